Context: an optimization exercise on an open-source flow, tuned for small area, a short achievable clock period and few clock cycles. The choices shown serve that exercise and are no tape-out recipe. RTL that was checked went through simulation tests only; none was proved equivalent to the original. Runs are listed by start time; runs that overlapped did not see each other's results, and the first one shown may already differ from the original design. The series may have gaps, and a smaller design here may also do less where the tests do not look. No functional check of the RTL was part of runs 2 to 4. Power is estimated from default activity; no workload was simulated.

$ cat flow/design.v
package cpu_pkg;
    localparam int IMEM_DEPTH = 64;
    localparam int DMEM_DEPTH = 64;
    localparam int NUM_REGS   = 16;
    typedef logic [31:0] word_t;
    typedef logic [3:0]  reg_idx_t;
    typedef logic [10:0] imm_t;       
    typedef logic [5:0]  mem_addr_t;  
    localparam logic [4:0] OP_NOP  = 5'd0;
    localparam logic [4:0] OP_ADD  = 5'd1;
    localparam logic [4:0] OP_SUB  = 5'd2;
    localparam logic [4:0] OP_AND  = 5'd3;
    localparam logic [4:0] OP_ORR  = 5'd4;
    localparam logic [4:0] OP_EOR  = 5'd5;
    localparam logic [4:0] OP_ADDI = 5'd6;
    localparam logic [4:0] OP_LDR  = 5'd7;
    localparam logic [4:0] OP_STR  = 5'd8;
    typedef struct packed {
        logic [3:0] cond;
        logic [4:0] opcode;
        reg_idx_t   rn;
        reg_idx_t   rm;
        reg_idx_t   rd;
        imm_t       imm;
    } instr_t;
    localparam logic [2:0] ALU_ADD = 3'd0;
    localparam logic [2:0] ALU_SUB = 3'd1;
    localparam logic [2:0] ALU_AND = 3'd2;
    localparam logic [2:0] ALU_OR  = 3'd3;
    localparam logic [2:0] ALU_XOR = 3'd4;
    typedef struct packed {
        logic   valid;
        instr_t instr;
    } if_id_t;
    typedef struct packed {
        logic       valid;
        reg_idx_t   rn;
        reg_idx_t   rm;
        word_t      rn_val;
        word_t      rm_val;
        word_t      imm;          
        reg_idx_t   rd;
        logic [2:0] alu_op;
        logic       alu_src_imm;  
        logic       reg_write;
        logic       mem_read;
        logic       mem_write;
    } id_ex_t;
    typedef struct packed {
        logic     valid;
        word_t    alu_result;   
        word_t    store_data;
        reg_idx_t rd;
        logic     reg_write;
        logic     mem_read;
        logic     mem_write;
    } ex_mem_t;
    typedef struct packed {
        logic     valid;
        word_t    result;
        reg_idx_t rd;
        logic     reg_write;
    } mem_wb_t;
endpackage
module pipe_reg #(
    parameter int W = 1
) (
    input  logic         clk,
    input  logic         rst,
    input  logic         hold,
    input  logic         bubble,
    input  logic [W-1:0] d,
    output logic [W-1:0] q
);
    always_ff @(posedge clk) begin
        if (rst) begin
            q <= '0;
        end else if (!hold) begin
            if (bubble) begin
                q <= '0;     
            end else begin
                q <= d;
            end
        end
    end
endmodule
module fetch_stage (
    input  logic                      clk,
    input  logic                      rst,
    input  logic                      run,
    input  logic                      stall,
    input  logic                      load_req,
    input  cpu_pkg::mem_addr_t        load_addr,
    input  cpu_pkg::instr_t           load_instr,
    output logic                      load_ack,
    output cpu_pkg::if_id_t           fetched
);
    logic [31:0]        imem [0:cpu_pkg::IMEM_DEPTH-1];
    cpu_pkg::mem_addr_t pc;
    logic               load_wr;
    assign load_wr = load_req && !load_ack;   
    always_ff @(posedge clk) begin
        if (rst) begin
            load_ack <= 1'b0;
        end else begin
            load_ack <= load_req;
        end
    end
    always_ff @(posedge clk) begin
        if (rst) begin
            for (int i = 0; i < cpu_pkg::IMEM_DEPTH; i++) begin
                imem[i] <= '0;
            end
        end else if (load_wr) begin
            imem[load_addr] <= load_instr;
        end
    end
    always_ff @(posedge clk) begin
        if (rst || !run) begin
            pc <= '0;
        end else if (!stall) begin
            pc <= pc + 1'b1;     
        end
    end
    assign fetched.valid = run;
    assign fetched.instr = imem[pc];
endmodule
module decode_stage (
    input  logic              clk,
    input  logic              rst,
    input  cpu_pkg::if_id_t   fetched,
    input  cpu_pkg::reg_idx_t ex_rd,
    input  logic              ex_mem_read,
    input  logic              wb_write,
    input  cpu_pkg::reg_idx_t wb_rd,
    input  cpu_pkg::word_t    wb_data,
    output cpu_pkg::id_ex_t   decoded,
    output logic              stall
);
    cpu_pkg::instr_t  instr;
    logic [31:0]      regs [0:cpu_pkg::NUM_REGS-1];
    cpu_pkg::word_t   rn_val;
    cpu_pkg::word_t   rm_val;
    logic [2:0]       alu_op;
    logic             is_rr;      
    logic             is_mem;
    logic             reads_rn;
    logic             reads_rm;
    assign instr = fetched.instr;
    always_ff @(posedge clk) begin
        if (rst) begin
            for (int i = 0; i < cpu_pkg::NUM_REGS; i++) begin
                regs[i] <= '0;
            end
        end else if (wb_write) begin
            regs[wb_rd] <= wb_data;
        end
    end
    assign rn_val = (wb_write && wb_rd == instr.rn) ? wb_data : regs[instr.rn];
    assign rm_val = (wb_write && wb_rd == instr.rm) ? wb_data : regs[instr.rm];
    assign is_rr  = instr.opcode == cpu_pkg::OP_ADD || instr.opcode == cpu_pkg::OP_SUB ||
                    instr.opcode == cpu_pkg::OP_AND || instr.opcode == cpu_pkg::OP_ORR ||
                    instr.opcode == cpu_pkg::OP_EOR;
    assign is_mem = instr.opcode == cpu_pkg::OP_LDR || instr.opcode == cpu_pkg::OP_STR;
    assign reads_rn = fetched.valid && (is_rr || is_mem || instr.opcode == cpu_pkg::OP_ADDI);
    assign reads_rm = fetched.valid && (is_rr || instr.opcode == cpu_pkg::OP_STR);
    always_comb begin
        case (instr.opcode)
            cpu_pkg::OP_SUB: alu_op = cpu_pkg::ALU_SUB;
            cpu_pkg::OP_AND: alu_op = cpu_pkg::ALU_AND;
            cpu_pkg::OP_ORR: alu_op = cpu_pkg::ALU_OR;
            cpu_pkg::OP_EOR: alu_op = cpu_pkg::ALU_XOR;
            default:         alu_op = cpu_pkg::ALU_ADD;  
        endcase
    end
    always_comb begin
        decoded.valid       = fetched.valid;
        decoded.rn          = instr.rn;
        decoded.rm          = instr.rm;
        decoded.rn_val      = rn_val;
        decoded.rm_val      = rm_val;
        decoded.imm         = {21'd0, instr.imm};
        decoded.rd          = instr.rd;
        decoded.alu_op      = alu_op;
        decoded.alu_src_imm = !is_rr;
        decoded.reg_write   = fetched.valid && (is_rr || instr.opcode == cpu_pkg::OP_ADDI
                                                      || instr.opcode == cpu_pkg::OP_LDR);
        decoded.mem_read    = fetched.valid && instr.opcode == cpu_pkg::OP_LDR;
        decoded.mem_write   = fetched.valid && instr.opcode == cpu_pkg::OP_STR;
    end
    assign stall = ex_mem_read && ((reads_rn && ex_rd == instr.rn) ||
                                   (reads_rm && ex_rd == instr.rm));
endmodule
module execute_stage (
    input  cpu_pkg::id_ex_t   issued,
    input  logic              em_write,
    input  cpu_pkg::reg_idx_t em_rd,
    input  cpu_pkg::word_t    em_data,    
    input  logic              mw_write,
    input  cpu_pkg::reg_idx_t mw_rd,
    input  cpu_pkg::word_t    mw_data,
    output cpu_pkg::ex_mem_t  executed
);
    cpu_pkg::word_t op_a;
    cpu_pkg::word_t rm_fwd;
    cpu_pkg::word_t op_b;
    cpu_pkg::word_t alu_res;
    always_comb begin
        if (em_write && em_rd == issued.rn)      op_a = em_data;
        else if (mw_write && mw_rd == issued.rn) op_a = mw_data;
        else                                     op_a = issued.rn_val;
        if (em_write && em_rd == issued.rm)      rm_fwd = em_data;
        else if (mw_write && mw_rd == issued.rm) rm_fwd = mw_data;
        else                                     rm_fwd = issued.rm_val;
    end
    assign op_b = issued.alu_src_imm ? issued.imm : rm_fwd;
    always_comb begin
        case (issued.alu_op)
            cpu_pkg::ALU_SUB: alu_res = op_a - op_b;
            cpu_pkg::ALU_AND: alu_res = op_a & op_b;
            cpu_pkg::ALU_OR:  alu_res = op_a | op_b;
            cpu_pkg::ALU_XOR: alu_res = op_a ^ op_b;
            default:          alu_res = op_a + op_b;
        endcase
    end
    always_comb begin
        executed.valid      = issued.valid;
        executed.alu_result = alu_res;
        executed.store_data = rm_fwd;        
        executed.rd         = issued.rd;
        executed.reg_write  = issued.reg_write;
        executed.mem_read   = issued.mem_read;
        executed.mem_write  = issued.mem_write;
    end
endmodule
module memory_stage (
    input  logic              clk,
    input  logic              rst,
    input  cpu_pkg::ex_mem_t  accessed_in,
    output cpu_pkg::mem_wb_t  result
);
    logic [31:0]        dmem [0:cpu_pkg::DMEM_DEPTH-1];
    cpu_pkg::mem_addr_t addr;
    cpu_pkg::word_t     load_data;
    assign addr = accessed_in.alu_result[5:0];
    always_ff @(posedge clk) begin
        if (rst) begin
            for (int i = 0; i < cpu_pkg::DMEM_DEPTH; i++) begin
                dmem[i] <= '0;
            end
        end else if (accessed_in.valid && accessed_in.mem_write) begin
            dmem[addr] <= accessed_in.store_data;
        end
    end
    assign load_data = dmem[addr];   
    always_comb begin
        result.valid     = accessed_in.valid;
        result.result    = accessed_in.mem_read ? load_data : accessed_in.alu_result;
        result.rd        = accessed_in.rd;
        result.reg_write = accessed_in.reg_write;
    end
endmodule
module cpu_top (
    input  logic        clk,
    input  logic        rst,
    input  logic        run,
    input  logic        load_req,
    input  logic [5:0]  load_addr,
    input  logic [31:0] load_instr,
    output logic        load_ack,
    output logic        retire_valid,
    output logic [3:0]  retire_rd,
    output logic [31:0] retire_data
);
    cpu_pkg::if_id_t  fetch_d;
    cpu_pkg::if_id_t  if_id_q;
    cpu_pkg::id_ex_t  decode_d;
    cpu_pkg::id_ex_t  id_ex_q;
    cpu_pkg::ex_mem_t exec_d;
    cpu_pkg::ex_mem_t ex_mem_q;
    cpu_pkg::mem_wb_t mem_d;
    cpu_pkg::mem_wb_t mem_wb_q;
    logic             stall;
    logic             wb_write;
    logic             em_write;
    fetch_stage u_fetch (
        .clk        (clk),
        .rst        (rst),
        .run        (run),
        .stall      (stall),
        .load_req   (load_req),
        .load_addr  (load_addr),
        .load_instr (load_instr),
        .load_ack   (load_ack),
        .fetched    (fetch_d)
    );
    pipe_reg #(.W($bits(fetch_d))) if_id_r (
        .clk(clk), .rst(rst), .hold(stall), .bubble(1'b0), .d(fetch_d), .q(if_id_q)
    );
    decode_stage u_decode (
        .clk         (clk),
        .rst         (rst),
        .fetched     (if_id_q),
        .ex_rd       (id_ex_q.rd),
        .ex_mem_read (id_ex_q.valid && id_ex_q.mem_read),
        .wb_write    (wb_write),
        .wb_rd       (mem_wb_q.rd),
        .wb_data     (mem_wb_q.result),
        .decoded     (decode_d),
        .stall       (stall)
    );
    pipe_reg #(.W($bits(decode_d))) id_ex_r (
        .clk(clk), .rst(rst), .hold(1'b0), .bubble(stall), .d(decode_d), .q(id_ex_q)
    );
    execute_stage u_execute (
        .issued   (id_ex_q),
        .em_write (em_write),
        .em_rd    (ex_mem_q.rd),
        .em_data  (ex_mem_q.alu_result),
        .mw_write (wb_write),
        .mw_rd    (mem_wb_q.rd),
        .mw_data  (mem_wb_q.result),
        .executed (exec_d)
    );
    pipe_reg #(.W($bits(exec_d))) ex_mem_r (
        .clk(clk), .rst(rst), .hold(1'b0), .bubble(1'b0), .d(exec_d), .q(ex_mem_q)
    );
    memory_stage u_memory (
        .clk         (clk),
        .rst         (rst),
        .accessed_in (ex_mem_q),
        .result      (mem_d)
    );
    pipe_reg #(.W($bits(mem_d))) mem_wb_r (
        .clk(clk), .rst(rst), .hold(1'b0), .bubble(1'b0), .d(mem_d), .q(mem_wb_q)
    );
    assign wb_write = mem_wb_q.valid && mem_wb_q.reg_write;
    assign em_write = ex_mem_q.valid && ex_mem_q.reg_write;
    assign retire_valid = wb_write;      
    assign retire_rd    = mem_wb_q.rd;
    assign retire_data  = mem_wb_q.result;
endmodule
$ cat flow/run.sh
#!/bin/bash
# synth_recipe.tcl (not shown) runs the flow's synth.tcl, then flattens the netlist and writes it again
# the make line also repeats each setting of config.mk as NAME=value (left out here)
make -C /OpenROAD-flow-scripts/flow DESIGN_CONFIG=/design/flow/config.mk WORK_HOME=/design/flow/orfs CLKGATE_MAP_FILE= SYNTH_SCRIPT=/design/flow/synth_recipe.tcl finish
$ cat flow/config.mk
export PLATFORM = sky130hd
export DESIGN_NAME = cpu_top
export DESIGN_NICKNAME = cpu_top
export VERILOG_FILES = /design/flow/design.v
export SDC_FILE = /design/flow/constraint.sdc
export NUM_CORES = 4
export LEC_CHECK = 0
export CAP_MARGIN = 20
export CORE_MARGIN = 2
export CORE_UTILIZATION = 40
export SLEW_MARGIN = 20
$ cat flow/constraint.sdc
create_clock -name core_clock -period 6.0 [get_ports {clk}]
set_input_delay 1.2000 -clock core_clock [delete_from_list [all_inputs] [get_ports {clk}]]
set_output_delay 1.2000 -clock core_clock [all_outputs]
set_load 0.01 [all_outputs]
==> flow_summary_export.csv, run 1 <==
group,metric,value,unit
clock_network,cts_tree,"done",
worst_setup_path,arrival,6.56,ns
worst_setup_path,max_stage_delay,0.91,ns
logic_synthesis,netlist_instances,14600,
worst_setup_path,required,6.80,ns
power_and_ir_drop,p_per_area,318,mW/mm^2
routing,top_layer_used,"met5",
placement,hpwlAfterDp,379000,um
logic_synthesis,asyncSetResetFlopFracSynth,0,%
die,die_width,730,um
worst_setup_path,cp-end-kind,"flop",
power_and_ir_drop,pwr-share-comb,11.9,%
layout,fillers,45600,
routing,vias,124000,
grt,grt_pass1_wl,923000,um
worst_setup_path,crit_path_frequent_cell,"buf_4",
logic_synthesis,synthesis.nets,14700,
power_and_ir_drop,ir_worst_vdd,0.286,mV
sta,fin_crit_sh,96.0,%
grt,grt_use_total,24.0,%
worst_setup_path,cp_max_fo,32,
worst_setup_path,crit_type,"reg2reg",
worst_setup_path,endpoint,"mem_wb_r.q[10]$_SDFF_PP0_",
routing,met1_length,272000,um
routing,dr.pass1.iters,8,
sta,fmax,174,MHz
worst_setup_path,r2r_end,"mem_wb_r.q[10]$_SDFF_PP0_",
layout,final_core_util,44.8,%
logic_synthesis,netlist-cell-type-count,84,
logic_synthesis,synth-main-ff-cell,"edfxtp_1",
placement,place_congestion,0.885,
clock_network,cts_sinks,4593,
flow_run,maxCapViolCount,0,
routing,wirelength,653000,um
grt,grt_max_degree,119,
sta,tns,0,ns
clock_network,clock-root-buffer,"clkbuf_16",
routing,detail-route-antenna-nets,0,
die,rows,266,
sta,tightest_slew,1.25,ns
power_and_ir_drop,sw_frac_of_total,26.5,%
worst_setup_path,r2r-start,"ex_mem_r.q[40]$_SDFF_PP0_",
worst_setup_path,startpoint_type,"flop",
sta,fin_crit,5.76,ns
grt,grt_overflow,0,
routing,dr.first_iter.drc_count,16100,
layout,finalNetCount,14300,
grt,antenna_found_initial,46,
sta,worst_slack,0.241,ns
logic_synthesis,syn-mean-instance-area,14.5,um^2
logic_synthesis,seq_area_frac_synth,64.3,%
logic_synthesis,ys_ff_latch,4593,
sta,finalMaxSlewViolations,0,
clock_network,clk_pin_slew,0.07,ns
die,die_h,730,um
die,dieArea,0.533,mm^2
clock_network,ctsHoldBuffers,0,
worst_setup_path,critPathLaunch,"ex_mem_r.q[40]$_SDFF_PP0_",
logic_synthesis,yosys_warnings,8,
placement,dpl-instance-area,0.220,mm^2
layout,areaGrowthSynthToFinish,11.5,%
clock_network,clockBufferDepth,4,
worst_setup_path,rr_worst_depth,13,
placement,portBuffers,75,
layout,final_layout_size_suffix_gt1_share,17.8,%
layout,final-seq-area,0.136,mm^2
routing,drc,0,
layout,fin_area,0.235,mm^2
worst_setup_path,path_cells,"buf_4 -> buf_4 -> nand2_1 -> nor2_4 -> buf_4 -> a22oi_1 -> a31oi_1 -> a21oi_1 -> nor2_1 -> a21oi_1 -> nor2_1 -> nor4_1 -> a211oi_1",
die,design.core.area,0.525,mm^2
routing,wl_met3,60300,um
placement,pre_cts_ws,0.119,ns
sta,rsz0062_at_grt,"false",
power_and_ir_drop,internal_power,54.9,mW
sta,finalHoldViolations,0,
worst_setup_path,slowest_stage,"a211oi_1",
clock_network,clock_latency,1.04,ns
routing,met2_length,296000,um
hold_path,hp-class,"reg2reg",
power_and_ir_drop,p_sw,19.8,mW
logic_synthesis,synth_area,0.211,mm^2
clock_network,numCtsBuffers,476,
die,initial_core_util,40.2,%
sta,fin_skew,0.104,ns
layout,multi_input_area,0.0695,mm^2
die,pin_count,80,
routing,wire_per_inst,30.4,um
logic_synthesis,synth_edf_count,4352,
power_and_ir_drop,leakagePower,84.3,nW
worst_setup_path,rrSetupSlack,0.24,ns
run_status,status,"complete, no violations",
power_and_ir_drop,power_frac_seq,48.9,%
grt,grt_pass1_vias,121000,
power_and_ir_drop,clkPwrFrac,39.2,%
sta,whs,0.439,ns
sta,relSlewSlack,15.8,%
routing,via_per_inst,5.77,
sta,setup_viol_count_final,0,
clock_network,h-tree-depth,5,
per-stage QoR:
stage / cells / total power, mW
finish: 21500 / 74.7
global placement: 20600 / 45.8
detailed placement: 20600 / 45.9
CTS: 21500 / 74.8
global route: 21500 / 76.5
floorplan: 14600 / 41.3
logic make-up (layout without fill, tap and decap cells):
family | after synthesis | in the layout | synth area share [%]
AO/OA/AOI/OAI | 1561 | 1561 | 5.50
XOR/XNOR | 90 | 90 | 0.381
adder cells (fa/ha/maj) | 98 | 98 | 0.585
buffers and inverters | 1648 | 1613 | 3.04
flip-flops | 4593 | 4593 | 64.3
multiplexers | 1097 | 1097 | 10.6
other | 0 | 10 | 0
AND/OR/NAND/NOR | 5477 | 5477 | 15.6
synth_stat cells (61+ instances only):
master | n | area, um^2
nor3_1 | 61 | 305
mux4_2 | 912 | 20500
and2_1 | 4395 | 27500
xnor2_1 | 63 | 552
nand2_1 | 100 | 375
edfxtp_1 | 4352 | 131000
o21ai_0 | 116 | 581
mux2i_1 | 162 | 1620
dfxtp_1 | 241 | 4820
inv_1 | 85 | 319
nor2_1 | 439 | 1650
a22oi_1 | 710 | 5330
a22o_1 | 129 | 1130
a21oi_1 | 104 | 521
a221oi_1 | 143 | 1250
or2_2 | 150 | 938
nand4_1 | 147 | 920
clkbuf_1 | 1248 | 4680
a31oi_1 | 80 | 500
buf_1 | 239 | 897
ha_1 | 97 | 1210
power groups by stage:
| stage | sequential, mW | clock, mW | combinational, mW |
|---|---|---|---|
| floorplan | 36.9 | 0 | 4.42 |
| global route | 36.6 | 30.8 | 9.10 |
| CTS | 36.5 | 29.6 | 8.72 |
| global placement | 37.2 | 0 | 8.68 |
| detailed placement | 37.2 | 0 | 8.70 |
| finish | 36.5 | 29.3 | 8.88 |
cell type report:
cell class / count / share of cell area [%]
Clock inverter: 287 / 1.11
Inverter: 85 / 0.136
Clock buffer: 602 / 5.36
Sequential cell: 4593 / 57.7
Antenna cell: 10 / 0.0106
Timing Repair Buffer: 639 / 2.42
Tap cell: 6968 / 3.71
Multi-Input combinational cell: 8323 / 29.6
critical path, delay by kind of cell, from the launching register on:
kind	cells	cell delay, ns
AO/OA/AOI/OAI	5	1.83
AND/OR/NAND/NOR	5	1.73
buffers and inverters	3	1.53
flip-flops	1	0.34
routing by layer:
layer / track usage, % / vias to the layer above
met4: 8.11 / 4
met1: 34.5 / 64400
met3: 4.22 / 1005
li1: - / 52900
met2: 36.8 / 5834
met5: 0 / -
sequential cells by signal (all words and copies together) (netlist names):
register          cells
u_decode.regs       512
ex_mem_r.q           72
if_id_r.q            29
id_ex_r.q            95
mem_wb_r.q           38
u_memory.dmem      2048
u_fetch.imem       1792
u_fetch.pc            6
u_fetch.load_ack      1
worst min-delay path by stage:
stage / start / endpoint / depth (start not counted)
floorplan: id_ex_r.q[0]$_SDFF_PP0_ / ex_mem_r.q[0]$_SDFF_PP0_ / 1
global placement: id_ex_r.q[0]$_SDFF_PP0_ / ex_mem_r.q[0]$_SDFF_PP0_ / 1
detailed placement: id_ex_r.q[2]$_SDFF_PP0_ / ex_mem_r.q[2]$_SDFF_PP0_ / 1
CTS: id_ex_r.q[2]$_SDFF_PP0_ / ex_mem_r.q[2]$_SDFF_PP0_ / 1
global route: id_ex_r.q[0]$_SDFF_PP0_ / ex_mem_r.q[0]$_SDFF_PP0_ / 1
finish: id_ex_r.q[2]$_SDFF_PP0_ / ex_mem_r.q[2]$_SDFF_PP0_ / 1
cell usage in the layout (no fill, tap or decap), drive strengths merged, types with 31 or more instances in the layout:
cell,instances
a211oi,48
a21o,46
a21oi,104
a221oi,143
a22o,129
a22oi,710
a311oi,42
a31oi,80
and2,4395
buf,593
bufinv,37
clkbuf,602
clkdlybuf4s50,46
clkinv,233
dfxtp,241
edfxtp,4352
ha,97
inv,93
mux2i,162
mux4,912
nand2,100
nand3,55
nand4,149
nor2,439
nor2b,33
nor3,62
o211ai,31
o21ai,117
or2,151
xnor2,65
repair_timing:
item                                    4_1_cts  5_1_grt
endpoints found under the setup margin        0        9
gates resized for setup                       0       14
setup buffers                                 0        2
Testbench counts, summed over its fixed seeds: cycles 25,321.
==> inputs of run 2 (changes only) <==
==> flow/design.v (replaced) <==
package cpu_pkg;
    localparam int IMEM_DEPTH = 64;
    localparam int DMEM_DEPTH = 64;
    localparam int NUM_REGS   = 16;
    localparam int IW         = 22;   
    localparam logic [4:0] OP_ADD  = 5'd1;
    localparam logic [4:0] OP_SUB  = 5'd2;
    localparam logic [4:0] OP_AND  = 5'd3;
    localparam logic [4:0] OP_ORR  = 5'd4;
    localparam logic [4:0] OP_EOR  = 5'd5;
    localparam logic [4:0] OP_ADDI = 5'd6;
    localparam logic [4:0] OP_LDR  = 5'd7;
    localparam logic [4:0] OP_STR  = 5'd8;
    localparam logic [1:0] T_ALU  = 2'd0;
    localparam logic [1:0] T_ADDI = 2'd1;
    localparam logic [1:0] T_LDR  = 2'd2;
    localparam logic [1:0] T_STR  = 2'd3;
endpackage
module pipe_reg #(
    parameter int W = 1
) (
    input  logic         clk,
    input  logic         clr,
    input  logic [W-1:0] d,
    output logic [W-1:0] q
);
    always_ff @(posedge clk) begin
        if (clr) q <= '0;
        else     q <= d;
    end
endmodule
module fetch_stage (
    input  logic                   clk,
    input  logic                   rst,
    input  logic                   mem_clr,    
    input  logic                   run,
    input  logic                   load_req,
    input  logic [5:0]             load_addr,
    input  logic [31:0]            load_instr,
    output logic                   load_ack,
    output logic                   f_valid,    
    output logic [cpu_pkg::IW-1:0] f_instr
);
    localparam int IW = cpu_pkg::IW;
    logic [IW-2:0] ring [0:63];    
    logic [63:0]   ring_v;
    logic [5:0]    cnt;
    logic          go;
    logic [2:0]    sel;
    logic          req_q;
    logic [5:0]    addr_q;
    logic [IW-1:0] enc_q;
    logic          pend;
    logic          wr;
    logic [4:0] op;
    logic       is_alu;
    logic [IW-1:0] enc;
    assign op     = load_instr[27:23];
    assign is_alu = op == cpu_pkg::OP_ADD || op == cpu_pkg::OP_SUB || op == cpu_pkg::OP_AND ||
                    op == cpu_pkg::OP_ORR || op == cpu_pkg::OP_EOR;
    always_comb begin
        enc        = '0;
        enc[21]    = is_alu || op == cpu_pkg::OP_ADDI || op == cpu_pkg::OP_LDR ||
                     op == cpu_pkg::OP_STR;
        enc[20:19] = is_alu                 ? cpu_pkg::T_ALU  :
                     op == cpu_pkg::OP_ADDI ? cpu_pkg::T_ADDI :
                     op == cpu_pkg::OP_LDR  ? cpu_pkg::T_LDR  : cpu_pkg::T_STR;
        enc[18:15] = load_instr[22:19];
        enc[14:11] = (is_alu || op == cpu_pkg::OP_STR) ? load_instr[18:15] : load_instr[14:11];
        if (is_alu) begin
            enc[10:7] = load_instr[14:11];
            enc[6:5]  = 2'b00;
            enc[4]    = op == cpu_pkg::OP_EOR;
            enc[3]    = op == cpu_pkg::OP_ORR;
            enc[2]    = op == cpu_pkg::OP_AND;
            enc[1]    = op == cpu_pkg::OP_SUB;
            enc[0]    = op == cpu_pkg::OP_ADD;
        end else begin
            enc[10:0] = load_instr[10:0];
        end
    end
    always_ff @(posedge clk) begin
        addr_q <= load_addr;
        enc_q  <= enc;
    end
    assign wr = pend && cnt == addr_q;
    always_ff @(posedge clk) begin
        if (rst) begin
            req_q    <= 1'b0;
            pend     <= 1'b0;
            load_ack <= 1'b0;
        end else begin
            req_q <= load_req;
            if (wr) begin
                pend     <= 1'b0;
                load_ack <= 1'b1;
            end else if (req_q && !load_ack && !pend) begin
                pend <= 1'b1;
            end else if (!req_q) begin
                load_ack <= 1'b0;
            end
        end
    end
    always_ff @(posedge clk) begin
        ring[0] <= wr ? enc_q[IW-2:0] : ring[63];
        for (int i = 1; i < 64; i++) begin
            ring[i] <= ring[i-1];
        end
    end
    always_ff @(posedge clk) begin
        if (mem_clr) begin
            ring_v <= '0;
        end else begin
            ring_v <= {ring_v[62:0], wr ? enc_q[IW-1] : ring_v[63]};
        end
    end
    always_ff @(posedge clk) begin
        if (rst) cnt <= '0;
        else     cnt <= cnt + 1'b1;
    end
    always_ff @(posedge clk) begin
        if (rst) begin
            go  <= 1'b0;
            sel <= '0;
        end else begin
            go <= run && (go || cnt[2:0] == 3'd7);
            if (!go) sel <= cnt[5:3] + 1'b1;
        end
    end
    logic [IW-2:0] tap;
    logic          tap_v;
    always_comb begin
        case (sel)
            3'd0:    begin tap = ring[63]; tap_v = ring_v[63]; end
            3'd1:    begin tap = ring[7];  tap_v = ring_v[7];  end
            3'd2:    begin tap = ring[15]; tap_v = ring_v[15]; end
            3'd3:    begin tap = ring[23]; tap_v = ring_v[23]; end
            3'd4:    begin tap = ring[31]; tap_v = ring_v[31]; end
            3'd5:    begin tap = ring[39]; tap_v = ring_v[39]; end
            3'd6:    begin tap = ring[47]; tap_v = ring_v[47]; end
            default: begin tap = ring[55]; tap_v = ring_v[55]; end
        endcase
    end
    assign f_valid = go;
    assign f_instr = {tap_v, tap};
endmodule
module decode_stage (
    input  logic                   clk,
    input  logic                   rst,
    input  logic                   mem_clr,
    input  logic                   f_valid,
    input  logic [cpu_pkg::IW-1:0] f_instr,
    input  logic                   ex_we,
    input  logic [3:0]             ex_rd,
    input  logic                   wb_we,
    input  logic [3:0]             wb_rd,
    input  logic [31:0]            wb_data,
    output logic                   id_we,
    output logic [3:0]             id_rd,
    output logic                   id_ld,
    output logic                   id_st,
    output logic                   id_sum,     
    output logic                   id_sub,
    output logic                   id_and,
    output logic                   id_or,
    output logic                   id_xor,
    output logic                   id_fwd_a,
    output logic                   id_fwd_b,
    output logic [31:0]            id_a,
    output logic [31:0]            id_b,
    output logic [5:0]             id_imm6
);
    logic [31:0] regs [0:cpu_pkg::NUM_REGS-1];
    logic [15:0] reg_v;
    always_ff @(posedge clk) begin
        if (wb_we) regs[wb_rd] <= wb_data;
    end
    always_ff @(posedge clk) begin
        if (mem_clr)    reg_v <= '0;
        else if (wb_we) reg_v[wb_rd] <= 1'b1;
    end
    logic        v;
    logic [1:0]  t;
    logic [3:0]  rn;
    logic [3:0]  rb;
    logic [10:0] imm;
    logic        is_alu, is_st, is_ld, uses_b;
    logic [3:0]  rd;
    logic [31:0] a_val, b_val;
    assign v      = f_valid && f_instr[21];
    assign t      = f_instr[20:19];
    assign rn     = f_instr[18:15];
    assign rb     = f_instr[14:11];
    assign imm    = f_instr[10:0];
    assign is_alu = t == cpu_pkg::T_ALU;
    assign is_ld  = t == cpu_pkg::T_LDR;
    assign is_st  = t == cpu_pkg::T_STR;
    assign uses_b = is_alu || is_st;
    assign rd     = is_alu ? imm[10:7] : rb;
    assign a_val = (wb_we && wb_rd == rn) ? wb_data : (reg_v[rn] ? regs[rn] : 32'd0);
    assign b_val = (wb_we && wb_rd == rb) ? wb_data : (reg_v[rb] ? regs[rb] : 32'd0);
    always_ff @(posedge clk) begin
        if (rst) begin
            id_we <= 1'b0;
            id_ld <= 1'b0;
            id_st <= 1'b0;
        end else begin
            id_we <= v && !is_st;
            id_ld <= v && is_ld;
            id_st <= v && is_st;
        end
    end
    always_ff @(posedge clk) begin
        id_rd    <= rd;
        id_sum   <= is_alu ? (imm[0] || imm[1]) : (t == cpu_pkg::T_ADDI);
        id_sub   <= is_alu && imm[1];
        id_and   <= is_alu && imm[2];
        id_or    <= is_alu && imm[3];
        id_xor   <= is_alu && imm[4];
        id_fwd_a <= ex_we && ex_rd == rn;
        id_fwd_b <= ex_we && ex_rd == rb && uses_b;
        id_a     <= a_val;
        id_b     <= uses_b ? b_val : {21'd0, imm};
        id_imm6  <= imm[5:0];
    end
endmodule
module execute_stage (
    input  logic        fwd_a,
    input  logic        fwd_b,
    input  logic [31:0] a,
    input  logic [31:0] b,
    input  logic [5:0]  imm6,
    input  logic [31:0] wb_data,
    input  logic        sum,
    input  logic        sub,
    input  logic        op_and,
    input  logic        op_or,
    input  logic        op_xor,
    input  logic        ld,
    input  logic [31:0] ld_data,
    output logic [31:0] store_data,
    output logic [5:0]  addr,
    output logic [31:0] result
);
    logic [31:0] op_a, op_b, s;
    assign op_a = fwd_a ? wb_data : a;
    assign op_b = fwd_b ? wb_data : b;
    assign s    = op_a + (op_b ^ {32{sub}}) + {31'd0, sub};
    assign addr = op_a[5:0] + imm6;
    assign store_data = op_b;
    assign result = ({32{sum}}    & s)
                  | ({32{op_and}} & (op_a & op_b))
                  | ({32{op_or}}  & (op_a | op_b))
                  | ({32{op_xor}} & (op_a ^ op_b))
                  | ({32{ld}}     & ld_data);
endmodule
module memory_stage (
    input  logic        clk,
    input  logic        mem_clr,
    input  logic [5:0]  addr,
    input  logic        we,
    input  logic [31:0] wdata,
    output logic [31:0] rdata
);
    logic [31:0] dmem [0:cpu_pkg::DMEM_DEPTH-1];
    logic [63:0] dmem_v;
    always_ff @(posedge clk) begin
        if (we) dmem[addr] <= wdata;
    end
    always_ff @(posedge clk) begin
        if (mem_clr) dmem_v <= '0;
        else if (we) dmem_v[addr] <= 1'b1;
    end
    assign rdata = dmem_v[addr] ? dmem[addr] : 32'd0;
endmodule
module cpu_top (
    input  logic        clk,
    input  logic        rst,
    input  logic        run,
    input  logic        load_req,
    input  logic [5:0]  load_addr,
    input  logic [31:0] load_instr,
    output logic        load_ack,
    output logic        retire_valid,
    output logic [3:0]  retire_rd,
    output logic [31:0] retire_data
);
    logic                   mem_clr;
    logic                   f_valid;
    logic [cpu_pkg::IW-1:0] f_instr;
    logic        id_we, id_ld, id_st, id_sum, id_sub, id_and, id_or, id_xor;
    logic        id_fwd_a, id_fwd_b;
    logic [3:0]  id_rd;
    logic [31:0] id_a, id_b;
    logic [5:0]  id_imm6;
    logic [31:0] store_data, ld_data, ex_result;
    logic [5:0]  daddr;
    logic        wb_we;
    logic [3:0]  wb_rd;
    logic [31:0] wb_data;
    always_ff @(posedge clk) mem_clr <= rst;
    fetch_stage u_fetch (
        .clk        (clk),
        .rst        (rst),
        .mem_clr    (mem_clr),
        .run        (run),
        .load_req   (load_req),
        .load_addr  (load_addr),
        .load_instr (load_instr),
        .load_ack   (load_ack),
        .f_valid    (f_valid),
        .f_instr    (f_instr)
    );
    decode_stage u_decode (
        .clk      (clk),
        .rst      (rst),
        .mem_clr  (mem_clr),
        .f_valid  (f_valid),
        .f_instr  (f_instr),
        .ex_we    (id_we),
        .ex_rd    (id_rd),
        .wb_we    (wb_we),
        .wb_rd    (wb_rd),
        .wb_data  (wb_data),
        .id_we    (id_we),
        .id_rd    (id_rd),
        .id_ld    (id_ld),
        .id_st    (id_st),
        .id_sum   (id_sum),
        .id_sub   (id_sub),
        .id_and   (id_and),
        .id_or    (id_or),
        .id_xor   (id_xor),
        .id_fwd_a (id_fwd_a),
        .id_fwd_b (id_fwd_b),
        .id_a     (id_a),
        .id_b     (id_b),
        .id_imm6  (id_imm6)
    );
    execute_stage u_execute (
        .fwd_a      (id_fwd_a),
        .fwd_b      (id_fwd_b),
        .a          (id_a),
        .b          (id_b),
        .imm6       (id_imm6),
        .wb_data    (wb_data),
        .sum        (id_sum),
        .sub        (id_sub),
        .op_and     (id_and),
        .op_or      (id_or),
        .op_xor     (id_xor),
        .ld         (id_ld),
        .ld_data    (ld_data),
        .store_data (store_data),
        .addr       (daddr),
        .result     (ex_result)
    );
    memory_stage u_memory (
        .clk     (clk),
        .mem_clr (mem_clr),
        .addr    (daddr),
        .we      (id_st),
        .wdata   (store_data),
        .rdata   (ld_data)
    );
    always_ff @(posedge clk) begin
        if (rst) wb_we <= 1'b0;
        else     wb_we <= id_we;
    end
    always_ff @(posedge clk) begin
        wb_rd   <= id_rd;
        wb_data <= ex_result;
    end
    assign retire_valid = wb_we;
    assign retire_rd    = wb_rd;
    assign retire_data  = wb_data;
endmodule
==> run 2 against run 1 <==
  * Utilization grew 1.6 points
  * Hold slack worse by 0.20 ns
  * Count of clock-buffer cells in the layout shrank 35
  * Register-to-register slack worse by 0.17 ns
  * Still clean
  * Critical path type unchanged
  * Via count fell by 27%
  * Largest cell class unchanged
==> flow_summary_export.csv, run 2 <==
group,metric,value,unit
worst_setup_path,r2r-start,"u_decode.id_fwd_a$_DFF_P_",
logic_synthesis,synth.top_cells.by_area,"edfxtp_1, dfxtp_1, nand2_1",
placement,pre_cts_ws,-0.102,ns
sta,worst_slack,0.0676,ns
layout,largest_register_ffs,2048,
hold_path,hp-class,"reg2reg",
routing,dr.first_iter.drc_count,12600,
clock_network,ctsHoldBuffers,0,
sta,fin_crit,5.93,ns
worst_setup_path,required,6.83,ns
clock_network,ctsResizeCount,1,
logic_synthesis,synthesis.nets,10300,
placement,portBuffers,75,
sta,finalHoldViolations,0,
sta,fin_skew,0.107,ns
layout,mostFrequentLayoutCell,"edfxtp_1",
logic_synthesis,asyncSetResetFlopFracSynth,0,%
routing,dr.pass1.iters,7,
routing,vias,90400,
worst_setup_path,crit_type,"reg2reg",
clock_network,clock_latency,1.00,ns
logic_synthesis,yosys.area.top_type,"edfxtp_1",
grt,grt_pass1_wl,619000,um
sta,finalMaxSlewViolations,0,
run_status,status,"complete, no violations",
worst_setup_path,cp-end-kind,"flop",
routing,wirelength,433000,um
worst_setup_path,rrSetupSlack,0.07,ns
layout,areaGrowthSynthToFinish,15.5,%
placement,hpwlAfterDp,252000,um
logic_synthesis,syn-mean-instance-area,14.4,um^2
worst_setup_path,startpoint_type,"flop",
logic_synthesis,netlist_instances,10100,
grt,grt_use_total,22.7,%
routing,wire_per_inst,27.8,um
clock_network,clock-root-buffer,"clkbuf_16",
layout,fin_area,0.168,mm^2
layout,final_layout_size_suffix_gt1_share,13.4,%
logic_synthesis,synth-main-ff-cell,"edfxtp_1",
logic_synthesis,yosysMostFrequentCell,"edfxtp_1",
clock_network,cts_tree,"done",
logic_synthesis,yosys_warnings,5,
sta,relSlewSlack,19.7,%
flow_run,maxCapViolCount,0,
die,design.core.area,0.362,mm^2
hold_path,min-delay-start,"u_fetch.ring[0][3]$_DFF_P_",
layout,mostFrequentLayoutCells,"edfxtp_1, dfxtp_1, nand2_1, o22ai_1, clkbuf_16",
grt,grt_overflow,0,
clock_network,numCtsBuffers,407,
clock_network,h-tree-depth,5,
sta,tightest_slew,1.19,ns
layout,finalNetCount,10600,
grt,antenna_found_initial,25,
logic_synthesis,ys_ff_latch,4211,
die,die_width,607,um
sta,fin_crit_sh,98.9,%
worst_setup_path,cp_max_fo,34,
die,dieArea,0.369,mm^2
logic_synthesis,seq_area_frac_synth,75.5,%
sta,rsz0062_at_grt,"false",
logic_synthesis,synth_area,0.146,mm^2
grt,grt_max_degree,117,
sta,whs,0.242,ns
routing,detail-route-antenna-nets,0,
die,initial_core_util,40.2,%
placement,place_congestion,0.911,
sta,fmax,169,MHz
logic_synthesis,synth_common_cells,"edfxtp_1, dfxtp_1, nand2_1",
clock_network,post_cts_buffers,0,
die,die_h,607,um
layout,largest_register,"u_memory.dmem",
die,rows,221,
grt,grt_pass1_vias,88400,
clock_network,cts_sinks,4211,
layout,top_regs,"u_memory.dmem x2048, u_fetch.ring x1344, u_decode.regs x512",
placement,dpl-instance-area,0.155,mm^2
clock_network,clk_pin_slew,0.07,ns
routing,via_per_inst,5.79,
worst_setup_path,arrival,6.77,ns
routing,drc,0,
logic_synthesis,synth_edf_count,2560,
logic_synthesis,netlist-cell-type-count,89,
clock_network,clockBufferDepth,4,
logic_synthesis,synth_top_area_share,52.8,%
die,pin_count,80,
sta,setup_viol_count_final,0,
worst_setup_path,critPathLaunch,"u_decode.id_fwd_a$_DFF_P_",
[run 2: per-stage QoR]
| stage | std cells | TNS (ns) | utilization (%) |
|---|---|---|---|
| 4_1_cts | 15600 | 0 | 46.4 |
| 3_5_place_dp | 14900 | -0.102 | 42.8 |
| 2_1_floorplan | 10100 | 0 | - |
| 6_report | 15600 | 0 | 46.4 |
| 3_3_place_gp | 14900 | -0.0723 | 42.8 |
| 5_1_grt | 15600 | 0 | 46.4 |
[run 2: worst max-delay path, cell delays in order (launching register included)]
cell,delay [ns]
dfxtp_2,0.46
mux2i_1,0.37
inv_1,0.15
ha_4,0.19
inv_1,0.08
fa_4,0.81
buf_4,0.29
and2_2,0.38
nand2_4,0.56
buf_12,0.34
o22ai_1,0.13
a31oi_1,0.16
nand4_1,0.38
a32oi_1,0.68
nand4_1,0.32
buf_4,0.30
o221ai_1,0.19
[run 2: worst paths after layout]
path,depth (start not counted),end
setup reg to reg,16,wb_data[5]$_DFF_P_
hold reg to reg,0,u_fetch.ring[1][3]$_DFF_P_
setup / recovery,16,wb_data[5]$_DFF_P_
hold / removal,0,u_fetch.ring[1][3]$_DFF_P_
[run 2: area by class of cell]
| type | count | area, um^2 |
|---|---|---|
| clock buffer | 567 | 11400 |
| sequential | 4211 | 110000 |
| fill | 31000 | 194000 |
| clock inverter | 185 | 1790 |
| antenna | 8 | 20.0 |
| tap | 4794 | 6000 |
| multi-input combinational | 5200 | 33500 |
| inverter | 103 | 404 |
| timing repair buffer | 549 | 5170 |
[run 2: routing by layer]
| layer | share of wire [%] | up-vias | track usage (%) |
|---|---|---|---|
| met5 | 0.018 | - | 0 |
| met4 | 5.1 | 10 | 10.3 |
| met3 | 11 | 1067 | 5.22 |
| met2 | 45 | 5266 | 35.8 |
| met1 | 39 | 45400 | 30.0 |
| li1 | - | 38700 | - |
[run 2: cells by family after synthesis]
| group | synth area share (%) |
|---|---|
| AO/OA/AOI/OAI | 9.23 |
| buffers and inverters | 2.17 |
| AND/OR/NAND/NOR | 7.86 |
| adder cells (fa/ha/maj) | 0.990 |
| multiplexers | 3.69 |
| XOR/XNOR | 0.559 |
| flip-flops | 75.5 |
Power of run 2 is not shown: the default activity estimate is doubtful for this run.
==> inputs of run 3 (changes only) <==
--- a/flow/design.v
+++ b/flow/design.v
@@ -166,6 +166,7 @@
     output logic                   id_xor,
     output logic                   id_fwd_a,
     output logic                   id_fwd_b,
+    output logic                   id_fwd_m,
     output logic [31:0]            id_a,
     output logic [31:0]            id_b,
     output logic [5:0]             id_imm6
@@ -219,6 +220,7 @@
         id_xor   <= is_alu && imm[4];
         id_fwd_a <= ex_we && ex_rd == rn;
         id_fwd_b <= ex_we && ex_rd == rb && uses_b;
+        id_fwd_m <= ex_we && ex_rd == rn && (is_ld || is_st);
         id_a     <= a_val;
         id_b     <= uses_b ? b_val : {21'd0, imm};
         id_imm6  <= imm[5:0];
@@ -227,9 +229,9 @@
 module execute_stage (
     input  logic        fwd_a,
     input  logic        fwd_b,
+    input  logic        fwd_m,      
     input  logic [31:0] a,
     input  logic [31:0] b,
-    input  logic [5:0]  imm6,
     input  logic [31:0] wb_data,
     input  logic        sum,
     input  logic        sub,
@@ -239,14 +241,14 @@
     input  logic        ld,
     input  logic [31:0] ld_data,
     output logic [31:0] store_data,
-    output logic [5:0]  addr,
+    output logic [5:0]  base,
     output logic [31:0] result
 );
     logic [31:0] op_a, op_b, s;
     assign op_a = fwd_a ? wb_data : a;
     assign op_b = fwd_b ? wb_data : b;
     assign s    = op_a + (op_b ^ {32{sub}}) + {31'd0, sub};
-    assign addr = op_a[5:0] + imm6;
+    assign base = fwd_m ? wb_data[5:0] : a[5:0];
     assign store_data = op_b;
     assign result = ({32{sum}}    & s)
                   | ({32{op_and}} & (op_a & op_b))
@@ -257,21 +259,55 @@
 module memory_stage (
     input  logic        clk,
     input  logic        mem_clr,
-    input  logic [5:0]  addr,
+    input  logic [5:0]  base,
+    input  logic [5:0]  off,
     input  logic        we,
     input  logic [31:0] wdata,
     output logic [31:0] rdata
 );
     logic [31:0] dmem [0:cpu_pkg::DMEM_DEPTH-1];
     logic [63:0] dmem_v;
+    logic [63:0] hit;
+    logic [3:0] term [0:5];
+    always_comb begin
+        for (int i = 0; i < 6; i++) begin
+            for (int j = 0; j < 4; j++) begin
+                if (i == 0) begin
+                    term[i][j] = (base[0] ^ off[0]) == j[1];
+                end else begin
+                    term[i][j] = (base[i] ^ off[i] ^ j[1]) ==
+                                 ((base[i-1] & off[i-1]) | ((base[i-1] | off[i-1]) & !j[0]));
+                end
+            end
+        end
+    end
+    always_comb begin
+        for (int k = 0; k < 64; k++) begin
+            logic [6:0] kk;
+            kk     = {k[5:0], 1'b0};
+            hit[k] = 1'b1;
+            for (int i = 0; i < 6; i++) begin
+                hit[k] = hit[k] & term[i][kk[i+1 -: 2]];
+            end
+        end
+    end
     always_ff @(posedge clk) begin
-        if (we) dmem[addr] <= wdata;
+        for (int k = 0; k < 64; k++) begin
+            if (we && hit[k]) dmem[k] <= wdata;
+        end
     end
     always_ff @(posedge clk) begin
-        if (mem_clr) dmem_v <= '0;
-        else if (we) dmem_v[addr] <= 1'b1;
+        for (int k = 0; k < 64; k++) begin
+            if (mem_clr)            dmem_v[k] <= 1'b0;
+            else if (we && hit[k])  dmem_v[k] <= 1'b1;
+        end
+    end
+    always_comb begin
+        rdata = '0;
+        for (int k = 0; k < 64; k++) begin
+            rdata = rdata | ({32{hit[k] && dmem_v[k]}} & dmem[k]);
+        end
     end
-    assign rdata = dmem_v[addr] ? dmem[addr] : 32'd0;
 endmodule
 module cpu_top (
     input  logic        clk,
@@ -289,12 +325,12 @@
     logic                   f_valid;
     logic [cpu_pkg::IW-1:0] f_instr;
     logic        id_we, id_ld, id_st, id_sum, id_sub, id_and, id_or, id_xor;
-    logic        id_fwd_a, id_fwd_b;
+    logic        id_fwd_a, id_fwd_b, id_fwd_m;
     logic [3:0]  id_rd;
     logic [31:0] id_a, id_b;
     logic [5:0]  id_imm6;
     logic [31:0] store_data, ld_data, ex_result;
-    logic [5:0]  daddr;
+    logic [5:0]  dbase;
     logic        wb_we;
     logic [3:0]  wb_rd;
     logic [31:0] wb_data;
@@ -333,6 +369,7 @@
         .id_xor   (id_xor),
         .id_fwd_a (id_fwd_a),
         .id_fwd_b (id_fwd_b),
+        .id_fwd_m (id_fwd_m),
         .id_a     (id_a),
         .id_b     (id_b),
         .id_imm6  (id_imm6)
@@ -340,9 +377,9 @@
     execute_stage u_execute (
         .fwd_a      (id_fwd_a),
         .fwd_b      (id_fwd_b),
+        .fwd_m      (id_fwd_m),
         .a          (id_a),
         .b          (id_b),
-        .imm6       (id_imm6),
         .wb_data    (wb_data),
         .sum        (id_sum),
         .sub        (id_sub),
@@ -352,13 +389,14 @@
         .ld         (id_ld),
         .ld_data    (ld_data),
         .store_data (store_data),
-        .addr       (daddr),
+        .base       (dbase),
         .result     (ex_result)
     );
     memory_stage u_memory (
         .clk     (clk),
         .mem_clr (mem_clr),
-        .addr    (daddr),
+        .base    (dbase),
+        .off     (id_imm6),
         .we      (id_st),
         .wdata   (store_data),
         .rdata   (ld_data)
--- a/flow/config.mk
+++ b/flow/config.mk
@@ -5,7 +5,9 @@
 export SDC_FILE = /design/flow/constraint.sdc
 export NUM_CORES = 4
 export LEC_CHECK = 0
+export ABC_CLOCK_PERIOD_IN_PS = 2800
 export CAP_MARGIN = 20
 export CORE_MARGIN = 2
 export CORE_UTILIZATION = 40
+export SETUP_SLACK_MARGIN = 3.2
 export SLEW_MARGIN = 20
==> run 3 against run 2 <==
  * The flow now stops in global routing
  * Synthesized cell count is 14% lower
  * Synthesized area fell by 3.0%
==> flow_summary_export.csv, run 3 <==
group,metric,value,unit
die,rows,218,
logic_synthesis,synth-main-ff-cell,"edfxtp_1",
grt,grt_overflow,3,
clock_network,numCtsBuffers,405,
logic_synthesis,synth_area,0.141,mm^2
logic_synthesis,synthesis.nets,8866,
grt,grt_use_total,34.6,%
placement,pre_cts_ws,0.716,ns
logic_synthesis,yosys_warnings,7,
logic_synthesis,asyncSetResetFlopFracSynth,0,%
clock_network,ctsHoldBuffers,0,
logic_synthesis,ys_ff_latch,4212,
logic_synthesis,synth_edf_count,2560,
grt,grt_max_degree,85,
placement,place_congestion,0.921,
die,initial_core_util,40.1,%
logic_synthesis,synth.top_cells.by_area,"edfxtp_1, dfxtp_1, a22oi_1",
die,die_h,598,um
clock_network,h-tree-depth,5,
logic_synthesis,yosysMostFrequentCell,"edfxtp_1",
logic_synthesis,seq_area_frac_synth,77.9,%
placement,dpl-instance-area,0.151,mm^2
clock_network,clockBufferDepth,4,
logic_synthesis,netlist-cell-type-count,80,
die,die_width,598,um
logic_synthesis,yosys.area.top_type,"edfxtp_1",
run_status,status,"aborted with a tool error",
clock_network,clock-root-buffer,"clkbuf_16",
clock_network,cts_sinks,4212,
run_status,stop_stage,"global routing",
logic_synthesis,netlist_instances,8706,
logic_synthesis,synth_top_area_share,54.4,%
run_status,error,"[ERROR GRT-0232] Routing congestion too high. Check the congestion heatmap in the GUI.",
die,pin_count,80,
placement,hpwlAfterDp,260000,um
logic_synthesis,synth_common_cells,"edfxtp_1, dfxtp_1, nand2_1",
placement,portBuffers,75,
logic_synthesis,syn-mean-instance-area,16.2,um^2
run 3: cell types whose count changed after synthesis, moves of 73 or more:
cell | before | now
a21oi_1 | 342 | 164
a221oi_1 | 25 | 252
a22o_1 | 28 | 247
a22oi_1 | 24 | 473
buf_2 | 207 | 82
mux2i_1 | 213 | 133
nand2_1 | 1365 | 493
nand3_1 | 222 | 149
nand4_1 | 28 | 188
nor2_1 | 417 | 313
nor3_1 | 164 | 37
o21ai_0 | 235 | 105
o22ai_1 | 491 | 14
run 3: logic make-up after synthesis:
group | Yosys count | share of synthesized area, %
and+or+nand+nor | 1556 | 5.43
muxes | 319 | 3.57
AOI/OAI and AO/OA | 1796 | 9.69
buffers and inverters | 595 | 1.69
adders and majority gates | 118 | 1.05
DFF | 4212 | 77.9
xor gates and xnor gates | 110 | 0.723
run 3: how the worst max path moves through the flow:
stage,cells past startpoint,end,start
after floorplan,14,wb_data[24]$_DFF_P_,u_decode.id_fwd_m$_DFF_P_
after global placement,12,wb_data[9]$_DFF_P_,u_decode.id_fwd_m$_DFF_P_
after detailed placement,12,wb_data[9]$_DFF_P_,u_decode.id_fwd_m$_DFF_P_
after CTS,15,wb_data[9]$_DFF_P_,u_decode.id_fwd_m$_DFF_P_
run 3: layer usage:
metal / GRT usage [%] / overflow
met5: 10.0 / 0
met4: 24.2 / 0
met2: 45.4 / 3
met1: 40.0 / 0
met3: 21.8 / 0
run 3: power by group through the flow:
stage	clock, mW	combinational, mW	sequential (mW)
CTS	25.9	1.02	30.4
detailed placement	0	0.622	31.1
global placement	0	0.617	31.1
floorplan	0	0.408	31.0
run 3: stage by stage:
stage	power, mW	std cells	util, %	hold slack (ns)
after floorplan	31.4	8706	-	0.310
after global placement	31.7	13400	42.9	0.310
after detailed placement	31.7	13400	42.9	0.312
after CTS	57.3	15000	51.5	0.225
run 3: timing repair:
item | 4_1_cts
gates resized for setup | 1427
pin swaps | 292
setup buffers | 663
gates cloned | 225
setup endpoints to repair | 2591
==> inputs of run 4 (changes only) <==
--- a/flow/config.mk
+++ b/flow/config.mk
@@ -8,6 +8,6 @@
 export ABC_CLOCK_PERIOD_IN_PS = 2800
 export CAP_MARGIN = 20
 export CORE_MARGIN = 2
-export CORE_UTILIZATION = 40
+export CORE_UTILIZATION = 60
 export SETUP_SLACK_MARGIN = 3.2
 export SLEW_MARGIN = 20
==> run 4 against run 3 <==
  * The run again fails in global routing
  * Synthesized area unchanged
  * Synthesized cell count stayed put
==> flow_summary_export.csv, run 4 <==
group,metric,value,unit
placement,place_congestion,0.924,
logic_synthesis,ys_ff_latch,4212,
logic_synthesis,synth_top_area_share,54.4,%
logic_synthesis,synth_area,0.141,mm^2
clock_network,ctsHoldBuffers,0,
die,rows,178,
clock_network,h-tree-depth,5,
run_status,stop_stage,"global routing",
die,die_width,489,um
clock_network,cts_sinks,4212,
logic_synthesis,asyncSetResetFlopFracSynth,0,%
logic_synthesis,seq_area_frac_synth,77.9,%
logic_synthesis,synth_common_cells,"edfxtp_1, dfxtp_1, nand2_1",
die,die_h,489,um
die,initial_core_util,60.2,%
logic_synthesis,synth.top_cells.by_area,"edfxtp_1, dfxtp_1, a22oi_1",
placement,hpwlAfterDp,260000,um
logic_synthesis,synth-main-ff-cell,"edfxtp_1",
placement,portBuffers,75,
logic_synthesis,netlist_instances,8706,
clock_network,clock-root-buffer,"clkbuf_16",
logic_synthesis,syn-mean-instance-area,16.2,um^2
logic_synthesis,synth_edf_count,2560,
clock_network,numCtsBuffers,409,
grt,grt_max_degree,82,
die,pin_count,80,
logic_synthesis,yosysMostFrequentCell,"edfxtp_1",
logic_synthesis,yosys.area.top_type,"edfxtp_1",
grt,grt_use_total,53.3,%
run_status,error,"[ERROR GRT-0232] Routing congestion too high. Check the congestion heatmap in the GUI.",
run_status,status,"aborted with a tool error",
grt,grt_overflow,1,
logic_synthesis,netlist-cell-type-count,80,
clock_network,clockBufferDepth,4,
logic_synthesis,yosys_warnings,7,
logic_synthesis,synthesis.nets,8866,
==> run 4: cell counts after synthesis <==
Identical to the previous run, type by type.
==> run 4: per-stage QoR <==
step           power [mW]  std cells  setup slack (ns)  util (%)  cell area, um^2
2_1_floorplan        31.4       8706              2.63         -           144000
3_3_place_gp         31.7      11800             0.659      63.6           149000
3_5_place_dp         31.7      11800             0.565      63.6           149000
4_1_cts              57.1      13400              1.69      76.9           180000
==> run 4: logic make-up after synthesis <==
kind of cell               synth area share [%]
buffers and inverters                      1.69
muxes                                      3.57
and+or+nand+nor                            5.43
xor gates and xnor gates                  0.723
DFF                                        77.9
AOI/OAI and AO/OA                          9.69
adders and majority gates                  1.05
==> run 4: layer usage <==
layer,global-route usage [%],overflow
met4,38.5,0
met1,62.1,0
met5,23.5,0
met2,67.4,1
met3,35.2,0
==> run 4: worst min-delay path by stage <==
stage,from,end,slack [ns]
3_3_place_gp,u_fetch.ring[6][19]$_DFF_P_,u_fetch.ring[7][19]$_DFF_P_,0.31
4_1_cts,u_fetch.ring[11][18]$_DFF_P_,u_fetch.ring[12][18]$_DFF_P_,0.24
2_1_floorplan,u_fetch.ring[9][0]$_DFF_P_,u_fetch.ring[10][0]$_DFF_P_,0.31
3_5_place_dp,u_fetch.ring[30][5]$_DFF_P_,u_fetch.ring[31][5]$_DFF_P_,0.31
==> run 4: what timing repair did <==
action	in CTS
pin swaps	285
resized for setup	1440
setup buffers	659
gates cloned	244
setup endpoints to repair	2384
==> run 4: power by group through the flow <==
stage / Clock, mW / Combinational [mW] / Sequential (mW)
3_3_place_gp: 0 / 0.608 / 31.1
4_1_cts: 25.7 / 1.00 / 30.4
2_1_floorplan: 0 / 0.408 / 31.0
3_5_place_dp: 0 / 0.616 / 31.1
==> inputs of run 5 (changes only) <==
--- a/flow/design.v
+++ b/flow/design.v
@@ -254,58 +254,65 @@
                   | ({32{op_and}} & (op_a & op_b))
                   | ({32{op_or}}  & (op_a | op_b))
                   | ({32{op_xor}} & (op_a ^ op_b))
-                  | ({32{ld}}     & ld_data);
+                  | ld_data;               
 endmodule
 module memory_stage (
     input  logic        clk,
     input  logic        mem_clr,
     input  logic [5:0]  base,
     input  logic [5:0]  off,
+    input  logic        re,
     input  logic        we,
     input  logic [31:0] wdata,
     output logic [31:0] rdata
 );
     logic [31:0] dmem [0:cpu_pkg::DMEM_DEPTH-1];
     logic [63:0] dmem_v;
-    logic [63:0] hit;
-    logic [3:0] term [0:5];
-    always_comb begin
-        for (int i = 0; i < 6; i++) begin
-            for (int j = 0; j < 4; j++) begin
-                if (i == 0) begin
-                    term[i][j] = (base[0] ^ off[0]) == j[1];
-                end else begin
-                    term[i][j] = (base[i] ^ off[i] ^ j[1]) ==
-                                 ((base[i-1] & off[i-1]) | ((base[i-1] | off[i-1]) & !j[0]));
-                end
-            end
-        end
-    end
-    always_comb begin
-        for (int k = 0; k < 64; k++) begin
-            logic [6:0] kk;
-            kk     = {k[5:0], 1'b0};
-            hit[k] = 1'b1;
-            for (int i = 0; i < 6; i++) begin
-                hit[k] = hit[k] & term[i][kk[i+1 -: 2]];
-            end
+    function automatic logic [7:0] sum_hot(input logic [2:0] a, input logic [2:0] b,
+                                           input logic cin);
+        logic [7:0] h;
+        logic [3:0] k;
+        for (int n = 0; n < 8; n++) begin
+            k    = {n[2:0], 1'b0};
+            h[n] = ((a[0] ^ b[0] ^ cin) == k[1]) &&
+                   ((a[1] ^ b[1] ^ ((a[0] & b[0]) | ((a[0] | b[0]) & !k[1]))) == k[2]) &&
+                   ((a[2] ^ b[2] ^ ((a[1] & b[1]) | ((a[1] | b[1]) & !k[2]))) == k[3]);
         end
-    end
+        sum_hot = h;
+    endfunction
+    logic       c3;       
+    logic [7:0] hit_lo;
+    logic [7:0] hit_hi;
+    assign c3 = (base[2] & off[2]) | ((base[2] | off[2]) &
+                ((base[1] & off[1]) | ((base[1] | off[1]) & base[0] & off[0])));
+    assign hit_lo = sum_hot(base[2:0], off[2:0], 1'b0);
+    assign hit_hi = sum_hot(base[5:3], off[5:3], c3);
     always_ff @(posedge clk) begin
-        for (int k = 0; k < 64; k++) begin
-            if (we && hit[k]) dmem[k] <= wdata;
+        for (int g = 0; g < 8; g++) begin
+            for (int w = 0; w < 8; w++) begin
+                if (we && hit_hi[g] && hit_lo[w]) dmem[8*g + w] <= wdata;
+            end
         end
     end
     always_ff @(posedge clk) begin
-        for (int k = 0; k < 64; k++) begin
-            if (mem_clr)            dmem_v[k] <= 1'b0;
-            else if (we && hit[k])  dmem_v[k] <= 1'b1;
+        for (int g = 0; g < 8; g++) begin
+            for (int w = 0; w < 8; w++) begin
+                if (mem_clr)                               dmem_v[8*g + w] <= 1'b0;
+                else if (we && hit_hi[g] && hit_lo[w])     dmem_v[8*g + w] <= 1'b1;
+            end
         end
     end
+    logic [31:0] grp [0:7];
     always_comb begin
+        for (int g = 0; g < 8; g++) begin
+            grp[g] = '0;
+            for (int w = 0; w < 8; w++) begin
+                grp[g] = grp[g] | ({32{hit_lo[w] && dmem_v[8*g + w]}} & dmem[8*g + w]);
+            end
+        end
         rdata = '0;
-        for (int k = 0; k < 64; k++) begin
-            rdata = rdata | ({32{hit[k] && dmem_v[k]}} & dmem[k]);
+        for (int g = 0; g < 8; g++) begin
+            rdata = rdata | ({32{hit_hi[g] && re}} & grp[g]);
         end
     end
 endmodule
@@ -397,6 +404,7 @@
         .mem_clr (mem_clr),
         .base    (dbase),
         .off     (id_imm6),
+        .re      (id_ld),
         .we      (id_st),
         .wdata   (store_data),
         .rdata   (ld_data)
==> flow/config.mk (replaced) <==
export PLATFORM = sky130hd
export DESIGN_NAME = cpu_top
export DESIGN_NICKNAME = cpu_top
export VERILOG_FILES = /design/flow/design.v
export SDC_FILE = /design/flow/constraint.sdc
export NUM_CORES = 4
export LEC_CHECK = 0
export ABC_CLOCK_PERIOD_IN_PS = 3000
export CAP_MARGIN = 20
export CORE_MARGIN = 2
export CORE_UTILIZATION = 50
export SETUP_SLACK_MARGIN = 2.8
export SLEW_MARGIN = 20
export TNS_END_PERCENT = 20
==> run 5 against run 4 <==
  * Now clean on timing, DRC and antenna
  * Synthesized cell count is 7.2% higher
  * Synthesized area is 0.39% higher
==> flow_summary_export.csv, run 5 <==
group,metric,value,unit
logic_synthesis,synth_edf_count,2560,
placement,place_congestion,0.909,
sta,relSlewSlack,21.7,%
die,dieArea,0.288,mm^2
run_status,status,"complete, no violations",
placement,portBuffers,75,
clock_network,cts_tree,"done",
clock_network,numCtsBuffers,407,
logic_synthesis,asyncSetResetFlopFracSynth,0,%
worst_setup_path,cp.depth,16,
sta,setup_viol_count_final,0,
grt,met1_usage,39.4,%
layout,mostFrequentLayoutCell,"edfxtp_1",
layout,mostFrequentLayoutCells,"edfxtp_1, dfxtp_1, nand2_1, a22oi_1, buf_4",
die,die_h,537,um
die,initial_core_util,50.3,%
placement,dpl-instance-area,0.149,mm^2
clock_network,cts_sinks,4212,
worst_setup_path,required,6.78,ns
logic_synthesis,netlist_instances,9332,
grt,met3_usage,5.67,%
sta,tightest_slew,1.17,ns
routing,drc,0,
die,design.core.area,0.282,mm^2
grt,met2_usage,44.2,%
routing,vias,86700,
worst_setup_path,crit_type,"reg2reg",
flow_run,maxCapViolCount,0,
worst_setup_path,crit_path_frequent_cell,"buf_6",
die,pin_count,80,
logic_synthesis,synth_area,0.142,mm^2
power_and_ir_drop,leakagePower,59.3,nW
logic_synthesis,ys_ff_latch,4212,
clock_network,ctsHoldBuffers,0,
routing,via_per_inst,6.14,
worst_setup_path,path_cells,"buf_6 -> mux2_4 -> inv_4 -> ha_4 -> xnor2_4 -> nor3_2 -> buf_6 -> and2_4 -> buf_12 -> a22o_1 -> a221oi_4 -> a31oi_4 -> or4_4 -> nor4_4 -> buf_6 -> nand4_1",
grt,antenna_found_initial,24,
worst_setup_path,slowest_stage,"or4_4",
sta,fin_skew,0.0697,ns
layout,areaGrowthSynthToFinish,21.1,%
logic_synthesis,yosys.area.top_type,"edfxtp_1",
logic_synthesis,yosysMostFrequentCell,"edfxtp_1",
worst_setup_path,rr_worst_depth,16,
logic_synthesis,seq_area_frac_synth,77.5,%
layout,final_layout_size_suffix_gt1_share,20.7,%
grt,grt_max_degree,87,
logic_synthesis,synth-main-ff-cell,"edfxtp_1",
logic_synthesis,netlist-cell-type-count,88,
sta,whs,0.294,ns
logic_synthesis,yosys_warnings,7,
worst_setup_path,arrival,4.72,ns
grt,grt_pass1_vias,83200,
worst_setup_path,max_stage_delay,0.63,ns
layout,largest_register,"u_memory.dmem",
logic_synthesis,synthesis.nets,9492,
routing,dr.first_iter.drc_count,11400,
sta,fin_crit_sh,65.6,%
sta,fmax,254,MHz
logic_synthesis,synth_common_cells,"edfxtp_1, dfxtp_1, nand2_1",
layout,top_regs,"u_memory.dmem x2048, u_fetch.ring x1344, u_decode.regs x512",
routing,wire_per_inst,30.2,um
grt,grt_pass1_wl,598000,um
worst_setup_path,cp_max_fo,22,
logic_synthesis,syn-mean-instance-area,15.2,um^2
power_and_ir_drop,ir_worst_vdd,0.309,mV
clock_network,clk_pin_slew,0.06,ns
grt,busiest_layer,"met2",
layout,largest_register_ffs,2048,
clock_network,clockBufferDepth,4,
hold_path,hp-class,"reg2reg",
sta,rsz0062_at_grt,"true",
sta,tns,0,ns
logic_synthesis,synth.top_cells.by_area,"edfxtp_1, dfxtp_1, a22oi_1",
worst_setup_path,cp-end-kind,"flop",
layout,finalNetCount,10200,
routing,dr.pass1.iters,9,
sta,finalMaxSlewViolations,0,
placement,hpwlAfterDp,230000,um
routing,wirelength,425000,um
die,rows,195,
logic_synthesis,synth_top_area_share,54.2,%
routing,detail-route-antenna-nets,0,
worst_setup_path,startpoint_type,"flop",
sta,fin_crit,3.94,ns
grt,grt_use_total,28.7,%
clock_network,h-tree-depth,5,
power_and_ir_drop,power.total,58.2,mW
sta,finalHoldViolations,0,
layout,fin_area,0.172,mm^2
worst_setup_path,crit_family,"simple AND/OR/NAND/NOR gates",
power_and_ir_drop,p_per_area,339,mW/mm^2
clock_network,clock-root-buffer,"clkbuf_16",
worst_setup_path,path_buf_inv,5,
hold_path,whs_path_depth,0,
die,die_width,537,um
clock_network,clock_latency,0.97,ns
grt,grt_overflow,0,
run 5: final timing paths:
kind                                                  start                          end  slack [ns]
worst max-delay path              u_decode.id_fwd_m$_DFF_P_          wb_data[14]$_DFF_P_        2.06
worst max register to register    u_decode.id_fwd_m$_DFF_P_          wb_data[14]$_DFF_P_        2.06
worst min register to register  u_fetch.ring[1][18]$_DFF_P_  u_fetch.ring[2][18]$_DFF_P_        0.29
worst min-delay path            u_fetch.ring[1][18]$_DFF_P_  u_fetch.ring[2][18]$_DFF_P_        0.29
run 5: worst reg2reg max path, stage by stage, from the launching register on:
cell      delay, ns
dfxtp_4        0.40
buf_6          0.11
mux2_4         0.35
inv_4          0.09
ha_4           0.20
xnor2_4        0.15
nor3_2         0.07
buf_6          0.18
and2_4         0.23
buf_12         0.17
a22o_1         0.27
a221oi_4       0.28
a31oi_4        0.20
or4_4          0.63
nor4_4         0.18
buf_6          0.20
nand4_1        0.10
run 5: layout make-up:
class                      count  area (um^2)
clock buffer                 547        11500
fill                       20600       110000
tap                         3743         4680
multi-input combinational   4462        33800
sequential                  4212       110000
clock inverter               213         2310
antenna                        9         22.5
inverter                      94          359
timing repair buffer         829         9040
run 5: what timing repair did:
| action | in CTS | in global routing |
|---|---|---|
| setup buffers | 247 | 47 |
| pin swaps | 205 | 119 |
| gates resized for setup | 726 | 301 |
| setup endpoints to repair | 2257 | 2187 |
| gates cloned | 45 | 6 |
run 5: metrics by stage:
step	std cells	setup WS, ns	utilization [%]
2_1_floorplan	9332	2.18	-
3_3_place_gp	13000	0.580	52.8
3_5_place_dp	13000	0.657	52.8
4_1_cts	14000	2.14	60.1
5_1_grt	14100	2.01	60.9
6_report	14100	2.06	60.9
run 5: kinds of logic after synthesis:
family / after synthesis / share of synthesized area [%]
xor+xnor: 103 / 0.636
simple gates: 1958 / 6.31
fa+ha+maj: 118 / 1.05
flops: 4212 / 77.5
buf+inv: 675 / 2.02
compound gates: 2033 / 10.6
mux: 233 / 1.80
run 5: report_power, final:
| group | internal (mW) | switching, mW | leakage [nW] |
|---|---|---|---|
| Clock | 15.0 | 10.9 | 6.75 |
| Combinational | 0.455 | 1.05 | 15.4 |
| Sequential | 30.6 | 0.0529 | 37.2 |
| Total | 46.1 | 12.0 | 59.3 |
run 5: routing by layer:
layer,wire length (um),part of all wire [%],vias up
met3,44500,10,960
li1,-,-,37100
met2,192000,45,4995
met1,167000,39,43700
met4,21900,5.1,8
met5,41,0.0096,-
Testbench counts for the RTL of run 5, summed over its fixed seeds: cycles 24,850.
==> inputs of run 6 (changes only) <==
==> flow/design.v (replaced) <==
package cpu_pkg;
    localparam int IMEM_DEPTH = 64;
    localparam int DMEM_DEPTH = 64;
    localparam int NUM_REGS   = 16;
    localparam int IW         = 22;   
    localparam logic [4:0] OP_ADD  = 5'd1;
    localparam logic [4:0] OP_SUB  = 5'd2;
    localparam logic [4:0] OP_AND  = 5'd3;
    localparam logic [4:0] OP_ORR  = 5'd4;
    localparam logic [4:0] OP_EOR  = 5'd5;
    localparam logic [4:0] OP_ADDI = 5'd6;
    localparam logic [4:0] OP_LDR  = 5'd7;
    localparam logic [4:0] OP_STR  = 5'd8;
    localparam logic [1:0] T_ALU  = 2'd0;
    localparam logic [1:0] T_ADDI = 2'd1;
    localparam logic [1:0] T_LDR  = 2'd2;
    localparam logic [1:0] T_STR  = 2'd3;
endpackage
module pipe_reg #(
    parameter int W = 1
) (
    input  logic         clk,
    input  logic         clr,
    input  logic [W-1:0] d,
    output logic [W-1:0] q
);
    always_ff @(posedge clk) begin
        if (clr) q <= '0;
        else     q <= d;
    end
endmodule
module fetch_stage (
    input  logic                   clk,
    input  logic                   rst,
    input  logic                   mem_clr,    
    input  logic                   run,
    input  logic                   stall,      
    input  logic                   load_req,
    input  logic [5:0]             load_addr,
    input  logic [31:0]            load_instr,
    output logic                   load_ack,
    output logic                   if_valid,   
    output logic [cpu_pkg::IW-1:0] if_instr
);
    localparam int IW = cpu_pkg::IW;
    logic [IW-2:0] ring [0:63];    
    logic [63:0]   ring_v;
    logic [5:0]    cnt;
    logic          go;
    logic [7:0]    cnt_lo, cnt_hi;   
    logic [7:0]    tap_lo, tap_hi;   
    logic          req_q;
    logic [5:0]    addr_q;
    logic [IW-1:0] enc_q;
    logic          pend;
    logic          wr;
    logic [4:0]    op;
    logic          is_alu;
    logic [IW-1:0] enc;
    assign op     = load_instr[27:23];
    assign is_alu = op == cpu_pkg::OP_ADD || op == cpu_pkg::OP_SUB || op == cpu_pkg::OP_AND ||
                    op == cpu_pkg::OP_ORR || op == cpu_pkg::OP_EOR;
    always_comb begin
        enc        = '0;
        enc[21]    = is_alu || op == cpu_pkg::OP_ADDI || op == cpu_pkg::OP_LDR ||
                     op == cpu_pkg::OP_STR;
        enc[20:19] = is_alu                 ? cpu_pkg::T_ALU  :
                     op == cpu_pkg::OP_ADDI ? cpu_pkg::T_ADDI :
                     op == cpu_pkg::OP_LDR  ? cpu_pkg::T_LDR  : cpu_pkg::T_STR;
        enc[18:15] = load_instr[22:19];
        enc[14:11] = (is_alu || op == cpu_pkg::OP_STR) ? load_instr[18:15] : load_instr[14:11];
        if (is_alu) begin
            enc[10:7] = load_instr[14:11];
            enc[6:5]  = 2'b00;
            enc[4]    = op == cpu_pkg::OP_EOR;
            enc[3]    = op == cpu_pkg::OP_ORR;
            enc[2]    = op == cpu_pkg::OP_AND;
            enc[1]    = op == cpu_pkg::OP_SUB;
            enc[0]    = op == cpu_pkg::OP_ADD;
        end else begin
            enc[10:0] = load_instr[10:0];
        end
    end
    always_ff @(posedge clk) begin
        addr_q <= load_addr;
        enc_q  <= enc;
    end
    assign wr = pend && cnt == addr_q;
    always_ff @(posedge clk) begin
        if (rst) begin
            req_q    <= 1'b0;
            pend     <= 1'b0;
            load_ack <= 1'b0;
        end else begin
            req_q <= load_req;
            if (wr) begin
                pend     <= 1'b0;
                load_ack <= 1'b1;
            end else if (req_q && !load_ack && !pend) begin
                pend <= 1'b1;
            end else if (!req_q) begin
                load_ack <= 1'b0;
            end
        end
    end
    always_ff @(posedge clk) begin
        ring[0] <= wr ? enc_q[IW-2:0] : ring[63];
        for (int i = 1; i < 64; i++) begin
            ring[i] <= ring[i-1];
        end
    end
    always_ff @(posedge clk) begin
        if (mem_clr) begin
            ring_v <= '0;
        end else begin
            ring_v <= {ring_v[62:0], wr ? enc_q[IW-1] : ring_v[63]};
        end
    end
    always_ff @(posedge clk) begin
        if (rst) begin
            cnt    <= '0;
            cnt_lo <= 8'd1;
            cnt_hi <= 8'd1;
        end else begin
            cnt    <= cnt + 1'b1;
            cnt_lo <= {cnt_lo[6:0], cnt_lo[7]};
            if (cnt_lo[7]) cnt_hi <= {cnt_hi[6:0], cnt_hi[7]};
        end
    end
    always_ff @(posedge clk) begin
        if (rst) go <= 1'b0;
        else     go <= run;
    end
    always_ff @(posedge clk) begin
        if (!go) begin
            tap_lo <= cnt_lo;
            tap_hi <= cnt_hi;
        end else if (stall) begin
            tap_lo <= {tap_lo[6:0], tap_lo[7]};
            if (tap_lo[7]) tap_hi <= {tap_hi[6:0], tap_hi[7]};
        end
    end
    logic [IW-1:0] grp [0:7];
    logic [IW-1:0] tap;
    always_comb begin
        for (int g = 0; g < 8; g++) begin
            grp[g] = '0;
            for (int w = 0; w < 8; w++) begin
                grp[g] = grp[g] | ({IW{tap_lo[w]}} & {ring_v[8*g + w], ring[8*g + w]});
            end
        end
        tap = '0;
        for (int g = 0; g < 8; g++) begin
            tap = tap | ({IW{tap_hi[g]}} & grp[g]);
        end
    end
    always_ff @(posedge clk) begin
        if (rst) begin
            if_valid <= 1'b0;
        end else if (!stall) begin
            if_valid <= go;
        end
    end
    always_ff @(posedge clk) begin
        if (!stall) if_instr <= tap;
    end
endmodule
module decode_stage (
    input  logic                   clk,
    input  logic                   rst,
    input  logic                   mem_clr,
    input  logic                   if_valid,
    input  logic [cpu_pkg::IW-1:0] if_instr,
    input  logic [31:0]            ex_data,
    input  logic                   mem_we,
    input  logic [3:0]             mem_rd,
    input  logic [31:0]            mem_data,
    input  logic                   wb_we,
    input  logic [3:0]             wb_rd,
    input  logic [31:0]            wb_data,
    output logic                   stall,
    output logic                   id_we,
    output logic [3:0]             id_rd,
    output logic                   id_ld,
    output logic                   id_st,
    output logic                   id_sum,     
    output logic                   id_sub,
    output logic                   id_and,
    output logic                   id_or,
    output logic                   id_xor,
    output logic [31:0]            id_a,
    output logic [31:0]            id_b,
    output logic [5:0]             id_imm6
);
    logic [31:0] regs [0:cpu_pkg::NUM_REGS-1];
    logic [15:0] reg_v;
    always_ff @(posedge clk) begin
        if (wb_we) regs[wb_rd] <= wb_data;
    end
    always_ff @(posedge clk) begin
        if (mem_clr)    reg_v <= '0;
        else if (wb_we) reg_v[wb_rd] <= 1'b1;
    end
    logic        v;
    logic [1:0]  t;
    logic [3:0]  rn;
    logic [3:0]  rb;
    logic [10:0] imm;
    logic        is_alu, is_st, is_ld, uses_b;
    logic [3:0]  rd;
    logic [31:0] a_val, b_val;
    logic        ex_a, ex_b;       
    logic        m_a, m_b;         
    assign v      = if_valid && if_instr[21];
    assign t      = if_instr[20:19];
    assign rn     = if_instr[18:15];
    assign rb     = if_instr[14:11];
    assign imm    = if_instr[10:0];
    assign is_alu = t == cpu_pkg::T_ALU;
    assign is_ld  = t == cpu_pkg::T_LDR;
    assign is_st  = t == cpu_pkg::T_STR;
    assign uses_b = is_alu || is_st;
    assign rd     = is_alu ? imm[10:7] : rb;
    assign a_val = (wb_we && wb_rd == rn) ? wb_data : (reg_v[rn] ? regs[rn] : 32'd0);
    assign b_val = (wb_we && wb_rd == rb) ? wb_data : (reg_v[rb] ? regs[rb] : 32'd0);
    assign ex_a  = id_we && id_rd == rn;
    assign ex_b  = id_we && id_rd == rb && uses_b;
    assign m_a   = mem_we && mem_rd == rn;
    assign m_b   = mem_we && mem_rd == rb && uses_b;
    assign stall = v && id_ld && (ex_a || ex_b);
    always_ff @(posedge clk) begin
        if (rst || stall) begin
            id_we <= 1'b0;
            id_ld <= 1'b0;
            id_st <= 1'b0;
        end else begin
            id_we <= v && !is_st;
            id_ld <= v && is_ld;
            id_st <= v && is_st;
        end
    end
    always_ff @(posedge clk) begin
        id_rd   <= rd;
        id_sum  <= is_alu ? (imm[0] || imm[1]) : (t == cpu_pkg::T_ADDI);
        id_sub  <= is_alu && imm[1];
        id_and  <= is_alu && imm[2];
        id_or   <= is_alu && imm[3];
        id_xor  <= is_alu && imm[4];
        id_a    <= ex_a ? ex_data : m_a ? mem_data : a_val;
        id_b    <= !uses_b ? {21'd0, imm} :
                   (ex_b ? ex_data : m_b ? mem_data : b_val) ^ {32{is_alu && imm[1]}};
        id_imm6 <= imm[5:0];
    end
endmodule
module execute_stage (
    input  logic [31:0] a,
    input  logic [31:0] b,
    input  logic [5:0]  imm6,
    input  logic        sum,
    input  logic        sub,
    input  logic        op_and,
    input  logic        op_or,
    input  logic        op_xor,
    output logic [31:0] store_data,
    output logic [7:0]  hit_lo,
    output logic [7:0]  hit_hi,
    output logic [31:0] result      
);
    logic [31:0] op_a, op_b, s;
    assign op_a = a;
    assign op_b = b;
    assign s = op_a + op_b + {31'd0, sub};
    assign store_data = op_b;
    assign result = ({32{sum}}    & s)
                  | ({32{op_and}} & (op_a & op_b))
                  | ({32{op_or}}  & (op_a | op_b))
                  | ({32{op_xor}} & (op_a ^ op_b));
    function automatic logic [7:0] sum_hot(input logic [2:0] x, input logic [2:0] y,
                                           input logic cin);
        logic [7:0] h;
        logic [3:0] k;
        for (int n = 0; n < 8; n++) begin
            k    = {n[2:0], 1'b0};
            h[n] = ((x[0] ^ y[0] ^ cin) == k[1]) &&
                   ((x[1] ^ y[1] ^ ((x[0] & y[0]) | ((x[0] | y[0]) & !k[1]))) == k[2]) &&
                   ((x[2] ^ y[2] ^ ((x[1] & y[1]) | ((x[1] | y[1]) & !k[2]))) == k[3]);
        end
        sum_hot = h;
    endfunction
    logic [5:0] base;
    logic       c3;       
    assign base = op_a[5:0];
    assign c3   = (base[2] & imm6[2]) | ((base[2] | imm6[2]) &
                  ((base[1] & imm6[1]) | ((base[1] | imm6[1]) & base[0] & imm6[0])));
    assign hit_lo = sum_hot(base[2:0], imm6[2:0], 1'b0);
    assign hit_hi = sum_hot(base[5:3], imm6[5:3], c3);
endmodule
module memory_stage (
    input  logic        clk,
    input  logic        mem_clr,
    input  logic [7:0]  hit_lo,
    input  logic [7:0]  hit_hi,
    input  logic        re,
    input  logic        we,
    input  logic [31:0] wdata,
    output logic [31:0] rdata
);
    logic [31:0] dmem [0:cpu_pkg::DMEM_DEPTH-1];
    logic [63:0] dmem_v;
    always_ff @(posedge clk) begin
        for (int g = 0; g < 8; g++) begin
            for (int w = 0; w < 8; w++) begin
                if (we && hit_hi[g] && hit_lo[w]) dmem[8*g + w] <= wdata;
            end
        end
    end
    always_ff @(posedge clk) begin
        for (int g = 0; g < 8; g++) begin
            for (int w = 0; w < 8; w++) begin
                if (mem_clr)                           dmem_v[8*g + w] <= 1'b0;
                else if (we && hit_hi[g] && hit_lo[w]) dmem_v[8*g + w] <= 1'b1;
            end
        end
    end
    logic [31:0] grp [0:7];
    always_comb begin
        for (int g = 0; g < 8; g++) begin
            grp[g] = '0;
            for (int w = 0; w < 8; w++) begin
                grp[g] = grp[g] | ({32{hit_lo[w] && dmem_v[8*g + w]}} & dmem[8*g + w]);
            end
        end
        rdata = '0;
        for (int g = 0; g < 8; g++) begin
            rdata = rdata | ({32{hit_hi[g] && re}} & grp[g]);
        end
    end
endmodule
module cpu_top (
    input  logic        clk,
    input  logic        rst,
    input  logic        run,
    input  logic        load_req,
    input  logic [5:0]  load_addr,
    input  logic [31:0] load_instr,
    output logic        load_ack,
    output logic        retire_valid,
    output logic [3:0]  retire_rd,
    output logic [31:0] retire_data
);
    logic                   mem_clr;
    logic                   stall;
    logic                   if_valid;
    logic [cpu_pkg::IW-1:0] if_instr;
    logic        id_we, id_ld, id_st, id_sum, id_sub, id_and, id_or, id_xor;
    logic [3:0]  id_rd;
    logic [31:0] id_a, id_b;
    logic [5:0]  id_imm6;
    logic [31:0] store_data, alu_result, ld_data;
    logic [7:0]  hit_lo, hit_hi;
    logic        em_we, em_ld, em_st;
    logic [3:0]  em_rd;
    logic [31:0] em_alu, em_sdata;
    logic [7:0]  em_hlo, em_hhi;
    logic        wb_we;
    logic [3:0]  wb_rd;
    logic [31:0] wb_alu, wb_ld, wb_data;
    always_ff @(posedge clk) mem_clr <= rst;
    fetch_stage u_fetch (
        .clk        (clk),
        .rst        (rst),
        .mem_clr    (mem_clr),
        .run        (run),
        .stall      (stall),
        .load_req   (load_req),
        .load_addr  (load_addr),
        .load_instr (load_instr),
        .load_ack   (load_ack),
        .if_valid   (if_valid),
        .if_instr   (if_instr)
    );
    decode_stage u_decode (
        .clk      (clk),
        .rst      (rst),
        .mem_clr  (mem_clr),
        .if_valid (if_valid),
        .if_instr (if_instr),
        .ex_data  (alu_result),
        .mem_we   (em_we),
        .mem_rd   (em_rd),
        .mem_data (em_alu | ld_data),
        .wb_we    (wb_we),
        .wb_rd    (wb_rd),
        .wb_data  (wb_data),
        .stall    (stall),
        .id_we    (id_we),
        .id_rd    (id_rd),
        .id_ld    (id_ld),
        .id_st    (id_st),
        .id_sum   (id_sum),
        .id_sub   (id_sub),
        .id_and   (id_and),
        .id_or    (id_or),
        .id_xor   (id_xor),
        .id_a     (id_a),
        .id_b     (id_b),
        .id_imm6  (id_imm6)
    );
    execute_stage u_execute (
        .a          (id_a),
        .b          (id_b),
        .imm6       (id_imm6),
        .sum        (id_sum),
        .sub        (id_sub),
        .op_and     (id_and),
        .op_or      (id_or),
        .op_xor     (id_xor),
        .store_data (store_data),
        .hit_lo     (hit_lo),
        .hit_hi     (hit_hi),
        .result     (alu_result)
    );
    always_ff @(posedge clk) begin
        if (rst) begin
            em_we <= 1'b0;
            em_st <= 1'b0;
        end else begin
            em_we <= id_we;
            em_st <= id_st;
        end
    end
    always_ff @(posedge clk) begin
        em_ld    <= id_ld;
        em_rd    <= id_rd;
        em_alu   <= alu_result;
        em_sdata <= store_data;
        em_hlo   <= hit_lo;
        em_hhi   <= hit_hi;
    end
    memory_stage u_memory (
        .clk     (clk),
        .mem_clr (mem_clr),
        .hit_lo  (em_hlo),
        .hit_hi  (em_hhi),
        .re      (em_ld),
        .we      (em_st),
        .wdata   (em_sdata),
        .rdata   (ld_data)
    );
    always_ff @(posedge clk) begin
        if (rst) wb_we <= 1'b0;
        else     wb_we <= em_we;
    end
    always_ff @(posedge clk) begin
        wb_rd  <= em_rd;
        wb_alu <= em_alu;
        wb_ld  <= ld_data;
    end
    assign wb_data = wb_alu | wb_ld;
    always_ff @(posedge clk) begin
        if (rst) retire_valid <= 1'b0;
        else     retire_valid <= wb_we;
    end
    always_ff @(posedge clk) begin
        retire_rd   <= wb_rd;
        retire_data <= wb_data;
    end
endmodule
==> flow/config.mk (replaced) <==
export PLATFORM = sky130hd
export DESIGN_NAME = cpu_top
export DESIGN_NICKNAME = cpu_top
export VERILOG_FILES = /design/flow/design.v
export SDC_FILE = /design/flow/constraint.sdc
export NUM_CORES = 4
export LEC_CHECK = 0
export CAP_MARGIN = 20
export CORE_MARGIN = 2
export CORE_UTILIZATION = 50
export SETUP_SLACK_MARGIN = 3.3
export SLEW_MARGIN = 20
export TNS_END_PERCENT = 20
==> run 6 against run 5 <==
  * Sequential share of layout area rose by 0.18 points
  * Routed wire length is 4.7% higher
  * Utilization decreased by 1.9 points
  * Non-clock buffer count shrank 264
  * Hold slack improved by 0.042 ns
  * Synthesized area increased by 7.3%
  * Sequential power up 4%
  * Final cell count is 0.72% higher
  * Via count increased by 4.5%
==> flow_summary_export.csv, run 6 <==
group,metric,value,unit
run_status,status,"complete, no violations",
sta,finalMaxSlewViolations,0,
clock_network,h-tree-depth,5,
worst_setup_path,rrSetupSlack,2.95,ns
sta,tightest_slew,1.14,ns
die,die_width,556,um
routing,dr.first_iter.drc_count,11100,
clock_network,cts_tree,"done",
placement,dpl-instance-area,0.158,mm^2
routing,drc,0,
routing,vias,90600,
grt,grt_max_degree,100,
routing,wirelength,445000,um
worst_setup_path,r2r_end,"u_decode.id_b[8]$_DFF_P_",
layout,finalNetCount,9980,
die,pin_count,80,
placement,portBuffers,75,
layout,top_regs,"u_memory.dmem x2048, u_fetch.ring x1344, u_decode.regs x512",
placement,hpwlAfterDp,236000,um
flow_run,maxCapViolCount,0,
sta,fin_crit,3.05,ns
power_and_ir_drop,internal_power,48.1,mW
grt,grt_pass1_vias,89400,
worst_setup_path,crit_type,"reg2reg",
worst_setup_path,required,6.82,ns
layout,fillers,22400,
die,die_h,556,um
die,dieArea,0.309,mm^2
clock_network,ctsHoldBuffers,0,
sta,fmax,328,MHz
power_and_ir_drop,clkPwrFrac,45.6,%
hold_path,min-delay-start,"u_fetch.ring[61][12]$_DFF_P_",
hold_path,min_to,"u_fetch.ring[62][12]$_DFF_P_",
logic_synthesis,synth.top_cells.by_area,"edfxtp_1, dfxtp_1, a22oi_1",
routing,dr.pass1.iters,6,
clock_network,clock_latency,0.96,ns
die,rows,202,
sta,rsz0062_at_grt,"true",
logic_synthesis,ys_ff_latch,4425,
layout,fin_area,0.179,mm^2
logic_synthesis,synthesis.nets,9636,
clock_network,cts_sinks,4425,
layout,largest_register,"u_memory.dmem",
clock_network,numCtsBuffers,429,
power_and_ir_drop,p_sw,12.3,mW
power_and_ir_drop,sw_frac_of_total,20.3,%
clock_network,clock-root-buffer,"clkbuf_16",
grt,grt_overflow,0,
grt,grt_use_total,28.3,%
sta,setup_viol_count_final,0,
worst_setup_path,r2r-start,"em_hlo[2]$_DFF_P_",
power_and_ir_drop,leakagePower,55.3,nW
logic_synthesis,yosysMostFrequentCell,"edfxtp_1",
sta,tns,0,ns
logic_synthesis,synth_edf_count,2598,
layout,mostFrequentLayoutCells,"edfxtp_1, dfxtp_1, a22oi_1, clkbuf_16, nand4_1",
logic_synthesis,netlist_instances,9507,
worst_setup_path,cp_max_fo,7,
hold_path,whs_path_depth,0,
die,initial_core_util,50.3,%
logic_synthesis,synth_area,0.152,mm^2
worst_setup_path,rr_worst_depth,12,
worst_setup_path,cp-end-kind,"flop",
placement,place_congestion,0.898,
worst_setup_path,arrival,3.86,ns
clock_network,clockBufferDepth,4,
placement,pre_cts_ws,1.66,ns
routing,wire_per_inst,31.3,um
routing,via_per_inst,6.37,
routing,detail-route-antenna-nets,0,
sta,fin_crit_sh,50.8,%
logic_synthesis,netlist-cell-type-count,79,
logic_synthesis,asyncSetResetFlopFracSynth,0,%
layout,mostFrequentLayoutCell,"edfxtp_1",
logic_synthesis,yosys.area.top_type,"edfxtp_1",
grt,antenna_found_initial,11,
power_and_ir_drop,pwr-share-comb,1.4,%
power_and_ir_drop,p_per_area,338,mW/mm^2
logic_synthesis,yosys_warnings,9,
layout,final_layout_size_suffix_gt1_share,20.8,%
logic_synthesis,synth-main-ff-cell,"edfxtp_1",
layout,areaGrowthSynthToFinish,17.3,%
power_and_ir_drop,ir_worst_vdd,0.291,mV
sta,finalHoldViolations,0,
logic_synthesis,syn-mean-instance-area,16.0,um^2
logic_synthesis,seq_area_frac_synth,75.3,%
die,design.core.area,0.303,mm^2
grt,grt_pass1_wl,638000,um
layout,largest_register_ffs,2048,
sta,fin_skew,0.0495,ns
logic_synthesis,synth_top_area_share,51.3,%
logic_synthesis,synth_common_cells,"edfxtp_1, a22oi_1, dfxtp_1",
sta,worst_slack,2.95,ns
worst_setup_path,startpoint_type,"flop",
hold_path,hp-class,"reg2reg",
clock_network,clk_pin_slew,0.06,ns
power_and_ir_drop,power_frac_seq,53.1,%
sta,relSlewSlack,24.3,%
## run 6: layout make-up
type	instances	area (um^2)	share of cell area (%)
sequential	4425	115000	64.2
clock buffer	584	12200	6.84
antenna	9	22.5	0.0126
multi-input combinational	4269	37100	20.8
clock inverter	220	2300	1.29
inverter	161	616	0.345
tap	3978	4980	2.79
timing repair buffer	565	6580	3.68
## run 6: metrics by stage
step	cells	util (%)	hold slack [ns]	total power, mW
floorplan	9507	-	0.331	33.0
global placement	13100	52.1	0.332	33.4
detailed placement	13100	52.1	0.335	33.4
CTS	14200	58.7	0.333	60.5
global route	14200	59.0	0.344	61.8
finish	14200	59.0	0.335	60.3
## run 6: how the worst max path moves through the flow
stage | end | cells after the start | start | slack (ns)
2_1_floorplan | u_decode.regs[1][0]$_DFFE_PP_ | 3 | wb_rd[0]$_DFF_P_ | 2.55
4_1_cts | flop | 7 | u_fetch.tap_lo[5]$_DFFE_PP_ | 2.94
3_5_place_dp | u_decode.id_b[12]$_SDFF_PP0_ | 10 | em_hlo[3]$_DFF_P_ | 1.66
6_report | u_decode.id_b[8]$_DFF_P_ | 12 | em_hlo[2]$_DFF_P_ | 2.95
5_1_grt | u_decode.id_b[10]$_DFF_P_ | 14 | u_decode.id_a[0]$_DFF_P_ | 2.86
3_3_place_gp | u_decode.id_b[12]$_SDFF_PP0_ | 10 | em_hlo[3]$_DFF_P_ | 1.68
## run 6: cell families (layout without fill, tap and decap cells)
family	count (synthesis)	count (layout)	synth area share, %
flip-flops	4425	4425	75.3
AND/OR/NAND/NOR	1215	1219	4.16
XOR/XNOR	78	78	0.449
other	0	9	0
adder cells (fa/ha/maj)	87	87	0.725
buffers and inverters	818	1530	2.08
multiplexers	440	441	5.66
AO/OA/AOI/OAI	2444	2444	11.6
## run 6: worst max-delay path, stage by stage, from the launching register on
cell and delay [ns]:
dfxtp_4 0.37, buf_12 0.14, and2_4 0.20, buf_16 0.16, a22oi_2 0.14, nand4_1 0.36
a22oi_2 0.64, nand4_1 0.23, buf_6 0.20, nor2_4 0.12, o21ai_2 0.06, mux2i_1 0.18
nand3_1 0.08
## run 6: power by group through the flow
stage	Sequential [mW]	Combinational (mW)	Clock, mW
final	32.0	0.829	27.5
after global routing	32.0	0.857	28.9
after CTS	32.0	0.802	27.7
after detailed placement	32.7	0.758	0
after global placement	32.7	0.760	0
after floorplan	32.6	0.383	0
## run 6: what timing repair did
action                                  CTS  global route
setup buffers                           191            32
pin swaps                               208           105
endpoints found under the setup margin  289           169
resized for setup                       742           112
cloned                                   35             1
## run 6: layer usage
layer | vias to the layer above | global-route usage [%] | routed length [um]
met2 | 4424 | 44.3 | 206000
met1 | 46900 | 40.2 | 183000
met4 | 2 | 8.71 | 14800
li1 | 38500 | - | -
met3 | 711 | 5.22 | 41600
met5 | - | 0 | 13
Testbench counts for the RTL of run 6, summed over its fixed seeds: cycles 25,417.
==> inputs of run 7 (changes only) <==
--- a/flow/design.v
+++ b/flow/design.v
@@ -40,7 +40,8 @@
     input  logic [31:0]            load_instr,
     output logic                   load_ack,
     output logic                   if_valid,   
-    output logic [cpu_pkg::IW-1:0] if_instr
+    output logic                   if_uses_b,  
+    output logic [cpu_pkg::IW-2:0] if_instr    
 );
     localparam int IW = cpu_pkg::IW;
     logic [IW-2:0] ring [0:63];    
@@ -127,12 +128,17 @@
             if (cnt_lo[7]) cnt_hi <= {cnt_hi[6:0], cnt_hi[7]};
         end
     end
+    logic start;
+    assign start = run && !mem_clr;
     always_ff @(posedge clk) begin
         if (rst) go <= 1'b0;
-        else     go <= run;
+        else     go <= run && (go || start);
     end
     always_ff @(posedge clk) begin
-        if (!go) begin
+        if (rst) begin
+            tap_lo <= 8'h80;
+            tap_hi <= 8'h80;
+        end else if (!go && !start) begin
             tap_lo <= cnt_lo;
             tap_hi <= cnt_hi;
         end else if (stall) begin
@@ -158,19 +164,23 @@
         if (rst) begin
             if_valid <= 1'b0;
         end else if (!stall) begin
-            if_valid <= go;
+            if_valid <= (go || start) && tap[IW-1];
         end
     end
     always_ff @(posedge clk) begin
-        if (!stall) if_instr <= tap;
+        if (!stall) begin
+            if_instr  <= tap[IW-2:0];
+            if_uses_b <= tap[20:19] == cpu_pkg::T_ALU || tap[20:19] == cpu_pkg::T_STR;
+        end
     end
 endmodule
 module decode_stage (
     input  logic                   clk,
     input  logic                   rst,
     input  logic                   mem_clr,
-    input  logic                   if_valid,
-    input  logic [cpu_pkg::IW-1:0] if_instr,
+    input  logic                   if_valid,   
+    input  logic                   if_uses_b,
+    input  logic [cpu_pkg::IW-2:0] if_instr,
     input  logic [31:0]            ex_data,
     input  logic                   mem_we,
     input  logic [3:0]             mem_rd,
@@ -211,7 +221,7 @@
     logic [31:0] a_val, b_val;
     logic        ex_a, ex_b;       
     logic        m_a, m_b;         
-    assign v      = if_valid && if_instr[21];
+    assign v      = if_valid;
     assign t      = if_instr[20:19];
     assign rn     = if_instr[18:15];
     assign rb     = if_instr[14:11];
@@ -219,7 +229,7 @@
     assign is_alu = t == cpu_pkg::T_ALU;
     assign is_ld  = t == cpu_pkg::T_LDR;
     assign is_st  = t == cpu_pkg::T_STR;
-    assign uses_b = is_alu || is_st;
+    assign uses_b = if_uses_b;
     assign rd     = is_alu ? imm[10:7] : rb;
     assign a_val = (wb_we && wb_rd == rn) ? wb_data : (reg_v[rn] ? regs[rn] : 32'd0);
     assign b_val = (wb_we && wb_rd == rb) ? wb_data : (reg_v[rb] ? regs[rb] : 32'd0);
@@ -227,7 +237,7 @@
     assign ex_b  = id_we && id_rd == rb && uses_b;
     assign m_a   = mem_we && mem_rd == rn;
     assign m_b   = mem_we && mem_rd == rb && uses_b;
-    assign stall = v && id_ld && (ex_a || ex_b);
+    assign stall = v && id_ld && (id_rd == rn || (uses_b && id_rd == rb));
     always_ff @(posedge clk) begin
         if (rst || stall) begin
             id_we <= 1'b0;
@@ -269,7 +279,26 @@
     logic [31:0] op_a, op_b, s;
     assign op_a = a;
     assign op_b = b;
-    assign s = op_a + op_b + {31'd0, sub};
+    logic [31:0] g, p;
+    always_comb begin
+        logic [31:0] gn, pn;
+        g    = op_a & op_b;
+        p    = op_a ^ op_b;
+        g[0] = g[0] | (p[0] & sub);
+        for (int lv = 0; lv < 5; lv++) begin
+            gn = g;
+            pn = p;
+            for (int i = 0; i < 32; i++) begin
+                if (i >= (1 << lv)) begin
+                    gn[i] = g[i] | (p[i] & g[i - (1 << lv)]);
+                    pn[i] = p[i] & p[i - (1 << lv)];
+                end
+            end
+            g = gn;
+            p = pn;
+        end
+    end
+    assign s = (op_a ^ op_b) ^ {g[30:0], sub};
     assign store_data = op_b;
     assign result = ({32{sum}}    & s)
                   | ({32{op_and}} & (op_a & op_b))
@@ -351,7 +380,8 @@
     logic                   mem_clr;
     logic                   stall;
     logic                   if_valid;
-    logic [cpu_pkg::IW-1:0] if_instr;
+    logic                   if_uses_b;
+    logic [cpu_pkg::IW-2:0] if_instr;
     logic        id_we, id_ld, id_st, id_sum, id_sub, id_and, id_or, id_xor;
     logic [3:0]  id_rd;
     logic [31:0] id_a, id_b;
@@ -377,6 +407,7 @@
         .load_instr (load_instr),
         .load_ack   (load_ack),
         .if_valid   (if_valid),
+        .if_uses_b  (if_uses_b),
         .if_instr   (if_instr)
     );
     decode_stage u_decode (
@@ -384,6 +415,7 @@
         .rst      (rst),
         .mem_clr  (mem_clr),
         .if_valid (if_valid),
+        .if_uses_b(if_uses_b),
         .if_instr (if_instr),
         .ex_data  (alu_result),
         .mem_we   (em_we),
--- a/flow/config.mk
+++ b/flow/config.mk
@@ -8,6 +8,6 @@
 export CAP_MARGIN = 20
 export CORE_MARGIN = 2
 export CORE_UTILIZATION = 50
-export SETUP_SLACK_MARGIN = 3.3
+export SETUP_SLACK_MARGIN = 3.2
 export SLEW_MARGIN = 20
-export TNS_END_PERCENT = 20
+export TNS_END_PERCENT = 50
==> run 7 against run 6 <==
  * Still clean
  * Register-to-register slack worse by 0.12 ns
  * Worst setup slack worse by 0.12 ns
  * Sequential cell count stayed put
  * Utilization is 0.87 points higher
  * Largest cell class unchanged
==> flow_summary_export.csv, run 7 <==
group,metric,value,unit
layout,areaGrowthSynthToFinish,19.0,%
logic_synthesis,seq_area_frac_synth,75.1,%
sta,tightest_slew,1.16,ns
sta,fin_crit,3.17,ns
clock_network,clock-root-buffer,"clkbuf_16",
routing,drc,0,
placement,place_congestion,0.885,
sta,fmax,316,MHz
die,pin_count,80,
layout,largest_register,"u_memory.dmem",
logic_synthesis,netlist-cell-type-count,73,
die,design.core.area,0.303,mm^2
grt,met2_usage,44.7,%
clock_network,clockBufferDepth,4,
grt,grt_overflow,0,
routing,detail-route-antenna-nets,0,
routing,dr.first_iter.drc_count,11700,
placement,pre_cts_ws,1.37,ns
power_and_ir_drop,sw_frac_of_total,20.2,%
power_and_ir_drop,p_per_area,331,mW/mm^2
logic_synthesis,synth-main-ff-cell,"edfxtp_1",
routing,vias,91000,
logic_synthesis,synth_area,0.152,mm^2
sta,fin_crit_sh,52.8,%
logic_synthesis,yosys.area.top_type,"edfxtp_1",
power_and_ir_drop,internal_power,47.8,mW
worst_setup_path,cp_max_fo,13,
layout,mostFrequentLayoutCell,"edfxtp_1",
sta,whs,0.315,ns
logic_synthesis,ys_ff_latch,4425,
power_and_ir_drop,leakagePower,58.7,nW
worst_setup_path,arrival,3.96,ns
logic_synthesis,syn-mean-instance-area,16.2,um^2
worst_setup_path,path_cells,"buf_12 -> buf_12 -> and2_4 -> buf_4 -> a22oi_1 -> nand4_1 -> a21oi_1 -> nand4_1 -> buf_6 -> o311ai_2 -> o21ai_1 -> xnor2_1 -> mux2_4",
worst_setup_path,slowest_stage,"dfxtp_4",
hold_path,whs_path_depth,0,
sta,tns,0,ns
routing,wire_per_inst,31.9,um
grt,met3_usage,4.79,%
worst_setup_path,max_stage_delay,0.37,ns
grt,busiest_layer,"met2",
grt,antenna_found_initial,23,
sta,fin_skew,0.0848,ns
placement,dpl-instance-area,0.158,mm^2
clock_network,clock_latency,0.99,ns
clock_network,ctsHoldBuffers,0,
logic_synthesis,netlist_instances,9416,
power_and_ir_drop,clkPwrFrac,46.1,%
worst_setup_path,rr_worst_depth,13,
clock_network,clk_pin_slew,0.07,ns
sta,setup_viol_count_final,0,
clock_network,numCtsBuffers,426,
layout,finalNetCount,9936,
routing,wirelength,452000,um
grt,grt_pass1_wl,642000,um
logic_synthesis,synthesis.nets,9541,
flow_run,maxCapViolCount,0,
clock_network,cts_tree,"done",
run_status,status,"complete, no violations",
worst_setup_path,cp-end-kind,"flop",
routing,dr.pass1.iters,6,
sta,finalHoldViolations,0,
logic_synthesis,synth_top_area_share,50.9,%
logic_synthesis,synth.top_cells.by_area,"edfxtp_1, dfxtp_1, a22oi_1",
die,dieArea,0.309,mm^2
worst_setup_path,crit_type,"reg2reg",
layout,final_layout_size_suffix_gt1_share,23.7,%
power_and_ir_drop,p_sw,12.1,mW
die,initial_core_util,50.3,%
layout,largest_register_ffs,2048,
power_and_ir_drop,ir_worst_vdd,0.315,mV
logic_synthesis,synth_edf_count,2582,
die,rows,202,
clock_network,h-tree-depth,5,
clock_network,cts_sinks,4425,
die,die_h,556,um
grt,grt_max_degree,112,
die,die_width,556,um
grt,met1_usage,39.3,%
sta,relSlewSlack,22.3,%
logic_synthesis,yosysMostFrequentCell,"edfxtp_1",
grt,grt_pass1_vias,90400,
sta,worst_slack,2.83,ns
logic_synthesis,synth_common_cells,"edfxtp_1, dfxtp_1, a22oi_1",
placement,portBuffers,75,
routing,via_per_inst,6.42,
logic_synthesis,yosys_warnings,9,
logic_synthesis,asyncSetResetFlopFracSynth,0,%
layout,fin_area,0.181,mm^2
sta,rsz0062_at_grt,"true",
grt,grt_use_total,28.4,%
worst_setup_path,startpoint_type,"flop",
placement,hpwlAfterDp,244000,um
power_and_ir_drop,pwr-share-comb,0.7,%
layout,top_regs,"u_memory.dmem x2048, u_fetch.ring x1344, u_decode.regs x512",
sta,finalMaxSlewViolations,0,
power_and_ir_drop,power_frac_seq,53.2,%
hold_path,hp-class,"reg2reg",
worst_setup_path,required,6.79,ns
layout,mostFrequentLayoutCells,"edfxtp_1, dfxtp_1, a22oi_1, clkbuf_16",
-- run 7: power by group through the flow --
stage	registers [mW]	clock network [mW]	logic [mW]
floorplan	32.5	0	0.248
global placement	32.6	0	0.406
detailed placement	32.6	0	0.403
CTS	31.9	27.9	0.410
global route	31.9	29.1	0.452
finish	31.9	27.6	0.437
-- run 7: per-stage QoR --
step	power (mW)	util, %	cells
2_1_floorplan	32.7	-	9416
3_3_place_gp	33.0	52.1	13100
3_5_place_dp	33.0	52.1	13100
4_1_cts	60.2	59.0	14100
5_1_grt	61.4	59.8	14200
6_report	60.0	59.8	14200
-- run 7: worst paths after layout --
check	from	end	slack, ns
min reg2reg	em_rd[0]$_DFF_P_	wb_rd[0]$_DFF_P_	0.31
max reg2reg	em_hlo[1]$_DFF_P_	u_decode.id_b[6]$_DFF_P_	2.83
max	em_hlo[1]$_DFF_P_	u_decode.id_b[6]$_DFF_P_	2.83
min	em_rd[0]$_DFF_P_	wb_rd[0]$_DFF_P_	0.31
-- run 7: what timing repair did --
item                                    in CTS  in global routing
setup buffers                              191                 65
endpoints found under the setup margin     170                142
resized for setup                          855                333
pin swaps                                  210                188
hold endpoints to repair                     0                  0
gates cloned                                20                 15
-- run 7: layer usage --
layer	wire length, um	part of all wire (%)	up-vias
li1	-	-	38500
met1	182000	40	47300
met2	209000	46	4377
met3	40100	8.9	817
met4	20200	4.5	8
met5	53	0.012	-
-- run 7: cell families (layout without fill, tap and decap cells) --
family,after synthesis,count (layout),synth area share [%]
compound gates,2557,2557,12.4
xor+xnor,89,89,0.512
fa+ha+maj,83,83,0.691
buf+inv,807,1573,2.08
flops,4425,4425,75.1
mux,443,443,5.67
other cells,0,4,0
simple gates,1012,1016,3.53
-- run 7: critical path: cells and delay by family, from the launching register on --
family	cells	cell delay, ns
AND/OR/NAND/NOR	3	0.70
AO/OA/AOI/OAI	4	0.83
XOR/XNOR	1	0.15
multiplexers	1	0.27
flip-flops	1	0.37
buffers and inverters	4	0.70
-- run 7: layout make-up --
class | instances | area [um^2]
timing repair buffer | 618 | 7030
sequential | 4425 | 115000
clock buffer | 585 | 12100
inverter | 152 | 574
multi-input combinational | 4188 | 39500
antenna | 4 | 10.0
tap | 3978 | 4980
clock inverter | 218 | 2570
fill | 22100 | 122000
Testbench counts for the RTL of run 7, summed over its fixed seeds: cycles 25,369.
==> inputs of run 8 (changes only) <==
--- a/flow/design.v
+++ b/flow/design.v
@@ -184,10 +184,8 @@
     input  logic [31:0]            ex_data,
     input  logic                   mem_we,
     input  logic [3:0]             mem_rd,
-    input  logic [31:0]            mem_data,
-    input  logic                   wb_we,
-    input  logic [3:0]             wb_rd,
-    input  logic [31:0]            wb_data,
+    input  logic [31:0]            mem_alu,
+    input  logic [31:0]            mem_ld,
     output logic                   stall,
     output logic                   id_we,
     output logic [3:0]             id_rd,
@@ -205,11 +203,11 @@
     logic [31:0] regs [0:cpu_pkg::NUM_REGS-1];
     logic [15:0] reg_v;
     always_ff @(posedge clk) begin
-        if (wb_we) regs[wb_rd] <= wb_data;
+        if (mem_we) regs[mem_rd] <= mem_alu | mem_ld;
     end
     always_ff @(posedge clk) begin
-        if (mem_clr)    reg_v <= '0;
-        else if (wb_we) reg_v[wb_rd] <= 1'b1;
+        if (mem_clr)     reg_v <= '0;
+        else if (mem_we) reg_v[mem_rd] <= 1'b1;
     end
     logic        v;
     logic [1:0]  t;
@@ -231,8 +229,8 @@
     assign is_st  = t == cpu_pkg::T_STR;
     assign uses_b = if_uses_b;
     assign rd     = is_alu ? imm[10:7] : rb;
-    assign a_val = (wb_we && wb_rd == rn) ? wb_data : (reg_v[rn] ? regs[rn] : 32'd0);
-    assign b_val = (wb_we && wb_rd == rb) ? wb_data : (reg_v[rb] ? regs[rb] : 32'd0);
+    assign a_val = reg_v[rn] ? regs[rn] : 32'd0;
+    assign b_val = reg_v[rb] ? regs[rb] : 32'd0;
     assign ex_a  = id_we && id_rd == rn;
     assign ex_b  = id_we && id_rd == rb && uses_b;
     assign m_a   = mem_we && mem_rd == rn;
@@ -256,9 +254,15 @@
         id_and  <= is_alu && imm[2];
         id_or   <= is_alu && imm[3];
         id_xor  <= is_alu && imm[4];
-        id_a    <= ex_a ? ex_data : m_a ? mem_data : a_val;
-        id_b    <= !uses_b ? {21'd0, imm} :
-                   (ex_b ? ex_data : m_b ? mem_data : b_val) ^ {32{is_alu && imm[1]}};
+        id_a    <= ({32{ex_a}}               & ex_data)
+                 | ({32{!ex_a && m_a}}       & mem_alu)
+                 | ({32{!ex_a && !m_a}}      & a_val)
+                 | ({32{!ex_a && m_a}}       & mem_ld);
+        id_b    <= ((({32{ex_b}}             & ex_data)
+                  | ({32{!ex_b && m_b}}      & mem_alu)
+                  | ({32{uses_b && !ex_b && !m_b}} & b_val)
+                  | ({32{!ex_b && m_b}}      & mem_ld)) ^ {32{is_alu && imm[1]}})
+                 | ({32{!uses_b}} & {21'd0, imm});
         id_imm6 <= imm[5:0];
     end
 endmodule
@@ -327,11 +331,13 @@
 module memory_stage (
     input  logic        clk,
     input  logic        mem_clr,
-    input  logic [7:0]  hit_lo,
-    input  logic [7:0]  hit_hi,
-    input  logic        re,
+    input  logic [7:0]  w_lo,       
+    input  logic [7:0]  w_hi,
     input  logic        we,
     input  logic [31:0] wdata,
+    input  logic [7:0]  hit_lo,     
+    input  logic [7:0]  hit_hi,
+    input  logic        re,
     output logic [31:0] rdata
 );
     logic [31:0] dmem [0:cpu_pkg::DMEM_DEPTH-1];
@@ -339,7 +345,7 @@
     always_ff @(posedge clk) begin
         for (int g = 0; g < 8; g++) begin
             for (int w = 0; w < 8; w++) begin
-                if (we && hit_hi[g] && hit_lo[w]) dmem[8*g + w] <= wdata;
+                if (we && w_hi[g] && w_lo[w]) dmem[8*g + w] <= wdata;
             end
         end
     end
@@ -347,7 +353,7 @@
         for (int g = 0; g < 8; g++) begin
             for (int w = 0; w < 8; w++) begin
                 if (mem_clr)                           dmem_v[8*g + w] <= 1'b0;
-                else if (we && hit_hi[g] && hit_lo[w]) dmem_v[8*g + w] <= 1'b1;
+                else if (we && w_hi[g] && w_lo[w])     dmem_v[8*g + w] <= 1'b1;
             end
         end
     end
@@ -388,13 +394,10 @@
     logic [5:0]  id_imm6;
     logic [31:0] store_data, alu_result, ld_data;
     logic [7:0]  hit_lo, hit_hi;
-    logic        em_we, em_ld, em_st;
+    logic        em_we, em_ld;
     logic [3:0]  em_rd;
-    logic [31:0] em_alu, em_sdata;
+    logic [31:0] em_alu;
     logic [7:0]  em_hlo, em_hhi;
-    logic        wb_we;
-    logic [3:0]  wb_rd;
-    logic [31:0] wb_alu, wb_ld, wb_data;
     always_ff @(posedge clk) mem_clr <= rst;
     fetch_stage u_fetch (
         .clk        (clk),
@@ -420,10 +423,8 @@
         .ex_data  (alu_result),
         .mem_we   (em_we),
         .mem_rd   (em_rd),
-        .mem_data (em_alu | ld_data),
-        .wb_we    (wb_we),
-        .wb_rd    (wb_rd),
-        .wb_data  (wb_data),
+        .mem_alu  (em_alu),
+        .mem_ld   (ld_data),
         .stall    (stall),
         .id_we    (id_we),
         .id_rd    (id_rd),
@@ -453,48 +454,34 @@
         .result     (alu_result)
     );
     always_ff @(posedge clk) begin
-        if (rst) begin
-            em_we <= 1'b0;
-            em_st <= 1'b0;
-        end else begin
-            em_we <= id_we;
-            em_st <= id_st;
-        end
+        if (rst) em_we <= 1'b0;
+        else     em_we <= id_we;
     end
     always_ff @(posedge clk) begin
         em_ld    <= id_ld;
         em_rd    <= id_rd;
         em_alu   <= alu_result;
-        em_sdata <= store_data;
         em_hlo   <= hit_lo;
         em_hhi   <= hit_hi;
     end
     memory_stage u_memory (
         .clk     (clk),
         .mem_clr (mem_clr),
+        .w_lo    (hit_lo),
+        .w_hi    (hit_hi),
+        .we      (id_st),
+        .wdata   (store_data),
         .hit_lo  (em_hlo),
         .hit_hi  (em_hhi),
         .re      (em_ld),
-        .we      (em_st),
-        .wdata   (em_sdata),
         .rdata   (ld_data)
     );
     always_ff @(posedge clk) begin
-        if (rst) wb_we <= 1'b0;
-        else     wb_we <= em_we;
-    end
-    always_ff @(posedge clk) begin
-        wb_rd  <= em_rd;
-        wb_alu <= em_alu;
-        wb_ld  <= ld_data;
-    end
-    assign wb_data = wb_alu | wb_ld;
-    always_ff @(posedge clk) begin
         if (rst) retire_valid <= 1'b0;
-        else     retire_valid <= wb_we;
+        else     retire_valid <= em_we;
     end
     always_ff @(posedge clk) begin
-        retire_rd   <= wb_rd;
-        retire_data <= wb_data;
+        retire_rd   <= em_rd;
+        retire_data <= em_alu | ld_data;
     end
 endmodule
==> run 8 against run 7 <==
  * Critical path depth decreased by 2
  * Global-route usage increased by 2.3 points
  * Power decreased by 2.6%
  * Final cell count increased by 0.16%
==> flow_summary_export.csv, run 8 <==
group,metric,value,unit
worst_setup_path,crit_type,"reg2reg",
die,die_h,550,um
die,dieArea,0.303,mm^2
clock_network,ctsHoldBuffers,0,
logic_synthesis,asyncSetResetFlopFracSynth,0,%
grt,grt_pass1_wl,668000,um
logic_synthesis,synthesis.nets,9178,
logic_synthesis,ys_ff_latch,4323,
grt,grt_max_degree,122,
placement,hpwlAfterDp,254000,um
logic_synthesis,yosys_warnings,9,
hold_path,hp-class,"reg2reg",
placement,dpl-instance-area,0.156,mm^2
run_status,status,"complete, no violations",
routing,drc,0,
worst_setup_path,startpoint_type,"flop",
routing,wire_per_inst,33.9,um
clock_network,h-tree-depth,5,
routing,dr.pass1.iters,7,
grt,grt_use_total,30.7,%
die,design.core.area,0.297,mm^2
logic_synthesis,synth-main-ff-cell,"edfxtp_1",
sta,whs,0.305,ns
layout,largest_register_ffs,2048,
sta,fin_crit,3.49,ns
sta,tightest_slew,1.20,ns
layout,mostFrequentLayoutCell,"edfxtp_1",
worst_setup_path,cp_max_fo,18,
logic_synthesis,synth_common_cells,"edfxtp_1, a22oi_1, dfxtp_1",
sta,relSlewSlack,19.2,%
clock_network,clock_latency,0.99,ns
layout,areaGrowthSynthToFinish,23.0,%
worst_setup_path,required,6.76,ns
routing,detail-route-antenna-nets,0,
sta,tns,0,ns
layout,fin_area,0.183,mm^2
logic_synthesis,yosysMostFrequentCell,"edfxtp_1",
logic_synthesis,synth_edf_count,2582,
power_and_ir_drop,p_per_area,318,mW/mm^2
routing,via_per_inst,6.50,
grt,antenna_found_initial,17,
sta,fmax,287,MHz
logic_synthesis,netlist_instances,9053,
logic_synthesis,netlist-cell-type-count,82,
routing,dr.first_iter.drc_count,12700,
logic_synthesis,seq_area_frac_synth,75.4,%
logic_synthesis,synth_area,0.149,mm^2
die,initial_core_util,50.2,%
worst_setup_path,cp-end-kind,"flop",
die,rows,200,
sta,finalHoldViolations,0,
routing,wirelength,482000,um
grt,grt_overflow,0,
layout,largest_register,"u_memory.dmem",
sta,rsz0062_at_grt,"true",
layout,final_layout_size_suffix_gt1_share,27.7,%
logic_synthesis,synth_top_area_share,52.0,%
logic_synthesis,synth.top_cells.by_area,"edfxtp_1, dfxtp_1, a22oi_1",
placement,place_congestion,0.879,
die,pin_count,80,
clock_network,clockBufferDepth,4,
grt,grt_pass1_vias,89800,
worst_setup_path,rrSetupSlack,2.51,ns
clock_network,clock-root-buffer,"clkbuf_16",
sta,finalMaxSlewViolations,0,
layout,top_regs,"u_memory.dmem x2048, u_fetch.ring x1344, u_decode.regs x512",
clock_network,clk_pin_slew,0.07,ns
worst_setup_path,arrival,4.25,ns
power_and_ir_drop,ir_worst_vdd,0.275,mV
clock_network,cts_sinks,4323,
sta,fin_crit_sh,58.1,%
power_and_ir_drop,leakagePower,61.5,nW
layout,fillers,21200,
layout,finalNetCount,10000,
clock_network,numCtsBuffers,419,
routing,vias,92200,
placement,portBuffers,75,
layout,fin_cells,14200,
placement,dp.cells,12800,
die,die_width,550,um
logic_synthesis,yosys.area.top_type,"edfxtp_1",
flow_run,maxCapViolCount,0,
layout,mostFrequentLayoutCells,"edfxtp_1, dfxtp_1, a22oi_1, buf_4, clkbuf_16",
sta,setup_viol_count_final,0,
clock_network,cts_tree,"done",
sta,fin_skew,0.0773,ns
logic_synthesis,syn-mean-instance-area,16.5,um^2
run 8: timing repair:
action                     4_1_cts  5_1_grt
setup endpoints to repair     2924     2390
resized for setup             1105      369
setup buffers                  371      162
gates cloned                    46       21
pin swaps                      366      214
run 8: final timing paths:
check | from | end | cells after the start
min | u_fetch.ring[5][18]$_DFF_P_ | u_fetch.ring[6][18]$_DFF_P_ | 0
max | em_hlo[4]$_DFF_P_ | u_decode.id_b[4]$_DFF_P_ | 11
min reg2reg | u_fetch.ring[5][18]$_DFF_P_ | u_fetch.ring[6][18]$_DFF_P_ | 0
max reg2reg | em_hlo[4]$_DFF_P_ | u_decode.id_b[4]$_DFF_P_ | 11
run 8: power breakdown:
| part | switching (mW) | internal, mW |
|---|---|---|
| logic | 0.488 | 0.155 |
| registers | 0.0859 | 31.2 |
| clock network | 11.4 | 15.1 |
run 8: kinds of logic (layout without fill, tap and decap cells):
logic type	count (synthesis)	in the layout	synth area share [%]
simple gates	913	933	3.25
fa+ha+maj	83	83	0.706
other cells	0	8	0
compound gates	2492	2492	12.6
mux	403	403	5.50
buf+inv	741	1912	2.00
xor+xnor	98	98	0.576
flops	4323	4323	75.4
run 8: worst max-delay path, cell delays in order (launching register included):
cell and delay (ns):
dfxtp_4 0.37, buf_4 0.16, and2_4 0.18, buf_12 0.16
a22oi_2 0.21, a41oi_2 0.26, nor4_4 0.73, and3_4 0.34
clkinvlp_4 0.10, a222oi_1 0.35, xnor2_1 0.20, o21ai_1 0.18
run 8: area by class of cell:
type	instances	area (um^2)	share of cell area, %
tap	3939	4930	2.69
timing repair inverter	1	7.51	0.00409
clock buffer	575	11700	6.40
sequential	4323	113000	61.4
timing repair buffer	1007	11900	6.49
multi-input combinational	4009	39400	21.5
clock inverter	203	2210	1.20
inverter	126	598	0.326
antenna	8	20.0	0.0109
run 8: metrics by stage:
| stage | setup WS [ns] | utilization (%) | power [mW] |
|---|---|---|---|
| 6_report | 2.51 | 61.8 | 58.4 |
| 5_1_grt | 2.54 | 61.8 | 59.8 |
| 4_1_cts | 2.73 | 60.6 | 58.6 |
| 3_5_place_dp | 1.31 | 52.6 | 32.5 |
| 3_3_place_gp | 1.29 | 52.6 | 32.5 |
| 2_1_floorplan | 2.53 | - | 32.1 |
run 8: routing by layer:
layer | GRT usage (%) | vias to the layer above | share of wire, %
li1 | - | 38200 | -
met1 | 41.1 | 47800 | 38
met2 | 47.0 | 5239 | 45
met3 | 7.31 | 974 | 10
met4 | 15.7 | 2 | 5.8
met5 | 0 | - | 0.0031
Testbench counts for the RTL of run 8, summed over its fixed seeds: cycles 25,321.
==> inputs of run 9 (changes only) <==
--- a/flow/design.v
+++ b/flow/design.v
@@ -184,8 +184,12 @@
     input  logic [31:0]            ex_data,
     input  logic                   mem_we,
     input  logic [3:0]             mem_rd,
-    input  logic [31:0]            mem_alu,
-    input  logic [31:0]            mem_ld,
+    input  logic                   mem_is_ld,
+    input  logic [31:0]            mem_alu,    
+    input  logic [31:0]            mem_ld,     
+    input  logic                   wb_we,
+    input  logic [3:0]             wb_rd,
+    input  logic [31:0]            wb_data,
     output logic                   stall,
     output logic                   id_we,
     output logic [3:0]             id_rd,
@@ -203,11 +207,11 @@
     logic [31:0] regs [0:cpu_pkg::NUM_REGS-1];
     logic [15:0] reg_v;
     always_ff @(posedge clk) begin
-        if (mem_we) regs[mem_rd] <= mem_alu | mem_ld;
+        if (wb_we) regs[wb_rd] <= wb_data;
     end
     always_ff @(posedge clk) begin
-        if (mem_clr)     reg_v <= '0;
-        else if (mem_we) reg_v[mem_rd] <= 1'b1;
+        if (mem_clr)    reg_v <= '0;
+        else if (wb_we) reg_v[wb_rd] <= 1'b1;
     end
     logic        v;
     logic [1:0]  t;
@@ -219,6 +223,7 @@
     logic [31:0] a_val, b_val;
     logic        ex_a, ex_b;       
     logic        m_a, m_b;         
+    logic        is_sub;
     assign v      = if_valid;
     assign t      = if_instr[20:19];
     assign rn     = if_instr[18:15];
@@ -229,13 +234,15 @@
     assign is_st  = t == cpu_pkg::T_STR;
     assign uses_b = if_uses_b;
     assign rd     = is_alu ? imm[10:7] : rb;
-    assign a_val = reg_v[rn] ? regs[rn] : 32'd0;
-    assign b_val = reg_v[rb] ? regs[rb] : 32'd0;
+    assign a_val = (wb_we && wb_rd == rn) ? wb_data : (reg_v[rn] ? regs[rn] : 32'd0);
+    assign b_val = (wb_we && wb_rd == rb) ? wb_data : (reg_v[rb] ? regs[rb] : 32'd0);
     assign ex_a  = id_we && id_rd == rn;
     assign ex_b  = id_we && id_rd == rb && uses_b;
     assign m_a   = mem_we && mem_rd == rn;
     assign m_b   = mem_we && mem_rd == rb && uses_b;
-    assign stall = v && id_ld && (id_rd == rn || (uses_b && id_rd == rb));
+    assign is_sub = is_alu && imm[1];
+    assign stall  = v && ((id_ld && (id_rd == rn || (uses_b && id_rd == rb))) ||
+                          (is_sub && (ex_b || (m_b && mem_is_ld))));
     always_ff @(posedge clk) begin
         if (rst || stall) begin
             id_we <= 1'b0;
@@ -254,15 +261,15 @@
         id_and  <= is_alu && imm[2];
         id_or   <= is_alu && imm[3];
         id_xor  <= is_alu && imm[4];
-        id_a    <= ({32{ex_a}}               & ex_data)
-                 | ({32{!ex_a && m_a}}       & mem_alu)
-                 | ({32{!ex_a && !m_a}}      & a_val)
-                 | ({32{!ex_a && m_a}}       & mem_ld);
-        id_b    <= ((({32{ex_b}}             & ex_data)
-                  | ({32{!ex_b && m_b}}      & mem_alu)
-                  | ({32{uses_b && !ex_b && !m_b}} & b_val)
-                  | ({32{!ex_b && m_b}}      & mem_ld)) ^ {32{is_alu && imm[1]}})
-                 | ({32{!uses_b}} & {21'd0, imm});
+        id_a    <= ({32{ex_a}}                   & ex_data)
+                 | ({32{!ex_a && m_a}}           & mem_ld)
+                 | ({32{!ex_a && m_a}}           & mem_alu)
+                 | ({32{!ex_a && !m_a}}          & a_val);
+        id_b    <= ({32{ex_b}}                   & ex_data)
+                 | ({32{!ex_b && m_b}}           & mem_ld)
+                 | ({32{!ex_b && m_b}}           & (mem_alu ^ {32{is_sub}}))
+                 | ({32{uses_b && !ex_b && !m_b}} & (b_val ^ {32{is_sub}}))
+                 | ({32{!uses_b}}                & {21'd0, imm});
         id_imm6 <= imm[5:0];
     end
 endmodule
@@ -331,13 +338,11 @@
 module memory_stage (
     input  logic        clk,
     input  logic        mem_clr,
-    input  logic [7:0]  w_lo,       
-    input  logic [7:0]  w_hi,
-    input  logic        we,
-    input  logic [31:0] wdata,
-    input  logic [7:0]  hit_lo,     
+    input  logic [7:0]  hit_lo,
     input  logic [7:0]  hit_hi,
     input  logic        re,
+    input  logic        we,
+    input  logic [31:0] wdata,
     output logic [31:0] rdata
 );
     logic [31:0] dmem [0:cpu_pkg::DMEM_DEPTH-1];
@@ -345,7 +350,7 @@
     always_ff @(posedge clk) begin
         for (int g = 0; g < 8; g++) begin
             for (int w = 0; w < 8; w++) begin
-                if (we && w_hi[g] && w_lo[w]) dmem[8*g + w] <= wdata;
+                if (we && hit_hi[g] && hit_lo[w]) dmem[8*g + w] <= wdata;
             end
         end
     end
@@ -353,7 +358,7 @@
         for (int g = 0; g < 8; g++) begin
             for (int w = 0; w < 8; w++) begin
                 if (mem_clr)                           dmem_v[8*g + w] <= 1'b0;
-                else if (we && w_hi[g] && w_lo[w])     dmem_v[8*g + w] <= 1'b1;
+                else if (we && hit_hi[g] && hit_lo[w]) dmem_v[8*g + w] <= 1'b1;
             end
         end
     end
@@ -394,10 +399,13 @@
     logic [5:0]  id_imm6;
     logic [31:0] store_data, alu_result, ld_data;
     logic [7:0]  hit_lo, hit_hi;
-    logic        em_we, em_ld;
+    logic        em_we, em_ld, em_st;
     logic [3:0]  em_rd;
-    logic [31:0] em_alu;
+    logic [31:0] em_alu, em_sdata;
     logic [7:0]  em_hlo, em_hhi;
+    logic        wb_we;
+    logic [3:0]  wb_rd;
+    logic [31:0] wb_alu, wb_ld, wb_data;
     always_ff @(posedge clk) mem_clr <= rst;
     fetch_stage u_fetch (
         .clk        (clk),
@@ -423,8 +431,12 @@
         .ex_data  (alu_result),
         .mem_we   (em_we),
         .mem_rd   (em_rd),
+        .mem_is_ld(em_ld),
         .mem_alu  (em_alu),
         .mem_ld   (ld_data),
+        .wb_we    (wb_we),
+        .wb_rd    (wb_rd),
+        .wb_data  (wb_data),
         .stall    (stall),
         .id_we    (id_we),
         .id_rd    (id_rd),
@@ -454,34 +466,48 @@
         .result     (alu_result)
     );
     always_ff @(posedge clk) begin
-        if (rst) em_we <= 1'b0;
-        else     em_we <= id_we;
+        if (rst) begin
+            em_we <= 1'b0;
+            em_st <= 1'b0;
+        end else begin
+            em_we <= id_we;
+            em_st <= id_st;
+        end
     end
     always_ff @(posedge clk) begin
         em_ld    <= id_ld;
         em_rd    <= id_rd;
         em_alu   <= alu_result;
+        em_sdata <= store_data;
         em_hlo   <= hit_lo;
         em_hhi   <= hit_hi;
     end
     memory_stage u_memory (
         .clk     (clk),
         .mem_clr (mem_clr),
-        .w_lo    (hit_lo),
-        .w_hi    (hit_hi),
-        .we      (id_st),
-        .wdata   (store_data),
         .hit_lo  (em_hlo),
         .hit_hi  (em_hhi),
         .re      (em_ld),
+        .we      (em_st),
+        .wdata   (em_sdata),
         .rdata   (ld_data)
     );
     always_ff @(posedge clk) begin
+        if (rst) wb_we <= 1'b0;
+        else     wb_we <= em_we;
+    end
+    always_ff @(posedge clk) begin
+        wb_rd  <= em_rd;
+        wb_alu <= em_alu;
+        wb_ld  <= ld_data;
+    end
+    assign wb_data = wb_alu | wb_ld;
+    always_ff @(posedge clk) begin
         if (rst) retire_valid <= 1'b0;
-        else     retire_valid <= em_we;
+        else     retire_valid <= wb_we;
     end
     always_ff @(posedge clk) begin
-        retire_rd   <= em_rd;
-        retire_data <= em_alu | ld_data;
+        retire_rd   <= wb_rd;
+        retire_data <= wb_data;
     end
 endmodule
--- a/flow/config.mk
+++ b/flow/config.mk
@@ -8,6 +8,6 @@
 export CAP_MARGIN = 20
 export CORE_MARGIN = 2
 export CORE_UTILIZATION = 50
-export SETUP_SLACK_MARGIN = 3.2
+export SETUP_SLACK_MARGIN = 3.3
 export SLEW_MARGIN = 20
-export TNS_END_PERCENT = 50
+export TNS_END_PERCENT = 20
==> run 9 against run 8 <==
  * Non-clock buffer count shrank 451
  * Largest cell class unchanged
  * Clock skew fell by 0.018 ns
  * Routed wire length fell by 7.6%
  * Global-route usage shrank 2.6 points
==> flow_summary_export.csv, run 9 <==
group,metric,value,unit
hold_path,min-delay-start,"u_fetch.ring[7][20]$_DFF_P_",
layout,final_layout_size_suffix_gt1_share,20.6,%
placement,portBuffers,75,
power_and_ir_drop,p_sw,12.1,mW
worst_setup_path,cp_max_fo,32,
clock_network,ctsHoldBuffers,0,
layout,mostFrequentLayoutCells,"edfxtp_1, dfxtp_1, a22oi_1, nand4_1, clkbuf_16",
layout,top_regs,"u_memory.dmem x2048, u_fetch.ring x1344, u_decode.regs x512",
logic_synthesis,yosys_warnings,9,
worst_setup_path,crit_path_frequent_cell,"buf_12",
die,dieArea,0.309,mm^2
clock_network,clock-root-buffer,"clkbuf_16",
clock_network,cts_tree,"done",
sta,finalHoldViolations,0,
routing,wire_per_inst,31.5,um
worst_setup_path,r2r-start,"em_hlo[5]$_DFF_P_",
routing,met1_length,181000,um
logic_synthesis,yosys.area.top_type,"edfxtp_1",
layout,largest_register_ffs,2048,
die,rows,202,
die,initial_core_util,50.3,%
worst_setup_path,cp-end-kind,"flop",
routing,vias,90400,
sta,tightest_slew,1.13,ns
routing,wl_met3,39500,um
logic_synthesis,synth_common_cells,"edfxtp_1, a22oi_1, dfxtp_1",
layout,mostFrequentLayoutCell,"edfxtp_1",
worst_setup_path,required,6.83,ns
power_and_ir_drop,leakagePower,59.1,nW
die,die_width,556,um
sta,tns,0,ns
clock_network,clk_pin_slew,0.06,ns
logic_synthesis,synth.top_cells.by_area,"edfxtp_1, dfxtp_1, a22oi_1",
sta,finalMaxSlewViolations,0,
power_and_ir_drop,pwr-share-comb,1.0,%
hold_path,min_to,"u_fetch.ring[8][20]$_DFF_P_",
clock_network,cts_sinks,4425,
grt,grt_pass1_vias,89400,
logic_synthesis,yosysMostFrequentCell,"edfxtp_1",
routing,wirelength,445000,um
power_and_ir_drop,ir_worst_vdd,0.285,mV
routing,dr.first_iter.drc_count,10800,
worst_setup_path,startpoint_type,"flop",
worst_setup_path,rr_worst_depth,10,
power_and_ir_drop,internal_power,48.0,mW
logic_synthesis,asyncSetResetFlopFracSynth,0,%
routing,via_per_inst,6.39,
power_and_ir_drop,clkPwrFrac,45.9,%
sta,setup_viol_count_final,0,
logic_synthesis,synth-main-ff-cell,"edfxtp_1",
grt,grt_pass1_wl,634000,um
clock_network,clockBufferDepth,4,
die,design.core.area,0.303,mm^2
sta,rsz0062_at_grt,"true",
logic_synthesis,synth_area,0.152,mm^2
hold_path,whs_path_depth,0,
sta,fin_crit_sh,52.1,%
placement,place_congestion,0.866,
logic_synthesis,syn-mean-instance-area,16.1,um^2
hold_path,hp-class,"reg2reg",
logic_synthesis,synth_top_area_share,50.9,%
worst_setup_path,crit_type,"reg2reg",
routing,dr.pass1.iters,8,
power_and_ir_drop,p_per_area,338,mW/mm^2
grt,antenna_found_initial,15,
die,pin_count,80,
logic_synthesis,synthesis.nets,9587,
layout,fillers,22400,
logic_synthesis,synth_edf_count,2582,
flow_run,maxCapViolCount,0,
routing,detail-route-antenna-nets,0,
logic_synthesis,seq_area_frac_synth,75.1,%
layout,largest_register,"u_memory.dmem",
logic_synthesis,ys_ff_latch,4425,
layout,final_core_util,58.8,%
grt,grt_overflow,0,
clock_network,h-tree-depth,5,
run_status,status,"complete, no violations",
power_and_ir_drop,power_frac_seq,53.1,%
grt,grt_max_degree,122,
grt,grt_use_total,28.1,%
sta,fmax,320,MHz
worst_setup_path,path_cells,"buf_12 -> and2_2 -> buf_12 -> a22oi_1 -> nand4_1 -> a22oi_2 -> and4_4 -> inv_1 -> o311ai_1 -> o21ai_2",
sta,relSlewSlack,24.5,%
routing,top_layer_used,"met5",
layout,areaGrowthSynthToFinish,16.8,%
sta,fin_crit,3.12,ns
logic_synthesis,netlist_instances,9462,
worst_setup_path,max_stage_delay,0.50,ns
clock_network,clock_latency,0.97,ns
die,die_h,556,um
sta,fin_skew,0.0593,ns
logic_synthesis,netlist-cell-type-count,83,
worst_setup_path,arrival,3.95,ns
worst_setup_path,rrSetupSlack,2.88,ns
worst_setup_path,r2r_end,"u_decode.id_a[26]$_DFF_P_",
power_and_ir_drop,sw_frac_of_total,20.1,%
worst_setup_path,slowest_stage,"a22oi_2",
routing,drc,0,
placement,hpwlAfterDp,237000,um
layout,finalNetCount,9916,
clock_network,numCtsBuffers,430,
routing,met2_length,207000,um
[run 9: changes by cell type after synthesis, moves of 60 or more]
cell	previous run	this run
and3_1	11	71
nand4_1	209	451
clkbuf_1	421	588
inv_1	120	198
buf_1	101	27
a41oi_1	257	2
a22oi_1	1816	1909
dfxtp_1	1741	1843
[run 9: worst max path at each step]
| stage | from | end | depth (start not counted) |
|---|---|---|---|
| 6_report | em_hlo[5]$_DFF_P_ | u_decode.id_a[26]$_DFF_P_ | 10 |
| 3_3_place_gp | em_hlo[6]$_DFF_P_ | u_decode.id_b[3]$_DFF_P_ | 10 |
| 5_1_grt | u_decode.id_a[0]$_DFF_P_ | u_decode.id_a[26]$_DFF_P_ | 15 |
| 2_1_floorplan | wb_rd[1]$_DFF_P_ | u_decode.regs[3][0]$_DFFE_PP_ | 3 |
| 3_5_place_dp | em_hlo[0]$_DFF_P_ | u_decode.id_a[25]$_DFF_P_ | 9 |
| 4_1_cts | retire_rd[2]$_DFF_P_ | retire_rd[2] | 1 |
[run 9: cells by family after synthesis]
group	after synthesis	synth area share, %
and+or+nand+nor	1101	4.04
buffers and inverters	865	2.20
AOI/OAI and AO/OA	2456	11.9
adders and majority gates	83	0.691
muxes	391	5.30
DFF	4425	75.1
xor gates and xnor gates	141	0.810
[run 9: critical path, delay by kind of cell, from the launching register on]
| kind | cells | cell delay, ns |
|---|---|---|
| and+or+nand+nor | 3 | 1.08 |
| AOI/OAI and AO/OA | 4 | 1.07 |
| DFF | 1 | 0.38 |
| buffers and inverters | 3 | 0.43 |
[run 9: what timing repair did]
item,4_1_cts,5_1_grt
pin swaps,297,60
resized for setup,732,84
setup endpoints to repair,425,298
cloned,50,2
setup buffers,172,23
[run 9: layer usage]
layer	track usage [%]	up-vias
met2	44.3	4308
met3	4.76	760
met5	0	-
li1	-	38400
met1	39.2	46900
met4	10.5	4
[run 9: power groups by stage]
stage / Sequential [mW] / Combinational [mW] / Clock (mW)
6_report: 31.9 / 0.604 / 27.6
5_1_grt: 31.9 / 0.627 / 29.0
4_1_cts: 31.9 / 0.581 / 27.8
3_5_place_dp: 32.6 / 0.559 / 0
3_3_place_gp: 32.6 / 0.560 / 0
2_1_floorplan: 32.5 / 0.317 / 0
[run 9: stage by stage]
step           std cells  cell area, um^2  setup slack (ns)  hold WS (ns)  power [mW]
2_1_floorplan       9462           152000              2.54         0.331        32.8
3_3_place_gp       13100           158000              1.96         0.332        33.2
3_5_place_dp       13100           158000              1.96         0.336        33.2
4_1_cts            14100           178000              2.87         0.331        60.3
5_1_grt            14100           178000              2.75         0.338        61.6
6_report           14100           178000              2.88         0.332        60.1
[run 9: area by class of cell]
class / count / area, um^2 / share of cell area (%)
Antenna cell: 3 / 7.51 / 0.00422
Clock buffer: 597 / 12200 / 6.85
Clock inverter: 204 / 2330 / 1.31
Inverter: 199 / 766 / 0.430
Multi-Input combinational cell: 4178 / 36600 / 20.6
Sequential cell: 4425 / 115000 / 64.4
Tap cell: 3978 / 4980 / 2.80
Timing Repair Buffer: 556 / 6530 / 3.67
Timing Repair inverter: 1 / 8.76 / 0.00492
Testbench counts for the RTL of run 9, summed over its fixed seeds: cycles 25,521.
==> inputs of run 10 (changes only) <==
==> flow/flow/run.sh (new file) <==
#!/bin/bash
# The standard layout, except that every input and output port gets a
# sky130_fd_sc_hd__buf_4 as its port buffer (the standard flow's own pick
# can be a slow delay cell). The full make output goes to standard.log here;
# each step's own log is under orfs/logs/.
set -euo pipefail
bash standard.sh "BUFFER_PORTS_ARGS=-buffer_cell sky130_fd_sc_hd__buf_4" finish > standard.log 2>&1
==> flow/standard.sh (new file) <==
#!/bin/bash
# synth_recipe.tcl (not shown) runs the flow's synth.tcl, then flattens the netlist and writes it again
# the make line also repeats each setting of config.mk as NAME=value (left out here)
make -C /OpenROAD-flow-scripts/flow DESIGN_CONFIG=/design/flow/config.mk WORK_HOME=/design/flow/orfs CLKGATE_MAP_FILE= SYNTH_SCRIPT=/design/flow/synth_recipe.tcl "${@:-finish}"
removed: flow/run.sh
==> run 10 against run 9 <==
  * Global-route usage up 0.085 points
  * Still clean on timing, DRC and antenna
  * Critical endpoint is now u_decode.id_b[24]$_DFF_P_
  * Largest power group unchanged
  * Worst setup slack worse by 0.0054 ns
  * Power about the same
  * Critical path type unchanged
  * Clock skew up 0.023 ns
  * Critical path depth up 5
==> flow_summary_export.csv, run 10 <==
group,metric,value,unit
clock_network,clock-root-buffer,"clkbuf_16",
placement,pre_cts_ws,2.02,ns
logic_synthesis,synth_area,0.152,mm^2
placement,hpwlAfterDp,233000,um
worst_setup_path,arrival,3.94,ns
worst_setup_path,rr_worst_depth,15,
worst_setup_path,cp-end-kind,"flop",
flow_run,maxCapViolCount,0,
clock_network,clockBufferDepth,4,
clock_network,numCtsBuffers,435,
power_and_ir_drop,clkPwrFrac,45.9,%
sta,fin_crit_sh,52.2,%
routing,drc,0,
sta,tightest_slew,1.16,ns
layout,top_regs,"u_memory.dmem x2048, u_fetch.ring x1344, u_decode.regs x512",
worst_setup_path,crit_type,"reg2reg",
die,design.core.area,0.303,mm^2
logic_synthesis,synth_edf_count,2582,
worst_setup_path,rrSetupSlack,2.87,ns
run_status,status,"complete, no violations",
power_and_ir_drop,sw_frac_of_total,20.3,%
layout,final_core_util,58.8,%
logic_synthesis,netlist_instances,9462,
worst_setup_path,startpoint_type,"flop",
grt,grt_max_degree,100,
power_and_ir_drop,power.total,60.1,mW
sta,fin_skew,0.0819,ns
worst_setup_path,critPathLaunch,"u_decode.id_a[0]$_DFF_P_",
power_and_ir_drop,pwr-share-comb,1.0,%
routing,met1_length,181000,um
worst_setup_path,endpoint,"u_decode.id_b[24]$_DFF_P_",
clock_network,cts_sinks,4425,
logic_synthesis,yosysMostFrequentCell,"edfxtp_1",
layout,areaGrowthSynthToFinish,16.9,%
die,die_h,556,um
layout,mostFrequentLayoutCell,"edfxtp_1",
clock_network,cts_tree,"done",
grt,grt_use_total,28.2,%
grt,grt_overflow,0,
placement,portBuffers,75,
routing,detail-route-antenna-nets,0,
sta,fin_crit,3.13,ns
die,dieArea,0.309,mm^2
worst_setup_path,required,6.81,ns
logic_synthesis,synth.top_cells.by_area,"edfxtp_1, dfxtp_1, a22oi_1",
routing,via_per_inst,6.42,
layout,largest_register_ffs,2048,
layout,fillers,22500,
routing,met2_length,206000,um
clock_network,h-tree-depth,5,
routing,wl_met3,40800,um
hold_path,hp-class,"reg2reg",
sta,fmax,320,MHz
logic_synthesis,ys_ff_latch,4425,
power_and_ir_drop,ir_worst_vdd,0.272,mV
routing,wire_per_inst,31.6,um
power_and_ir_drop,power_frac_seq,53.1,%
routing,top_layer_used,"met5",
logic_synthesis,yosys_warnings,9,
logic_synthesis,synth_top_area_share,50.9,%
layout,largest_register,"u_memory.dmem",
die,initial_core_util,50.3,%
sta,finalMaxSlewViolations,0,
logic_synthesis,synth-main-ff-cell,"edfxtp_1",
routing,dr.pass1.iters,6,
clock_network,clock_latency,0.99,ns
routing,dr.first_iter.drc_count,11800,
sta,relSlewSlack,22.4,%
layout,fin_cells,14100,
layout,final_layout_size_suffix_gt1_share,20.9,%
grt,grt_pass1_vias,89900,
clock_network,clk_pin_slew,0.07,ns
worst_setup_path,cp_max_fo,4,
grt,grt_pass1_wl,636000,um
placement,dp.cells,13100,
logic_synthesis,synthesis.nets,9587,
die,pin_count,80,
power_and_ir_drop,leakagePower,58.8,nW
die,die_width,556,um
power_and_ir_drop,p_per_area,337,mW/mm^2
clock_network,ctsHoldBuffers,0,
sta,finalHoldViolations,0,
layout,finalNetCount,9870,
sta,worst_slack,2.87,ns
logic_synthesis,yosys.area.top_type,"edfxtp_1",
layout,mostFrequentLayoutCells,"edfxtp_1, dfxtp_1, a22oi_1, nand4_1, clkbuf_16",
sta,rsz0062_at_grt,"true",
routing,vias,90600,
routing,wirelength,446000,um
grt,antenna_found_initial,21,
logic_synthesis,netlist-cell-type-count,83,
logic_synthesis,asyncSetResetFlopFracSynth,0,%
worst_setup_path,r2r_end,"u_decode.id_b[24]$_DFF_P_",
sta,setup_viol_count_final,0,
logic_synthesis,seq_area_frac_synth,75.1,%
worst_setup_path,r2r-start,"u_decode.id_a[0]$_DFF_P_",
placement,place_congestion,0.866,
power_and_ir_drop,p_sw,12.2,mW
sta,tns,0,ns
power_and_ir_drop,internal_power,47.9,mW
die,rows,202,
logic_synthesis,syn-mean-instance-area,16.1,um^2
logic_synthesis,synth_common_cells,"edfxtp_1, a22oi_1, dfxtp_1",
## run 10: cell counts after synthesis
Identical to the previous run, type by type.
## run 10: repair_timing
item,4_1_cts,5_1_grt
gates resized for setup,709,129
endpoints found under the hold margin,0,0
cloned,60,1
setup buffers,133,36
endpoints found under the setup margin,623,201
pin swaps,273,82
## run 10: how the worst min path moves through the flow
stage | start | end | slack, ns | cells past startpoint
after floorplan | u_fetch.ring[9][15]$_DFF_P_ | u_fetch.ring[10][15]$_DFF_P_ | 0.33 | 0
after global placement | u_fetch.ring[14][2]$_DFF_P_ | u_fetch.ring[15][2]$_DFF_P_ | 0.33 | 0
after detailed placement | u_fetch.ring[18][17]$_DFF_P_ | u_fetch.ring[19][17]$_DFF_P_ | 0.34 | 0
after CTS | u_fetch.ring[31][0]$_DFF_P_ | u_fetch.ring[32][0]$_DFF_P_ | 0.27 | 0
after global routing | load_addr[3] | u_fetch.addr_q[3]$_DFF_P_ | 0.29 | 1
final | u_fetch.ring[21][0]$_DFF_P_ | u_fetch.ring[22][0]$_DFF_P_ | 0.29 | 0
## run 10: kinds of logic (layout without fill, tap and decap cells)
family / Yosys count / count (layout) / share of synthesized area [%]
flip-flops: 4425 / 4425 / 75.1
AND/OR/NAND/NOR: 1101 / 1107 / 4.04
other: 0 / 11 / 0
buffers and inverters: 865 / 1515 / 2.20
multiplexers: 391 / 391 / 5.30
AO/OA/AOI/OAI: 2456 / 2456 / 11.9
adder cells (fa/ha/maj): 83 / 83 / 0.691
XOR/XNOR: 141 / 141 / 0.810
## run 10: metrics by stage
stage / area [um^2] / hold slack, ns
after floorplan: 152000 / 0.331
after global placement: 157000 / 0.333
after detailed placement: 157000 / 0.336
after CTS: 177000 / 0.266
after global routing: 178000 / 0.292
final: 178000 / 0.293
## run 10: final cells by class
cell class              instances  area (um^2)  area share [%]
inverters                     199          762           0.428
clock buffers                 583        12000            6.73
multi-input cells            4178        36800            20.7
well taps                    3978         4980            2.79
clock inverters               227         2540            1.43
repair buffers                506         6480            3.64
diodes                         11         27.5          0.0154
flip-flops and latches       4425       115000            64.3
## run 10: critical path, stage by stage, from the launching register on
cell      delay, ns
dfxtp_4        0.35
fa_2           0.22
inv_2          0.04
fa_2           0.36
nor2b_2        0.14
o211ai_1       0.09
buf_4          0.18
a21boi_4       0.21
a311oi_4       0.11
buf_6          0.15
a21o_4         0.24
buf_4          0.14
o221ai_4       0.19
xnor2_2        0.16
o21ai_2        0.09
a221o_1        0.34
## run 10: power by group through the flow
stage / combinational (mW) / clock, mW / sequential [mW]
finish: 0.620 / 27.6 / 31.9
global route: 0.640 / 29.0 / 31.9
CTS: 0.611 / 27.8 / 31.9
detailed placement: 0.559 / 0 / 32.6
global placement: 0.560 / 0 / 32.6
floorplan: 0.317 / 0 / 32.5
## run 10: layer usage
| layer | GRT usage (%) | vias to the layer above |
|---|---|---|
| met5 | 0 | - |
| li1 | - | 38300 |
| met1 | 39.4 | 46900 |
| met3 | 5.28 | 794 |
| met2 | 44.1 | 4517 |
| met4 | 10.4 | 10 |
==> inputs of run 11 (changes only) <==
--- a/flow/design.v
+++ b/flow/design.v
@@ -290,26 +290,34 @@
     logic [31:0] op_a, op_b, s;
     assign op_a = a;
     assign op_b = b;
-    logic [31:0] g, p;
+    logic [31:0] g, p, cy;
     always_comb begin
-        logic [31:0] gn, pn;
-        g    = op_a & op_b;
-        p    = op_a ^ op_b;
-        g[0] = g[0] | (p[0] & sub);
+        logic [31:0] gg, pp, gn, pn;
+        g  = op_a & op_b;
+        p  = op_a ^ op_b;
+        gg = g;
+        pp = p;
         for (int lv = 0; lv < 5; lv++) begin
-            gn = g;
-            pn = p;
+            gn = gg;
+            pn = pp;
             for (int i = 0; i < 32; i++) begin
                 if (i >= (1 << lv)) begin
-                    gn[i] = g[i] | (p[i] & g[i - (1 << lv)]);
-                    pn[i] = p[i] & p[i - (1 << lv)];
+                    if (i == (1 << lv)) begin
+                        gn[i] = gg[i] | (pp[i] & g[0]) | (pp[i] & p[0] & sub);
+                    end else begin
+                        gn[i] = gg[i] | (pp[i] & gg[i - (1 << lv)]);
+                    end
+                    pn[i] = pp[i] & pp[i - (1 << lv)];
                 end
             end
-            g = gn;
-            p = pn;
+            gg = gn;
+            pp = pn;
         end
+        cy[0] = sub;
+        cy[1] = g[0] | (p[0] & sub);
+        for (int i = 2; i < 32; i++) cy[i] = gg[i-1];
     end
-    assign s = (op_a ^ op_b) ^ {g[30:0], sub};
+    assign s = p ^ cy;
     assign store_data = op_b;
     assign result = ({32{sum}}    & s)
                   | ({32{op_and}} & (op_a & op_b))
==> flow/run.sh (new file) <==
#!/bin/bash
# synth_recipe.tcl (not shown) runs the flow's synth.tcl, then flattens the netlist and writes it again
# the make line also repeats each setting of config.mk as NAME=value (left out here)
make -C /OpenROAD-flow-scripts/flow DESIGN_CONFIG=/design/flow/config.mk WORK_HOME=/design/flow/orfs CLKGATE_MAP_FILE= SYNTH_SCRIPT=/design/flow/synth_recipe.tcl finish
removed: flow/flow/run.sh
removed: flow/standard.sh
==> run 11 against run 10 <==
  * Utilization shrank 0.058 points
  * Register-to-register slack gained 0.12 ns
  * Sequential share of layout area grew 0.076 points
  * Hold slack gained 0.033 ns
  * Synthesized cell count shrank 0.22%
  * Critical path type unchanged
==> flow_summary_export.csv, run 11 <==
group,metric,value,unit
run_status,status,"complete, no violations",
die,pin_count,80,
power_and_ir_drop,p_per_area,333,mW/mm^2
sta,whs,0.326,ns
routing,detail-route-antenna-nets,0,
clock_network,cts_tree,"done",
worst_setup_path,startpoint_type,"flop",
sta,fin_crit,3.01,ns
worst_setup_path,crit_path_frequent_cell,"a22oi_2",
layout,fin_cells,14100,
logic_synthesis,yosys.area.top_type,"edfxtp_1",
sta,tightest_slew,1.17,ns
layout,top_regs,"u_memory.dmem x2048, u_fetch.ring x1344, u_decode.regs x512",
sta,fin_crit_sh,50.2,%
die,dieArea,0.309,mm^2
routing,vias,90200,
clock_network,clock-root-buffer,"clkbuf_16",
grt,antenna_found_initial,18,
routing,wirelength,445000,um
placement,pre_cts_ws,1.83,ns
placement,hpwlAfterDp,238000,um
placement,place_congestion,0.901,
clock_network,ctsHoldBuffers,0,
power_and_ir_drop,power.total,59.3,mW
worst_setup_path,cp-end-kind,"flop",
layout,finalNetCount,9921,
layout,largest_register,"u_memory.dmem",
die,die_h,556,um
routing,dr.first_iter.drc_count,10700,
worst_setup_path,max_stage_delay,0.58,ns
clock_network,clock_latency,0.96,ns
clock_network,clk_pin_slew,0.06,ns
sta,setup_viol_count_final,0,
die,die_width,556,um
grt,grt_max_degree,101,
layout,final_layout_size_suffix_gt1_share,21.1,%
flow_run,maxCapViolCount,0,
placement,dpl-instance-area,0.158,mm^2
logic_synthesis,synth-main-ff-cell,"edfxtp_1",
logic_synthesis,ys_ff_latch,4425,
logic_synthesis,asyncSetResetFlopFracSynth,0,%
worst_setup_path,rr_worst_depth,9,
routing,drc,0,
worst_setup_path,arrival,3.85,ns
worst_setup_path,critPathLaunch,"em_hlo[3]$_DFF_P_",
layout,fin_area,0.178,mm^2
worst_setup_path,crit_type,"reg2reg",
worst_setup_path,endpoint,"u_decode.id_b[2]$_DFF_P_",
routing,via_per_inst,6.38,
worst_setup_path,slowest_stage,"a22oi_2",
power_and_ir_drop,ir_worst_vdd,0.296,mV
die,rows,202,
clock_network,numCtsBuffers,429,
worst_setup_path,required,6.83,ns
layout,areaGrowthSynthToFinish,16.9,%
sta,tns,0,ns
logic_synthesis,synth_top_area_share,50.9,%
worst_setup_path,path_cells,"buf_12 -> and2_4 -> a22oi_2 -> nand4_1 -> a22oi_2 -> and4_4 -> a21oi_2 -> a221oi_1 -> o21ai_1",
sta,worst_slack,2.99,ns
layout,final_core_util,58.8,%
worst_setup_path,cp_max_fo,6,
hold_path,hp-class,"reg2reg",
logic_synthesis,synth.top_cells.by_area,"edfxtp_1, dfxtp_1, a22oi_1",
logic_synthesis,yosysMostFrequentCell,"edfxtp_1",
sta,finalMaxSlewViolations,0,
grt,grt_pass1_vias,90000,
layout,fillers,22500,
logic_synthesis,yosys_warnings,9,
logic_synthesis,netlist_instances,9441,
die,design.core.area,0.303,mm^2
sta,fin_skew,0.0470,ns
worst_setup_path,rrSetupSlack,2.99,ns
logic_synthesis,synthesis.nets,9565,
worst_setup_path,r2r-start,"em_hlo[3]$_DFF_P_",
logic_synthesis,seq_area_frac_synth,75.1,%
clock_network,h-tree-depth,5,
sta,rsz0062_at_grt,"true",
logic_synthesis,syn-mean-instance-area,16.1,um^2
grt,grt_pass1_wl,636000,um
layout,largest_register_ffs,2048,
sta,fmax,332,MHz
sta,finalHoldViolations,0,
die,initial_core_util,50.3,%
logic_synthesis,synth_area,0.152,mm^2
clock_network,cts_sinks,4425,
logic_synthesis,netlist-cell-type-count,77,
placement,portBuffers,75,
grt,grt_overflow,0,
grt,grt_use_total,28.1,%
worst_setup_path,r2r_end,"u_decode.id_b[2]$_DFF_P_",
clock_network,clockBufferDepth,4,
logic_synthesis,synth_common_cells,"edfxtp_1, a22oi_1, dfxtp_1",
sta,relSlewSlack,21.8,%
placement,dp.cells,13100,
layout,mostFrequentLayoutCell,"edfxtp_1",
routing,dr.pass1.iters,6,
power_and_ir_drop,leakagePower,62.5,nW
logic_synthesis,synth_edf_count,2582,
layout,mostFrequentLayoutCells,"edfxtp_1, dfxtp_1, a22oi_1, nand4_1, clkbuf_16",
routing,wire_per_inst,31.4,um
[run 11: area by class of cell]
type                       count  area, um^2  share of cell area (%)
inverter                     194         738                   0.415
sequential                  4425      115000                    64.4
tap                         3978        4980                    2.80
multi-input combinational   4172       37000                    20.8
clock buffer                 586       11900                    6.68
clock inverter               209        2140                    1.20
antenna                        8        20.0                  0.0112
timing repair buffer         575        6710                    3.77
[run 11: repair_timing]
action,4_1_cts,5_1_grt
setup buffers,186,27
setup endpoints to repair,535,304
gates cloned,40,3
pin swaps,319,58
resized for setup,783,135
endpoints found under the hold margin,0,0
[run 11: worst max-delay path, delay by kind of cell, from the launching register on]
family / cells / cell delay (ns)
buffers and inverters: 1 / 0.19
DFF: 1 / 0.43
AOI/OAI and AO/OA: 5 / 1.20
and+or+nand+nor: 3 / 1.06
[run 11: power breakdown]
| group | total (mW) | switching, mW | internal, mW | leakage, nW |
|---|---|---|---|---|
| clock | 26.8 | 11.5 | 15.3 | 6.86 |
| combinational | 0.573 | 0.429 | 0.143 | 14.2 |
| sequential | 32.0 | 0.122 | 31.8 | 41.4 |
| total | 59.3 | 12.0 | 47.3 | 62.5 |
[run 11: cell families after synthesis]
kind of cell	synth area share [%]
adders and majority gates	0.679
buffers and inverters	2.15
muxes	5.26
and+or+nand+nor	4.03
xor gates and xnor gates	0.765
DFF	75.1
AOI/OAI and AO/OA	12.0
[run 11: worst min path at each step]
| stage | from | end | cells after the start |
|---|---|---|---|
| floorplan | u_decode.id_ld$_SDFF_PP0_ | em_ld$_DFF_P_ | 0 |
| global placement | u_fetch.ring[22][17]$_DFF_P_ | u_fetch.ring[23][17]$_DFF_P_ | 0 |
| detailed placement | u_decode.id_ld$_SDFF_PP0_ | em_ld$_DFF_P_ | 0 |
| CTS | u_fetch.ring[5][16]$_DFF_P_ | u_fetch.ring[6][16]$_DFF_P_ | 0 |
| global route | u_fetch.ring[38][19]$_DFF_P_ | u_fetch.ring[39][19]$_DFF_P_ | 0 |
| finish | u_fetch.ring[5][16]$_DFF_P_ | u_fetch.ring[6][16]$_DFF_P_ | 0 |
[run 11: metal layers]
layer	GRT usage, %	vias to the layer above	part of all wire, %
met5	0	-	0.021
met4	11.0	14	4.1
met3	5.14	799	8.4
met2	44.3	4172	47
met1	38.9	46800	41
li1	-	38500	-
Testbench counts for the RTL of run 11, summed over its fixed seeds: cycles 25,521.
==> inputs of run 12 (changes only) <==
--- a/flow/config.mk
+++ b/flow/config.mk
@@ -8,6 +8,6 @@
 export CAP_MARGIN = 20
 export CORE_MARGIN = 2
 export CORE_UTILIZATION = 50
-export SETUP_SLACK_MARGIN = 3.3
+export SETUP_SLACK_MARGIN = 3.6
 export SLEW_MARGIN = 20
 export TNS_END_PERCENT = 20
==> run 12 against run 11 <==
  * Still clean on timing, DRC and antenna
  * Clock skew is 0.041 ns higher
  * Sequential share of layout area is 0.38 points lower
  * Global-route usage is 0.077 points lower
  * Design area is 0.63% higher
  * Via count is 0.27% higher
  * Utilization is 0.37 points higher
  * Largest power group unchanged
==> flow_summary_export.csv, run 12 <==
group,metric,value,unit
placement,hpwlAfterDp,237000,um
worst_setup_path,cp-end-kind,"flop",
logic_synthesis,synth_area,0.152,mm^2
sta,fin_crit,2.96,ns
power_and_ir_drop,power_frac_seq,53.1,%
power_and_ir_drop,p_sw,12.2,mW
clock_network,ctsHoldBuffers,0,
logic_synthesis,synth.top_cells.by_area,"edfxtp_1, dfxtp_1, a22oi_1",
sta,setup_viol_count_final,0,
routing,drc,0,
sta,worst_slack,3.04,ns
worst_setup_path,arrival,3.76,ns
sta,finalHoldViolations,0,
logic_synthesis,syn-mean-instance-area,16.1,um^2
die,die_width,556,um
power_and_ir_drop,pwr-share-comb,1.1,%
routing,vias,90500,
grt,grt_overflow,0,
logic_synthesis,synth_top_area_share,50.9,%
placement,pre_cts_ws,2.23,ns
clock_network,cts_sinks,4425,
layout,areaGrowthSynthToFinish,17.6,%
logic_synthesis,synthesis.nets,9565,
logic_synthesis,asyncSetResetFlopFracSynth,0,%
clock_network,clockBufferDepth,4,
clock_network,clock-root-buffer,"clkbuf_16",
grt,grt_max_degree,82,
grt,grt_pass1_vias,89000,
routing,via_per_inst,6.40,
sta,finalMaxSlewViolations,0,
sta,fin_skew,0.0884,ns
layout,finalNetCount,9905,
sta,tns,0,ns
layout,largest_register,"u_memory.dmem",
sta,fmax,338,MHz
die,initial_core_util,50.3,%
worst_setup_path,required,6.80,ns
layout,fin_cells,14100,
clock_network,clock_latency,0.98,ns
die,die_h,556,um
sta,rsz0062_at_grt,"true",
clock_network,h-tree-depth,5,
logic_synthesis,yosys_warnings,9,
logic_synthesis,synth_common_cells,"edfxtp_1, a22oi_1, dfxtp_1",
placement,dp.cells,13100,
layout,final_layout_size_suffix_gt1_share,22.2,%
layout,mostFrequentLayoutCells,"edfxtp_1, dfxtp_1, a22oi_1, nand4_1, clkbuf_16",
layout,top_regs,"u_memory.dmem x2048, u_fetch.ring x1344, u_decode.regs x512",
grt,grt_pass1_wl,633000,um
power_and_ir_drop,clkPwrFrac,45.8,%
hold_path,hp-class,"reg2reg",
worst_setup_path,startpoint_type,"flop",
worst_setup_path,crit_type,"reg2reg",
logic_synthesis,yosysMostFrequentCell,"edfxtp_1",
routing,detail-route-antenna-nets,0,
die,dieArea,0.309,mm^2
run_status,status,"complete, no violations",
grt,antenna_found_initial,18,
power_and_ir_drop,sw_frac_of_total,20.3,%
die,design.core.area,0.303,mm^2
routing,dr.first_iter.drc_count,11300,
layout,largest_register_ffs,2048,
routing,dr.pass1.iters,9,
power_and_ir_drop,ir_worst_vdd,0.290,mV
die,rows,202,
flow_run,maxCapViolCount,0,
clock_network,cts_tree,"done",
logic_synthesis,netlist-cell-type-count,77,
die,pin_count,80,
logic_synthesis,synth_edf_count,2582,
placement,place_congestion,0.904,
power_and_ir_drop,leakagePower,62.5,nW
logic_synthesis,synth-main-ff-cell,"edfxtp_1",
grt,grt_use_total,28.0,%
power_and_ir_drop,p_per_area,335,mW/mm^2
clock_network,clk_pin_slew,0.06,ns
sta,fin_crit_sh,49.4,%
logic_synthesis,netlist_instances,9441,
routing,wire_per_inst,31.7,um
power_and_ir_drop,internal_power,47.9,mW
layout,mostFrequentLayoutCell,"edfxtp_1",
clock_network,numCtsBuffers,432,
placement,portBuffers,75,
logic_synthesis,yosys.area.top_type,"edfxtp_1",
logic_synthesis,seq_area_frac_synth,75.1,%
sta,relSlewSlack,19.5,%
routing,wirelength,448000,um
worst_setup_path,cp_max_fo,8,
layout,fillers,22300,
sta,tightest_slew,1.21,ns
logic_synthesis,ys_ff_latch,4425,
## run 12: changes by cell type in the layout (fill, tap and decap cells not counted), moves of 20 or more
| cell | previous run | this run |
|---|---|---|
| dlymetal6s2s_1 | 20 | 0 |
| buf_6 | 75 | 97 |
| dfxtp_2 | 62 | 89 |
| dfxtp_1 | 1753 | 1723 |
| buf_4 | 292 | 262 |
| clkbuf_8 | 39 | 72 |
## run 12: path summary, 6_finish.rpt
check                                     from                            to  slack [ns]  cells past startpoint
setup / recovery             em_hlo[0]$_DFF_P_     u_decode.id_b[18]$_DFF_P_        3.04                      9
hold / removal    u_fetch.ring[16][17]$_DFF_P_  u_fetch.ring[17][17]$_DFF_P_        0.30                      0
setup reg to reg             em_hlo[0]$_DFF_P_     u_decode.id_b[18]$_DFF_P_        3.04                      9
hold reg to reg   u_fetch.ring[16][17]$_DFF_P_  u_fetch.ring[17][17]$_DFF_P_        0.30                      0
## run 12: cell families after synthesis
kind of cell | after synthesis | share of synthesized area (%)
flops | 4425 | 75.1
compound gates | 2471 | 12.0
simple gates | 1095 | 4.03
buf+inv | 849 | 2.15
mux | 386 | 5.26
xor+xnor | 133 | 0.765
fa+ha+maj | 82 | 0.679
## run 12: area by class of cell
type | count | area, um^2 | share of cell area, %
Sequential cell | 4425 | 115000 | 64.0
Timing Repair Buffer | 551 | 6680 | 3.73
Tap cell | 3978 | 4980 | 2.78
Inverter | 194 | 748 | 0.418
Clock inverter | 176 | 2270 | 1.27
Clock buffer | 629 | 12300 | 6.87
Antenna cell | 5 | 12.5 | 0.00698
Multi-Input combinational cell | 4177 | 37500 | 20.9
## run 12: routing by layer
layer  up-vias  wire length, um  track usage (%)
met5         -               18                0
met4         2            16500             9.74
met3       729            40200             5.16
met2      4361           209000             44.3
met1     47000           182000             39.1
li1      38400                -                -
## run 12: power groups by stage
| stage | combinational [mW] | sequential [mW] | clock (mW) |
|---|---|---|---|
| after floorplan | 0.307 | 32.5 | 0 |
| after global placement | 0.540 | 32.6 | 0 |
| after detailed placement | 0.537 | 32.6 | 0 |
| after CTS | 0.646 | 31.9 | 27.8 |
| after global routing | 0.676 | 31.9 | 28.9 |
| final | 0.655 | 31.9 | 27.5 |
## run 12: stage by stage
step	total power, mW	cell area (um^2)	hold WS [ns]	util [%]
floorplan	32.8	152000	0.324	-
global placement	33.2	158000	0.332	52.0
detailed placement	33.2	158000	0.336	52.1
CTS	60.3	177000	0.295	58.5
global route	61.5	179000	0.298	59.1
finish	60.1	179000	0.303	59.1
## run 12: repair_timing
item,CTS,global route
endpoints found under the setup margin,896,1826
cloned,40,11
setup buffers,128,82
pin swaps,223,201
resized for setup,895,290
## run 12: critical path, stage by stage, from the launching register on
cell	delay (ns)
dfxtp_4	0.35
buf_12	0.15
and2_4	0.18
buf_12	0.16
a22oi_2	0.16
nand4_1	0.35
a22oi_2	0.62
and4_4	0.47
a21oi_2	0.08
a221o_1	0.26
==> inputs of run 13 (changes only) <==
--- a/flow/design.v
+++ b/flow/design.v
@@ -346,9 +346,11 @@
 module memory_stage (
     input  logic        clk,
     input  logic        mem_clr,
-    input  logic [7:0]  hit_lo,
+    input  logic [7:0]  e_lo,       
+    input  logic [7:0]  e_hi,
+    input  logic        e_re,
+    input  logic [7:0]  hit_lo,     
     input  logic [7:0]  hit_hi,
-    input  logic        re,
     input  logic        we,
     input  logic [31:0] wdata,
     output logic [31:0] rdata
@@ -370,17 +372,19 @@
             end
         end
     end
-    logic [31:0] grp [0:7];
-    always_comb begin
+    logic [63:0] sel;
+    always_ff @(posedge clk) begin
         for (int g = 0; g < 8; g++) begin
-            grp[g] = '0;
             for (int w = 0; w < 8; w++) begin
-                grp[g] = grp[g] | ({32{hit_lo[w] && dmem_v[8*g + w]}} & dmem[8*g + w]);
+                sel[8*g + w] <= e_re && e_hi[g] && e_lo[w] &&
+                                (dmem_v[8*g + w] || (we && hit_hi[g] && hit_lo[w]));
             end
         end
+    end
+    always_comb begin
         rdata = '0;
-        for (int g = 0; g < 8; g++) begin
-            rdata = rdata | ({32{hit_hi[g] && re}} & grp[g]);
+        for (int k = 0; k < 64; k++) begin
+            rdata = rdata | ({32{sel[k]}} & dmem[k]);
         end
     end
 endmodule
@@ -493,9 +497,11 @@
     memory_stage u_memory (
         .clk     (clk),
         .mem_clr (mem_clr),
+        .e_lo    (hit_lo),
+        .e_hi    (hit_hi),
+        .e_re    (id_ld),
         .hit_lo  (em_hlo),
         .hit_hi  (em_hhi),
-        .re      (em_ld),
         .we      (em_st),
         .wdata   (em_sdata),
         .rdata   (ld_data)
==> run 13 against run 12 <==
  * Final cell count increased by 3.3%
  * Synthesized area increased by 0.54%
  * Sequential cell count increased by 64
  * Routed wire length increased by 31%
  * Die area increased by 0.54%
  * Clock skew decreased by 0.021 ns
  * Count of clock-buffer cells in the layout decreased by 20
  * Maximum frequency increased by 4.5%
==> flow_summary_export.csv, run 13 <==
group,metric,value,unit
layout,finalNetCount,10200,
layout,mostFrequentLayoutCells,"edfxtp_1, dfxtp_1, a22oi_1, a22o_1, clkbuf_16",
logic_synthesis,synth-main-ff-cell,"edfxtp_1",
logic_synthesis,ys_ff_latch,4489,
logic_synthesis,seq_area_frac_synth,75.6,%
routing,detail-route-antenna-nets,0,
layout,top_regs,"u_memory.dmem x2048, u_fetch.ring x1344, u_decode.regs x512",
logic_synthesis,synth_common_cells,"edfxtp_1, dfxtp_1, a22oi_1",
die,initial_core_util,50.2,%
layout,largest_register,"u_memory.dmem",
sta,fin_crit,2.83,ns
clock_network,cts_tree,"done",
grt,grt_pass1_vias,96700,
layout,final_layout_size_suffix_gt1_share,25.4,%
layout,final-seq-area,0.116,mm^2
placement,pre_cts_ws,2.40,ns
layout,mostFrequentLayoutCell,"edfxtp_1",
sta,fin_skew,0.0676,ns
logic_synthesis,yosysMostFrequentCell,"edfxtp_1",
logic_synthesis,syn-mean-instance-area,16.4,um^2
sta,tns,0,ns
logic_synthesis,synth_area,0.153,mm^2
clock_network,clock_latency,1.01,ns
sta,finalHoldViolations,0,
layout,areaGrowthSynthToFinish,22.0,%
worst_setup_path,crit_type,"reg2reg",
placement,dpl-instance-area,0.159,mm^2
routing,dr.first_iter.drc_count,18500,
die,rows,203,
run_status,status,"complete, no violations",
worst_setup_path,required,6.60,ns
grt,grt_max_degree,96,
worst_setup_path,startpoint_type,"flop",
routing,via_per_inst,7.02,
routing,wire_per_inst,40.3,um
die,die_width,557,um
routing,wirelength,589000,um
flow_run,maxCapViolCount,0,
logic_synthesis,synth.top_cells.by_area,"edfxtp_1, dfxtp_1, mux4_2",
routing,dr.pass1.iters,9,
clock_network,clock-root-buffer,"clkbuf_16",
layout,largest_register_ffs,2048,
grt,antenna_found_initial,38,
grt,grt_use_total,36.9,%
sta,worst_slack,3.17,ns
logic_synthesis,yosys.area.top_type,"edfxtp_1",
routing,drc,0,
layout,fin_area,0.187,mm^2
placement,hpwlAfterDp,283000,um
clock_network,numCtsBuffers,436,
die,die_h,557,um
die,design.core.area,0.305,mm^2
sta,relSlewSlack,25.9,%
grt,grt_overflow,0,
placement,place_congestion,0.885,
grt,grt_pass1_wl,791000,um
sta,fmax,353,MHz
placement,portBuffers,75,
die,dieArea,0.311,mm^2
logic_synthesis,synthesis.nets,9433,
logic_synthesis,netlist-cell-type-count,78,
worst_setup_path,arrival,3.43,ns
logic_synthesis,netlist_instances,9309,
worst_setup_path,cp-end-kind,"flop",
clock_network,cts_sinks,4489,
sta,setup_viol_count_final,0,
clock_network,h-tree-depth,5,
die,pin_count,80,
sta,fin_crit_sh,47.2,%
routing,vias,103000,
logic_synthesis,synth_top_area_share,50.6,%
logic_synthesis,yosys_warnings,8,
worst_setup_path,cp_max_fo,66,
clock_network,clk_pin_slew,0.06,ns
clock_network,ctsHoldBuffers,0,
sta,rsz0062_at_grt,"true",
sta,tightest_slew,1.11,ns
clock_network,clockBufferDepth,4,
sta,finalMaxSlewViolations,0,
logic_synthesis,synth_edf_count,2582,
logic_synthesis,asyncSetResetFlopFracSynth,0,%
layout,multi_input_area,0.0382,mm^2
layout,fillers,21800,
hold_path,hp-class,"reg2reg",
-- run 13: kinds of logic (layout without fill, tap and decap cells) --
logic type | Yosys count | after routing | synth area share, %
flip-flops | 4489 | 4489 | 75.6
XOR/XNOR | 109 | 109 | 0.623
buffers and inverters | 723 | 1861 | 1.85
AO/OA/AOI/OAI | 2260 | 2262 | 11.8
multiplexers | 410 | 411 | 5.37
AND/OR/NAND/NOR | 1236 | 1244 | 4.15
adder cells (fa/ha/maj) | 82 | 82 | 0.675
other | 0 | 41 | 0
-- run 13: layout make-up --
class / instances / share of cell area [%]
antenna: 41 / 0.0549
clock buffer: 609 / 6.62
clock inverter: 199 / 1.18
inverter: 149 / 0.305
multi-input combinational: 4108 / 20.4
sequential: 4489 / 62.2
tap: 4100 / 2.75
timing repair buffer: 903 / 6.47
timing repair inverter: 1 / 0.00268
-- run 13: layer usage --
| layer | vias up | routed length (um) | GRT usage (%) |
|---|---|---|---|
| li1 | 39200 | - | - |
| met2 | 8835 | 250000 | 53.6 |
| met4 | 34 | 44400 | 22.1 |
| met3 | 2188 | 88200 | 12.5 |
| met5 | - | 422 | 0.370 |
| met1 | 52300 | 206000 | 48.1 |
-- run 13: worst max-delay path, cell delays in order, from the launching register on --
cell,delay [ns]
dfxtp_1,0.38
buf_6,0.41
and3_2,0.74
buf_4,0.82
-- run 13: stage by stage --
step	hold WS (ns)	util (%)	std cells
detailed placement	0.336	52.2	13200
global route	0.319	61.2	14600
floorplan	0.329	-	9309
CTS	0.322	60.9	14500
global placement	0.333	52.1	13200
finish	0.325	61.2	14600
-- run 13: final timing paths --
kind / from / slack (ns) / cells after the start / endpoint
setup / recovery: em_st$_SDFF_PP0_ / 3.17 / 3 / u_memory.dmem[46][22]$_DFFE_PP_
hold / removal: u_fetch.ring[61][16]$_DFF_P_ / 0.32 / 0 / u_fetch.ring[62][16]$_DFF_P_
setup reg to reg: em_st$_SDFF_PP0_ / 3.17 / 3 / u_memory.dmem[46][22]$_DFFE_PP_
hold reg to reg: u_fetch.ring[61][16]$_DFF_P_ / 0.32 / 0 / u_fetch.ring[62][16]$_DFF_P_
-- run 13: what timing repair did --
| action | CTS | global route |
|---|---|---|
| endpoints found under the hold margin | 0 | 0 |
| cloned | 82 | 3 |
| pin swaps | 304 | 47 |
| resized for setup | 1345 | 80 |
| setup endpoints to repair | 1718 | 1689 |
| setup buffers | 443 | 63 |
Testbench counts for the RTL of run 13, summed over its fixed seeds: cycles 25,521.
Power of run 13 is not shown: the default activity estimate is doubtful for this run.
==> inputs of run 14 (changes only) <==
==> flow/flow/run.sh (new file) <==
#!/bin/bash
# The standard layout, except that every input and output port gets a
# sky130_fd_sc_hd__buf_4 as its port buffer (the standard flow's own pick
# can be a slow delay cell). The full make output goes to standard.log here;
# each step's own log is under orfs/logs/.
set -euo pipefail
bash standard.sh "BUFFER_PORTS_ARGS=-buffer_cell sky130_fd_sc_hd__buf_4" finish > standard.log 2>&1
==> flow/standard.sh (new file) <==
#!/bin/bash
# synth_recipe.tcl (not shown) runs the flow's synth.tcl, then flattens the netlist and writes it again
# the make line also repeats each setting of config.mk as NAME=value (left out here)
make -C /OpenROAD-flow-scripts/flow DESIGN_CONFIG=/design/flow/config.mk WORK_HOME=/design/flow/orfs CLKGATE_MAP_FILE= SYNTH_SCRIPT=/design/flow/synth_recipe.tcl "${@:-finish}"
removed: flow/run.sh
==> run 14 against run 13 <==
  * Still clean
  * Clock skew grew 0.031 ns
  * Utilization shrank 0.39 points
  * Synthesized cell count is the same
  * Sequential share of layout area grew 0.39 points
  * Global-route usage shrank 0.59 points
==> flow_summary_export.csv, run 14 <==
group,metric,value,unit
logic_synthesis,synthMuxAreaShare,5.37,%
worst_setup_path,rrSetupSlack,3.08,ns
layout,mostFrequentLayoutCell,"edfxtp_1",
logic_synthesis,synth.top_cells.by_area,"edfxtp_1, dfxtp_1, mux4_2",
run_status,status,"complete, no violations",
routing,wirelength,579000,um
hold_path,whs_path_depth,1,
grt,grt_use_total,36.4,%
clock_network,clk_pin_slew,0.06,ns
logic_synthesis,synth_common_cells,"edfxtp_1, dfxtp_1, a22oi_1",
sta,fin_skew,0.0981,ns
clock_network,clock_latency,1.03,ns
routing,vias,101000,
grt,grt_overflow,0,
placement,pre_cts_ws,2.28,ns
logic_synthesis,synthesis.nets,9433,
logic_synthesis,synth_compound_area_share,11.8,%
grt,grt_max_degree,84,
die,rows,203,
clock_network,h-tree-depth,5,
worst_setup_path,cp-end-kind,"flop",
logic_synthesis,synthAdderAreaFrac,0.675,%
clock_network,clock-root-buffer,"clkbuf_16",
layout,finalNetCount,10100,
logic_synthesis,yosys_warnings,8,
clock_network,numCtsBuffers,435,
logic_synthesis,synth_top_area_share,50.6,%
placement,hpwlAfterDp,281000,um
clock_network,cts_sinks,4489,
sta,fin_crit_sh,48.7,%
logic_synthesis,synth_area,0.153,mm^2
sta,fin_crit,2.92,ns
worst_setup_path,cp_max_fo,64,
sta,tightest_slew,1.28,ns
logic_synthesis,ys_ff_latch,4489,
placement,dpl-instance-area,0.159,mm^2
hold_path,hp-class,"in2reg",
logic_synthesis,netlist-cell-type-count,78,
die,pin_count,80,
sta,finalMaxSlewViolations,0,
routing,detail-route-antenna-nets,0,
worst_setup_path,r2r-start,"em_st$_SDFF_PP0_",
logic_synthesis,synth_edf_count,2582,
sta,worst_slack,3.08,ns
sta,fmax,342,MHz
sta,tns,0,ns
sta,whs,0.289,ns
logic_synthesis,asyncSetResetFlopFracSynth,0,%
sta,setup_viol_count_final,0,
logic_synthesis,netlist_instances,9309,
logic_synthesis,yosysMostFrequentCell,"edfxtp_1",
logic_synthesis,yosys.area_share.simple,4.15,%
clock_network,ctsHoldBuffers,0,
layout,fin_area,0.186,mm^2
worst_setup_path,arrival,3.54,ns
hold_path,min_to,"u_fetch.enc_q[17]$_DFF_P_",
logic_synthesis,seq_area_frac_synth,75.6,%
routing,wire_per_inst,39.9,um
clock_network,cts_tree,"done",
die,design.core.area,0.305,mm^2
flow_run,maxCapViolCount,0,
placement,portBuffers,75,
layout,areaGrowthSynthToFinish,21.2,%
grt,grt_pass1_wl,781000,um
worst_setup_path,required,6.62,ns
logic_synthesis,yosys.area.top_type,"edfxtp_1",
worst_setup_path,rr_worst_depth,3,
routing,dr.first_iter.drc_count,17800,
sta,finalHoldViolations,0,
worst_setup_path,crit_type,"reg2reg",
layout,mostFrequentLayoutCells,"edfxtp_1, dfxtp_1, a22oi_1, a22o_1, buf_4",
die,die_width,557,um
die,dieArea,0.311,mm^2
hold_path,min-delay-start,"load_instr[21]",
routing,dr.pass1.iters,6,
logic_synthesis,synth-main-ff-cell,"edfxtp_1",
routing,drc,0,
logic_synthesis,synth_xor_area_share,0.623,%
die,die_h,557,um
sta,rsz0062_at_grt,"true",
worst_setup_path,startpoint_type,"flop",
layout,largest_register,"u_memory.dmem",
grt,antenna_found_initial,36,
logic_synthesis,synth_comb_area_leader,"compound AO/OA/AOI/OAI gates",
layout,final_layout_size_suffix_gt1_share,24.7,%
clock_network,clockBufferDepth,4,
logic_synthesis,syn-mean-instance-area,16.4,um^2
routing,via_per_inst,6.97,
sta,relSlewSlack,14.4,%
layout,fillers,22200,
layout,top_regs,"u_memory.dmem x2048, u_fetch.ring x1344, u_decode.regs x512",
grt,grt_pass1_vias,96200,
layout,largest_register_ffs,2048,
die,initial_core_util,50.2,%
placement,place_congestion,0.917,
worst_setup_path,r2r_end,"u_memory.dmem[56][3]$_DFFE_PP_",
## run 14: cell types whose count changed in the layout (fill, tap and decap cells not counted), moves of 20 or more
cell,previous run,this run
clkdlybuf4s50_1,36,0
diode_2,41,16
buf_4,442,476
a221oi_1,313,343
buf_6,103,71
a221oi_2,224,192
clkbuf_8,61,41
## run 14: kinds of logic after synthesis
logic type / count (synthesis)
buffers and inverters: 723
XOR/XNOR: 109
flip-flops: 4489
multiplexers: 410
adder cells (fa/ha/maj): 82
AND/OR/NAND/NOR: 1236
AO/OA/AOI/OAI: 2260
## run 14: routing by layer
| layer | share of wire (%) | track usage [%] |
|---|---|---|
| met1 | 35 | 47.3 |
| met2 | 43 | 53.1 |
| met3 | 14 | 11.6 |
| met4 | 7.8 | 22.3 |
| met5 | 0.038 | 0.0154 |
## run 14: worst max-delay path: stages, from the launching register on
cell and delay [ns]:
dfxtp_1 0.37, buf_4 0.47, and3_2 0.98, buf_4 0.69
## run 14: timing repair
item                                    in CTS  in global routing
cloned                                      82                  6
setup buffers                              356                 95
pin swaps                                  271                106
resized for setup                         1018                144
endpoints found under the setup margin    1664               1433
## run 14: how the worst max path moves through the flow
stage,from,endpoint,slack [ns],cells past startpoint
2_1_floorplan,wb_rd[3]$_DFF_P_,u_decode.regs[11][0]$_DFFE_PP_,3.27,3
3_3_place_gp,u_decode.id_b[19]$_DFF_P_,u_decode.id_b[23]$_DFF_P_,2.28,10
4_1_cts,em_st$_SDFF_PP0_,u_memory.dmem[40][8]$_DFFE_PP_,3.20,3
3_5_place_dp,u_decode.id_b[19]$_DFF_P_,u_decode.id_b[23]$_DFF_P_,2.28,10
5_1_grt,em_st$_SDFF_PP0_,u_memory.dmem[56][6]$_DFFE_PP_,3.18,3
6_report,em_st$_SDFF_PP0_,u_memory.dmem[56][3]$_DFFE_PP_,3.08,3
## run 14: stage by stage
stage,utilization [%],instances
finish,60.8,14500
floorplan,-,9309
global placement,52.1,13100
CTS,60.2,14400
detailed placement,52.1,13100
global route,60.8,14500
## run 14: final cells by class
class / instances / area (um^2) / area share (%)
flip-flops and latches: 4489 / 116000 / 62.6
multi-input cells: 4105 / 38000 / 20.5
clock buffers: 590 / 12100 / 6.53
repair buffers: 844 / 11400 / 6.14
well taps: 4100 / 5130 / 2.76
clock inverters: 214 / 2190 / 1.18
inverters: 149 / 573 / 0.309
diodes: 16 / 40.0 / 0.0216
repair inverters: 1 / 5.00 / 0.00270
Power of run 14 is not shown: the default activity estimate is doubtful for this run.
==> inputs of run 15 (changes only) <==
--- a/flow/design.v
+++ b/flow/design.v
@@ -346,11 +346,9 @@
 module memory_stage (
     input  logic        clk,
     input  logic        mem_clr,
-    input  logic [7:0]  e_lo,       
-    input  logic [7:0]  e_hi,
-    input  logic        e_re,
-    input  logic [7:0]  hit_lo,     
+    input  logic [7:0]  hit_lo,
     input  logic [7:0]  hit_hi,
+    input  logic        re,
     input  logic        we,
     input  logic [31:0] wdata,
     output logic [31:0] rdata
@@ -372,19 +370,17 @@
             end
         end
     end
-    logic [63:0] sel;
-    always_ff @(posedge clk) begin
+    logic [31:0] grp [0:7];
+    always_comb begin
         for (int g = 0; g < 8; g++) begin
+            grp[g] = '0;
             for (int w = 0; w < 8; w++) begin
-                sel[8*g + w] <= e_re && e_hi[g] && e_lo[w] &&
-                                (dmem_v[8*g + w] || (we && hit_hi[g] && hit_lo[w]));
+                grp[g] = grp[g] | ({32{hit_lo[w] && dmem_v[8*g + w]}} & dmem[8*g + w]);
             end
         end
-    end
-    always_comb begin
         rdata = '0;
-        for (int k = 0; k < 64; k++) begin
-            rdata = rdata | ({32{sel[k]}} & dmem[k]);
+        for (int g = 0; g < 8; g++) begin
+            rdata = rdata | ({32{hit_hi[g] && re}} & grp[g]);
         end
     end
 endmodule
@@ -497,11 +493,9 @@
     memory_stage u_memory (
         .clk     (clk),
         .mem_clr (mem_clr),
-        .e_lo    (hit_lo),
-        .e_hi    (hit_hi),
-        .e_re    (id_ld),
         .hit_lo  (em_hlo),
         .hit_hi  (em_hhi),
+        .re      (em_ld),
         .we      (em_st),
         .wdata   (em_sdata),
         .rdata   (ld_data)
==> flow/run.sh (new file) <==
#!/bin/bash
# synth_recipe.tcl (not shown) runs the flow's synth.tcl, then flattens the netlist and writes it again
# the make line also repeats each setting of config.mk as NAME=value (left out here)
make -C /OpenROAD-flow-scripts/flow DESIGN_CONFIG=/design/flow/config.mk WORK_HOME=/design/flow/orfs CLKGATE_MAP_FILE= SYNTH_SCRIPT=/design/flow/synth_recipe.tcl finish
--- a/flow/config.mk
+++ b/flow/config.mk
@@ -8,6 +8,6 @@
 export CAP_MARGIN = 20
 export CORE_MARGIN = 2
 export CORE_UTILIZATION = 50
-export SETUP_SLACK_MARGIN = 3.6
+export SETUP_SLACK_MARGIN = 3.9
 export SLEW_MARGIN = 20
-export TNS_END_PERCENT = 20
+export TNS_END_PERCENT = 10
removed: flow/flow/run.sh
removed: flow/standard.sh
==> run 15 against run 14 <==
  * Still clean
  * Via count shrank 9.3%
  * Utilization shrank 1.2 points
  * Clock skew grew 0.014 ns
  * Register-to-register slack worse by 0.10 ns
  * Count of clock-buffer cells in the layout rose by 2
  * Routed wire length fell by 21%
  * Sequential cell count decreased by 64
  * Maximum frequency is 3.4% lower
  * Critical path depth increased by 7
  * Sequential share of layout area grew 0.92 points
  * Hold slack improved by 0.044 ns
  * Non-clock buffer count fell by 207
  * Largest cell class unchanged
  * Highest routed layer unchanged
==> flow_summary_export.csv, run 15 <==
group,metric,value,unit
worst_setup_path,critPathLaunch,"em_hlo[7]$_DFF_P_",
die,pin_count,80,
clock_network,clk_pin_slew,0.06,ns
layout,mostFrequentLayoutCell,"edfxtp_1",
die,dieArea,0.309,mm^2
grt,grt_pass1_wl,643000,um
grt,grt_pass1_vias,90100,
logic_synthesis,netlist_instances,9441,
routing,dr.first_iter.drc_count,12400,
layout,areaGrowthSynthToFinish,18.6,%
clock_network,numCtsBuffers,432,
logic_synthesis,asyncSetResetFlopFracSynth,0,%
worst_setup_path,startpoint_type,"flop",
worst_setup_path,rrSetupSlack,2.97,ns
hold_path,whs_path_depth,0,
run_status,status,"complete, no violations",
sta,finalMaxSlewViolations,0,
grt,grt_use_total,28.6,%
clock_network,clock_latency,1.00,ns
placement,dp.cells,13100,
worst_setup_path,arrival,3.83,ns
grt,grt_overflow,0,
die,die_width,556,um
logic_synthesis,ys_ff_latch,4425,
logic_synthesis,yosysMostFrequentCell,"edfxtp_1",
die,initial_core_util,50.3,%
layout,mostFrequentLayoutCells,"edfxtp_1, dfxtp_1, a22oi_1, nand4_1, clkbuf_16",
clock_network,clockBufferDepth,4,
die,die_h,556,um
logic_synthesis,yosys_warnings,9,
grt,grt_max_degree,81,
clock_network,clock-root-buffer,"clkbuf_16",
power_and_ir_drop,power.total,59.7,mW
layout,finalNetCount,9990,
routing,wire_per_inst,32.0,um
logic_synthesis,yosys.area.top_type,"edfxtp_1",
sta,tns,0,ns
sta,finalHoldViolations,0,
sta,tightest_slew,1.18,ns
routing,vias,91700,
die,design.core.area,0.303,mm^2
placement,hpwlAfterDp,235000,um
layout,fin_cells,14200,
clock_network,h-tree-depth,5,
worst_setup_path,required,6.81,ns
logic_synthesis,syn-mean-instance-area,16.1,um^2
die,rows,202,
sta,fmax,330,MHz
sta,relSlewSlack,21.5,%
sta,fin_skew,0.112,ns
power_and_ir_drop,p_per_area,331,mW/mm^2
routing,via_per_inst,6.45,
layout,largest_register_ffs,2048,
layout,fillers,22100,
routing,drc,0,
logic_synthesis,synthesis.nets,9565,
layout,final_layout_size_suffix_gt1_share,23.8,%
placement,portBuffers,75,
logic_synthesis,seq_area_frac_synth,75.1,%
worst_setup_path,cp-end-kind,"flop",
worst_setup_path,cp_max_fo,5,
routing,dr.pass1.iters,8,
hold_path,hp-class,"reg2reg",
sta,fin_crit,3.03,ns
worst_setup_path,rr_worst_depth,10,
layout,top_regs,"u_memory.dmem x2048, u_fetch.ring x1344, u_decode.regs x512",
routing,wirelength,456000,um
grt,antenna_found_initial,17,
layout,largest_register,"u_memory.dmem",
logic_synthesis,synth_edf_count,2582,
sta,rsz0062_at_grt,"true",
logic_synthesis,netlist-cell-type-count,77,
clock_network,cts_sinks,4425,
worst_setup_path,r2r_end,"u_decode.id_b[24]$_DFF_P_",
worst_setup_path,endpoint,"u_decode.id_b[24]$_DFF_P_",
flow_run,maxCapViolCount,0,
logic_synthesis,synth_area,0.152,mm^2
logic_synthesis,synth-main-ff-cell,"edfxtp_1",
worst_setup_path,r2r-start,"em_hlo[7]$_DFF_P_",
clock_network,cts_tree,"done",
power_and_ir_drop,ir_worst_vdd,0.273,mV
placement,place_congestion,0.894,
sta,setup_viol_count_final,0,
power_and_ir_drop,leakagePower,63.0,nW
worst_setup_path,crit_type,"reg2reg",
logic_synthesis,synth_common_cells,"edfxtp_1, a22oi_1, dfxtp_1",
logic_synthesis,synth.top_cells.by_area,"edfxtp_1, dfxtp_1, a22oi_1",
logic_synthesis,synth_top_area_share,50.9,%
sta,fin_crit_sh,50.4,%
routing,detail-route-antenna-nets,0,
## run 15: changes by cell type in the layout (fill, tap and decap cells not counted), moves of 61 or more
cell	delta
nand4_1	+126
a221oi_2	-156
nand2_1	-116
buf_6	+61
a22oi_2	+237
a221oi_1	-327
buf_4	-193
nor2_1	-89
nor3_1	-66
o21a_1	+63
a22oi_1	+931
a22o_1	-517
buf_12	-63
## run 15: what timing repair did
item / 4_1_cts / 5_1_grt
endpoints found under the setup margin: 2857 / 2704
pin swaps: 273 / 191
hold buffers: 0 / 0
setup buffers: 202 / 71
cloned: 57 / 11
gates resized for setup: 1072 / 250
## run 15: per-layer routing
layer | GRT usage [%] | up-vias | share of wire, %
met3 | 4.76 | 794 | 9.1
met1 | 40.2 | 47600 | 40
met5 | 0 | - | 0.013
met2 | 45.0 | 4718 | 47
met4 | 10.1 | 10 | 3.9
li1 | - | 38600 | -
## run 15: cells by family (layout without fill, tap and decap cells)
| kind of cell | Yosys count | after routing | share of synthesized area (%) |
|---|---|---|---|
| xor gates and xnor gates | 133 | 133 | 0.765 |
| and+or+nand+nor | 1095 | 1104 | 4.03 |
| other | 0 | 5 | 0 |
| muxes | 386 | 386 | 5.26 |
| AOI/OAI and AO/OA | 2471 | 2471 | 12.0 |
| DFF | 4425 | 4425 | 75.1 |
| buffers and inverters | 849 | 1637 | 2.15 |
| adders and majority gates | 82 | 82 | 0.679 |
## run 15: worst max-delay path: stages, from the launching register on
cell	delay, ns
dfxtp_4	0.39
buf_8	0.14
buf_12	0.12
and2_4	0.21
clkbuf_16	0.18
a22oi_1	0.14
nand4_1	0.27
a22oi_2	0.55
and4_4	0.45
a21oi_1	0.09
a221o_1	0.26
## run 15: how the worst min path moves through the flow
stage                                      start                            to
CTS                 u_fetch.ring[11][18]$_DFF_P_  u_fetch.ring[12][18]$_DFF_P_
global placement    u_fetch.ring[17][18]$_DFF_P_  u_fetch.ring[18][18]$_DFF_P_
floorplan              u_decode.id_ld$_SDFF_PP0_                 em_ld$_DFF_P_
detailed placement  u_fetch.ring[15][14]$_DFF_P_  u_fetch.ring[16][14]$_DFF_P_
finish              u_fetch.ring[11][18]$_DFF_P_  u_fetch.ring[12][18]$_DFF_P_
global route        u_fetch.ring[11][18]$_DFF_P_  u_fetch.ring[12][18]$_DFF_P_
## run 15: layout make-up
cell class,instances,area (um^2),area share [%]
sequential,4425,115000,63.5
multi-input combinational,4176,37800,20.9
clock buffer,592,12100,6.68
timing repair buffer,637,8130,4.50
tap,3978,4980,2.76
clock inverter,214,2240,1.24
inverter,194,736,0.407
antenna,5,12.5,0.00693
## run 15: power by group
group,internal [mW],leakage (nW),switching (mW)
logic,0.220,14.6,0.557
clock network,15.3,6.98,11.8
registers,31.8,41.4,0.0583
## run 15: metrics by stage
| step | hold WS, ns | instance area [um^2] | setup WS, ns | utilization (%) |
|---|---|---|---|---|
| floorplan | 0.324 | 152000 | 3.46 | - |
| global placement | 0.332 | 158000 | 2.01 | 52.1 |
| detailed placement | 0.336 | 158000 | 2.00 | 52.1 |
| CTS | 0.327 | 179000 | 3.06 | 59.0 |
| global route | 0.334 | 181000 | 3.01 | 59.6 |
| finish | 0.332 | 181000 | 2.97 | 59.6 |
Testbench counts for the RTL of run 15, summed over its fixed seeds: cycles 25,521.
==> inputs of run 16 (changes only) <==
--- a/flow/config.mk
+++ b/flow/config.mk
@@ -8,6 +8,6 @@
 export CAP_MARGIN = 20
 export CORE_MARGIN = 2
 export CORE_UTILIZATION = 50
-export SETUP_SLACK_MARGIN = 3.9
+export SETUP_SLACK_MARGIN = 3.6
 export SLEW_MARGIN = 20
-export TNS_END_PERCENT = 10
+export TNS_END_PERCENT = 5
==> run 16 against run 15 <==
  * Die area unchanged
  * Combinational power down 13%
  * Clock power rose by 1%
  * Critical path type unchanged
  * Non-clock buffer count shrank 88
  * Design area fell by 0.83%
  * Critical path depth unchanged
  * Now fails the layout checks on antenna violations
  * Routed wire length shrank 1.6%
==> flow_summary_export.csv, run 16 <==
group,metric,value,unit
sta,setup_viol_count_final,0,
worst_setup_path,crit_type,"reg2reg",
worst_setup_path,required,6.79,ns
worst_setup_path,path_cells,"buf_6 -> and2_4 -> buf_12 -> buf_6 -> a22oi_2 -> nand4_1 -> a22oi_2 -> and4_4 -> a21oi_2 -> a221o_1",
sta,finalMaxSlewViolations,0,
sta,fin_skew,0.0916,ns
die,die_h,556,um
layout,final_core_util,59.1,%
logic_synthesis,synth_top_area_share,50.9,%
power_and_ir_drop,pwr-share-comb,1.1,%
clock_network,h-tree-depth,5,
layout,final_layout_size_suffix_gt1_share,21.9,%
layout,mostFrequentLayoutCells,"edfxtp_1, dfxtp_1, a22oi_1, clkbuf_16, nand4_1",
routing,dr.pass1.iters,8,
grt,grt_overflow,0,
worst_setup_path,arrival,3.84,ns
layout,largest_register,"u_memory.dmem",
logic_synthesis,synth_area,0.152,mm^2
routing,detail-route-antenna-nets,1,
logic_synthesis,yosysMostFrequentCell,"edfxtp_1",
die,pin_count,80,
logic_synthesis,asyncSetResetFlopFracSynth,0,%
logic_synthesis,synth.top_cells.by_area,"edfxtp_1, dfxtp_1, a22oi_1",
placement,portBuffers,75,
power_and_ir_drop,power_frac_seq,53.1,%
sta,finalHoldViolations,0,
logic_synthesis,synth_edf_count,2582,
routing,vias,90500,
sta,fin_crit_sh,50.9,%
power_and_ir_drop,p_per_area,335,mW/mm^2
clock_network,clock_latency,0.98,ns
logic_synthesis,yosys.area.top_type,"edfxtp_1",
power_and_ir_drop,leakagePower,62.6,nW
power_and_ir_drop,clkPwrFrac,45.7,%
placement,dp.cells,13100,
logic_synthesis,synth_common_cells,"edfxtp_1, a22oi_1, dfxtp_1",
grt,grt_max_degree,82,
hold_path,hp-class,"reg2reg",
placement,place_congestion,0.904,
die,die_width,556,um
power_and_ir_drop,ir_worst_vdd,0.289,mV
layout,areaGrowthSynthToFinish,17.6,%
sta,fmax,328,MHz
power_and_ir_drop,internal_power,47.9,mW
logic_synthesis,yosys_warnings,9,
routing,dr.first_iter.drc_count,11300,
placement,dpl-instance-area,0.158,mm^2
die,design.core.area,0.303,mm^2
layout,largest_register_ffs,2048,
logic_synthesis,netlist-cell-type-count,77,
power_and_ir_drop,sw_frac_of_total,20.3,%
logic_synthesis,syn-mean-instance-area,16.1,um^2
clock_network,cts_sinks,4425,
routing,drc,0,
sta,relSlewSlack,23.0,%
layout,top_regs,"u_memory.dmem x2048, u_fetch.ring x1344, u_decode.regs x512",
logic_synthesis,synthesis.nets,9565,
routing,wire_per_inst,31.7,um
grt,grt_pass1_vias,88500,
logic_synthesis,seq_area_frac_synth,75.1,%
worst_setup_path,slowest_stage,"a22oi_2",
grt,grt_pass1_wl,627000,um
worst_setup_path,startpoint_type,"flop",
grt,grt_use_total,27.8,%
clock_network,numCtsBuffers,432,
layout,mostFrequentLayoutCell,"edfxtp_1",
logic_synthesis,netlist_instances,9441,
sta,tns,0,ns
layout,fillers,22300,
sta,tightest_slew,1.15,ns
sta,rsz0062_at_grt,"true",
layout,multi_input_area,0.0375,mm^2
hold_path,whs_path_depth,0,
clock_network,clock-root-buffer,"clkbuf_16",
flow_run,maxCapViolCount,0,
logic_synthesis,synth-main-ff-cell,"edfxtp_1",
worst_setup_path,cp_max_fo,6,
die,rows,202,
die,initial_core_util,50.3,%
grt,antenna_found_initial,15,
sta,fin_crit,3.05,ns
routing,wirelength,449000,um
layout,fin_area,0.179,mm^2
layout,fin_cells,14100,
die,dieArea,0.309,mm^2
layout,finalNetCount,9905,
worst_setup_path,cp-end-kind,"flop",
clock_network,clk_pin_slew,0.06,ns
power_and_ir_drop,p_sw,12.2,mW
worst_setup_path,rr_worst_depth,10,
run_status,status,"complete, but fails checks",
clock_network,cts_tree,"done",
logic_synthesis,ys_ff_latch,4425,
run_status,check.faults,"antenna violations",
layout,final-seq-area,0.115,mm^2
clock_network,clockBufferDepth,4,
worst_setup_path,max_stage_delay,0.71,ns
placement,hpwlAfterDp,237000,um
power_and_ir_drop,power.total,60.1,mW
routing,via_per_inst,6.40,
==> run 16: metal layers <==
metal  vias to the layer above  track usage [%]  part of all wire (%)  wire (um)
li1                      38400                -                     -          -
met1                     47000             38.9                    41     183000
met2                      4374             43.8                    47     209000
met3                       728             5.14                   9.0      40300
met4                         0             9.54                   3.5      15700
met5                         -                0                     0          0
==> run 16: power groups by stage <==
stage,clock (mW),combinational [mW],sequential (mW)
after floorplan,0,0.307,32.5
after global placement,0,0.540,32.6
after detailed placement,0,0.537,32.6
after CTS,27.8,0.569,32.0
after global routing,28.9,0.696,31.9
final,27.5,0.672,31.9
==> run 16: area by class of cell <==
class                      count  share of cell area (%)
sequential                  4425                    64.0
multi-input combinational   4179                    20.9
clock buffer                 629                    6.87
timing repair buffer         549                    3.72
tap                         3978                    2.78
clock inverter               176                    1.27
inverter                     194                   0.416
antenna                       13                  0.0182
==> run 16: worst max-delay path, delay by kind of cell, from the launching register on <==
family / cells / cell delay [ns]
AOI/OAI and AO/OA: 4 / 1.16
and+or+nand+nor: 3 / 0.86
buffers and inverters: 3 / 0.43
DFF: 1 / 0.41
==> run 16: logic make-up (layout without fill, tap and decap cells) <==
family / count (synthesis) / count (layout) / share of synthesized area [%]
simple gates: 1095 / 1107 / 4.03
mux: 386 / 386 / 5.26
flops: 4425 / 4425 / 75.1
fa+ha+maj: 82 / 82 / 0.679
xor+xnor: 133 / 133 / 0.765
other cells: 0 / 13 / 0
compound gates: 2471 / 2471 / 12.0
buf+inv: 849 / 1548 / 2.15
==> run 16: worst paths after layout <==
kind                                 from                           end  slack (ns)
max                     em_hlo[7]$_DFF_P_     u_decode.id_b[24]$_DFF_P_        2.95
max reg2reg             em_hlo[7]$_DFF_P_     u_decode.id_b[24]$_DFF_P_        2.95
min          u_fetch.ring[16][17]$_DFF_P_  u_fetch.ring[17][17]$_DFF_P_        0.30
min reg2reg  u_fetch.ring[16][17]$_DFF_P_  u_fetch.ring[17][17]$_DFF_P_        0.30
==> run 16: through the flow <==
stage	setup WS, ns	hold slack (ns)
floorplan	3.13	0.324
global placement	2.02	0.332
detailed placement	2.23	0.336
finish	2.95	0.302
CTS	3.11	0.295
global route	3.02	0.297
==> run 16: what timing repair did <==
item | CTS | global route
pin swaps | 170 | 238
resized for setup | 572 | 494
cloned | 29 | 27
endpoints found under the setup margin | 896 | 1829
setup buffers | 92 | 113
hold buffers | 0 | 0
==> inputs of run 17 (changes only) <==
--- a/flow/design.v
+++ b/flow/design.v
@@ -346,41 +346,47 @@
 module memory_stage (
     input  logic        clk,
     input  logic        mem_clr,
-    input  logic [7:0]  hit_lo,
-    input  logic [7:0]  hit_hi,
-    input  logic        re,
-    input  logic        we,
+    input  logic [7:0]  e_lo,       
+    input  logic [7:0]  e_hi,
+    input  logic        e_re,       
+    input  logic        e_we,       
     input  logic [31:0] wdata,
     output logic [31:0] rdata
 );
     logic [31:0] dmem [0:cpu_pkg::DMEM_DEPTH-1];
     logic [63:0] dmem_v;
+    logic [63:0] wsel;
+    logic [63:0] sel;
     always_ff @(posedge clk) begin
         for (int g = 0; g < 8; g++) begin
             for (int w = 0; w < 8; w++) begin
-                if (we && hit_hi[g] && hit_lo[w]) dmem[8*g + w] <= wdata;
+                wsel[8*g + w] <= e_we && e_hi[g] && e_lo[w];
             end
         end
     end
     always_ff @(posedge clk) begin
-        for (int g = 0; g < 8; g++) begin
-            for (int w = 0; w < 8; w++) begin
-                if (mem_clr)                           dmem_v[8*g + w] <= 1'b0;
-                else if (we && hit_hi[g] && hit_lo[w]) dmem_v[8*g + w] <= 1'b1;
-            end
+        for (int k = 0; k < 64; k++) begin
+            if (wsel[k]) dmem[k] <= wdata;
         end
     end
-    logic [31:0] grp [0:7];
-    always_comb begin
+    always_ff @(posedge clk) begin
+        for (int k = 0; k < 64; k++) begin
+            if (mem_clr)      dmem_v[k] <= 1'b0;
+            else if (wsel[k]) dmem_v[k] <= 1'b1;
+        end
+    end
+    always_ff @(posedge clk) begin
         for (int g = 0; g < 8; g++) begin
-            grp[g] = '0;
             for (int w = 0; w < 8; w++) begin
-                grp[g] = grp[g] | ({32{hit_lo[w] && dmem_v[8*g + w]}} & dmem[8*g + w]);
+                sel[8*g + w] <= e_re && e_hi[g] && e_lo[w] &&
+                                (dmem_v[8*g + w] || wsel[8*g + w]);
             end
         end
+    end
+    always_comb begin
         rdata = '0;
-        for (int g = 0; g < 8; g++) begin
-            rdata = rdata | ({32{hit_hi[g] && re}} & grp[g]);
+        for (int k = 0; k < 64; k++) begin
+            rdata = rdata | ({32{sel[k]}} & dmem[k]);
         end
     end
 endmodule
@@ -407,10 +413,9 @@
     logic [5:0]  id_imm6;
     logic [31:0] store_data, alu_result, ld_data;
     logic [7:0]  hit_lo, hit_hi;
-    logic        em_we, em_ld, em_st;
+    logic        em_we, em_ld;
     logic [3:0]  em_rd;
     logic [31:0] em_alu, em_sdata;
-    logic [7:0]  em_hlo, em_hhi;
     logic        wb_we;
     logic [3:0]  wb_rd;
     logic [31:0] wb_alu, wb_ld, wb_data;
@@ -474,29 +479,22 @@
         .result     (alu_result)
     );
     always_ff @(posedge clk) begin
-        if (rst) begin
-            em_we <= 1'b0;
-            em_st <= 1'b0;
-        end else begin
-            em_we <= id_we;
-            em_st <= id_st;
-        end
+        if (rst) em_we <= 1'b0;
+        else     em_we <= id_we;
     end
     always_ff @(posedge clk) begin
         em_ld    <= id_ld;
         em_rd    <= id_rd;
         em_alu   <= alu_result;
         em_sdata <= store_data;
-        em_hlo   <= hit_lo;
-        em_hhi   <= hit_hi;
     end
     memory_stage u_memory (
         .clk     (clk),
         .mem_clr (mem_clr),
-        .hit_lo  (em_hlo),
-        .hit_hi  (em_hhi),
-        .re      (em_ld),
-        .we      (em_st),
+        .e_lo    (hit_lo),
+        .e_hi    (hit_hi),
+        .e_re    (id_ld),
+        .e_we    (id_st),
         .wdata   (em_sdata),
         .rdata   (ld_data)
     );
--- a/flow/config.mk
+++ b/flow/config.mk
@@ -10,4 +10,4 @@
 export CORE_UTILIZATION = 50
 export SETUP_SLACK_MARGIN = 3.6
 export SLEW_MARGIN = 20
-export TNS_END_PERCENT = 5
+export TNS_END_PERCENT = 20
==> run 17 against run 16 <==
  * Global-route usage grew 8.6 points
  * Via count grew 14%
  * Synthesized cell count shrank 1.0%
  * Die area grew 1.2%
  * Now clean on timing, DRC and antenna
  * Largest cell class unchanged
  * Hold slack gained 0.016 ns
  * Critical endpoint is now u_decode.id_b[27]$_DFF_P_
  * Utilization grew 2.1 points
  * Count of clock-buffer cells in the layout grew 12
==> flow_summary_export.csv, run 17 <==
group,metric,value,unit
run_status,status,"complete, no violations",
sta,relSlewSlack,8.92,%
sta,finalHoldViolations,0,
clock_network,cts_tree,"done",
die,die_width,559,um
layout,mostFrequentLayoutCell,"edfxtp_1",
sta,fin_crit_sh,47.2,%
die,pin_count,80,
logic_synthesis,synth-main-ff-cell,"edfxtp_1",
logic_synthesis,netlist-cell-type-count,87,
sta,rsz0062_at_grt,"true",
logic_synthesis,yosys.area.top_type,"edfxtp_1",
die,initial_core_util,50.3,%
layout,areaGrowthSynthToFinish,21.7,%
clock_network,clockBufferDepth,4,
logic_synthesis,synth_common_cells,"edfxtp_1, dfxtp_1, a22oi_1",
worst_setup_path,r2r-start,"u_memory.sel[31]$_DFF_P_",
layout,largest_register_ffs,2048,
sta,finalMaxSlewViolations,0,
sta,worst_slack,3.17,ns
grt,grt_pass1_wl,789000,um
logic_synthesis,synth_edf_count,2582,
grt,grt_use_total,36.3,%
logic_synthesis,asyncSetResetFlopFracSynth,0,%
sta,whs,0.318,ns
worst_setup_path,slowest_stage,"or4_4",
grt,grt_max_degree,106,
logic_synthesis,seq_area_frac_synth,75.7,%
clock_network,ctsHoldBuffers,0,
placement,pre_cts_ws,2.44,ns
logic_synthesis,yosysMostFrequentCell,"edfxtp_1",
flow_run,maxCapViolCount,0,
grt,grt_overflow,0,
placement,hpwlAfterDp,275000,um
worst_setup_path,arrival,3.69,ns
layout,largest_register,"u_memory.dmem",
routing,wirelength,590000,um
placement,portBuffers,75,
grt,grt_pass1_vias,96600,
sta,setup_viol_count_final,0,
layout,top_regs,"u_memory.dmem x2048, u_fetch.ring x1344, u_decode.regs x512",
worst_setup_path,crit_family,"compound AO/OA/AOI/OAI gates",
routing,detail-route-antenna-nets,0,
logic_synthesis,syn-mean-instance-area,16.5,um^2
routing,vias,103000,
worst_setup_path,required,6.85,ns
logic_synthesis,synth_top_area_share,50.3,%
layout,mostFrequentLayoutCells,"edfxtp_1, dfxtp_1, a22oi_1, a22o_1, clkbuf_16",
layout,fin_area,0.188,mm^2
layout,finalNetCount,10200,
worst_setup_path,crit_type,"reg2reg",
placement,place_congestion,0.900,
logic_synthesis,synth.top_cells.by_area,"edfxtp_1, dfxtp_1, mux4_2",
worst_setup_path,path_buf_inv,2,
clock_network,clock-root-buffer,"clkbuf_16",
layout,final_layout_size_suffix_gt1_share,25.2,%
worst_setup_path,path_cells,"buf_16 -> buf_16 -> a22o_1 -> a221oi_2 -> nand4_1 -> or4_4 -> o21ai_2 -> o211ai_1 -> a311o_1",
clock_network,cts_sinks,4536,
routing,drc,0,
worst_setup_path,cp-end-kind,"flop",
worst_setup_path,cp_max_fo,8,
clock_network,clk_pin_slew,0.06,ns
sta,tightest_slew,1.37,ns
worst_setup_path,critPathLaunch,"u_memory.sel[31]$_DFF_P_",
logic_synthesis,ys_ff_latch,4536,
routing,dr.pass1.iters,18,
sta,fin_crit,2.83,ns
sta,fmax,353,MHz
logic_synthesis,yosys_warnings,8,
die,die_h,559,um
logic_synthesis,synthesis.nets,9466,
worst_setup_path,max_stage_delay,0.63,ns
worst_setup_path,startpoint_type,"flop",
routing,dr.first_iter.drc_count,19100,
logic_synthesis,netlist_instances,9342,
grt,antenna_found_initial,50,
hold_path,hp-class,"reg2reg",
die,dieArea,0.313,mm^2
clock_network,clock_latency,1.02,ns
clock_network,h-tree-depth,5,
layout,fillers,22000,
clock_network,numCtsBuffers,438,
sta,fin_skew,0.0934,ns
routing,wire_per_inst,40.3,um
worst_setup_path,crit_path_frequent_cell,"buf_16",
hold_path,min-delay-start,"u_fetch.ring[56][10]$_DFF_P_",
die,design.core.area,0.306,mm^2
sta,tns,0,ns
routing,via_per_inst,7.04,
die,rows,203,
placement,dpl-instance-area,0.160,mm^2
logic_synthesis,synth_area,0.154,mm^2
==> run 17: cell count changes in the layout (fill, tap and decap cells not counted), sizes merged, moves of 78 or more <==
cell	before	now
a221oi	52	544
a22oi	1934	762
nand2	133	261
a22o	23	538
dfxtp	1843	1954
buf	465	808
and2	92	14
nor2	174	315
nand4	450	328
==> run 17: layer usage <==
metal  track usage, %  up-vias  share of wire, %
met1             48.0    52400                35
met2             51.6     9124                42
met3             13.0     2147                16
li1                 -    39300                 -
met5                0        -             0.060
met4             21.7       44               7.3
==> run 17: cells by family (layout without fill, tap and decap cells) <==
kind of cell / after synthesis / after routing / synth area share (%)
flip-flops: 4536 / 4536 / 75.7
AO/OA/AOI/OAI: 2288 / 2289 / 11.9
AND/OR/NAND/NOR: 1217 / 1223 / 3.96
buffers and inverters: 699 / 1830 / 1.89
multiplexers: 405 / 407 / 5.29
XOR/XNOR: 115 / 115 / 0.653
adder cells (fa/ha/maj): 82 / 82 / 0.670
other: 0 / 52 / 0
==> run 17: worst paths after layout <==
kind,end,slack [ns],cells after the start
max,u_decode.id_b[27]$_DFF_P_,3.17,9
max reg2reg,u_decode.id_b[27]$_DFF_P_,3.17,9
min,u_fetch.ring[57][10]$_DFF_P_,0.32,0
min reg2reg,u_fetch.ring[57][10]$_DFF_P_,0.32,0
==> run 17: layout make-up <==
type	count	area, um^2	area share, %
Multi-Input combinational cell	4116	38000	20.2
Clock buffer	641	12700	6.76
Timing Repair Buffer	885	12000	6.41
Sequential cell	4536	117000	62.5
Tap cell	4100	5130	2.73
Clock inverter	178	1970	1.05
Inverter	126	484	0.258
Antenna cell	52	130	0.0694
==> run 17: what timing repair did <==
item	CTS	global route
pin swaps	215	104
setup buffers	404	92
endpoints found under the setup margin	564	498
gates resized for setup	1185	192
gates cloned	78	9
==> run 17: per-stage QoR <==
stage,util [%],std cells
after floorplan,-,9342
after global placement,52.2,13200
after detailed placement,52.2,13200
after CTS,60.5,14500
after global routing,61.2,14600
final,61.2,14600
Testbench counts for the RTL of run 17, summed over its fixed seeds: cycles 25,521.
Power of run 17 is not shown: the default activity estimate is doubtful for this run.
==> inputs of run 18 (changes only) <==
--- a/flow/config.mk
+++ b/flow/config.mk
@@ -10,4 +10,4 @@
 export CORE_UTILIZATION = 50
 export SETUP_SLACK_MARGIN = 3.6
 export SLEW_MARGIN = 20
-export TNS_END_PERCENT = 20
+export TNS_END_PERCENT = 10
==> run 18 against run 17 <==
  * Synthesized area is the same
  * Final cell count shrank 0.66%
  * Die area is the same
  * Maximum frequency grew 0.46%
  * Sequential cell count is the same
  * Sequential share of layout area grew 0.65 points
==> flow_summary_export.csv, run 18 <==
group,metric,value,unit
worst_setup_path,r2r_end,"u_decode.id_a[11]$_DFF_P_",
logic_synthesis,synth.top_cells.by_area,"edfxtp_1, dfxtp_1, mux4_2",
clock_network,cts_sinks,4536,
clock_network,clock_latency,1.01,ns
logic_synthesis,yosys_warnings,8,
worst_setup_path,cp_max_fo,10,
worst_setup_path,crit_type,"reg2reg",
layout,final_layout_size_suffix_gt1_share,23.3,%
die,dieArea,0.313,mm^2
worst_setup_path,rrSetupSlack,3.18,ns
routing,dr.pass1.iters,7,
worst_setup_path,required,6.85,ns
routing,vias,102000,
worst_setup_path,crit_family,"simple AND/OR/NAND/NOR gates",
sta,fin_crit,2.82,ns
logic_synthesis,netlist_instances,9342,
sta,setup_viol_count_final,0,
die,initial_core_util,50.3,%
logic_synthesis,synthesis.nets,9466,
grt,antenna_found_initial,47,
worst_setup_path,max_stage_delay,0.67,ns
run_status,status,"complete, no violations",
worst_setup_path,startpoint_type,"flop",
layout,mostFrequentLayoutCells,"edfxtp_1, dfxtp_1, a22oi_1, a22o_1, clkbuf_16",
sta,fin_skew,0.0928,ns
layout,mostFrequentLayoutCell,"edfxtp_1",
placement,dpl-instance-area,0.160,mm^2
clock_network,clock-root-buffer,"clkbuf_16",
clock_network,numCtsBuffers,438,
logic_synthesis,synth_edf_count,2582,
sta,fin_crit_sh,47.0,%
routing,dr.first_iter.drc_count,18600,
logic_synthesis,synth-main-ff-cell,"edfxtp_1",
worst_setup_path,rr_worst_depth,8,
worst_setup_path,cp-end-kind,"flop",
placement,dp.cells,13200,
grt,grt_pass1_vias,96100,
routing,drc,0,
flow_run,maxCapViolCount,0,
logic_synthesis,asyncSetResetFlopFracSynth,0,%
clock_network,h-tree-depth,5,
die,design.core.area,0.306,mm^2
grt,grt_pass1_wl,781000,um
logic_synthesis,synth_area,0.154,mm^2
worst_setup_path,arrival,3.67,ns
clock_network,clk_pin_slew,0.06,ns
routing,wire_per_inst,40.4,um
die,pin_count,80,
logic_synthesis,ys_ff_latch,4536,
layout,top_regs,"u_memory.dmem x2048, u_fetch.ring x1344, u_decode.regs x512",
worst_setup_path,endpoint,"u_decode.id_a[11]$_DFF_P_",
die,die_h,559,um
logic_synthesis,synth_common_cells,"edfxtp_1, dfxtp_1, a22oi_1",
routing,via_per_inst,7.03,
grt,grt_overflow,0,
logic_synthesis,netlist-cell-type-count,87,
sta,rsz0062_at_grt,"true",
worst_setup_path,path_buf_inv,2,
logic_synthesis,syn-mean-instance-area,16.5,um^2
worst_setup_path,path_cells,"buf_16 -> buf_12 -> a22o_1 -> a221oi_2 -> nand4_1 -> or4_4 -> o311ai_2 -> nand2_1",
sta,tightest_slew,1.33,ns
die,die_width,559,um
layout,final_core_util,60.6,%
layout,fin_cells,14500,
layout,largest_register,"u_memory.dmem",
routing,wirelength,587000,um
layout,areaGrowthSynthToFinish,20.4,%
logic_synthesis,yosys.area.top_type,"edfxtp_1",
placement,hpwlAfterDp,275000,um
grt,grt_use_total,35.9,%
logic_synthesis,seq_area_frac_synth,75.7,%
placement,place_congestion,0.900,
layout,finalNetCount,10100,
worst_setup_path,cp.depth,8,
clock_network,clockBufferDepth,4,
layout,fin_area,0.186,mm^2
logic_synthesis,synth_top_area_share,50.3,%
layout,largest_register_ffs,2048,
worst_setup_path,r2r-start,"u_memory.sel[31]$_DFF_P_",
sta,relSlewSlack,11.5,%
worst_setup_path,critPathLaunch,"u_memory.sel[31]$_DFF_P_",
hold_path,hp-class,"reg2reg",
logic_synthesis,yosysMostFrequentCell,"edfxtp_1",
sta,tns,0,ns
sta,finalMaxSlewViolations,0,
routing,detail-route-antenna-nets,0,
hold_path,min-delay-start,"u_fetch.ring[62][10]$_DFF_P_",
sta,finalHoldViolations,0,
die,rows,203,
clock_network,cts_tree,"done",
worst_setup_path,slowest_stage,"or4_4",
grt,grt_max_degree,106,
clock_network,ctsHoldBuffers,0,
sta,fmax,355,MHz
placement,portBuffers,75,
## run 18: cell count changes in the layout (fill, tap and decap cells not counted), sizes merged
cell / delta
buf: -115
bufbuf: +3
clkdlybuf4s15: +8
diode: -13
dlygate4sd2: +20
## run 18: area by class of cell
cell class | count | area, um^2
Fill cell | 22300 | 121000
Antenna cell | 39 | 97.6
Clock inverter | 178 | 1970
Tap cell | 4100 | 5130
Timing Repair Buffer | 801 | 10800
Clock buffer | 641 | 12700
Sequential cell | 4536 | 117000
Multi-Input combinational cell | 4116 | 37300
Inverter | 126 | 484
## run 18: what timing repair did
action / CTS / global route
gates cloned: 66 / 12
pin swaps: 183 / 39
setup buffers: 366 / 55
setup endpoints to repair: 564 / 483
resized for setup: 921 / 154
## run 18: routing by layer
metal  vias up  part of all wire, %  GRT usage, %
li1      39100                    -             -
met1     52000                   35          47.2
met2      8776                   42          51.0
met3      2187                   15          12.9
met4        54                  7.4          21.7
met5         -                0.097         0.137
## run 18: cells by family (layout without fill, tap and decap cells)
logic type | Yosys count | in the layout | synth area share (%)
AND/OR/NAND/NOR | 1217 | 1223 | 3.96
other | 0 | 39 | 0
XOR/XNOR | 115 | 115 | 0.653
multiplexers | 405 | 407 | 5.29
adder cells (fa/ha/maj) | 82 | 82 | 0.670
buffers and inverters | 699 | 1746 | 1.89
AO/OA/AOI/OAI | 2288 | 2289 | 11.9
flip-flops | 4536 | 4536 | 75.7
## run 18: worst min-delay path by stage
stage / end / slack (ns) / depth (start not counted)
final: u_fetch.ring[63][10]$_DFF_P_ / 0.32 / 0
after CTS: u_fetch.ring[63][10]$_DFF_P_ / 0.32 / 0
after global routing: u_fetch.ring[54][5]$_DFF_P_ / 0.34 / 0
after floorplan: u_fetch.ring[10][15]$_DFF_P_ / 0.33 / 0
after global placement: u_fetch.ring[7][12]$_DFF_P_ / 0.33 / 0
after detailed placement: u_fetch.ring[7][17]$_DFF_P_ / 0.34 / 0
## run 18: stage by stage
step,hold WS [ns],setup WS [ns]
after CTS,0.322,3.08
after global routing,0.339,3.17
after floorplan,0.331,3.27
after global placement,0.332,2.40
after detailed placement,0.336,2.44
final,0.318,3.18
Power of run 18 is not shown: the default activity estimate is doubtful for this run.
==> inputs of run 19 (changes only) <==
--- a/flow/config.mk
+++ b/flow/config.mk
@@ -8,6 +8,6 @@
 export CAP_MARGIN = 20
 export CORE_MARGIN = 2
 export CORE_UTILIZATION = 50
-export SETUP_SLACK_MARGIN = 3.6
+export SETUP_SLACK_MARGIN = 3.9
 export SLEW_MARGIN = 20
-export TNS_END_PERCENT = 10
+export TNS_END_PERCENT = 20
==> run 19 against run 18 <==
  * Sequential cell count is the same
  * Die area is the same
  * Via count grew 1.3%
  * Clock skew shrank 0.012 ns
  * Routed wire length grew 1.4%
  * Register-to-register slack gained 0.04 ns
  * Count of clock-buffer cells in the layout shrank 34
  * First-iteration DRC count shrank 3.3%
  * Worst setup slack gained 0.037 ns
==> flow_summary_export.csv, run 19 <==
group,metric,value,unit
run_status,status,"complete, no violations",
logic_synthesis,synthesis.nets,9466,
grt,grt_pass1_wl,793000,um
layout,final_layout_size_suffix_gt1_share,27.6,%
layout,final-seq-area,0.117,mm^2
grt,grt_pass1_vias,97200,
layout,fin_cells,14800,
flow_run,maxCapViolCount,0,
routing,detail-route-antenna-nets,0,
clock_network,h-tree-depth,5,
routing,dr.first_iter.drc_count,18000,
clock_network,clk_pin_slew,0.06,ns
grt,antenna_found_initial,41,
logic_synthesis,synth_area,0.154,mm^2
worst_setup_path,crit_family,"simple AND/OR/NAND/NOR gates",
routing,via_per_inst,7.01,
grt,grt_max_degree,80,
die,die_h,559,um
grt,grt_overflow,0,
worst_setup_path,cp_max_fo,7,
routing,vias,103000,
worst_setup_path,crit_path_frequent_cell,"buf_16",
die,die_width,559,um
worst_setup_path,arrival,3.61,ns
worst_setup_path,cp-end-kind,"flop",
clock_network,clock_latency,1.00,ns
layout,largest_register,"u_memory.dmem",
logic_synthesis,netlist-cell-type-count,87,
logic_synthesis,synth_top_area_share,50.3,%
sta,tns,0,ns
clock_network,ctsHoldBuffers,0,
logic_synthesis,syn-mean-instance-area,16.5,um^2
placement,portBuffers,75,
die,design.core.area,0.306,mm^2
logic_synthesis,synthMuxAreaShare,5.29,%
placement,place_congestion,0.871,
logic_synthesis,yosys_warnings,8,
grt,grt_use_total,36.5,%
logic_synthesis,asyncSetResetFlopFracSynth,0,%
logic_synthesis,netlist_instances,9342,
routing,drc,0,
layout,fillers,21700,
logic_synthesis,synth_compound_area_share,11.9,%
sta,finalMaxSlewViolations,0,
clock_network,cts_sinks,4536,
layout,areaGrowthSynthToFinish,23.6,%
layout,largest_register_ffs,2048,
logic_synthesis,synth_common_cells,"edfxtp_1, dfxtp_1, a22oi_1",
logic_synthesis,synthAdderAreaFrac,0.670,%
die,dieArea,0.313,mm^2
worst_setup_path,path_buf_inv,4,
logic_synthesis,synth.top_cells.by_area,"edfxtp_1, dfxtp_1, mux4_2",
routing,wirelength,595000,um
layout,final_core_util,62.2,%
worst_setup_path,startpoint_type,"flop",
placement,dp.cells,13200,
sta,fin_skew,0.0811,ns
placement,hpwlAfterDp,280000,um
logic_synthesis,yosysMostFrequentCell,"edfxtp_1",
layout,mostFrequentLayoutCell,"edfxtp_1",
sta,rsz0062_at_grt,"true",
logic_synthesis,yosys.area.top_type,"edfxtp_1",
die,pin_count,80,
worst_setup_path,crit_type,"reg2reg",
layout,finalNetCount,10300,
hold_path,hp-class,"reg2reg",
worst_setup_path,max_stage_delay,0.69,ns
die,initial_core_util,50.3,%
logic_synthesis,seq_area_frac_synth,75.7,%
clock_network,clock-root-buffer,"clkbuf_16",
layout,mostFrequentLayoutCells,"edfxtp_1, dfxtp_1, a22oi_1, a22o_1, buf_4",
die,rows,203,
sta,whs,0.327,ns
logic_synthesis,synth-main-ff-cell,"edfxtp_1",
clock_network,cts_tree,"done",
sta,fmax,359,MHz
sta,setup_viol_count_final,0,
routing,dr.pass1.iters,9,
clock_network,clockBufferDepth,4,
logic_synthesis,synth_xor_area_share,0.653,%
logic_synthesis,yosys.area_share.simple,3.96,%
worst_setup_path,slowest_stage,"or4_4",
routing,wire_per_inst,40.3,um
layout,multi_input_area,0.0390,mm^2
worst_setup_path,required,6.83,ns
sta,tightest_slew,1.39,ns
clock_network,numCtsBuffers,439,
logic_synthesis,ys_ff_latch,4536,
sta,fin_crit,2.78,ns
logic_synthesis,synth_edf_count,2582,
layout,top_regs,"u_memory.dmem x2048, u_fetch.ring x1344, u_decode.regs x512",
logic_synthesis,synth_comb_area_leader,"compound AO/OA/AOI/OAI gates",
sta,relSlewSlack,7.61,%
sta,finalHoldViolations,0,
worst_setup_path,path_cells,"buf_12 -> buf_16 -> buf_16 -> buf_4 -> a221oi_2 -> nand4_1 -> or4_4 -> o21ai_2 -> o221ai_1 -> a21oi_1 -> o211ai_1",
sta,fin_crit_sh,46.4,%
[run 19: cell counts after synthesis]
Identical to the previous run, type by type.
[run 19: layer usage]
| layer | GRT usage, % | part of all wire, % | vias to the layer above |
|---|---|---|---|
| met5 | 0.701 | 0.067 | - |
| met4 | 21.9 | 7.5 | 22 |
| met3 | 12.4 | 15 | 2218 |
| met2 | 52.3 | 42 | 8967 |
| met1 | 47.9 | 35 | 52700 |
| li1 | - | - | 39500 |
[run 19: worst paths after layout]
kind	start	endpoint	slack, ns	cells after the start
worst min-delay path	u_fetch.ring[22][5]$_DFF_P_	u_fetch.ring[23][5]$_DFF_P_	0.33	0
worst max register to register	u_memory.sel[8]$_DFF_P_	u_decode.id_b[9]$_DFF_P_	3.22	11
worst max-delay path	u_memory.sel[8]$_DFF_P_	u_decode.id_b[9]$_DFF_P_	3.22	11
worst min register to register	u_fetch.ring[22][5]$_DFF_P_	u_fetch.ring[23][5]$_DFF_P_	0.33	0
[run 19: stage by stage]
stage | setup slack [ns] | area [um^2]
detailed placement | 2.04 | 160000
global placement | 2.02 | 160000
global route | 3.18 | 190000
floorplan | 3.45 | 154000
finish | 3.22 | 191000
CTS | 3.27 | 187000
[run 19: worst register-to-register path, cell delays in order, from the launching register on]
cell and delay, ns:
dfxtp_4 0.38, buf_12 0.14, buf_16 0.15, buf_16 0.19
buf_4 0.16, a221oi_2 0.27, nand4_1 0.14, or4_4 0.69
o21ai_2 0.16, o221ai_1 0.11, a21oi_1 0.15, o211ai_1 0.11
[run 19: final cells by class]
type / count / share of cell area [%]
clock buffer: 607 / 6.60
inverter: 126 / 0.257
tap: 4100 / 2.69
sequential: 4536 / 61.5
clock inverter: 218 / 1.28
timing repair buffer: 1000 / 7.14
antenna: 50 / 0.0657
multi-input combinational: 4118 / 20.5
[run 19: timing repair]
action	4_1_cts	5_1_grt
endpoints found under the setup margin	860	898
pin swaps	251	192
hold endpoints to repair	0	0
setup buffers	429	148
gates cloned	87	22
gates resized for setup	1349	334
[run 19: cell families after synthesis]
group | after synthesis
xor+xnor | 115
compound gates | 2288
mux | 405
fa+ha+maj | 82
flops | 4536
buf+inv | 699
simple gates | 1217
Power of run 19 is not shown: the default activity estimate is doubtful for this run.
==> inputs of run 20 (changes only) <==
--- a/flow/config.mk
+++ b/flow/config.mk
@@ -8,6 +8,6 @@
 export CAP_MARGIN = 20
 export CORE_MARGIN = 2
 export CORE_UTILIZATION = 50
-export SETUP_SLACK_MARGIN = 3.9
+export SETUP_SLACK_MARGIN = 3.8
 export SLEW_MARGIN = 20
-export TNS_END_PERCENT = 20
+export TNS_END_PERCENT = 10
==> run 20 against run 19 <==
  * First-iteration DRC count down 2.4%
  * Global-route usage down 0.97 points
  * Register-to-register slack worse by 0.13 ns
  * Synthesized cell count unchanged
  * Via count down 1.6%
  * Utilization down 1.1 points
  * Routed wire length down 2.2%
  * Synthesized area unchanged
  * Die area unchanged
  * Sequential share of layout area up 1.1 points
  * Hold slack worse by 0.0016 ns
  * Critical path type unchanged
  * Critical endpoint is now u_decode.id_b[7]$_DFF_P_
  * Highest routed layer unchanged
==> flow_summary_export.csv, run 20 <==
group,metric,value,unit
run_status,status,"complete, no violations",
layout,mostFrequentLayoutCell,"edfxtp_1",
grt,antenna_found_initial,36,
clock_network,h-tree-depth,5,
placement,place_congestion,0.868,
logic_synthesis,yosys.area.top_type,"edfxtp_1",
logic_synthesis,asyncSetResetFlopFracSynth,0,%
sta,tightest_slew,1.33,ns
die,rows,203,
layout,top_regs,"u_memory.dmem x2048, u_fetch.ring x1344, u_decode.regs x512",
worst_setup_path,required,6.85,ns
worst_setup_path,crit_type,"reg2reg",
routing,dr.pass1.iters,9,
die,initial_core_util,50.3,%
grt,grt_pass1_vias,95600,
routing,drc,0,
sta,fin_crit,2.91,ns
logic_synthesis,yosysMostFrequentCell,"edfxtp_1",
logic_synthesis,synth_top_area_share,50.3,%
placement,portBuffers,75,
logic_synthesis,syn-mean-instance-area,16.5,um^2
hold_path,min-delay-start,"u_fetch.ring[52][5]$_DFF_P_",
logic_synthesis,synth_common_cells,"edfxtp_1, dfxtp_1, a22oi_1",
layout,final_layout_size_suffix_gt1_share,24.9,%
sta,fmax,343,MHz
sta,finalHoldViolations,0,
layout,areaGrowthSynthToFinish,21.4,%
sta,rsz0062_at_grt,"true",
routing,wl_met3,86500,um
layout,largest_register_ffs,2048,
sta,finalMaxSlewViolations,0,
layout,largest_register,"u_memory.dmem",
logic_synthesis,synth_edf_count,2582,
grt,grt_max_degree,106,
clock_network,clockBufferDepth,4,
logic_synthesis,synthesis.nets,9466,
sta,setup_viol_count_final,0,
worst_setup_path,critPathLaunch,"u_memory.sel[41]$_DFF_P_",
layout,fillers,22000,
logic_synthesis,seq_area_frac_synth,75.7,%
clock_network,clk_pin_slew,0.06,ns
grt,grt_use_total,35.5,%
clock_network,cts_sinks,4536,
logic_synthesis,yosys_warnings,8,
die,design.core.area,0.306,mm^2
clock_network,clock_latency,1.01,ns
logic_synthesis,synth-main-ff-cell,"edfxtp_1",
sta,fin_crit_sh,48.6,%
routing,wirelength,582000,um
die,die_h,559,um
clock_network,numCtsBuffers,440,
routing,via_per_inst,6.99,
routing,wire_per_inst,39.9,um
layout,finalNetCount,10200,
placement,hpwlAfterDp,274000,um
routing,top_layer_used,"met5",
worst_setup_path,arrival,3.77,ns
logic_synthesis,netlist-cell-type-count,87,
routing,dr.first_iter.drc_count,17500,
routing,vias,102000,
layout,mostFrequentLayoutCells,"edfxtp_1, dfxtp_1, a22oi_1, a22o_1, clkbuf_16",
logic_synthesis,synth.top_cells.by_area,"edfxtp_1, dfxtp_1, mux4_2",
sta,fin_skew,0.0671,ns
logic_synthesis,ys_ff_latch,4536,
sta,tns,0,ns
die,die_width,559,um
routing,met2_length,247000,um
hold_path,hp-class,"reg2reg",
die,pin_count,80,
clock_network,clock-root-buffer,"clkbuf_16",
sta,relSlewSlack,11.4,%
grt,grt_overflow,0,
clock_network,cts_tree,"done",
routing,met1_length,206000,um
worst_setup_path,cp_max_fo,32,
logic_synthesis,netlist_instances,9342,
flow_run,maxCapViolCount,0,
grt,grt_pass1_wl,773000,um
worst_setup_path,startpoint_type,"flop",
routing,detail-route-antenna-nets,0,
worst_setup_path,r2r-start,"u_memory.sel[41]$_DFF_P_",
worst_setup_path,cp-end-kind,"flop",
logic_synthesis,synth_area,0.154,mm^2
die,dieArea,0.313,mm^2
run 20: cell counts after synthesis:
Identical to the previous run, type by type.
run 20: cells by family after synthesis:
family	after synthesis	share of synthesized area, %
DFF	4536	75.7
AOI/OAI and AO/OA	2288	11.9
and+or+nand+nor	1217	3.96
buffers and inverters	699	1.89
muxes	405	5.29
xor gates and xnor gates	115	0.653
adders and majority gates	82	0.670
run 20: worst paths after layout:
kind / end / slack (ns) / depth (start not counted)
min reg2reg: u_fetch.ring[53][5]$_DFF_P_ / 0.33 / 0
max: u_decode.id_b[7]$_DFF_P_ / 3.09 / 9
max reg2reg: u_decode.id_b[7]$_DFF_P_ / 3.09 / 9
min: u_fetch.ring[53][5]$_DFF_P_ / 0.33 / 0
run 20: layer usage:
layer  vias up  track usage, %
met5         -           0.152
met4        20            21.3
met3      2006            11.2
met2      8563            50.8
met1     52100            47.4
li1      39100               -
run 20: through the flow:
step | setup WS (ns) | instance area (um^2) | hold slack [ns] | utilization [%] | std cells
after global placement | 2.00 | 160000 | 0.333 | 52.2 | 13200
after floorplan | 3.29 | 154000 | 0.331 | - | 9342
after detailed placement | 2.05 | 160000 | 0.336 | 52.2 | 13200
after global routing | 3.13 | 187000 | 0.328 | 61.1 | 14500
after CTS | 3.26 | 184000 | 0.321 | 59.9 | 14400
final | 3.09 | 187000 | 0.325 | 61.1 | 14600
run 20: worst max-delay path: stages, from the launching register on:
cell       delay (ns)
dfxtp_2          0.33
buf_12           0.20
a22o_1           0.31
a221oi_2         0.21
nand4_1          0.31
or4_4            0.78
nor2_4           0.15
o2bb2ai_1        0.08
a221oi_2         0.20
o31ai_1          0.11
run 20: layout make-up:
cell class | count | area (um^2) | share of cell area, %
diodes | 51 | 128 | 0.0682
clock buffers | 569 | 12000 | 6.42
clock inverters | 254 | 2730 | 1.46
inverters | 126 | 480 | 0.257
multi-input cells | 4115 | 38200 | 20.4
flip-flops and latches | 4536 | 117000 | 62.6
well taps | 4100 | 5130 | 2.74
repair buffers | 820 | 11200 | 6.01
run 20: repair_timing:
| action | 4_1_cts | 5_1_grt |
|---|---|---|
| pin swaps | 171 | 160 |
| endpoints found under the setup margin | 836 | 778 |
| resized for setup | 1024 | 341 |
| setup buffers | 318 | 114 |
| hold buffers | 0 | 0 |
| gates cloned | 65 | 25 |
Power of run 20 is not shown: the default activity estimate is doubtful for this run.
==> inputs of run 21 (changes only) <==
--- a/flow/config.mk
+++ b/flow/config.mk
@@ -7,7 +7,7 @@
 export LEC_CHECK = 0
 export CAP_MARGIN = 20
 export CORE_MARGIN = 2
-export CORE_UTILIZATION = 50
-export SETUP_SLACK_MARGIN = 3.8
+export CORE_UTILIZATION = 55
+export SETUP_SLACK_MARGIN = 3.6
 export SLEW_MARGIN = 20
 export TNS_END_PERCENT = 10
==> run 21 against run 20 <==
  * Still clean on timing, DRC and antenna
  * First-iteration DRC count up 2.1%
  * Register-to-register slack better by 0.08 ns
  * Worst setup slack better by 0.082 ns
  * Die area down 9.0%
  * Global-route usage up 3.8 points
  * Sequential share of layout area up 0.77 points
  * Synthesized cell count unchanged
  * Utilization up 5.2 points
  * Critical endpoint is now u_decode.id_a[25]$_DFF_P_
  * Largest cell class unchanged
  * Highest routed layer unchanged
==> flow_summary_export.csv, run 21 <==
group,metric,value,unit
layout,fillers,18900,
sta,tns,0,ns
logic_synthesis,netlist_instances,9342,
die,die_h,533,um
clock_network,numCtsBuffers,431,
logic_synthesis,seq_area_frac_synth,75.7,%
layout,areaGrowthSynthToFinish,19.9,%
clock_network,clockBufferDepth,4,
sta,fin_skew,0.0568,ns
sta,finalMaxSlewViolations,0,
sta,tightest_slew,1.34,ns
sta,rsz0062_at_grt,"true",
worst_setup_path,r2r_end,"u_decode.id_a[25]$_DFF_P_",
hold_path,hp-class,"reg2reg",
sta,finalHoldViolations,0,
grt,antenna_found_initial,29,
clock_network,h-tree-depth,5,
logic_synthesis,synth_top_area_share,50.3,%
worst_setup_path,crit_type,"reg2reg",
routing,detail-route-antenna-nets,0,
clock_network,ctsHoldBuffers,0,
sta,setup_viol_count_final,0,
layout,final_layout_size_suffix_gt1_share,24.2,%
routing,dr.pass1.iters,9,
hold_path,min_to,"u_fetch.ring[38][0]$_DFF_P_",
layout,largest_register,"u_memory.dmem",
clock_network,cts_tree,"done",
grt,grt_pass1_wl,772000,um
hold_path,min-delay-start,"u_fetch.ring[37][0]$_DFF_P_",
logic_synthesis,netlist-cell-type-count,87,
placement,portBuffers,75,
worst_setup_path,r2r-start,"u_memory.sel[50]$_DFF_P_",
die,rows,194,
worst_setup_path,startpoint_type,"flop",
layout,mostFrequentLayoutCells,"edfxtp_1, dfxtp_1, a22oi_1, a22o_1, clkbuf_16",
sta,fin_crit,2.83,ns
clock_network,clock_latency,1.00,ns
worst_setup_path,required,6.84,ns
sta,whs,0.330,ns
logic_synthesis,yosysMostFrequentCell,"edfxtp_1",
routing,vias,101000,
layout,top_regs,"u_memory.dmem x2048, u_fetch.ring x1344, u_decode.regs x512",
layout,mostFrequentLayoutCell,"edfxtp_1",
die,dieArea,0.285,mm^2
worst_setup_path,rr_worst_depth,8,
layout,largest_register_ffs,2048,
routing,wire_per_inst,41.0,um
logic_synthesis,syn-mean-instance-area,16.5,um^2
logic_synthesis,yosys_warnings,8,
placement,place_congestion,0.874,
flow_run,maxCapViolCount,0,
worst_setup_path,cp-end-kind,"flop",
grt,grt_pass1_vias,94900,
die,die_width,533,um
logic_synthesis,synth_edf_count,2582,
hold_path,whs_path_depth,0,
logic_synthesis,ys_ff_latch,4536,
die,pin_count,80,
logic_synthesis,synth.top_cells.by_area,"edfxtp_1, dfxtp_1, mux4_2",
sta,fin_crit_sh,47.2,%
sta,relSlewSlack,10.7,%
routing,dr.first_iter.drc_count,17900,
routing,via_per_inst,7.17,
run_status,status,"complete, no violations",
die,design.core.area,0.279,mm^2
clock_network,clock-root-buffer,"clkbuf_16",
grt,grt_max_degree,98,
worst_setup_path,cp_max_fo,12,
die,initial_core_util,55.2,%
clock_network,cts_sinks,4536,
clock_network,clk_pin_slew,0.06,ns
routing,wirelength,580000,um
routing,drc,0,
worst_setup_path,arrival,3.67,ns
logic_synthesis,synthesis.nets,9466,
placement,hpwlAfterDp,279000,um
logic_synthesis,yosys.area.top_type,"edfxtp_1",
logic_synthesis,asyncSetResetFlopFracSynth,0,%
worst_setup_path,rrSetupSlack,3.17,ns
sta,fmax,353,MHz
logic_synthesis,synth_common_cells,"edfxtp_1, dfxtp_1, a22oi_1",
layout,finalNetCount,10100,
logic_synthesis,synth_area,0.154,mm^2
grt,grt_overflow,0,
grt,grt_use_total,39.3,%
logic_synthesis,synth-main-ff-cell,"edfxtp_1",
run 21: cell types whose count changed in the layout (fill, tap and decap cells not counted), moves of 19 or more:
cell / previous run / this run
a221oi_1: 331 / 351
diode_2: 51 / 32
buf_4: 389 / 409
buf_16: 106 / 73
clkinv_1: 68 / 48
clkbuf_1: 82 / 112
run 21: worst max-delay path, cell delays in order, from the launching register on:
cell and delay [ns]:
dfxtp_4 0.44, buf_8 0.25, a22o_1 0.23, a221oi_1 0.33
nand4_1 0.24, or4_4 0.68, nor3_1 0.21, nor2_1 0.06
a22o_1 0.24
run 21: worst max-delay path by stage:
stage,start,slack (ns),to
after global routing,u_decode.id_b[0]$_DFF_P_,3.19,u_decode.id_b[25]$_DFF_P_
after CTS,u_fetch.load_ack$_SDFFE_PP0P_,3.28,load_ack
final,u_memory.sel[50]$_DFF_P_,3.17,u_decode.id_a[25]$_DFF_P_
after detailed placement,u_fetch.if_instr[11]$_DFFE_PN_,1.85,u_fetch.tap_hi[5]$_SDFFE_PP0P_
after floorplan,wb_rd[3]$_DFF_P_,3.27,u_decode.regs[11][0]$_DFFE_PP_
after global placement,u_fetch.if_instr[11]$_DFFE_PN_,1.93,u_fetch.tap_hi[1]$_SDFFE_PP0P_
run 21: area by class of cell:
class | instances | area [um^2] | area share (%)
Antenna cell | 32 | 80.1 | 0.0433
Tap cell | 3724 | 4660 | 2.52
Clock inverter | 200 | 2160 | 1.17
Multi-Input combinational cell | 4114 | 37800 | 20.4
Timing Repair Buffer | 791 | 10400 | 5.61
Clock buffer | 609 | 12200 | 6.59
Sequential cell | 4536 | 117000 | 63.4
Inverter | 126 | 484 | 0.262
run 21: metrics by stage:
step | area (um^2) | worst slack (ns) | utilization, % | instances
finish | 185000 | 3.17 | 66.2 | 14100
floorplan | 154000 | 3.27 | - | 9342
global placement | 159000 | 1.93 | 57.1 | 12800
global route | 185000 | 3.19 | 66.2 | 14100
CTS | 181000 | 3.28 | 64.8 | 13900
detailed placement | 159000 | 1.85 | 57.1 | 12800
run 21: what timing repair did:
| item | CTS | global route |
|---|---|---|
| setup endpoints to repair | 648 | 682 |
| cloned | 51 | 22 |
| setup buffers | 265 | 148 |
| resized for setup | 886 | 387 |
| pin swaps | 127 | 164 |
run 21: cell families after synthesis:
family | share of synthesized area (%)
compound gates | 11.9
xor+xnor | 0.653
fa+ha+maj | 0.670
buf+inv | 1.89
flops | 75.7
mux | 5.29
simple gates | 3.96
run 21: per-layer routing:
metal	vias up	GRT usage, %	share of wire, %
met4	32	21.6	6.5
met1	51800	53.2	35
met5	-	0.483	0.057
li1	39000	-	-
met2	8657	56.6	43
met3	1838	12.4	15
Power of run 21 is not shown: the default activity estimate is doubtful for this run.

what the ideal ports hide:
The results above use ideal ports. As a check the final layouts listed here were re-extracted and re-timed, cells and wires unchanged.
Step 1 (the two cells are an assumption about what drives the block):
set clk [get_ports {clk}]
set_driving_cell -lib_cell sky130_fd_sc_hd__clkbuf_16 $clk
set_driving_cell -lib_cell sky130_fd_sc_hd__buf_2 [delete_from_list [all_inputs] $clk]
Step 2, shift: input delay + t, output delay - t, t = (earliest + latest rising clock arrival at the registers) / 2. This alone moves slack from input paths to output paths.
a / b / c = ideal / step 1 / step 2; a / b = the first two.
| run | shift t [ns] | setup WS [ns] | worst setup path at the end |
|---|---|---|---|
| run 1 | 1.123 | 0.241 / 0.241 / 0.241 | register to register |
| run 2 | 1.064 | 0.068 / 0.068 / 0.068 | register to register |
| run 5 | 1.030 | 2.063 / 2.063 / 2.063 | register to register |
| run 6 | 1.038 | 2.953 / 2.890 / 2.552 | input to register |
| run 7 | 1.034 | 2.831 / 2.831 / 2.777 | input to register |
| run 8 | 1.043 | 2.513 / 2.513 / 2.513 | register to register |
| run 9 | 1.042 | 2.876 / 2.876 / 2.850 | input to register |
| run 10 | 1.048 | 2.870 / 2.870 / 2.870 | register to register |
| run 11 | 1.041 | 2.986 / 2.930 / 2.845 | input to register |
| run 12 | 1.036 | 3.038 / 3.038 / 2.891 | input to register |
| run 13 | 1.069 | 3.166 / 3.166 / 2.843 | input to register |
| run 14 | 1.081 | 3.076 / 3.076 / 3.076 | register to register |
| run 15 | 1.057 | 2.974 / 2.974 / 2.863 | input to register |
| run 16 | 1.035 | 2.948 / 2.948 / 2.878 | input to register |
| run 17 | 1.071 | 3.166 / 3.166 / 2.835 | input to register |
| run 18 | 1.063 | 3.179 / 3.093 / 2.855 | input to register |
| run 19 | 1.063 | 3.216 / 3.215 / 2.862 | input to register |
| run 20 | 1.081 | 3.087 / 3.087 / 2.773 | input to register |
| run 21 | 1.067 | 3.169 / 3.169 / 2.887 | input to register |
For run 6, which loses most, drivers alone change the setup slack by -0.063 ns; drivers and shift together by -0.401 ns.
